Context: an optimization exercise on an open-source flow, tuned for small area. The choices shown serve that exercise and are no tape-out recipe. Where RTL was checked, it was by simulation tests only, not by an equivalence proof against the original. Order is by start time. A run may have started before the one above it ended, and the first run may already hold edits. Some runs may be left out. An edit can pass the tests and still lose a function that they never use. The RTL of runs 2 to 6 and 10 to 15 was laid out without a check of its function. No activity file was given, so power comes from the tool's default toggle rates.

==> design/flow/design.v <==
package avalon_flit_bridge_mc_pkg;
  localparam logic [2:0] REG_STATUS  = 3'd0;
  localparam logic [2:0] REG_TX_DATA = 3'd1;
  localparam logic [2:0] REG_RX_DATA = 3'd2;
  localparam logic [2:0] REG_IRQ_EN  = 3'd3;
  localparam logic [2:0] REG_CH_SEL  = 3'd4;
  localparam logic [2:0] REG_COUNT   = 3'd5;
  localparam logic [2:0] REG_DROPS   = 3'd6;
  localparam logic [2:0] REG_CLEAR   = 3'd7;
  localparam int STAT_RX_NE_LSB = 0;
  localparam int STAT_TX_NF_LSB = 8;
  localparam int STAT_UNDERFLOW = 16;
  localparam int STAT_OVERFLOW  = 17;
  localparam int CLEAR_STICKY_BIT = 0;
  localparam int CLEAR_FLUSH_BIT  = 1;
  localparam logic [15:0] DROPS_MAX = 16'hFFFF;
endpackage
module flit_fifo #(
  parameter int W     = 32,
  parameter int DEPTH = 8
) (
  input  logic                     CLK,
  input  logic                     RST,
  input  logic                     enq,
  input  logic [W-1:0]             enq_data,
  input  logic                     deq,
  input  logic                     flush,
  output logic [W-1:0]             head,
  output logic                     full,
  output logic                     empty,
  output logic [$clog2(DEPTH):0]   count
);
  localparam int AW = $clog2(DEPTH);
  localparam logic [AW:0]   FULL_CNT = (AW+1)'(DEPTH);
  localparam logic [AW:0]   CNT_ONE  = (AW+1)'(1);
  localparam logic [AW-1:0] PTR_ONE  = AW'(1);
  logic [W-1:0]  mem [DEPTH];
  logic [AW-1:0] rd_ptr;
  logic [AW-1:0] wr_ptr;
  logic [AW:0]   cnt;
  logic          do_enq;
  logic          do_deq;
  assign empty = (cnt == '0);
  assign full  = (cnt == FULL_CNT);
  assign count = cnt;
  assign head  = empty ? '0 : mem[rd_ptr];
  assign do_deq = deq && !empty && !flush;
  assign do_enq = enq && (!full || do_deq) && !flush;
  always_ff @(posedge CLK or posedge RST) begin
    if (RST) begin
      rd_ptr <= '0;
      wr_ptr <= '0;
      cnt    <= '0;
    end else if (flush) begin
      rd_ptr <= '0;
      wr_ptr <= '0;
      cnt    <= '0;
    end else begin
      if (do_enq) wr_ptr <= wr_ptr + PTR_ONE;
      if (do_deq) rd_ptr <= rd_ptr + PTR_ONE;
      if (do_enq && !do_deq)      cnt <= cnt + CNT_ONE;
      else if (!do_enq && do_deq) cnt <= cnt - CNT_ONE;
    end
  end
  always_ff @(posedge CLK) begin
    if (do_enq) mem[wr_ptr] <= enq_data;
  end
endmodule
module avalon_flit_bridge_mc #(
  parameter int NUM_CH   = 4,
  parameter int FLIT_W   = 32,
  parameter int TX_DEPTH = 8,
  parameter int RX_DEPTH = 8
) (
  input  logic                       CLK,
  input  logic                       RST,
  input  logic [2:0]                 avs_address,
  input  logic                       avs_read,
  output logic [31:0]                avs_readdata,
  output logic                       avs_readdatavalid,
  input  logic                       avs_write,
  input  logic [31:0]                avs_writedata,
  output logic                       irq,
  output logic [NUM_CH*FLIT_W-1:0]   deq_flit,
  output logic [NUM_CH-1:0]          RDY_deq_flit,
  input  logic [NUM_CH-1:0]          EN_deq_flit,
  input  logic [NUM_CH*FLIT_W-1:0]   enq_flit,
  input  logic [NUM_CH-1:0]          EN_enq_flit,
  output logic [NUM_CH-1:0]          RDY_enq_flit
);
  localparam int TXC = $clog2(TX_DEPTH) + 1;
  localparam int RXC = $clog2(RX_DEPTH) + 1;
  logic [NUM_CH-1:0] tx_full, tx_empty, rx_full, rx_empty;
  logic [NUM_CH-1:0] tx_enq, rx_deq, flush, sel_mask;
  logic [TXC-1:0]    tx_count [NUM_CH];
  logic [RXC-1:0]    rx_count [NUM_CH];
  logic [FLIT_W-1:0] rx_head  [NUM_CH];
  logic [2:0]        ch_sel;
  logic [NUM_CH-1:0] irq_en;
  logic [15:0]       drops;
  logic              underflow, overflow;
  logic              rd_acc, wr_acc, tx_push_req, rx_pop_req, tx_drop;
  logic [FLIT_W-1:0] sel_rx_head;
  logic              sel_rx_empty, sel_tx_full, sel_core_deq;
  logic [TXC-1:0]    sel_tx_count;
  logic [RXC-1:0]    sel_rx_count;
  logic [31:0]       rd_mux;
  for (genvar i = 0; i < NUM_CH; i++) begin : g_ch
    flit_fifo #(.W(FLIT_W), .DEPTH(TX_DEPTH)) u_tx (
      .CLK      (CLK),
      .RST      (RST),
      .enq      (tx_enq[i]),
      .enq_data (avs_writedata[FLIT_W-1:0]),
      .deq      (EN_deq_flit[i]),
      .flush    (flush[i]),
      .head     (deq_flit[i*FLIT_W +: FLIT_W]),
      .full     (tx_full[i]),
      .empty    (tx_empty[i]),
      .count    (tx_count[i])
    );
    flit_fifo #(.W(FLIT_W), .DEPTH(RX_DEPTH)) u_rx (
      .CLK      (CLK),
      .RST      (RST),
      .enq      (EN_enq_flit[i]),
      .enq_data (enq_flit[i*FLIT_W +: FLIT_W]),
      .deq      (rx_deq[i]),
      .flush    (flush[i]),
      .head     (rx_head[i]),
      .full     (rx_full[i]),
      .empty    (rx_empty[i]),
      .count    (rx_count[i])
    );
  end
  assign RDY_deq_flit = ~tx_empty;
  assign RDY_enq_flit = ~rx_full;
  assign rd_acc = avs_read;
  assign wr_acc = avs_write && !avs_read;
  always_comb begin
    sel_mask     = '0;
    sel_rx_head  = '0;
    sel_rx_empty = 1'b1;
    sel_tx_full  = 1'b0;
    sel_core_deq = 1'b0;
    sel_tx_count = '0;
    sel_rx_count = '0;
    for (int i = 0; i < NUM_CH; i++) begin
      if (ch_sel == 3'(i)) begin
        sel_mask[i]  = 1'b1;
        sel_rx_head  = rx_head[i];
        sel_rx_empty = rx_empty[i];
        sel_tx_full  = tx_full[i];
        sel_core_deq = EN_deq_flit[i];
        sel_tx_count = tx_count[i];
        sel_rx_count = rx_count[i];
      end
    end
  end
  assign tx_push_req = wr_acc && (avs_address == avalon_flit_bridge_mc_pkg::REG_TX_DATA);
  assign rx_pop_req  = rd_acc && (avs_address == avalon_flit_bridge_mc_pkg::REG_RX_DATA);
  assign tx_enq      = tx_push_req ? sel_mask : '0;
  assign rx_deq      = rx_pop_req  ? sel_mask : '0;
  assign flush       = (wr_acc && (avs_address == avalon_flit_bridge_mc_pkg::REG_CLEAR) && avs_writedata[avalon_flit_bridge_mc_pkg::CLEAR_FLUSH_BIT])
                       ? sel_mask : '0;
  assign tx_drop     = tx_push_req && sel_tx_full && !sel_core_deq;
  always_comb begin
    rd_mux = '0;
    case (avs_address)
      avalon_flit_bridge_mc_pkg::REG_STATUS: begin
        rd_mux[avalon_flit_bridge_mc_pkg::STAT_RX_NE_LSB +: NUM_CH] = ~rx_empty;
        rd_mux[avalon_flit_bridge_mc_pkg::STAT_TX_NF_LSB +: NUM_CH] = ~tx_full;
        rd_mux[avalon_flit_bridge_mc_pkg::STAT_UNDERFLOW]           = underflow;
        rd_mux[avalon_flit_bridge_mc_pkg::STAT_OVERFLOW]            = overflow;
      end
      avalon_flit_bridge_mc_pkg::REG_RX_DATA: rd_mux[FLIT_W-1:0] = sel_rx_head;
      avalon_flit_bridge_mc_pkg::REG_IRQ_EN:  rd_mux[NUM_CH-1:0] = irq_en;
      avalon_flit_bridge_mc_pkg::REG_CH_SEL:  rd_mux[2:0]        = ch_sel;
      avalon_flit_bridge_mc_pkg::REG_COUNT: begin
        rd_mux[7:0]  = 8'(sel_rx_count);
        rd_mux[15:8] = 8'(sel_tx_count);
      end
      avalon_flit_bridge_mc_pkg::REG_DROPS:   rd_mux[15:0]       = drops;
      default:     rd_mux             = '0;
    endcase
  end
  always_ff @(posedge CLK or posedge RST) begin
    if (RST) begin
      ch_sel    <= '0;
      irq_en    <= '0;
      drops     <= '0;
      underflow <= 1'b0;
      overflow  <= 1'b0;
      irq       <= 1'b0;
    end else begin
      if (wr_acc) begin
        case (avs_address)
          avalon_flit_bridge_mc_pkg::REG_IRQ_EN: irq_en <= avs_writedata[NUM_CH-1:0];
          avalon_flit_bridge_mc_pkg::REG_CH_SEL: if (avs_writedata < 32'(NUM_CH)) ch_sel <= avs_writedata[2:0];
          avalon_flit_bridge_mc_pkg::REG_DROPS:  drops <= '0;
          avalon_flit_bridge_mc_pkg::REG_CLEAR: begin
            if (avs_writedata[avalon_flit_bridge_mc_pkg::CLEAR_STICKY_BIT]) begin
              underflow <= 1'b0;
              overflow  <= 1'b0;
            end
          end
          default: ;
        endcase
      end
      if (tx_drop) begin
        overflow <= 1'b1;
        if (drops != avalon_flit_bridge_mc_pkg::DROPS_MAX) drops <= drops + 16'd1;
      end
      if (rx_pop_req && sel_rx_empty) underflow <= 1'b1;
      irq <= |(~rx_empty & irq_en);
    end
  end
  always_ff @(posedge CLK or posedge RST) begin
    if (RST) begin
      avs_readdata      <= '0;
      avs_readdatavalid <= 1'b0;
    end else begin
      avs_readdatavalid <= rd_acc;
      if (rd_acc) avs_readdata <= rd_mux;
    end
  end
endmodule
==> design/flow/run.sh <==
#!/bin/bash
# synth_recipe.tcl (not shown) runs the flow's synth.tcl, then flattens the netlist and writes it again
# the make line also repeats each setting of config.mk as NAME=value (left out here)
make -C /OpenROAD-flow-scripts/flow DESIGN_CONFIG=/design/flow/config.mk WORK_HOME=/design/flow/orfs CLKGATE_MAP_FILE= SYNTH_SCRIPT=/design/flow/synth_recipe.tcl finish
==> design/flow/config.mk <==
export PLATFORM = sky130hd
export DESIGN_NAME = avalon_flit_bridge_mc
export DESIGN_NICKNAME = avalon_flit_bridge_mc
export VERILOG_FILES = /design/flow/design.v
export SDC_FILE = /design/flow/constraint.sdc
export NUM_CORES = 4
export LEC_CHECK = 0
export CAP_MARGIN = 20
export CORE_MARGIN = 2
export CORE_UTILIZATION = 40
export SLEW_MARGIN = 20
==> design/flow/constraint.sdc <==
create_clock -name core_clock -period 5.5 [get_ports {CLK}]
set_input_delay 1.1000 -clock core_clock [delete_from_list [all_inputs] [get_ports {CLK}]]
set_output_delay 1.1000 -clock core_clock [all_outputs]
set_load 0.01 [all_outputs]
==> results of run 1 <==
==> layout by cell type, fill, tap and decap left out, types with 23 or more instances in the layout <==
| master | Yosys | routed |
|---|---|---|
| nand2b_1 | 23 | 23 |
| a21o_1 | 23 | 23 |
| clkinv_2 | 0 | 44 |
| bufinv_16 | 0 | 27 |
| buf_4 | 0 | 163 |
| dfrtp_1 | 139 | 119 |
| a22oi_1 | 126 | 126 |
| o21ai_0 | 36 | 36 |
| mux4_2 | 456 | 456 |
| nor2_1 | 236 | 185 |
| nand3_1 | 95 | 95 |
| a22o_1 | 40 | 40 |
| mux2i_1 | 269 | 269 |
| nor3_1 | 48 | 30 |
| clkbuf_16 | 0 | 220 |
| clkinv_1 | 1 | 48 |
| clkdlybuf4s50_1 | 0 | 344 |
| clkbuf_1 | 154 | 35 |
| ha_1 | 33 | 33 |
| nor2_4 | 0 | 49 |
| nand4_1 | 38 | 38 |
| nand2_1 | 88 | 88 |
| edfxtp_1 | 2048 | 2048 |
| a21oi_1 | 45 | 45 |
| inv_1 | 50 | 49 |
==> cells in the mapped netlist (4+ instances only) <==
| cell type | count | area (µm²) |
|---|---|---|
| a211oi_1 | 9 | 67.6 |
| a21o_1 | 23 | 173 |
| a21oi_1 | 45 | 225 |
| a221o_1 | 5 | 50.1 |
| a22o_1 | 40 | 350 |
| a22oi_1 | 126 | 946 |
| a31oi_1 | 5 | 31.3 |
| a41oi_1 | 5 | 43.8 |
| and2_1 | 9 | 56.3 |
| and3_1 | 15 | 93.8 |
| buf_1 | 58 | 218 |
| buf_2 | 11 | 55.1 |
| clkbuf_1 | 154 | 578 |
| dfrtp_1 | 139 | 3480 |
| edfxtp_1 | 2048 | 61500 |
| fa_1 | 8 | 160 |
| ha_1 | 33 | 413 |
| inv_1 | 50 | 188 |
| mux2_2 | 13 | 146 |
| mux2i_1 | 269 | 2690 |
| mux4_2 | 456 | 10300 |
| nand2_1 | 88 | 330 |
| nand2b_1 | 23 | 144 |
| nand3_1 | 95 | 475 |
| nand3b_1 | 5 | 37.5 |
| nand4_1 | 38 | 238 |
| nor2_1 | 236 | 886 |
| nor2b_1 | 12 | 75.1 |
| nor3_1 | 48 | 240 |
| nor3b_1 | 5 | 37.5 |
| nor4_1 | 20 | 125 |
| o211ai_1 | 5 | 37.5 |
| o21a_1 | 4 | 30.0 |
| o21ai_0 | 36 | 180 |
| o221ai_1 | 20 | 175 |
| o22ai_1 | 18 | 113 |
| o31ai_1 | 4 | 30.0 |
| or3_1 | 21 | 131 |
| or4_1 | 9 | 67.6 |
| or4b_2 | 7 | 70.1 |
| xnor2_1 | 9 | 78.8 |
| xor2_1 | 21 | 184 |
==> per-layer routing <==
layer | vias up | routed length (µm) | part of all wire | GRT usage
met4 | 50 | 6620 | 0.031 | 0.0628
met3 | 359 | 13800 | 0.065 | 0.0415
li1 | 18800 | - | - | -
met1 | 22900 | 87700 | 0.41 | 0.258
met5 | - | 301 | 0.0014 | 0
met2 | 1405 | 105000 | 0.49 | 0.322
==> state kept, by name, indices dropped and copies added (netlist names) <==
| signal | flops |
|---|---|
| g_ch.u_tx.mem | 1024 |
| avs_readdatavalid | 1 |
| irq_en | 4 |
| ch_sel | 3 |
| g_ch.u_tx.cnt | 16 |
| underflow | 1 |
| g_ch.u_rx.cnt | 16 |
| g_ch.u_tx.rd_ptr | 12 |
| g_ch.u_rx.rd_ptr | 12 |
| avs_readdata | 32 |
| g_ch.u_tx.wr_ptr | 12 |
| g_ch.u_rx.mem | 1024 |
| irq | 1 |
| drops | 16 |
| overflow | 1 |
| g_ch.u_rx.wr_ptr | 12 |
==> logic make-up (layout without fill, tap and decap cells) <==
kind of cell,Yosys count,count (layout),synth area share
flip-flops,2187,2187,0.756
AND/OR/NAND/NOR,649,649,0.0368
other,0,6,0
AO/OA/AOI/OAI,374,374,0.0316
buffers and inverters,275,983,0.0123
multiplexers,738,738,0.153
XOR/XNOR,32,32,0.00358
adder cells (fa/ha/maj),41,41,0.00667
==> cell type report <==
class / count / area (µm²)
clock buffers: 260 / 5710
fillers: 17800 / 113000
well taps: 2838 / 3550
repair buffers: 519 / 4910
clock inverters: 153 / 1660
inverters: 51 / 196
flip-flops and latches: 2187 / 65000
diodes: 6 / 15.0
multi-input cells: 1834 / 20400
==> stage by stage <==
stage | cell area (µm²) | util | hold WS [ps] | setup WS [ps]
CTS | 101000 | 0.474 | 489 | 642
detailed placement | 94100 | 0.440 | 465 | 540
global placement | 94100 | 0.440 | 465 | 640
finish | 101000 | 0.474 | 497 | 738
global route | 101000 | 0.474 | 533 | 528
floorplan | 85900 | - | 447 | 234
==> where the power goes <==
part | internal [µW] | total, µW | leakage (µW) | switching (µW)
registers | 19700 | 20900 | 0.0203 | 1290
logic | 5220 | 10700 | 0.00870 | 5500
clock network | 8720 | 15100 | 0.00358 | 6370
total | 33600 | 46800 | 0.0325 | 13200
==> worst max-delay path by stage <==
stage                            from                endpoint
6_report       g_ch[3].u_tx.rd_ptr[0]           deq_flit[115]
3_5_place_dp           avs_address[0]  g_ch[2].u_tx.mem[4][9]
2_1_floorplan          avs_address[0]  g_ch[2].u_tx.mem[0][0]
5_1_grt        g_ch[3].u_tx.rd_ptr[0]           deq_flit[127]
4_1_cts        g_ch[3].u_tx.rd_ptr[0]           deq_flit[115]
3_3_place_gp           avs_address[0]  g_ch[2].u_tx.mem[4][9]
==> worst min-delay path, cell delays in order, from the launching register on <==
cell and delay (ps):
dfrtp_1 350, nand2_1 50, o21ai_0 60
==> run_results.csv, run 1 <==
group,metric,value,unit
run_status,outcome,"no timing/DRC/antenna violations",
detailed_routing,wl_per_cell,27.2,µm
worst_setup_path,cpPeakStageDelay,950,ps
clock_network,cts_buffers,219,
detailed_routing,drc,0,
floorplanning,rows,170,
sta,fmaxAchievable,210,MHz
detailed_routing,first_pass_iters,5,
worst_setup_path,cpMaxStageDelayCell,"dfrtp_4",
clock_network,clock_path_buffers,3,
yosys,synth_area,85900,µm²
global_routing,grtUsageTotal,0.195,
yosys,synth_cell_types,72,
global_routing,grt_pass1_vias,44200,
power,max-vdd-ir-drop,0.000342,V
clock_network,clk_pin_slew,70,ps
clock_network,postCtsSetupBuffers,0,
yosys,synthesis.nets,4512,
placement,dp.cells,7429,
detailed_routing,finalWirelength,214000,µm
floorplanning,core_region_area,214000,µm²
global_routing,grt_max_degree,67,
clock_network,clkSinkCount,2187,
yosys,synth.avg_cell_area,20.0,µm²
worst_setup_path,end_kind,"output pin",
finish,syn_to_final_growth,18.1,%
floorplanning,die_area,218000,µm²
power,p_leak,0.0325,µW
yosys,synth_flop_cell,"edfxtp_1",
clock_network,hold_buffers,0,
yosys,syn_inst,4296,
floorplanning,die_w,467,µm
worst_setup_path,path_cells,"buf_12, mux4_2, mux2i_1, nor2_1, clkdlybuf4s50_1",
worst_setup_path,r2r-start,"ch_sel[1]",
detailed_routing,drt.antenna.violating_nets,0,
placement,dp_hpwl,138000,µm
worst_setup_path,worstSetupPathType,"reg2out",
run,maxCapViolCount,0,
finish,drive_gt1_frac,0.218,
detailed_routing,drt_iter0_drc,4045,
worst_setup_path,reg2reg_to,"g_ch[2].u_tx.mem[4][2]",
yosys,synthArstFlopShare,0.0636,
sta,fin_setup_tns,0,ps
yosys,ys.warnings.count,5,
worst_hold_path,min_to,"underflow",
clock_network,cts_tree,"done",
yosys,synth-seq-cells,2187,
worst_setup_path,path_delay_family,"flip-flops",
clock_network,cts_resized,0,
sta,max_slew.worst_pin.slew,1120,ps
worst_setup_path,r2r_cells,6,
yosys,ys_seq_area_frac,0.756,
floorplanning,die_height,467,µm
clock_network,clock_latency,870,ps
sta,setup_violations,0,
sta,fin_crit,4760,ps
clock_network,ctsRootBufferMaster,"clkbuf_16",
worst_setup_path,start_kind,"flip-flop",
floorplanning,num_io_pins,345,
sta,hold_viol_final,0,
worst_setup_path,crit_cells,5,
worst_setup_path,worstPathMaxFanout,37,
yosys,synth_edf_count,2048,
global_routing,antenna_found_initial,49,
worst_setup_path,r2r_slack,1520,ps
power,power_density,461,nW/µm²
worst_hold_path,hp-class,"reg2reg",
sta,period_share,0.866,
placement,place.gp.congestion,0.856,
detailed_routing,vias,43500,
placement,portBuffers,344,
floorplanning,start_util,0.401,
power,power.total,46800,µW
sta,rsz0062_at_grt,"no",
sta,maxSlewViolCount,0,
detailed_routing,via_per_inst,5.54,
finish,finalNonFillerCells,7848,
finish,final_nets,5028,
sta,clock_skew,45.3,ps
worst_hold_path,hold_depth,2,
sta,slew_headroom,0.245,
global_routing,grt-ovfl-total,0,
clock_network,htree_levels,4,
worst_hold_path,hold_start,"underflow",
worst_setup_path,critPathBufInv,2,
global_routing,grt_pass1_wl,311000,µm
worst_setup_path,critical_path_arrival,3660,ps
worst_setup_path,cp.required,4400,ps
==> run 2: changes to the inputs <==
--- a/design/flow/design.v
+++ b/design/flow/design.v
@@ -25,15 +25,13 @@
   input  logic [W-1:0]             enq_data,
   input  logic                     deq,
   input  logic                     flush,
-  output logic [W-1:0]             head,
+  output logic [DEPTH*W-1:0]       mem_flat,
+  output logic [DEPTH-1:0]         rd_oh,
   output logic                     full,
   output logic                     empty,
   output logic [$clog2(DEPTH):0]   count
 );
   localparam int AW = $clog2(DEPTH);
-  localparam logic [AW:0]   FULL_CNT = (AW+1)'(DEPTH);
-  localparam logic [AW:0]   CNT_ONE  = (AW+1)'(1);
-  localparam logic [AW-1:0] PTR_ONE  = AW'(1);
   logic [W-1:0]  mem [DEPTH];
   logic [AW-1:0] rd_ptr;
   logic [AW-1:0] wr_ptr;
@@ -41,11 +39,16 @@
   logic          do_enq;
   logic          do_deq;
   assign empty = (cnt == '0);
-  assign full  = (cnt == FULL_CNT);
+  assign full  = cnt[AW];
   assign count = cnt;
-  assign head  = empty ? '0 : mem[rd_ptr];
   assign do_deq = deq && !empty && !flush;
   assign do_enq = enq && (!full || do_deq) && !flush;
+  always_comb begin
+    for (int k = 0; k < DEPTH; k++) begin
+      rd_oh[k] = (rd_ptr == AW'(k));
+      mem_flat[k*W +: W] = mem[k];
+    end
+  end
   always_ff @(posedge CLK or posedge RST) begin
     if (RST) begin
       rd_ptr <= '0;
@@ -56,14 +59,15 @@
       wr_ptr <= '0;
       cnt    <= '0;
     end else begin
-      if (do_enq) wr_ptr <= wr_ptr + PTR_ONE;
-      if (do_deq) rd_ptr <= rd_ptr + PTR_ONE;
-      if (do_enq && !do_deq)      cnt <= cnt + CNT_ONE;
-      else if (!do_enq && do_deq) cnt <= cnt - CNT_ONE;
+      if (do_enq) wr_ptr <= wr_ptr + AW'(1);
+      if (do_deq) rd_ptr <= rd_ptr + AW'(1);
+      if (do_enq && !do_deq)      cnt <= cnt + (AW+1)'(1);
+      else if (!do_enq && do_deq) cnt <= cnt - (AW+1)'(1);
     end
   end
   always_ff @(posedge CLK) begin
-    if (do_enq) mem[wr_ptr] <= enq_data;
+    for (int k = 0; k < DEPTH; k++)
+      if (do_enq && wr_ptr == AW'(k)) mem[k] <= enq_data;
   end
 endmodule
 module avalon_flit_bridge_mc #(
@@ -94,17 +98,19 @@
   logic [NUM_CH-1:0] tx_enq, rx_deq, flush, sel_mask;
   logic [TXC-1:0]    tx_count [NUM_CH];
   logic [RXC-1:0]    rx_count [NUM_CH];
-  logic [FLIT_W-1:0] rx_head  [NUM_CH];
+  logic [TX_DEPTH*FLIT_W-1:0] tx_mem [NUM_CH];
+  logic [RX_DEPTH*FLIT_W-1:0] rx_mem [NUM_CH];
+  logic [TX_DEPTH-1:0] tx_rd_oh [NUM_CH];
+  logic [RX_DEPTH-1:0] rx_rd_oh [NUM_CH];
   logic [2:0]        ch_sel;
   logic [NUM_CH-1:0] irq_en;
   logic [15:0]       drops;
   logic              underflow, overflow;
-  logic              rd_acc, wr_acc, tx_push_req, rx_pop_req, tx_drop;
-  logic [FLIT_W-1:0] sel_rx_head;
+  logic              rd_acc, wr_acc, tx_push_req, rx_pop_req, tx_drop, rd_rx;
   logic              sel_rx_empty, sel_tx_full, sel_core_deq;
   logic [TXC-1:0]    sel_tx_count;
   logic [RXC-1:0]    sel_rx_count;
-  logic [31:0]       rd_mux;
+  logic [31:0]       rd_mux, rx_rd;
   for (genvar i = 0; i < NUM_CH; i++) begin : g_ch
     flit_fifo #(.W(FLIT_W), .DEPTH(TX_DEPTH)) u_tx (
       .CLK      (CLK),
@@ -113,7 +119,8 @@
       .enq_data (avs_writedata[FLIT_W-1:0]),
       .deq      (EN_deq_flit[i]),
       .flush    (flush[i]),
-      .head     (deq_flit[i*FLIT_W +: FLIT_W]),
+      .mem_flat (tx_mem[i]),
+      .rd_oh    (tx_rd_oh[i]),
       .full     (tx_full[i]),
       .empty    (tx_empty[i]),
       .count    (tx_count[i])
@@ -125,11 +132,17 @@
       .enq_data (enq_flit[i*FLIT_W +: FLIT_W]),
       .deq      (rx_deq[i]),
       .flush    (flush[i]),
-      .head     (rx_head[i]),
+      .mem_flat (rx_mem[i]),
+      .rd_oh    (rx_rd_oh[i]),
       .full     (rx_full[i]),
       .empty    (rx_empty[i]),
       .count    (rx_count[i])
     );
+    always_comb begin
+      deq_flit[i*FLIT_W +: FLIT_W] = '0;
+      for (int k = 0; k < TX_DEPTH; k++)
+        deq_flit[i*FLIT_W +: FLIT_W] |= tx_mem[i][k*FLIT_W +: FLIT_W] & {FLIT_W{tx_rd_oh[i][k]}};
+    end
   end
   assign RDY_deq_flit = ~tx_empty;
   assign RDY_enq_flit = ~rx_full;
@@ -137,7 +150,6 @@
   assign wr_acc = avs_write && !avs_read;
   always_comb begin
     sel_mask     = '0;
-    sel_rx_head  = '0;
     sel_rx_empty = 1'b1;
     sel_tx_full  = 1'b0;
     sel_core_deq = 1'b0;
@@ -146,7 +158,6 @@
     for (int i = 0; i < NUM_CH; i++) begin
       if (ch_sel == 3'(i)) begin
         sel_mask[i]  = 1'b1;
-        sel_rx_head  = rx_head[i];
         sel_rx_empty = rx_empty[i];
         sel_tx_full  = tx_full[i];
         sel_core_deq = EN_deq_flit[i];
@@ -162,8 +173,16 @@
   assign flush       = (wr_acc && (avs_address == avalon_flit_bridge_mc_pkg::REG_CLEAR) && avs_writedata[avalon_flit_bridge_mc_pkg::CLEAR_FLUSH_BIT])
                        ? sel_mask : '0;
   assign tx_drop     = tx_push_req && sel_tx_full && !sel_core_deq;
-  always_comb begin
-    rd_mux = '0;
+  assign rd_rx = (avs_address == avalon_flit_bridge_mc_pkg::REG_RX_DATA);
+  always_comb begin
+    rx_rd = '0;
+    for (int i = 0; i < NUM_CH; i++)
+      for (int k = 0; k < RX_DEPTH; k++)
+        rx_rd |= rx_mem[i][k*FLIT_W +: FLIT_W]
+                 & {FLIT_W{rd_rx && sel_mask[i] && !rx_empty[i] && rx_rd_oh[i][k]}};
+  end
+  always_comb begin
+    rd_mux = rx_rd;
     case (avs_address)
       avalon_flit_bridge_mc_pkg::REG_STATUS: begin
         rd_mux[avalon_flit_bridge_mc_pkg::STAT_RX_NE_LSB +: NUM_CH] = ~rx_empty;
@@ -171,7 +190,6 @@
         rd_mux[avalon_flit_bridge_mc_pkg::STAT_UNDERFLOW]           = underflow;
         rd_mux[avalon_flit_bridge_mc_pkg::STAT_OVERFLOW]            = overflow;
       end
-      avalon_flit_bridge_mc_pkg::REG_RX_DATA: rd_mux[FLIT_W-1:0] = sel_rx_head;
       avalon_flit_bridge_mc_pkg::REG_IRQ_EN:  rd_mux[NUM_CH-1:0] = irq_en;
       avalon_flit_bridge_mc_pkg::REG_CH_SEL:  rd_mux[2:0]        = ch_sel;
       avalon_flit_bridge_mc_pkg::REG_COUNT: begin
@@ -179,7 +197,7 @@
         rd_mux[15:8] = 8'(sel_tx_count);
       end
       avalon_flit_bridge_mc_pkg::REG_DROPS:   rd_mux[15:0]       = drops;
-      default:     rd_mux             = '0;
+      default: ;
     endcase
   end
   always_ff @(posedge CLK or posedge RST) begin
@@ -214,12 +232,8 @@
     end
   end
   always_ff @(posedge CLK or posedge RST) begin
-    if (RST) begin
-      avs_readdata      <= '0;
-      avs_readdatavalid <= 1'b0;
-    end else begin
-      avs_readdatavalid <= rd_acc;
-      if (rd_acc) avs_readdata <= rd_mux;
-    end
-  end
+    if (RST) avs_readdatavalid <= 1'b0;
+    else     avs_readdatavalid <= rd_acc;
+  end
+  always_ff @(posedge CLK) avs_readdata <= rd_mux;
 endmodule
==> run 2 against run 1 <==
Effect of this change: final area down 3.4%; still clean; hold slack better by 3.3 ps; critical path depth grew 2; sequential cell count stayed put; register-to-register slack got worse by 300 ps; final cell count rose by 2.4%; setup slack lost 49 ps; largest power group unchanged; largest cell class unchanged; wire length rose by 27%; critical path type unchanged; critical endpoint is now deq_flit[108]; core utilization is essentially flat.
==> run_results.csv, run 2 <==
group,metric,value,unit
run_status,outcome,"no timing/DRC/antenna violations",
yosys,synthMuxAreaShare,0.0307,
power,power.total,42300,µW
yosys,ys_top_cells_by_count,"edfxtp_1, a222oi_1, a22oi_1, clkbuf_1, nand2_1",
sta,period_share,0.875,
placement,portBuffers,344,
clock_network,clkSinkCount,2187,
finish,drive_gt1_frac,0.156,
yosys,synth_edf_count,2048,
floorplanning,num_io_pins,345,
sta,slew_headroom,0.166,
clock_network,clock_path_buffers,3,
clock_network,clock_latency,850,ps
sta,fin_setup_tns,0,ps
worst_setup_path,end_kind,"output pin",
worst_hold_path,hp-class,"reg2reg",
sta,rsz0062_at_grt,"no",
global_routing,antenna_found_initial,19,
yosys,synth.avg_cell_area,18.1,µm²
finish,fillers,17300,
sta,fin_crit,4810,ps
yosys,synth_top_area_share,0.741,
global_routing,grtUsageTotal,0.252,
placement,place_ws,495,ps
yosys,synth-seq-cells,2187,
yosys,synthAdderAreaFrac,0.0190,
sta,setup_violations,0,
clock_network,clk_pin_slew,60,ps
yosys,synthesis.nets,4890,
sta,fmaxAchievable,208,MHz
finish,top_regs,"g_ch.u_rx.mem (1024), g_ch.u_tx.mem (1024), avs_readdata (32)",
yosys,synth_area,83000,µm²
worst_setup_path,cp.required,4400,ps
clock_network,htree_levels,4,
worst_setup_path,worstSetupPathType,"reg2out",
global_routing,grt_pass1_vias,48100,
yosys,syn_inst,4594,
sta,worst_slack,689,ps
yosys,synth_top_area_cell,"edfxtp_1",
clock_network,cts_tree,"done",
yosys,ys_seq_area_frac,0.781,
worst_setup_path,start_kind,"flip-flop",
power,max-vdd-ir-drop,0.000328,V
detailed_routing,first_pass_iters,13,
placement,placed_area,91100,µm²
worst_setup_path,critical_path_arrival,3710,ps
power,p_leak,0.0324,µW
floorplanning,die_w,460,µm
floorplanning,core_region_area,207000,µm²
detailed_routing,via_per_inst,6.25,
yosys,synth_simple_gate_area_share,0.0421,
floorplanning,die_area,211000,µm²
finish,multi_input_area,17100,µm²
global_routing,grt-ovfl-total,0,
finish,syn_to_final_growth,18.0,%
clock_network,postCtsSetupBuffers,0,
clock_network,ctsRootBufferMaster,"clkbuf_16",
yosys,synth_compound_area_frac,0.108,
yosys,synth_cell_types,84,
placement,place.gp.congestion,0.887,
yosys,synthArstFlopShare,0.0489,
finish,final_nets,5441,
floorplanning,start_util,0.402,
run,maxCapViolCount,0,
worst_setup_path,worstPathMaxFanout,39,
yosys,synth_flop_cell,"edfxtp_1",
worst_setup_path,r2r_cells,7,
finish,fin_area,98000,µm²
yosys,synth_comb_area_leader,"compound AO/OA/AOI/OAI gates",
detailed_routing,drt.antenna.violating_nets,0,
sta,hold_viol_final,0,
yosys,ys.warnings.count,9,
global_routing,grt_max_degree,69,
finish,final_common_cell,"edfxtp_1",
detailed_routing,drt_iter0_drc,8428,
yosys,synthXorXnorAreaFrac,0.00325,
detailed_routing,wl_per_cell,33.8,µm
clock_network,cts_resized,0,
detailed_routing,vias,50300,
finish,seq_area,64800,µm²
clock_network,cts_buffers,212,
detailed_routing,finalWirelength,272000,µm
yosys,yosys.cell_count.top_type,"edfxtp_1",
detailed_routing,drc,0,
sta,clock_skew,29.4,ps
placement,dp_hpwl,167000,µm
yosys,synth_area_leaders,"edfxtp_1, dfrtp_1, a222oi_1, a22oi_1, ha_1",
sta,maxSlewViolCount,0,
worst_hold_path,hold_depth,2,
global_routing,grt_pass1_wl,376000,µm
finish,final_cell_mix,"edfxtp_1, clkdlybuf4s50_1, a222oi_1",
sta,max_slew.worst_pin.slew,1240,ps
floorplanning,rows,167,
clock_network,hold_buffers,0,
power,power_density,431,nW/µm²
floorplanning,die_height,460,µm
## run 2: worst max-delay path, stage by stage (launching register included)
cell and delay [ps]:
dfrtp_1 400, inv_1 130, ha_2 820, buf_4 360
a222oi_1 110, mux2i_1 210, a221o_1 260, clkdlybuf4s50_1 570
## run 2: metrics by stage
step / hold WS [ps] / util / cells
finish: 501 / 0.474 / 8037
global route: 521 / 0.474 / 8036
CTS: 490 / 0.474 / 8032
detailed placement: 462 / 0.441 / 7635
global placement: 474 / 0.441 / 7634
floorplan: 431 / - / 4594
## run 2: path summary, 6_finish.rpt
| kind | startpoint | to | slack (ps) |
|---|---|---|---|
| hold / removal | underflow | underflow | 500 |
| setup reg to reg | ch_sel[0] | g_ch[2].u_rx.mem[6][25] | 1220 |
| max in group asynchronous | RST | g_ch[0].u_rx.rd_ptr[2] | 3530 |
| min in group asynchronous | RST | g_ch[1].u_tx.rd_ptr[2] | 800 |
| setup / recovery | g_ch[3].u_tx.rd_ptr[0] | deq_flit[108] | 690 |
| hold reg to reg | underflow | underflow | 500 |
## run 2: cell families after synthesis
logic type                 after synthesis
AOI/OAI and AO/OA                     1075
xor gates and xnor gates                30
adders and majority gates              121
buffers and inverters                  328
DFF                                   2187
muxes                                  234
and+or+nand+nor                        619
## run 2: layer usage
metal  global-route usage  part of all wire  vias up
met5                    0           0.00041        -
li1                     -                 -    20400
met3               0.0624              0.12      627
met2                0.392              0.46     3553
met4               0.0981             0.044       18
met1                0.340              0.38    25600
## run 2: final cells by class
class,instances,share of cell area
sequential,2187,0.662
multi-input combinational,2079,0.175
inverter,60,0.00232
clock buffer,283,0.0593
timing repair buffer,605,0.0571
antenna,5,0.000128
tap,2704,0.0345
clock inverter,114,0.0105
## run 2: where the power goes
part	total (µW)	internal, µW	switching (µW)
logic	9020	3950	5080
registers	18800	18500	368
clock network	14400	8150	6260
total	42300	30600	11700
==> run 3: changes to the inputs <==
--- a/design/flow/design.v
+++ b/design/flow/design.v
@@ -33,14 +33,15 @@
 );
   localparam int AW = $clog2(DEPTH);
   logic [W-1:0]  mem [DEPTH];
-  logic [AW-1:0] rd_ptr;
+  logic [AW-1:0] rd_ptr;    
   logic [AW-1:0] wr_ptr;
   logic [AW:0]   cnt;
   logic          do_enq;
   logic          do_deq;
-  assign empty = (cnt == '0);
-  assign full  = cnt[AW];
-  assign count = cnt;
+  assign empty  = (cnt == '0);
+  assign full   = cnt[AW];
+  assign count  = cnt;
+  assign wr_ptr = rd_ptr + cnt[AW-1:0];
   assign do_deq = deq && !empty && !flush;
   assign do_enq = enq && (!full || do_deq) && !flush;
   always_comb begin
@@ -51,19 +52,16 @@
   end
   always_ff @(posedge CLK or posedge RST) begin
     if (RST) begin
-      rd_ptr <= '0;
-      wr_ptr <= '0;
       cnt    <= '0;
     end else if (flush) begin
-      rd_ptr <= '0;
-      wr_ptr <= '0;
       cnt    <= '0;
     end else begin
-      if (do_enq) wr_ptr <= wr_ptr + AW'(1);
-      if (do_deq) rd_ptr <= rd_ptr + AW'(1);
       if (do_enq && !do_deq)      cnt <= cnt + (AW+1)'(1);
       else if (!do_enq && do_deq) cnt <= cnt - (AW+1)'(1);
     end
+  end
+  always_ff @(posedge CLK) begin
+    if (do_deq) rd_ptr <= rd_ptr + AW'(1);
   end
   always_ff @(posedge CLK) begin
     for (int k = 0; k < DEPTH; k++)
--- a/design/flow/config.mk
+++ b/design/flow/config.mk
@@ -8,4 +8,5 @@
 export CAP_MARGIN = 20
 export CORE_MARGIN = 2
 export CORE_UTILIZATION = 40
+export CTS_BUF_LIST = sky130_fd_sc_hd__clkbuf_8
 export SLEW_MARGIN = 20
==> run 3 against run 2 <==
Effect of this change: largest cell class unchanged; critical path depth is the same; maximum frequency down 4.5%; sequential cell count shrank 24; global-route usage rose by 0.38 points; largest power group unchanged; clock-buffer cell count rose by 90; final cell count increased by 2.1%; synthesized cell count decreased by 0.48%; total power fell by 13%; via count decreased by 0.48%; die area fell by 1.8%; critical path type unchanged; highest routed layer unchanged; register-to-register slack worse by 80 ps.
==> run_results.csv, run 3 <==
group,metric,value,unit
clock_network,hold_buffers,0,
floorplanning,rows,165,
sta,rsz0062_at_grt,"no",
clock_network,clock_path_buffers,4,
power,max-vdd-ir-drop,0.000249,V
clock_network,cts_tree,"done",
sta,hold_viol_final,0,
yosys,ys_seq_area_frac,0.789,
yosys,ys_top_cells_by_count,"edfxtp_1, a22oi_1, a222oi_1, nand2_1, clkbuf_1",
floorplanning,start_util,0.403,
power,power_switching_share,0.266,
placement,dp_hpwl,161000,µm
sta,clock_skew,55.6,ps
detailed_routing,drt.antenna.violating_nets,0,
worst_setup_path,cp.required,4400,ps
power,p_switching,9810,µW
clock_network,ctsRootBufferMaster,"clkbuf_8",
run_status,outcome,"no timing/DRC/antenna violations",
placement,portBuffers,344,
yosys,synth_area_leaders,"edfxtp_1, a222oi_1, a22oi_1, dfrtp_1, a221oi_1",
finish,final_cell_mix,"edfxtp_1, clkbuf_8, clkdlybuf4s50_1",
power,power_density,383,nW/µm²
finish,fillers,17100,
global_routing,grt_max_degree,65,
clock_network,cts_resized,0,
power,share_comb_of_total_power,0.150,
sta,slew_headroom,0.266,
clock_network,clk_pin_slew,60,ps
yosys,ys.warnings.count,9,
sta,max_slew.worst_pin.slew,1100,ps
global_routing,grt-ovfl-total,0,
sta,period_share,0.916,
detailed_routing,vias,50000,
yosys,synth.avg_cell_area,17.8,µm²
detailed_routing,first_pass_iters,7,
worst_setup_path,end_kind,"output pin",
worst_hold_path,hp-class,"in2async",
detailed_routing,via_per_inst,6.10,
clock_network,htree_levels,5,
detailed_routing,finalWirelength,272000,µm
clock_network,clock_latency,1050,ps
floorplanning,die_area,208000,µm²
clock_network,clkSinkCount,2163,
worst_setup_path,critical_path_arrival,3940,ps
sta,fmaxAchievable,198,MHz
clock_network,cts_buffers,353,
yosys,synthArstFlopShare,0.0273,
power,p_leak,0.0314,µW
floorplanning,core_region_area,203000,µm²
yosys,syn_inst,4572,
yosys,synth_flop_cell,"edfxtp_1",
global_routing,grtUsageTotal,0.256,
yosys,synth_top_area_cell,"edfxtp_1",
sta,fin_crit,5040,ps
floorplanning,die_w,456,µm
finish,drive_gt1_frac,0.160,
floorplanning,die_height,456,µm
yosys,yosys.cell_count.top_type,"edfxtp_1",
sta,fin_setup_tns,0,ps
detailed_routing,wl_per_cell,33.2,µm
detailed_routing,drt_iter0_drc,7318,
worst_setup_path,worstSetupPathType,"reg2out",
finish,final_common_cell,"edfxtp_1",
sta,setup_violations,0,
placement,place.gp.congestion,0.873,
yosys,synthesis.nets,4836,
sta,maxSlewViolCount,0,
global_routing,antenna_found_initial,40,
yosys,synth-seq-cells,2163,
clock_network,postCtsSetupBuffers,0,
power,p_int,27100,µW
power,seqPwrFrac,0.504,
finish,syn_to_final_growth,18.2,%
placement,dp.cells,7571,
global_routing,grt_pass1_vias,49300,
run,maxCapViolCount,0,
finish,top_regs,"g_ch.u_rx.mem (1024), g_ch.u_tx.mem (1024), avs_readdata (32)",
finish,final_nets,5518,
detailed_routing,drc,0,
yosys,synth_top_area_share,0.763,
finish,finalNonFillerCells,8202,
global_routing,grt_pass1_wl,377000,µm
power,clockPowerShare,0.346,
worst_setup_path,start_kind,"flip-flop",
worst_setup_path,worstPathMaxFanout,39,
yosys,synth_edf_count,2072,
yosys,synth_area,81600,µm²
yosys,synth_cell_types,78,
floorplanning,num_io_pins,345,
==> run 3: worst paths after layout <==
| check | startpoint | cells after the start | end | slack [ps] |
|---|---|---|---|---|
| worst max-delay path | g_ch[2].u_tx.rd_ptr[0] | 7 | deq_flit[85] | 460 |
| worst min-delay path | RST | 2 | irq | 290 |
| worst max register to register | ch_sel[1] | 6 | g_ch[2].u_tx.mem[3][10] | 1140 |
| min in group core_clock | g_ch[3].u_rx.mem[4][4] | 2 | avs_readdata[4] | 450 |
| max in group asynchronous | RST | 3 | g_ch[1].u_tx.cnt[1] | 4200 |
| worst min register to register | g_ch[3].u_rx.mem[4][4] | 2 | avs_readdata[4] | 450 |
==> run 3: cell type report <==
| class | instances | area [µm²] | area share |
|---|---|---|---|
| Timing Repair Buffer | 584 | 5680 | 0.0589 |
| Clock buffer | 373 | 5130 | 0.0532 |
| Sequential cell | 2163 | 64300 | 0.667 |
| Antenna cell | 22 | 55.1 | 0.000571 |
| Tap cell | 2672 | 3340 | 0.0347 |
| Inverter | 52 | 195 | 0.00202 |
| Clock inverter | 236 | 1130 | 0.0117 |
| Multi-Input combinational cell | 2100 | 16600 | 0.172 |
==> run 3: stage by stage <==
step / hold WS [ps] / total power (µW) / utilization / area [µm²] / worst slack (ps)
after floorplan: 446 / 21500 / - / 81600 / 41.9
after global placement: 472 / 24500 / 0.445 / 90100 / 636
after detailed placement: 485 / 24500 / 0.445 / 90100 / 556
after CTS: 243 / 37200 / 0.476 / 96400 / 336
after global routing: 249 / 38200 / 0.476 / 96400 / 269
final: 288 / 36900 / 0.476 / 96400 / 462
==> run 3: critical path, cell delays in order (launching register included) <==
cell             delay [ps]
edfxtp_1                460
inv_1                   150
ha_2                    830
buf_4                   360
a222oi_1                130
mux2i_1                 260
a221o_1                 150
clkdlybuf4s50_1         530
==> run 3: metal layers <==
layer,track usage,vias up,part of all wire
met5,0.00138,-,0.00051
met4,0.122,16,0.051
met3,0.0611,698,0.11
met2,0.413,3272,0.47
met1,0.325,25500,0.37
li1,-,20600,-
==> run 3: power groups by stage <==
| stage | clock [µW] | sequential (µW) | combinational [µW] |
|---|---|---|---|
| global route | 13700 | 18600 | 5900 |
| finish | 12800 | 18600 | 5520 |
| floorplan | 0 | 18900 | 2680 |
| CTS | 12900 | 18600 | 5610 |
| detailed placement | 0 | 19000 | 5580 |
| global placement | 0 | 19000 | 5530 |
==> run 3: cells by family (layout without fill, tap and decap cells) <==
logic type               Yosys count  after routing  synth area share
AO/OA/AOI/OAI                   1092           1092             0.108
XOR/XNOR                          40             40           0.00429
adder cells (fa/ha/maj)           89             89            0.0151
buffers and inverters            309           1245            0.0152
flip-flops                      2163           2163             0.789
multiplexers                     177            177            0.0236
other                              0             22                 0
AND/OR/NAND/NOR                  702            702            0.0455
==> run 4: changes to the inputs <==
==> design/flow/flow/run.sh (new file) <==
#!/bin/bash
# Standard ORFS layout with smaller port buffers and no CTS dummy loads.
set -euo pipefail
export BUFFER_PORTS_ARGS="-buffer_cell sky130_fd_sc_hd__buf_1"
export CTS_ARGS="-sink_clustering_enable -repair_clock_nets -dont_use_dummy_load -buf_list sky130_fd_sc_hd__clkbuf_8"
bash standard.sh > standard.log 2>&1
==> design/flow/standard.sh (new file) <==
#!/bin/bash
# synth_recipe.tcl (not shown) runs the flow's synth.tcl, then flattens the netlist and writes it again
# the make line also repeats each setting of config.mk as NAME=value (left out here)
make -C /OpenROAD-flow-scripts/flow DESIGN_CONFIG=/design/flow/config.mk WORK_HOME=/design/flow/orfs CLKGATE_MAP_FILE= SYNTH_SCRIPT=/design/flow/synth_recipe.tcl "${@:-finish}"
--- a/design/flow/config.mk
+++ b/design/flow/config.mk
@@ -8,5 +8,4 @@
 export CAP_MARGIN = 20
 export CORE_MARGIN = 2
 export CORE_UTILIZATION = 40
-export CTS_BUF_LIST = sky130_fd_sc_hd__clkbuf_8
 export SLEW_MARGIN = 20
removed: design/flow/run.sh
==> run 4 against run 3 <==
Effect of this change: clock-buffer cell count is 13 lower; sequential power is essentially flat; critical path type unchanged; hold slack worse by 69 ps; critical endpoint is now deq_flit[63]; setup slack improved by 74 ps; final cell count down 3.5%; maximum frequency grew 1.5%; die area unchanged; still clean on timing, DRC and antenna.
==> run_results.csv, run 4 <==
group,metric,value,unit
finish,drive_gt1_frac,0.156,
clock_network,cts_resized,0,
worst_setup_path,cpMaxStageDelayCell,"edfxtp_1",
placement,dp_hpwl,161000,µm
sta,setup_violations,0,
worst_setup_path,cp.required,4400,ps
global_routing,antenna_found_initial,39,
detailed_routing,drc,0,
clock_network,clkSinkCount,2163,
sta,fin_setup_tns,0,ps
worst_hold_path,hp-class,"in2async",
finish,fin_util,0.457,
yosys,synth_area_leaders,"edfxtp_1, a222oi_1, a22oi_1, dfrtp_1, a221oi_1",
power,max-vdd-ir-drop,0.000279,V
run_status,outcome,"no timing/DRC/antenna violations",
floorplanning,die_area,208000,µm²
yosys,synth_cell_types,78,
sta,max_slew.worst_pin.slew,1220,ps
power,power_density,377,nW/µm²
yosys,synth_flop_cell,"edfxtp_1",
worst_setup_path,critical_path_arrival,3860,ps
yosys,yosys.cell_count.top_type,"edfxtp_1",
sta,fmaxAchievable,201,MHz
yosys,ys_seq_area_frac,0.789,
clock_network,clock_path_buffers,4,
clock_network,postCtsSetupBuffers,0,
power,p_leak,0.0293,µW
global_routing,grt_max_degree,65,
yosys,synthesis.nets,4836,
floorplanning,core_region_area,203000,µm²
yosys,ys.warnings.count,9,
yosys,synthArstFlopShare,0.0273,
worst_setup_path,cpMostUsedCell,"buf_4",
yosys,synth_edf_count,2072,
yosys,syn_inst,4572,
floorplanning,die_height,456,µm
run,maxCapViolCount,0,
worst_setup_path,worstPathMaxFanout,32,
detailed_routing,via_per_inst,6.27,
sta,clock_skew,81.0,ps
clock_network,clk_pin_slew,60,ps
yosys,synth-seq-cells,2163,
clock_network,htree_levels,5,
clock_network,clock_latency,1050,ps
sta,rsz0062_at_grt,"no",
detailed_routing,finalWirelength,270000,µm
floorplanning,num_io_pins,345,
floorplanning,die_w,456,µm
worst_setup_path,r2r_cells,7,
finish,fillers,17400,
placement,portBuffers,344,
finish,final_common_cell,"edfxtp_1",
worst_setup_path,reg2reg_to,"g_ch[3].u_rx.mem[3][10]",
global_routing,grt_pass1_vias,48300,
worst_setup_path,path_delay_family,"buffers and inverters",
clock_network,hold_buffers,0,
finish,final_cell_mix,"edfxtp_1, clkbuf_8, buf_1",
sta,period_share,0.903,
clock_network,cts_tree,"done",
clock_network,cts_buffers,360,
worst_setup_path,end_kind,"output pin",
finish,final_nets,5498,
detailed_routing,first_pass_iters,9,
global_routing,grt_pass1_wl,374000,µm
sta,slew_headroom,0.188,
detailed_routing,vias,49600,
clock_network,ctsRootBufferMaster,"clkbuf_8",
detailed_routing,drt.antenna.violating_nets,0,
worst_setup_path,r2r_slack,1560,ps
yosys,synth_top_area_share,0.763,
finish,top_regs,"g_ch.u_rx.mem (1024), g_ch.u_tx.mem (1024), avs_readdata (32)",
worst_setup_path,worstSetupPathType,"reg2out",
worst_setup_path,r2r-start,"ch_sel[1]",
sta,fin_crit,4960,ps
yosys,synth_area,81600,µm²
yosys,synth.avg_cell_area,17.8,µm²
detailed_routing,wl_per_cell,34.1,µm
worst_setup_path,path_cells,"inv_1, buf_4, ha_1, buf_4, a222oi_1, o21ai_0, buf_4, buf_4",
floorplanning,start_util,0.403,
yosys,ys_top_cells_by_count,"edfxtp_1, a22oi_1, a222oi_1, nand2_1, clkbuf_1",
global_routing,grtUsageTotal,0.254,
sta,hold_viol_final,0,
floorplanning,rows,165,
finish,syn_to_final_growth,13.4,%
sta,maxSlewViolCount,0,
worst_setup_path,cpPeakStageDelay,800,ps
placement,place.gp.congestion,0.868,
worst_setup_path,critPathBufInv,5,
worst_setup_path,start_kind,"flip-flop",
detailed_routing,drt_iter0_drc,7498,
yosys,synth_top_area_cell,"edfxtp_1",
global_routing,grt-ovfl-total,0,
run 4: cell counts after synthesis:
No cell type changed its count.
run 4: metal layers:
metal / wire length (µm) / track usage / vias to the layer above
met1: 99700 / 0.327 / 25500
met3: 28400 / 0.0602 / 670
met5: 184 / 0 / -
met2: 129000 / 0.411 / 3174
li1: - / - / 20200
met4: 12700 / 0.111 / 30
run 4: worst max-delay path by stage:
stage                                       from                      end  slack [ps]  cells after the start
after floorplan                   avs_address[0]   g_ch[2].u_rx.mem[4][0]          40                      8
after global placement            avs_address[0]  g_ch[2].u_tx.mem[5][13]         880                      6
after detailed placement          avs_address[0]      g_ch[3].u_tx.cnt[3]         800                     12
after CTS                 g_ch[1].u_tx.rd_ptr[2]             deq_flit[36]         420                      7
after global routing      g_ch[1].u_tx.rd_ptr[2]             deq_flit[63]         320                      8
final                     g_ch[1].u_tx.rd_ptr[2]             deq_flit[63]         540                      8
run 4: kinds of logic after synthesis:
| logic type | after synthesis | synth area share |
|---|---|---|
| flops | 2163 | 0.789 |
| compound gates | 1092 | 0.108 |
| simple gates | 702 | 0.0455 |
| buf+inv | 309 | 0.0152 |
| mux | 177 | 0.0236 |
| fa+ha+maj | 89 | 0.0151 |
| xor+xnor | 40 | 0.00429 |
run 4: worst min-delay path: stages:
cell	delay [ps]
buf_1	80
inv_2	40
buf_4	590
run 4: where the power goes:
| part | leakage, µW | total (µW) | switching, µW | internal [µW] |
|---|---|---|---|---|
| registers | 0.0196 | 18600 | 306 | 18300 |
| clock network | 0.00259 | 11400 | 5680 | 5760 |
| logic | 0.00705 | 4830 | 3240 | 1590 |
run 4: final cells by class:
type                            count  area [µm²]  share of cell area
Sequential cell                  2163       64300               0.695
Multi-Input combinational cell   2100       16600               0.179
Clock buffer                      360        4950              0.0535
Tap cell                         2672        3340              0.0361
Timing Repair Buffer              557        3090              0.0334
Inverter                           52         195             0.00211
Antenna cell                       11        27.5            0.000297
run 4: per-stage QoR:
step                setup slack [ps]  total power [µW]  area (µm²)  hold WS [ps]  std cells
floorplan                       41.9             21500       81600           446       4572
global placement                 882             23800       87500           467       7540
detailed placement               801             23900       87500           472       7543
CTS                              419             35200       92500           196       7903
global route                     318             36100       92500           251       7910
finish                           536             34900       92500           219       7915
==> run 5: changes to the inputs <==
==> design/flow/flow/run.sh (replaced) <==
#!/bin/bash
# Standard ORFS layout with smaller port buffers, larger CTS sink clusters and no CTS dummy loads.
set -euo pipefail
export BUFFER_PORTS_ARGS="-buffer_cell sky130_fd_sc_hd__buf_1"
export CTS_ARGS="-sink_clustering_enable -repair_clock_nets -dont_use_dummy_load -sink_clustering_size 30 -sink_clustering_max_diameter 60 -buf_list sky130_fd_sc_hd__clkbuf_16"
bash standard.sh > standard.log 2>&1
==> run 5 against run 4 <==
Effect of this change: still clean on timing, DRC and antenna; synthesized cell count unchanged; critical path depth did not move; non-clock buffer count is the same; wire length fell by 1.4%; hold slack improved by 270 ps; first-iteration DRC count rose by 7.4%.
==> run_results.csv, run 5 <==
group,metric,value,unit
worst_hold_path,min_to,"avs_readdata[4]",
floorplanning,die_w,456,µm
sta,fin_setup_tns,0,ps
finish,final_common_cell,"edfxtp_1",
sta,fin_crit,4700,ps
yosys,ys_seq_area_frac,0.789,
detailed_routing,drc,0,
detailed_routing,finalWirelength,266000,µm
run_status,outcome,"no timing/DRC/antenna violations",
yosys,synth-seq-cells,2163,
clock_network,hold_buffers,0,
clock_network,htree_levels,4,
yosys,yosys.cell_count.top_type,"edfxtp_1",
sta,clock_skew,64.8,ps
yosys,syn_inst,4572,
global_routing,grtUsageTotal,0.250,
worst_setup_path,critical_path_arrival,3600,ps
yosys,synth.avg_cell_area,17.8,µm²
floorplanning,die_height,456,µm
global_routing,grt-ovfl-total,0,
finish,final_nets,5272,
worst_setup_path,cpPeakStageDelay,790,ps
worst_setup_path,r2r_slack,1590,ps
worst_setup_path,worstPathMaxFanout,32,
sta,period_share,0.855,
worst_hold_path,hold_depth,2,
sta,rsz0062_at_grt,"no",
worst_setup_path,worstSetupPathType,"reg2out",
clock_network,clock_path_buffers,3,
power,power_density,361,nW/µm²
yosys,synth_area_leaders,"edfxtp_1, a222oi_1, a22oi_1, dfrtp_1, a221oi_1",
power,p_leak,0.0283,µW
sta,max_slew.worst_pin.slew,1230,ps
worst_setup_path,cpMaxStageDelayCell,"edfxtp_1",
yosys,ys.warnings.count,9,
sta,fmaxAchievable,213,MHz
finish,multi_input_area,16600,µm²
clock_network,clkSinkCount,2163,
clock_network,cts_buffers,134,
floorplanning,start_util,0.403,
yosys,synthArstFlopShare,0.0273,
yosys,synth_top_area_cell,"edfxtp_1",
clock_network,postCtsSetupBuffers,0,
clock_network,cts_resized,0,
finish,seq_area,64300,µm²
finish,drive_gt1_frac,0.118,
worst_setup_path,end_kind,"output pin",
worst_setup_path,r2r-start,"ch_sel[2]",
run,maxCapViolCount,0,
yosys,synth_area,81600,µm²
worst_setup_path,cp.required,4400,ps
worst_setup_path,cpMostUsedCell,"buf_4",
global_routing,antenna_found_initial,36,
floorplanning,core_region_area,203000,µm²
finish,top_regs,"g_ch.u_rx.mem (1024), g_ch.u_tx.mem (1024), avs_readdata (32)",
power,max-vdd-ir-drop,0.000322,V
global_routing,grt_pass1_vias,46600,
yosys,synth_top_area_share,0.763,
sta,whs,493,ps
finish,syn_to_final_growth,11.5,%
clock_network,clk_pin_slew,70,ps
worst_setup_path,r2r_cells,6,
yosys,synth_cell_types,78,
placement,portBuffers,344,
sta,setup_violations,0,
worst_setup_path,critPathBufInv,5,
floorplanning,rows,165,
worst_setup_path,reg2reg_to,"g_ch[2].u_tx.mem[5][13]",
yosys,synthesis.nets,4836,
detailed_routing,wl_per_cell,34.6,µm
finish,final_cell_mix,"edfxtp_1, buf_1, a22oi_1",
detailed_routing,vias,48400,
detailed_routing,drt.antenna.violating_nets,0,
sta,maxSlewViolCount,0,
global_routing,grt_pass1_wl,368000,µm
placement,dp_hpwl,161000,µm
clock_network,clock_latency,820,ps
yosys,synth_flop_cell,"edfxtp_1",
sta,hold_viol_final,0,
worst_setup_path,start_kind,"flip-flop",
global_routing,grt_max_degree,65,
yosys,ys_top_cells_by_count,"edfxtp_1, a22oi_1, a222oi_1, nand2_1, clkbuf_1",
clock_network,ctsRootBufferMaster,"clkbuf_16",
worst_hold_path,hp-class,"reg2reg",
finish,fillers,17500,
floorplanning,num_io_pins,345,
floorplanning,die_area,208000,µm²
placement,place.gp.congestion,0.868,
sta,slew_headroom,0.182,
worst_setup_path,path_cells,"inv_1, buf_4, ha_1, buf_4, a222oi_1, o21ai_0, buf_4, buf_4",
detailed_routing,via_per_inst,6.30,
worst_setup_path,path_delay_family,"buffers and inverters",
yosys,synth_edf_count,2072,
detailed_routing,drt_iter0_drc,8054,
detailed_routing,first_pass_iters,9,
worst_hold_path,hold_start,"g_ch[3].u_rx.mem[4][4]",
clock_network,cts_tree,"done",
[run 5: how the worst max path moves through the flow]
stage | from | to | slack, ps | cells after the start
after global placement | avs_address[0] | g_ch[2].u_tx.mem[5][13] | 880 | 6
after CTS | g_ch[1].u_tx.rd_ptr[2] | deq_flit[36] | 680 | 7
after global routing | g_ch[1].u_tx.rd_ptr[2] | deq_flit[63] | 590 | 8
final | g_ch[1].u_tx.rd_ptr[2] | deq_flit[63] | 800 | 8
after detailed placement | avs_address[0] | g_ch[3].u_tx.cnt[3] | 800 | 12
after floorplan | avs_address[0] | g_ch[2].u_rx.mem[4][0] | 40 | 8
[run 5: metrics by stage]
stage | total power [µW] | std cells | cell area (µm²) | setup slack (ps) | util
4_1_cts | 33000 | 7677 | 90900 | 677 | 0.449
5_1_grt | 33800 | 7679 | 90900 | 589 | 0.449
6_report | 32800 | 7687 | 90900 | 800 | 0.449
3_3_place_gp | 23800 | 7540 | 87500 | 882 | 0.432
2_1_floorplan | 21500 | 4572 | 81600 | 41.9 | -
3_5_place_dp | 23900 | 7543 | 87500 | 801 | 0.432
[run 5: metal layers]
| metal | vias up | part of all wire | track usage | wire [µm] |
|---|---|---|---|---|
| li1 | 19800 | - | - | - |
| met5 | - | 0.00061 | 0 | 162 |
| met2 | 3043 | 0.48 | 0.413 | 128000 |
| met3 | 568 | 0.10 | 0.0523 | 27600 |
| met1 | 25000 | 0.37 | 0.326 | 98600 |
| met4 | 28 | 0.045 | 0.0956 | 11900 |
[run 5: cells by family (layout without fill, tap and decap cells)]
logic type | count (synthesis) | after routing | synth area share
muxes | 177 | 177 | 0.0236
and+or+nand+nor | 702 | 702 | 0.0455
adders and majority gates | 89 | 89 | 0.0151
xor gates and xnor gates | 40 | 40 | 0.00429
AOI/OAI and AO/OA | 1092 | 1092 | 0.108
buffers and inverters | 309 | 743 | 0.0152
other | 0 | 9 | 0
DFF | 2163 | 2163 | 0.789
[run 5: area by class of cell]
cell class	count	share of cell area
inverters	52	0.00215
repair buffers	557	0.0340
flip-flops and latches	2163	0.708
clock buffers	134	0.0369
diodes	9	0.000248
well taps	2672	0.0368
multi-input cells	2100	0.182
[run 5: worst reg2reg max path, cell delays in order (launching register included)]
cell and delay, ps:
dfrtp_1 600, or3b_1 460, buf_4 240, nor3_1 510, a21boi_0 600, nor2b_1 310, and3b_2 810
[run 5: report_power, final]
part / switching [µW] / internal, µW
Sequential: 306 / 18300
Clock: 5040 / 4320
Combinational: 3230 / 1590
Total: 8570 / 24200
==> run 6: changes to the inputs <==
==> design/flow/flow/run.sh (replaced) <==
#!/bin/bash
# Standard ORFS layout with smaller port buffers, larger CTS sink clusters and no CTS dummy loads.
set -euo pipefail
export BUFFER_PORTS_ARGS="-buffer_cell sky130_fd_sc_hd__buf_1"
export CTS_ARGS="-sink_clustering_enable -repair_clock_nets -dont_use_dummy_load -sink_clustering_size 16 -sink_clustering_max_diameter 60 -buf_list sky130_fd_sc_hd__clkbuf_8"
bash standard.sh > standard.log 2>&1
==> run 6 against run 5 <==
Effect of this change: synthesized cell count is the same; setup slack lost 150 ps; clock skew grew 37 ps; sequential cell count is the same; area after synthesis is the same; die area is the same; still clean; non-clock buffer count is the same; clock power shrank 18%; clock-buffer cell count grew 35.
==> run_results.csv, run 6 <==
group,metric,value,unit
floorplanning,die_area,208000,µm²
yosys,synth_top_area_share,0.763,
global_routing,grt_pass1_vias,47000,
detailed_routing,vias,48500,
finish,drive_gt1_frac,0.124,
clock_network,cts_tree,"done",
global_routing,grt_pass1_wl,370000,µm
clock_network,cts_resized,0,
clock_network,postCtsSetupBuffers,0,
clock_network,clock_path_buffers,3,
clock_network,clkSinkCount,2163,
power,p_leak,0.0279,µW
finish,final_common_cell,"edfxtp_1",
floorplanning,die_height,456,µm
floorplanning,start_util,0.403,
placement,portBuffers,344,
yosys,syn_inst,4572,
run_status,outcome,"no timing/DRC/antenna violations",
sta,maxSlewViolCount,0,
yosys,ys.warnings.count,9,
finish,final_nets,5307,
worst_setup_path,worstPathMaxFanout,32,
yosys,synth_cell_types,78,
global_routing,grt_max_degree,65,
sta,fin_crit,4850,ps
sta,fin_setup_tns,0,ps
yosys,synth_flop_cell,"edfxtp_1",
worst_setup_path,start_kind,"flip-flop",
worst_setup_path,cpMostUsedCell,"buf_4",
yosys,ys_seq_area_frac,0.789,
sta,whs,320,ps
finish,syn_to_final_growth,10.2,%
finish,fin_area,89900,µm²
yosys,synth_area_leaders,"edfxtp_1, a222oi_1, a22oi_1, dfrtp_1, a221oi_1",
worst_setup_path,path_cells,"inv_1, buf_4, ha_1, buf_4, a222oi_1, o21ai_0, buf_4, buf_4",
sta,period_share,0.882,
sta,setup_violations,0,
worst_setup_path,cpMaxStageDelayCell,"edfxtp_1",
worst_setup_path,cp.required,4400,ps
yosys,synth-seq-cells,2163,
detailed_routing,drt_iter0_drc,7742,
worst_setup_path,critical_path_arrival,3750,ps
yosys,ys_top_cells_by_count,"edfxtp_1, a22oi_1, a222oi_1, nand2_1, clkbuf_1",
worst_hold_path,hp-class,"in2async",
worst_setup_path,end_kind,"output pin",
placement,place.gp.congestion,0.868,
detailed_routing,finalWirelength,266000,µm
clock_network,cts_buffers,169,
floorplanning,num_io_pins,345,
clock_network,clk_pin_slew,90,ps
clock_network,clock_latency,1000,ps
finish,multi_input_area,16600,µm²
detailed_routing,drt.antenna.violating_nets,0,
finish,fin_util,0.444,
finish,seq_area,64300,µm²
placement,dp_hpwl,161000,µm
detailed_routing,via_per_inst,6.27,
clock_network,htree_levels,4,
power,max-vdd-ir-drop,0.000255,V
finish,top_regs,"g_ch.u_rx.mem (1024), g_ch.u_tx.mem (1024), avs_readdata (32)",
yosys,synth_top_area_cell,"edfxtp_1",
run,maxCapViolCount,0,
detailed_routing,first_pass_iters,9,
sta,max_slew.worst_pin.slew,1190,ps
global_routing,antenna_found_initial,42,
worst_setup_path,cpPeakStageDelay,800,ps
detailed_routing,drc,0,
sta,fmaxAchievable,206,MHz
yosys,synthesis.nets,4836,
power,power_density,346,nW/µm²
yosys,synth_area,81600,µm²
sta,clock_skew,101,ps
yosys,yosys.cell_count.top_type,"edfxtp_1",
sta,slew_headroom,0.204,
worst_setup_path,worstSetupPathType,"reg2out",
clock_network,ctsRootBufferMaster,"clkbuf_8",
floorplanning,rows,165,
global_routing,grtUsageTotal,0.251,
yosys,synth.avg_cell_area,17.8,µm²
placement,placed_area,87500,µm²
yosys,synthArstFlopShare,0.0273,
yosys,synth_edf_count,2072,
floorplanning,die_w,456,µm
sta,rsz0062_at_grt,"no",
detailed_routing,wl_per_cell,34.5,µm
sta,hold_viol_final,0,
floorplanning,core_region_area,203000,µm²
finish,final_cell_mix,"edfxtp_1, buf_1, a22oi_1",
finish,fillers,17600,
worst_setup_path,r2r_slack,1590,ps
clock_network,hold_buffers,0,
global_routing,grt-ovfl-total,0,
-- run 6: critical path, delay by kind of cell (launching register included) --
family | cells | cell delay (ps)
AO/OA/AOI/OAI | 2 | 730
buffers and inverters | 5 | 1040
adder cells (fa/ha/maj) | 1 | 260
flip-flops | 1 | 800
-- run 6: report_power, final --
group          switching (µW)  internal (µW)
clock                    4950           2740
combinational            3230           1590
sequential                305          18300
-- run 6: through the flow --
step                worst slack, ps  total power (µW)  instances
floorplan                      41.9             21500       4572
global placement                882             23800       7540
detailed placement              801             23900       7543
CTS                             511             31300       7712
global route                    425             32200       7722
finish                          650             31100       7731
-- run 6: kinds of logic (layout without fill, tap and decap cells) --
logic type,count (synthesis),after routing,share of synthesized area
flip-flops,2163,2163,0.789
AO/OA/AOI/OAI,1092,1092,0.108
AND/OR/NAND/NOR,702,702,0.0455
buffers and inverters,309,778,0.0152
multiplexers,177,177,0.0236
adder cells (fa/ha/maj),89,89,0.0151
XOR/XNOR,40,40,0.00429
other,0,18,0
-- run 6: path summary, 6_finish.rpt --
check,from,to,cells after the start
min reg2reg,g_ch[0].u_rx.mem[0][21],avs_readdata[21],2
min in group core_clock,EN_enq_flit[0],g_ch[0].u_rx.cnt[3],3
max in group asynchronous,RST,g_ch[2].u_rx.cnt[0],3
min,RST,irq,3
max reg2reg,ch_sel[2],g_ch[2].u_tx.mem[5][1],6
max,g_ch[1].u_tx.rd_ptr[2],deq_flit[63],8
-- run 6: area by class of cell --
| type | instances | share of cell area |
|---|---|---|
| clock buffer | 169 | 0.0259 |
| multi-input combinational | 2100 | 0.184 |
| tap | 2672 | 0.0372 |
| antenna | 18 | 0.000501 |
| sequential | 2163 | 0.716 |
| inverter | 52 | 0.00217 |
| timing repair buffer | 557 | 0.0344 |
-- run 6: per-layer routing --
layer  global-route usage  vias to the layer above  wire length, µm
li1                     -                    19900                -
met4                0.106                       34            12500
met3               0.0555                      599            27100
met1                0.326                    25000            99500
met5                    0                        -              213
met2                0.409                     2976           127000
==> run 7: changes to the inputs <==
--- a/design/flow/design.v
+++ b/design/flow/design.v
@@ -100,7 +100,7 @@
   logic [RX_DEPTH*FLIT_W-1:0] rx_mem [NUM_CH];
   logic [TX_DEPTH-1:0] tx_rd_oh [NUM_CH];
   logic [RX_DEPTH-1:0] rx_rd_oh [NUM_CH];
-  logic [2:0]        ch_sel;
+  logic [1:0]        ch_sel;    
   logic [NUM_CH-1:0] irq_en;
   logic [15:0]       drops;
   logic              underflow, overflow;
@@ -154,7 +154,7 @@
     sel_tx_count = '0;
     sel_rx_count = '0;
     for (int i = 0; i < NUM_CH; i++) begin
-      if (ch_sel == 3'(i)) begin
+      if (ch_sel == 2'(i)) begin
         sel_mask[i]  = 1'b1;
         sel_rx_empty = rx_empty[i];
         sel_tx_full  = tx_full[i];
@@ -189,7 +189,7 @@
         rd_mux[avalon_flit_bridge_mc_pkg::STAT_OVERFLOW]            = overflow;
       end
       avalon_flit_bridge_mc_pkg::REG_IRQ_EN:  rd_mux[NUM_CH-1:0] = irq_en;
-      avalon_flit_bridge_mc_pkg::REG_CH_SEL:  rd_mux[2:0]        = ch_sel;
+      avalon_flit_bridge_mc_pkg::REG_CH_SEL:  rd_mux[2:0]        = {1'b0, ch_sel};
       avalon_flit_bridge_mc_pkg::REG_COUNT: begin
         rd_mux[7:0]  = 8'(sel_rx_count);
         rd_mux[15:8] = 8'(sel_tx_count);
@@ -210,7 +210,7 @@
       if (wr_acc) begin
         case (avs_address)
           avalon_flit_bridge_mc_pkg::REG_IRQ_EN: irq_en <= avs_writedata[NUM_CH-1:0];
-          avalon_flit_bridge_mc_pkg::REG_CH_SEL: if (avs_writedata < 32'(NUM_CH)) ch_sel <= avs_writedata[2:0];
+          avalon_flit_bridge_mc_pkg::REG_CH_SEL: if (avs_writedata < 32'(NUM_CH)) ch_sel <= avs_writedata[1:0];
           avalon_flit_bridge_mc_pkg::REG_DROPS:  drops <= '0;
           avalon_flit_bridge_mc_pkg::REG_CLEAR: begin
             if (avs_writedata[avalon_flit_bridge_mc_pkg::CLEAR_STICKY_BIT]) begin
==> design/flow/flow/run.sh (replaced) <==
#!/bin/bash
# ORFS layout as standard.sh runs it, with three changes:
#  - synthesis maps the logic with an area-oriented ABC script (same registers),
#  - port buffers use the smallest buffer cell,
#  - CTS uses larger sink clusters and no dummy loads.
set -euo pipefail
rm -rf scripts_area
cp -r "$FLOW_HOME/scripts" scripts_area
cp flow/abc_speed.script scripts_area/abc_speed.script
export BUFFER_PORTS_ARGS="-buffer_cell sky130_fd_sc_hd__buf_1"
export CTS_ARGS="-sink_clustering_enable -repair_clock_nets -dont_use_dummy_load -sink_clustering_size 16 -sink_clustering_max_diameter 60 -buf_list sky130_fd_sc_hd__clkbuf_8"
SCRIPTS_DIR="$PWD/scripts_area" bash standard.sh synth > synth.log 2>&1
bash standard.sh > standard.log 2>&1
==> design/flow/flow/abc_speed.script (new file) <==
&get -n
&st
&syn2
&dch
&nf -R 1000 -p
&put
==> run 7 against run 6 <==
Effect of this change: still clean; combinational power is 4.6% higher; clock power decreased by 3%; setup slack improved by 270 ps; synthesized cell count fell by 13%; clock skew grew 4.7 ps; sequential cell count is 1 lower; register-to-register slack improved by 290 ps; core utilization is 0.45 points higher; wire length is 12% lower; area after synthesis fell by 4.9%; critical path type unchanged; critical endpoint is now deq_flit[121].
==> run_results.csv, run 7 <==
group,metric,value,unit
floorplanning,die_area,197000,µm²
clock_network,ctsRootBufferMaster,"clkbuf_8",
detailed_routing,drt_iter0_drc,6673,
worst_setup_path,r2r_cells,8,
worst_hold_path,hp-class,"in2async",
global_routing,grt_pass1_wl,327000,µm
finish,multi_input_area,13600,µm²
power,power_density,361,nW/µm²
floorplanning,num_io_pins,345,
yosys,synth.avg_cell_area,19.6,µm²
yosys,synth_edf_count,2072,
sta,rsz0062_at_grt,"no",
clock_network,clock_path_buffers,3,
yosys,synthXorXnorAreaFrac,0.00553,
finish,finalNonFillerCells,7197,
yosys,yosys.cell_count.top_type,"edfxtp_1",
run,maxCapViolCount,0,
power,p_leak,0.0265,µW
worst_setup_path,crit_cells,7,
global_routing,grtUsageTotal,0.233,
worst_setup_path,cpPeakStageDelay,830,ps
finish,top_regs,"g_ch.u_rx.mem (1024), g_ch.u_tx.mem (1024), avs_readdata (32)",
finish,drive_gt1_frac,0.105,
sta,setup_violations,0,
clock_network,clk_pin_slew,90,ps
floorplanning,start_util,0.403,
sta,clock_skew,106,ps
clock_network,cts_tree,"done",
yosys,synth_area,77600,µm²
placement,portBuffers,344,
yosys,synthAdderAreaFrac,0.0159,
finish,fillers,16500,
run_status,outcome,"no timing/DRC/antenna violations",
finish,seq_area,64300,µm²
detailed_routing,finalWirelength,236000,µm
sta,period_share,0.833,
worst_setup_path,worstSetupPathType,"reg2out",
finish,final_nets,4921,
power,max-vdd-ir-drop,0.000239,V
sta,fmaxAchievable,218,MHz
yosys,synth_flop_cell,"edfxtp_1",
finish,final_common_cell,"edfxtp_1",
global_routing,grt_pass1_vias,43600,
worst_setup_path,path_cells,"clkinv_1, ha_1, nor2b_2, buf_4, a222oi_1, nand3_1, buf_1",
worst_setup_path,worstPathMaxFanout,17,
sta,fin_crit,4580,ps
sta,max_slew.worst_pin.slew,1100,ps
worst_setup_path,path_delay_family,"simple AND/OR/NAND/NOR gates",
clock_network,clock_latency,960,ps
worst_setup_path,cp.required,4400,ps
yosys,synth_simple_gate_area_share,0.0447,
detailed_routing,drc,0,
sta,slew_headroom,0.267,
global_routing,antenna_found_initial,37,
worst_setup_path,critical_path_arrival,3480,ps
clock_network,hold_buffers,0,
yosys,synthMuxAreaShare,0.00198,
sta,hold_viol_final,0,
yosys,ys_seq_area_frac,0.829,
clock_network,cts_resized,0,
sta,fin_setup_tns,0,ps
finish,final_cell_mix,"edfxtp_1, a222oi_1, buf_1",
floorplanning,die_w,444,µm
worst_setup_path,critPathBufInv,3,
sta,maxSlewViolCount,0,
detailed_routing,vias,44800,
floorplanning,die_height,444,µm
yosys,synth_comb_area_leader,"compound AO/OA/AOI/OAI gates",
global_routing,grt_max_degree,41,
yosys,synthArstFlopShare,0.0268,
yosys,synth_top_area_share,0.802,
finish,syn_to_final_growth,11.3,%
worst_setup_path,end_kind,"output pin",
placement,dp.cells,7016,
clock_network,htree_levels,4,
yosys,synth_compound_area_frac,0.100,
worst_setup_path,cpMaxStageDelayCell,"nor2b_2",
yosys,synth_area_leaders,"edfxtp_1, a222oi_1, a22oi_1, dfrtp_1, ha_1",
floorplanning,rows,161,
yosys,syn_inst,3962,
clock_network,postCtsSetupBuffers,0,
clock_network,cts_buffers,165,
yosys,synth-seq-cells,2162,
detailed_routing,first_pass_iters,10,
yosys,synthesis.nets,4226,
yosys,ys_top_cells_by_count,"edfxtp_1, a222oi_1, a22oi_1, nand3_1, nand2_1",
global_routing,grt-ovfl-total,0,
clock_network,clkSinkCount,2162,
yosys,synth_cell_types,46,
detailed_routing,drt.antenna.violating_nets,0,
yosys,synth_top_area_cell,"edfxtp_1",
placement,place.gp.congestion,0.827,
placement,dp_hpwl,143000,µm
yosys,ys.warnings.count,9,
detailed_routing,wl_per_cell,32.7,µm
floorplanning,core_region_area,193000,µm²
worst_setup_path,start_kind,"flip-flop",
detailed_routing,via_per_inst,6.23,
==> run 7: metrics by stage <==
stage / hold WS [ps] / worst slack, ps / area (µm²) / utilization / total power, µW
after detailed placement: 466 / 798 / 84000 / 0.436 / 24100
after global routing: 95.3 / 741 / 86300 / 0.448 / 32300
after floorplan: 447 / 416 / 77600 / - / 21500
after global placement: 466 / 815 / 84000 / 0.436 / 24100
final: 108 / 920 / 86400 / 0.448 / 31200
after CTS: 36.7 / 758 / 86300 / 0.448 / 31400
==> run 7: final timing paths <==
kind | endpoint | slack, ps | from
worst max register to register | avs_readdata[9] | 1880 | g_ch[1].u_rx.cnt[0]
worst min-delay path | drops[6] | 110 | RST
worst min register to register | avs_readdata[12] | 450 | g_ch[1].u_rx.mem[3][12]
max in group asynchronous | g_ch[0].u_tx.cnt[3] | 4410 | RST
min in group core_clock | avs_readdatavalid | 450 | avs_read
worst max-delay path | deq_flit[121] | 920 | g_ch[3].u_tx.rd_ptr[0]
==> run 7: area by class of cell <==
type                    instances  share of cell area
diodes                         16            0.000464
clock buffers                 165              0.0263
inverters                      52             0.00226
multi-input cells            1748               0.157
flip-flops and latches       2162               0.745
well taps                    2526              0.0366
repair buffers                528              0.0325
==> run 7: where the power goes <==
part	switching [µW]	internal (µW)
clock network	4810	2680
logic	3500	1550
registers	369	18300
==> run 7: per-layer routing <==
| metal | part of all wire | vias to the layer above | GRT usage |
|---|---|---|---|
| met5 | 0.00053 | - | 0 |
| met4 | 0.045 | 20 | 0.103 |
| met3 | 0.092 | 490 | 0.0420 |
| met2 | 0.49 | 2604 | 0.390 |
| met1 | 0.37 | 23100 | 0.298 |
| li1 | - | 18600 | - |
==> run 7: cells by family (layout without fill, tap and decap cells) <==
kind of cell	after synthesis	count (layout)
other	0	16
adder cells (fa/ha/maj)	89	89
AO/OA/AOI/OAI	898	898
multiplexers	14	14
flip-flops	2162	2162
AND/OR/NAND/NOR	698	698
XOR/XNOR	49	49
buffers and inverters	52	745
==> run 7: worst reg2reg max path, cell delays in order, from the launching register on <==
cell	delay, ps
dfrtp_1	490
or4_1	640
nand2_1	140
nor2_1	110
and3_2	550
a222oi_1	660
nand4_1	280
nor3_1	550
a21oi_1	80
==> run 8: changes to the inputs <==
--- a/design/flow/config.mk
+++ b/design/flow/config.mk
@@ -7,5 +7,6 @@
 export LEC_CHECK = 0
 export CAP_MARGIN = 20
 export CORE_MARGIN = 2
-export CORE_UTILIZATION = 40
+export CORE_UTILIZATION = 65
+export PLACE_DENSITY = 0.8
 export SLEW_MARGIN = 20
==> run 8 against run 7 <==
Effect of this change: total power fell by 1.3%; clock-buffer cell count decreased by 7; final cell count fell by 14%; register-to-register slack worse by 320 ps; final area fell by 1.7%; non-clock buffer count down 9; core utilization rose by 27 points; die area fell by 38%; global-route usage is 12 points higher; sequential cell count unchanged.
==> run_results.csv, run 8 <==
group,metric,value,unit
yosys,synth_area,77600,µm²
power,max-vdd-ir-drop,0.000259,V
worst_setup_path,worstSetupPathType,"reg2out",
placement,placed_area,82700,µm²
finish,final_common_cell,"edfxtp_1",
finish,final_cell_mix,"edfxtp_1, a222oi_1, buf_1",
yosys,ys.warnings.count,9,
detailed_routing,wl_per_cell,35.1,µm
yosys,ys_seq_area_frac,0.829,
floorplanning,die_area,122000,µm²
yosys,synth.avg_cell_area,19.6,µm²
detailed_routing,vias,46200,
global_routing,grt_max_degree,59,
global_routing,grt-ovfl-total,0,
floorplanning,start_util,0.656,
placement,portBuffers,344,
global_routing,grtUsageTotal,0.354,
placement,dp_hpwl,130000,µm
yosys,synth_edf_count,2072,
clock_network,clkSinkCount,2162,
worst_setup_path,end_kind,"output pin",
sta,setup_violations,0,
worst_setup_path,r2r_slack,1560,ps
yosys,syn_inst,3962,
global_routing,use_met2,0.554,
worst_setup_path,worstPathMaxFanout,21,
power,p_switching,8390,µW
yosys,synth_simple_gate_area_share,0.0447,
worst_setup_path,r2r_cells,10,
finish,top_regs,"g_ch.u_rx.mem (1024), g_ch.u_tx.mem (1024), avs_readdata (32)",
global_routing,grt_pass1_vias,45300,
power,power_switching_share,0.272,
detailed_routing,drt_iter0_drc,9773,
clock_network,htree_levels,4,
sta,max_slew.worst_pin.slew,1190,ps
run_status,outcome,"no timing/DRC/antenna violations",
sta,fin_crit,4520,ps
sta,fin_setup_tns,0,ps
placement,dp.cells,6016,
power,clockPowerShare,0.234,
yosys,synth_top_area_cell,"edfxtp_1",
yosys,synthMuxAreaShare,0.00198,
detailed_routing,drt.antenna.violating_nets,0,
yosys,synth_area_leaders,"edfxtp_1, a222oi_1, a22oi_1, dfrtp_1, ha_1",
floorplanning,num_io_pins,345,
worst_setup_path,critical_path_arrival,3420,ps
power,share_comb_of_total_power,0.160,
clock_network,cts_tree,"done",
global_routing,antenna_found_initial,24,
worst_setup_path,critPathLaunch,"g_ch[1].u_tx.rd_ptr[0]",
clock_network,clk_pin_slew,100,ps
worst_setup_path,critPathCapture,"deq_flit[62]",
yosys,synthXorXnorAreaFrac,0.00553,
power,seqPwrFrac,0.606,
sta,fmaxAchievable,221,MHz
finish,drive_gt1_frac,0.102,
clock_network,postCtsSetupBuffers,0,
worst_setup_path,cp.required,4400,ps
yosys,synth_comb_area_leader,"compound AO/OA/AOI/OAI gates",
detailed_routing,drc,0,
yosys,synth_compound_area_frac,0.100,
clock_network,hold_buffers,0,
detailed_routing,via_per_inst,7.47,
finish,fillers,6932,
detailed_routing,finalWirelength,217000,µm
power,p_leak,0.0264,µW
clock_network,ctsRootBufferMaster,"clkbuf_8",
sta,maxSlewViolCount,0,
clock_network,clock_path_buffers,3,
power,power.total,30800,µW
floorplanning,die_w,349,µm
yosys,synthArstFlopShare,0.0268,
floorplanning,die_height,349,µm
global_routing,grt.met1_usage,0.459,
sta,period_share,0.822,
sta,hold_viol_final,0,
yosys,synth_flop_cell,"edfxtp_1",
worst_setup_path,r2r-start,"g_ch[1].u_rx.cnt[1]",
finish,fin_area,84900,µm²
finish,final_nets,4905,
worst_hold_path,hp-class,"in2async",
yosys,synth-seq-cells,2162,
yosys,ys_top_cells_by_count,"edfxtp_1, a222oi_1, a22oi_1, nand3_1, nand2_1",
floorplanning,rows,126,
worst_setup_path,reg2reg_to,"avs_readdata[10]",
yosys,yosys.cell_count.top_type,"edfxtp_1",
run,maxCapViolCount,0,
power,p_int,22400,µW
global_routing,gr-usage-met3,0.0975,
sta,clock_skew,82.9,ps
yosys,synthesis.nets,4226,
finish,syn_to_final_growth,9.48,%
power,power_density,363,nW/µm²
yosys,synth_cell_types,46,
global_routing,grt_busiest_layer,"met2",
yosys,synthAdderAreaFrac,0.0159,
detailed_routing,first_pass_iters,10,
sta,slew_headroom,0.208,
yosys,synth_top_area_share,0.802,
global_routing,grt_pass1_wl,307000,µm
placement,place.gp.congestion,0.936,
floorplanning,core_region_area,118000,µm²
clock_network,clock_latency,890,ps
finish,finalNonFillerCells,6185,
clock_network,cts_buffers,158,
worst_setup_path,start_kind,"flip-flop",
clock_network,cts_resized,0,
sta,rsz0062_at_grt,"no",
sta,whs,452,ps
run 8: changes by cell type in the layout (fill, tap and decap cells not counted), sizes merged:
cell    previous run  this run
buf              501       490
clkbuf           192       187
diode             16        10
run 8: per-layer routing:
metal	share of wire	wire length [µm]
met1	0.32	70300
met2	0.47	102000
met3	0.15	32100
met4	0.058	12500
met5	0.00074	161
run 8: cell type report:
cell class	instances	area (µm²)	area share
antenna	10	25.0	0.000295
clock buffer	158	2170	0.0256
sequential	2162	64300	0.757
inverter	52	195	0.00230
tap	1536	1920	0.0226
timing repair buffer	519	2720	0.0321
multi-input combinational	1748	13600	0.160
run 8: worst min-delay path by stage:
| stage | from | endpoint | slack (ps) | depth (start not counted) |
|---|---|---|---|---|
| floorplan | g_ch[1].u_rx.mem[4][24] | avs_readdata[24] | 450 | 2 |
| global placement | overflow | overflow | 460 | 2 |
| detailed placement | g_ch[2].u_rx.mem[3][25] | avs_readdata[25] | 470 | 2 |
| CTS | RST | avs_readdatavalid | 440 | 3 |
| global route | RST | avs_readdatavalid | 500 | 3 |
| finish | RST | g_ch[3].u_tx.cnt[2] | 450 | 3 |
run 8: through the flow:
stage	setup slack, ps	utilization
floorplan	416	-
global placement	666	0.699
detailed placement	844	0.699
CTS	989	0.718
global route	887	0.718
finish	979	0.718
run 8: worst max-delay path: stages (launching register included):
cell	delay, ps
edfxtp_1	470
clkinv_1	110
ha_1	180
and2_1	880
buf_4	380
a222oi_1	140
nand3_1	170
buf_1	170
run 8: cells by family after synthesis:
kind of cell	after synthesis
flip-flops	2162
AO/OA/AOI/OAI	898
AND/OR/NAND/NOR	698
adder cells (fa/ha/maj)	89
buffers and inverters	52
XOR/XNOR	49
multiplexers	14
run 8: power groups by stage:
stage	combinational, µW	sequential [µW]	clock [µW]
after floorplan	2610	18900	0
after global placement	4720	19000	0
after detailed placement	4870	19000	0
after CTS	4890	18700	7210
after global routing	5280	18700	7750
final	4940	18700	7210
==> run 9: changes to the inputs <==
--- a/design/flow/flow/run.sh
+++ b/design/flow/flow/run.sh
@@ -8,6 +8,6 @@
 cp -r "$FLOW_HOME/scripts" scripts_area
 cp flow/abc_speed.script scripts_area/abc_speed.script
 export BUFFER_PORTS_ARGS="-buffer_cell sky130_fd_sc_hd__buf_1"
-export CTS_ARGS="-sink_clustering_enable -repair_clock_nets -dont_use_dummy_load -sink_clustering_size 16 -sink_clustering_max_diameter 60 -buf_list sky130_fd_sc_hd__clkbuf_8"
+export CTS_ARGS="-sink_clustering_enable -repair_clock_nets -dont_use_dummy_load -sink_clustering_size 28 -sink_clustering_max_diameter 100 -buf_list sky130_fd_sc_hd__clkbuf_16"
 SCRIPTS_DIR="$PWD/scripts_area" bash standard.sh synth > synth.log 2>&1
 bash standard.sh > standard.log 2>&1
--- a/design/flow/config.mk
+++ b/design/flow/config.mk
@@ -7,6 +7,5 @@
 export LEC_CHECK = 0
 export CAP_MARGIN = 20
 export CORE_MARGIN = 2
-export CORE_UTILIZATION = 65
-export PLACE_DENSITY = 0.8
+export CORE_UTILIZATION = 40
 export SLEW_MARGIN = 20
==> run 9 against run 8 <==
Effect of this change: final cell count is 15% higher; area after synthesis stayed put; hold slack worse by 160 ps; non-clock buffer count is 10 higher; sequential power hardly changed; clock power is 6.7% higher; critical path type unchanged; largest cell class unchanged; highest routed layer unchanged.
==> run_results.csv, run 9 <==
group,metric,value,unit
run_status,outcome,"no timing/DRC/antenna violations",
yosys,synthArstFlopShare,0.0268,
power,power_density,364,nW/µm²
sta,max_slew.worst_pin.slew,1130,ps
finish,drive_gt1_frac,0.0901,
worst_setup_path,cpPeakStageDelay,820,ps
clock_network,cts_buffers,91,
global_routing,grt-ovfl-total,0,
floorplanning,die_area,197000,µm²
power,power_switching_share,0.273,
worst_setup_path,worstSetupPathType,"reg2out",
yosys,yosys.cell_count.top_type,"edfxtp_1",
yosys,synth_area_leaders,"edfxtp_1, a222oi_1, a22oi_1, dfrtp_1, ha_1",
clock_network,clock_latency,790,ps
global_routing,grt_pass1_wl,325000,µm
detailed_routing,vias,44500,
detailed_routing,wl_per_cell,32.9,µm
worst_setup_path,path_cells,"clkinv_1, ha_1, nor2b_2, buf_4, a222oi_1, nand3_1, buf_1",
sta,fmaxAchievable,227,MHz
placement,dp_hpwl,143000,µm
power,share_comb_of_total_power,0.160,
global_routing,antenna_found_initial,36,
worst_setup_path,critical_path_arrival,3310,ps
sta,fin_setup_tns,0,ps
detailed_routing,finalWirelength,234000,µm
worst_setup_path,cpMaxStageDelayCell,"nor2b_2",
power,max-vdd-ir-drop,0.000313,V
worst_setup_path,reg2reg_to,"avs_readdata[9]",
global_routing,grt_pass1_vias,42900,
clock_network,postCtsSetupBuffers,0,
clock_network,cts_tree,"done",
sta,clock_skew,72.7,ps
sta,period_share,0.801,
worst_setup_path,worstPathMaxFanout,17,
detailed_routing,first_pass_iters,10,
clock_network,ctsRootBufferMaster,"clkbuf_16",
global_routing,grtUsageTotal,0.232,
clock_network,clock_path_buffers,3,
power,p_int,22800,µW
sta,rsz0062_at_grt,"no",
yosys,synth_top_area_cell,"edfxtp_1",
clock_network,clkSinkCount,2162,
worst_setup_path,end_kind,"output pin",
worst_setup_path,critPathLaunch,"g_ch[3].u_tx.rd_ptr[0]",
yosys,synth_cell_types,46,
detailed_routing,drt.antenna.violating_nets,0,
finish,final_nets,4848,
floorplanning,rows,161,
yosys,synth_area,77600,µm²
placement,portBuffers,344,
sta,maxSlewViolCount,0,
worst_setup_path,cp.required,4400,ps
run,maxCapViolCount,0,
power,p_leak,0.0265,µW
yosys,synth_edf_count,2072,
worst_hold_path,hp-class,"in2async",
yosys,synthesis.nets,4226,
power,seqPwrFrac,0.595,
worst_setup_path,r2r_cells,9,
worst_setup_path,critPathCapture,"deq_flit[121]",
clock_network,hold_buffers,0,
placement,place.gp.congestion,0.827,
clock_network,cts_resized,0,
detailed_routing,drt_iter0_drc,7076,
yosys,synth.avg_cell_area,19.6,µm²
worst_setup_path,r2r_slack,1820,ps
clock_network,htree_levels,3,
worst_setup_path,critPathBufInv,3,
sta,slew_headroom,0.248,
detailed_routing,drc,0,
worst_setup_path,start_kind,"flip-flop",
worst_setup_path,r2r-start,"g_ch[3].u_rx.cnt[1]",
finish,final_cell_mix,"edfxtp_1, a222oi_1, buf_1",
finish,final_common_cell,"edfxtp_1",
yosys,synth-seq-cells,2162,
detailed_routing,via_per_inst,6.24,
sta,whs,293,ps
finish,fin_util,0.448,
power,p_switching,8570,µW
yosys,synth_top_area_share,0.802,
clock_network,clk_pin_slew,100,ps
finish,syn_to_final_growth,11.3,%
floorplanning,start_util,0.403,
floorplanning,die_height,444,µm
yosys,synth_flop_cell,"edfxtp_1",
global_routing,grt_max_degree,41,
sta,setup_violations,0,
power,clockPowerShare,0.245,
yosys,ys_top_cells_by_count,"edfxtp_1, a222oi_1, a22oi_1, nand3_1, nand2_1",
finish,fillers,16500,
worst_setup_path,path_delay_family,"simple AND/OR/NAND/NOR gates",
yosys,ys_seq_area_frac,0.829,
sta,hold_viol_final,0,
floorplanning,core_region_area,193000,µm²
finish,top_regs,"g_ch.u_rx.mem (1024), g_ch.u_tx.mem (1024), avs_readdata (32)",
worst_setup_path,crit_cells,7,
sta,fin_crit,4410,ps
floorplanning,num_io_pins,345,
yosys,ys.warnings.count,9,
yosys,syn_inst,3962,
floorplanning,die_w,444,µm
-- run 9: changes by cell type in the layout (fill, tap and decap cells not counted), moves of 2 or more --
cell and change:
and2_2 -3, and2_1 +3, buf_4 +7, buf_1 +2, buf_12 +3, clkbuf_8 -158, clkbuf_2 -2, clkbuf_16 +91
-- run 9: worst min-delay path by stage --
stage,from,to
3_3_place_gp,overflow,overflow
4_1_cts,RST,drops[12]
2_1_floorplan,g_ch[1].u_rx.mem[4][24],avs_readdata[24]
5_1_grt,RST,drops[12]
3_5_place_dp,overflow,overflow
6_report,RST,drops[12]
-- run 9: power groups by stage --
stage          combinational [µW]  clock (µW)  sequential, µW
2_1_floorplan                2610           0           18900
4_1_cts                      5090        7780           18700
6_report                     5040        7690           18700
5_1_grt                      5450        8290           18700
3_5_place_dp                 5070           0           19000
3_3_place_gp                 5020           0           19000
-- run 9: routing by layer --
layer	share of wire	routed length, µm	global-route usage	vias up
met5	0.00052	122	0	-
met4	0.042	9840	0.0908	20
met3	0.090	21100	0.0376	442
met2	0.50	116000	0.392	2511
met1	0.37	87000	0.299	23000
li1	-	-	-	18500
-- run 9: cells by family after synthesis --
family,share of synthesized area
flops,0.829
compound gates,0.100
simple gates,0.0447
fa+ha+maj,0.0159
buf+inv,0.00252
xor+xnor,0.00553
mux,0.00198
-- run 9: cell type report --
class | instances | area [µm²] | area share
sequential | 2162 | 64300 | 0.745
inverter | 52 | 195 | 0.00226
antenna | 11 | 27.5 | 0.000319
clock buffer | 91 | 2280 | 0.0264
tap | 2526 | 3160 | 0.0366
multi-input combinational | 1748 | 13600 | 0.157
timing repair buffer | 529 | 2820 | 0.0327
-- run 9: stage by stage --
step                      std cells  cell area [µm²]  total power [µW]  setup slack, ps
after floorplan                3962            77600             21500              416
after global placement         7016            84000             24100              815
after detailed placement       7016            84000             24100              798
after CTS                      7107            86300             31600              994
after global routing           7115            86400             32500              934
final                          7119            86400             31400             1090
==> run 10: changes to the inputs <==
--- a/design/flow/design.v
+++ b/design/flow/design.v
@@ -16,8 +16,9 @@
   localparam logic [15:0] DROPS_MAX = 16'hFFFF;
 endpackage
 module flit_fifo #(
-  parameter int W     = 32,
-  parameter int DEPTH = 8
+  parameter int W       = 32,
+  parameter int DEPTH   = 8,
+  parameter bit KEEP_WR = 1'b0
 ) (
   input  logic                     CLK,
   input  logic                     RST,
@@ -25,47 +26,50 @@
   input  logic [W-1:0]             enq_data,
   input  logic                     deq,
   input  logic                     flush,
+  input  logic [DEPTH-1:0]         wr_oh_ext,
   output logic [DEPTH*W-1:0]       mem_flat,
   output logic [DEPTH-1:0]         rd_oh,
+  output logic [$clog2(DEPTH)-1:0] ptr,
   output logic                     full,
   output logic                     empty,
   output logic [$clog2(DEPTH):0]   count
 );
   localparam int AW = $clog2(DEPTH);
-  logic [W-1:0]  mem [DEPTH];
-  logic [AW-1:0] rd_ptr;    
-  logic [AW-1:0] wr_ptr;
-  logic [AW:0]   cnt;
-  logic          do_enq;
-  logic          do_deq;
-  assign empty  = (cnt == '0);
-  assign full   = cnt[AW];
-  assign count  = cnt;
-  assign wr_ptr = rd_ptr + cnt[AW-1:0];
+  logic [W-1:0]     mem [DEPTH];
+  logic [AW-1:0]    ptr_q;    
+  logic [AW:0]      cnt;
+  logic [DEPTH-1:0] wr_oh;
+  logic             do_enq;
+  logic             do_deq;
+  assign empty = (cnt == '0);
+  assign full  = cnt[AW];
+  assign count = cnt;
+  assign ptr   = ptr_q;
   assign do_deq = deq && !empty && !flush;
   assign do_enq = enq && (!full || do_deq) && !flush;
   always_comb begin
     for (int k = 0; k < DEPTH; k++) begin
-      rd_oh[k] = (rd_ptr == AW'(k));
+      rd_oh[k] = !KEEP_WR && (ptr_q == AW'(k));
+      wr_oh[k] = KEEP_WR ? (ptr_q == AW'(k)) : wr_oh_ext[k];
       mem_flat[k*W +: W] = mem[k];
     end
   end
   always_ff @(posedge CLK or posedge RST) begin
     if (RST) begin
-      cnt    <= '0;
+      cnt <= '0;
     end else if (flush) begin
-      cnt    <= '0;
+      cnt <= '0;
     end else begin
       if (do_enq && !do_deq)      cnt <= cnt + (AW+1)'(1);
       else if (!do_enq && do_deq) cnt <= cnt - (AW+1)'(1);
     end
   end
   always_ff @(posedge CLK) begin
-    if (do_deq) rd_ptr <= rd_ptr + AW'(1);
+    if (KEEP_WR ? do_enq : do_deq) ptr_q <= ptr_q + AW'(1);
   end
   always_ff @(posedge CLK) begin
     for (int k = 0; k < DEPTH; k++)
-      if (do_enq && wr_ptr == AW'(k)) mem[k] <= enq_data;
+      if (do_enq && wr_oh[k]) mem[k] <= enq_data;
   end
 endmodule
 module avalon_flit_bridge_mc #(
@@ -90,16 +94,21 @@
   input  logic [NUM_CH-1:0]          EN_enq_flit,
   output logic [NUM_CH-1:0]          RDY_enq_flit
 );
-  localparam int TXC = $clog2(TX_DEPTH) + 1;
-  localparam int RXC = $clog2(RX_DEPTH) + 1;
+  localparam int TXA = $clog2(TX_DEPTH);
+  localparam int RXA = $clog2(RX_DEPTH);
+  localparam int TXC = TXA + 1;
+  localparam int RXC = RXA + 1;
   logic [NUM_CH-1:0] tx_full, tx_empty, rx_full, rx_empty;
   logic [NUM_CH-1:0] tx_enq, rx_deq, flush, sel_mask;
   logic [TXC-1:0]    tx_count [NUM_CH];
   logic [RXC-1:0]    rx_count [NUM_CH];
+  logic [TXA-1:0]    tx_rd_ptr [NUM_CH];
+  logic [RXA-1:0]    rx_wr_ptr [NUM_CH];
   logic [TX_DEPTH*FLIT_W-1:0] tx_mem [NUM_CH];
   logic [RX_DEPTH*FLIT_W-1:0] rx_mem [NUM_CH];
   logic [TX_DEPTH-1:0] tx_rd_oh [NUM_CH];
-  logic [RX_DEPTH-1:0] rx_rd_oh [NUM_CH];
+  logic [TX_DEPTH-1:0] tx_wr_oh;
+  logic [RX_DEPTH-1:0] rx_rd_oh;
   logic [1:0]        ch_sel;    
   logic [NUM_CH-1:0] irq_en;
   logic [15:0]       drops;
@@ -108,33 +117,39 @@
   logic              sel_rx_empty, sel_tx_full, sel_core_deq;
   logic [TXC-1:0]    sel_tx_count;
   logic [RXC-1:0]    sel_rx_count;
+  logic [TXA-1:0]    sel_tx_rd_ptr, sel_tx_wr_ptr;
+  logic [RXA-1:0]    sel_rx_wr_ptr, sel_rx_rd_ptr;
   logic [31:0]       rd_mux, rx_rd;
   for (genvar i = 0; i < NUM_CH; i++) begin : g_ch
-    flit_fifo #(.W(FLIT_W), .DEPTH(TX_DEPTH)) u_tx (
-      .CLK      (CLK),
-      .RST      (RST),
-      .enq      (tx_enq[i]),
-      .enq_data (avs_writedata[FLIT_W-1:0]),
-      .deq      (EN_deq_flit[i]),
-      .flush    (flush[i]),
-      .mem_flat (tx_mem[i]),
-      .rd_oh    (tx_rd_oh[i]),
-      .full     (tx_full[i]),
-      .empty    (tx_empty[i]),
-      .count    (tx_count[i])
+    flit_fifo #(.W(FLIT_W), .DEPTH(TX_DEPTH), .KEEP_WR(1'b0)) u_tx (
+      .CLK       (CLK),
+      .RST       (RST),
+      .enq       (tx_enq[i]),
+      .enq_data  (avs_writedata[FLIT_W-1:0]),
+      .deq       (EN_deq_flit[i]),
+      .flush     (flush[i]),
+      .wr_oh_ext (tx_wr_oh),
+      .mem_flat  (tx_mem[i]),
+      .rd_oh     (tx_rd_oh[i]),
+      .ptr       (tx_rd_ptr[i]),
+      .full      (tx_full[i]),
+      .empty     (tx_empty[i]),
+      .count     (tx_count[i])
     );
-    flit_fifo #(.W(FLIT_W), .DEPTH(RX_DEPTH)) u_rx (
-      .CLK      (CLK),
-      .RST      (RST),
-      .enq      (EN_enq_flit[i]),
-      .enq_data (enq_flit[i*FLIT_W +: FLIT_W]),
-      .deq      (rx_deq[i]),
-      .flush    (flush[i]),
-      .mem_flat (rx_mem[i]),
-      .rd_oh    (rx_rd_oh[i]),
-      .full     (rx_full[i]),
-      .empty    (rx_empty[i]),
-      .count    (rx_count[i])
+    flit_fifo #(.W(FLIT_W), .DEPTH(RX_DEPTH), .KEEP_WR(1'b1)) u_rx (
+      .CLK       (CLK),
+      .RST       (RST),
+      .enq       (EN_enq_flit[i]),
+      .enq_data  (enq_flit[i*FLIT_W +: FLIT_W]),
+      .deq       (rx_deq[i]),
+      .flush     (flush[i]),
+      .wr_oh_ext ('0),
+      .mem_flat  (rx_mem[i]),
+      .rd_oh     (),
+      .ptr       (rx_wr_ptr[i]),
+      .full      (rx_full[i]),
+      .empty     (rx_empty[i]),
+      .count     (rx_count[i])
     );
     always_comb begin
       deq_flit[i*FLIT_W +: FLIT_W] = '0;
@@ -147,22 +162,32 @@
   assign rd_acc = avs_read;
   assign wr_acc = avs_write && !avs_read;
   always_comb begin
-    sel_mask     = '0;
-    sel_rx_empty = 1'b1;
-    sel_tx_full  = 1'b0;
-    sel_core_deq = 1'b0;
-    sel_tx_count = '0;
-    sel_rx_count = '0;
+    sel_mask      = '0;
+    sel_rx_empty  = 1'b1;
+    sel_tx_full   = 1'b0;
+    sel_core_deq  = 1'b0;
+    sel_tx_count  = '0;
+    sel_rx_count  = '0;
+    sel_tx_rd_ptr = '0;
+    sel_rx_wr_ptr = '0;
     for (int i = 0; i < NUM_CH; i++) begin
       if (ch_sel == 2'(i)) begin
-        sel_mask[i]  = 1'b1;
-        sel_rx_empty = rx_empty[i];
-        sel_tx_full  = tx_full[i];
-        sel_core_deq = EN_deq_flit[i];
-        sel_tx_count = tx_count[i];
-        sel_rx_count = rx_count[i];
-      end
-    end
+        sel_mask[i]   = 1'b1;
+        sel_rx_empty  = rx_empty[i];
+        sel_tx_full   = tx_full[i];
+        sel_core_deq  = EN_deq_flit[i];
+        sel_tx_count  = tx_count[i];
+        sel_rx_count  = rx_count[i];
+        sel_tx_rd_ptr = tx_rd_ptr[i];
+        sel_rx_wr_ptr = rx_wr_ptr[i];
+      end
+    end
+  end
+  assign sel_tx_wr_ptr = sel_tx_rd_ptr + sel_tx_count[TXA-1:0];
+  assign sel_rx_rd_ptr = sel_rx_wr_ptr - sel_rx_count[RXA-1:0];
+  always_comb begin
+    for (int k = 0; k < TX_DEPTH; k++) tx_wr_oh[k] = (sel_tx_wr_ptr == TXA'(k));
+    for (int k = 0; k < RX_DEPTH; k++) rx_rd_oh[k] = (sel_rx_rd_ptr == RXA'(k));
   end
   assign tx_push_req = wr_acc && (avs_address == avalon_flit_bridge_mc_pkg::REG_TX_DATA);
   assign rx_pop_req  = rd_acc && (avs_address == avalon_flit_bridge_mc_pkg::REG_RX_DATA);
@@ -177,7 +202,7 @@
     for (int i = 0; i < NUM_CH; i++)
       for (int k = 0; k < RX_DEPTH; k++)
         rx_rd |= rx_mem[i][k*FLIT_W +: FLIT_W]
-                 & {FLIT_W{rd_rx && sel_mask[i] && !rx_empty[i] && rx_rd_oh[i][k]}};
+                 & {FLIT_W{rd_rx && !sel_rx_empty && sel_mask[i] && rx_rd_oh[k]}};
   end
   always_comb begin
     rd_mux = rx_rd;
--- a/design/flow/flow/run.sh
+++ b/design/flow/flow/run.sh
@@ -8,6 +8,6 @@
 cp -r "$FLOW_HOME/scripts" scripts_area
 cp flow/abc_speed.script scripts_area/abc_speed.script
 export BUFFER_PORTS_ARGS="-buffer_cell sky130_fd_sc_hd__buf_1"
-export CTS_ARGS="-sink_clustering_enable -repair_clock_nets -dont_use_dummy_load -sink_clustering_size 28 -sink_clustering_max_diameter 100 -buf_list sky130_fd_sc_hd__clkbuf_16"
+export CTS_ARGS="-sink_clustering_enable -repair_clock_nets -dont_use_dummy_load -sink_clustering_size 16 -sink_clustering_max_diameter 60 -buf_list sky130_fd_sc_hd__clkbuf_8"
 SCRIPTS_DIR="$PWD/scripts_area" bash standard.sh synth > synth.log 2>&1
 bash standard.sh > standard.log 2>&1
--- a/design/flow/config.mk
+++ b/design/flow/config.mk
@@ -7,5 +7,6 @@
 export LEC_CHECK = 0
 export CAP_MARGIN = 20
 export CORE_MARGIN = 2
-export CORE_UTILIZATION = 40
+export CORE_UTILIZATION = 65
+export PLACE_DENSITY = 0.8
 export SLEW_MARGIN = 20
==> run 10 against run 9 <==
Effect of this change: still clean on timing, DRC and antenna; final cell count is 13% lower; combinational power is essentially flat; core utilization up 27 points; sequential cell count stayed put; sequential share of layout area is 1.1 points higher; maximum frequency down 9.0%; global-route usage rose by 13 points; clock-buffer cell count is 69 higher; total power is 1.2% lower; wire length shrank 5.4%; critical path type is now reg2reg; largest power group unchanged.
==> run_results.csv, run 10 <==
group,metric,value,unit
power,power_switching_share,0.275,
yosys,synth_flop_cell,"edfxtp_1",
clock_network,clock_latency,910,ps
detailed_routing,first_pass_iters,10,
sta,period_share,0.880,
yosys,synth_area,77400,µm²
floorplanning,die_w,349,µm
sta,whs,426,ps
placement,dp_hpwl,134000,µm
yosys,ys_top_cells_by_count,"edfxtp_1, a222oi_1, a22oi_1, nand3_1, nand2_1",
finish,fillers,6807,
finish,final_cell_mix,"edfxtp_1, a222oi_1, buf_1",
clock_network,cts_resized,0,
yosys,synth_area_leaders,"edfxtp_1, a222oi_1, a22oi_1, dfrtp_1, a221oi_1",
sta,hold_viol_final,0,
sta,maxSlewViolCount,0,
yosys,yosys.cell_count.top_type,"edfxtp_1",
floorplanning,die_area,122000,µm²
run_status,outcome,"no timing/DRC/antenna violations",
yosys,ys.warnings.count,12,
clock_network,ctsRootBufferMaster,"clkbuf_8",
clock_network,clock_path_buffers,3,
sta,setup_violations,0,
power,p_leak,0.0266,µW
detailed_routing,wl_per_cell,35.8,µm
yosys,synthAdderAreaFrac,0.0134,
finish,final_common_cell,"edfxtp_1",
power,power.total,31000,µW
placement,portBuffers,344,
worst_setup_path,end_kind,"flip-flop",
power,power_density,364,nW/µm²
clock_network,postCtsSetupBuffers,0,
clock_network,cts_tree,"done",
yosys,synth_comb_area_leader,"compound AO/OA/AOI/OAI gates",
floorplanning,die_height,349,µm
sta,rsz0062_at_grt,"no",
worst_setup_path,start_kind,"flip-flop",
global_routing,grt-ovfl-total,0,
sta,max_slew.worst_pin.slew,1230,ps
finish,top_regs,"g_ch.u_rx.mem (1024), g_ch.u_tx.mem (1024), avs_readdata (32)",
yosys,synth_simple_gate_area_share,0.0404,
yosys,ys_seq_area_frac,0.831,
power,p_int,22500,µW
sta,slew_headroom,0.176,
global_routing,grt_pass1_wl,311000,µm
yosys,synth.avg_cell_area,19.7,µm²
power,p_switching,8530,µW
yosys,synthXorXnorAreaFrac,0.00373,
placement,dp.cells,6006,
floorplanning,start_util,0.656,
power,seqPwrFrac,0.602,
yosys,synth-seq-cells,2162,
detailed_routing,drc,0,
yosys,synth_edf_count,2072,
power,share_comb_of_total_power,0.163,
yosys,synth_cell_types,42,
placement,placed_area,82800,µm²
detailed_routing,drt_iter0_drc,9155,
yosys,synthMuxAreaShare,0.00197,
yosys,synthesis.nets,4183,
yosys,synth_compound_area_frac,0.108,
yosys,synth_top_area_share,0.804,
power,max-vdd-ir-drop,0.000247,V
detailed_routing,via_per_inst,7.49,
clock_network,hold_buffers,0,
global_routing,grt_pass1_vias,44800,
clock_network,clk_pin_slew,100,ps
yosys,synthArstFlopShare,0.0268,
yosys,syn_inst,3931,
run,maxCapViolCount,0,
floorplanning,core_region_area,118000,µm²
worst_setup_path,r2r_cells,15,
floorplanning,rows,126,
worst_setup_path,worstSetupPathType,"reg2reg",
finish,drive_gt1_frac,0.105,
worst_hold_path,hp-class,"in2async",
worst_setup_path,cp.required,6250,ps
global_routing,grtUsageTotal,0.360,
floorplanning,num_io_pins,345,
worst_setup_path,critical_path_arrival,5590,ps
finish,finalNonFillerCells,6190,
global_routing,antenna_found_initial,35,
finish,syn_to_final_growth,9.96,%
placement,place.gp.congestion,0.926,
sta,fmaxAchievable,207,MHz
worst_setup_path,worstPathMaxFanout,20,
power,clockPowerShare,0.235,
sta,clock_skew,105,ps
detailed_routing,drt.antenna.violating_nets,0,
global_routing,grt_max_degree,59,
yosys,synth_top_area_cell,"edfxtp_1",
detailed_routing,vias,46400,
clock_network,htree_levels,4,
finish,fin_area,85100,µm²
sta,fin_setup_tns,0,ps
sta,fin_crit,4840,ps
finish,final_nets,4887,
clock_network,clkSinkCount,2162,
clock_network,cts_buffers,160,
detailed_routing,finalWirelength,222000,µm
[run 10: changes by cell type after synthesis, sizes merged, moves of 36 or more]
cell | before | now
a22o | 21 | 126
a221oi | 29 | 128
a222oi | 460 | 368
a22oi | 268 | 217
nor3 | 59 | 14
nand2 | 167 | 131
[run 10: area by class of cell]
type / count / area, µm² / area share
flip-flops and latches: 2162 / 64300 / 0.755
multi-input cells: 1720 / 13500 / 0.159
repair buffers: 542 / 2970 / 0.0349
clock buffers: 160 / 2200 / 0.0259
well taps: 1536 / 1920 / 0.0226
inverters: 49 / 184 / 0.00216
diodes: 21 / 52.6 / 0.000617
[run 10: power by group through the flow]
stage               combinational (µW)  clock, µW  sequential (µW)
finish                            5060       7280            18700
global route                      5380       7790            18700
CTS                               4990       7260            18700
detailed placement                4980          0            19000
global placement                  4840          0            19000
floorplan                         2580          0            18900
[run 10: path summary, 6_finish.rpt]
path	from	end	slack, ps
min	RST	g_ch[2].u_tx.cnt[1]	430
max reg2reg	ch_sel[0]	avs_readdata[1]	660
max	ch_sel[0]	avs_readdata[1]	660
min reg2reg	irq_en[1]	irq_en[1]	520
max in group asynchronous	RST	irq_en[1]	4440
min in group core_clock	irq_en[1]	irq_en[1]	520
[run 10: logic make-up (layout without fill, tap and decap cells)]
group,count (synthesis),after routing
xor gates and xnor gates,33,33
other,0,21
DFF,2162,2162
muxes,14,14
and+or+nand+nor,630,630
AOI/OAI and AO/OA,966,966
adders and majority gates,77,77
buffers and inverters,49,751
[run 10: layer usage]
metal / track usage / part of all wire / vias up
met1: 0.458 / 0.32 / 22700
li1: - / - / 18500
met5: 0 / 0.00068 / -
met2: 0.560 / 0.46 / 4322
met4: 0.199 / 0.064 / 22
met3: 0.109 / 0.16 / 832
[run 10: worst max-delay path, stage by stage, from the launching register on]
cell and delay, ps:
dfrtp_1 480, nand2b_1 300, buf_4 270, o22a_1 150, o221ai_1 180, fa_1 450
xnor2_1 310, xor2_1 330, nand2_1 310, nor2_4 910, buf_4 440, a22o_1 220
a221oi_1 50, nand3_1 100, nor3_1 70, a31oi_1 170
[run 10: stage by stage]
step                worst slack, ps  utilization
floorplan                      1120            -
global placement               1010        0.701
detailed placement              902        0.701
CTS                             824        0.720
global route                    491        0.721
finish                          659        0.721
==> run 11: changes to the inputs <==
--- a/design/flow/flow/run.sh
+++ b/design/flow/flow/run.sh
@@ -8,6 +8,6 @@
 cp -r "$FLOW_HOME/scripts" scripts_area
 cp flow/abc_speed.script scripts_area/abc_speed.script
 export BUFFER_PORTS_ARGS="-buffer_cell sky130_fd_sc_hd__buf_1"
-export CTS_ARGS="-sink_clustering_enable -repair_clock_nets -dont_use_dummy_load -sink_clustering_size 16 -sink_clustering_max_diameter 60 -buf_list sky130_fd_sc_hd__clkbuf_8"
+export CTS_ARGS="-sink_clustering_enable -repair_clock_nets -dont_use_dummy_load -sink_clustering_size 18 -sink_clustering_max_diameter 50 -buf_list sky130_fd_sc_hd__clkbuf_8"
 SCRIPTS_DIR="$PWD/scripts_area" bash standard.sh synth > synth.log 2>&1
 bash standard.sh > standard.log 2>&1
==> run 11 against run 10 <==
Effect of this change: wire length decreased by 0.29%; die area unchanged; clock skew increased by 1.0 ps; synthesized cell count unchanged; critical path depth unchanged; critical path type unchanged; non-clock buffer count unchanged; final cell count about the same.
==> run_results.csv, run 11 <==
group,metric,value,unit
run_status,outcome,"no timing/DRC/antenna violations",
worst_setup_path,worstSetupPathType,"reg2reg",
floorplanning,die_w,349,µm
worst_setup_path,worstPathMaxFanout,20,
global_routing,antenna_found_initial,31,
sta,setup_violations,0,
global_routing,grt_pass1_vias,44700,
worst_setup_path,cp.required,6260,ps
yosys,ys.warnings.count,12,
clock_network,cts_buffers,157,
finish,drive_gt1_frac,0.105,
detailed_routing,first_pass_iters,11,
yosys,synth_flop_cell,"edfxtp_1",
worst_setup_path,r2r-start,"ch_sel[0]",
sta,fin_setup_tns,0,ps
sta,max_slew.worst_pin.slew,1190,ps
floorplanning,die_area,122000,µm²
clock_network,hold_buffers,0,
worst_setup_path,critical_path_arrival,5600,ps
worst_setup_path,end_kind,"flip-flop",
sta,hold_viol_final,0,
finish,syn_to_final_growth,9.90,%
finish,multi_input_area,13500,µm²
sta,maxSlewViolCount,0,
detailed_routing,drt.antenna.violating_nets,0,
global_routing,grt_max_degree,59,
floorplanning,die_height,349,µm
clock_network,clock_path_buffers,3,
detailed_routing,drc,0,
yosys,synth_edf_count,2072,
detailed_routing,vias,46400,
detailed_routing,via_per_inst,7.50,
global_routing,grtUsageTotal,0.359,
yosys,synth_top_area_share,0.804,
finish,fillers,6823,
run,maxCapViolCount,0,
finish,final_common_cell,"edfxtp_1",
yosys,synthesis.nets,4183,
yosys,synth_area_leaders,"edfxtp_1, a222oi_1, a22oi_1, dfrtp_1, a221oi_1",
worst_hold_path,hp-class,"in2async",
placement,dp_hpwl,134000,µm
floorplanning,core_region_area,118000,µm²
placement,place.gp.congestion,0.926,
clock_network,postCtsSetupBuffers,0,
sta,worst_slack,663,ps
yosys,ys_seq_area_frac,0.831,
clock_network,cts_resized,0,
finish,final_cell_mix,"edfxtp_1, a222oi_1, buf_1",
yosys,synth_cell_types,42,
worst_setup_path,start_kind,"flip-flop",
yosys,synth_area,77400,µm²
detailed_routing,wl_per_cell,35.8,µm
power,max-vdd-ir-drop,0.000351,V
sta,fmaxAchievable,207,MHz
power,power_density,363,nW/µm²
sta,period_share,0.879,
clock_network,ctsRootBufferMaster,"clkbuf_8",
yosys,synth.avg_cell_area,19.7,µm²
finish,seq_area,64300,µm²
global_routing,grt_pass1_wl,310000,µm
floorplanning,num_io_pins,345,
detailed_routing,finalWirelength,221000,µm
yosys,synth_top_area_cell,"edfxtp_1",
yosys,syn_inst,3931,
yosys,synth-seq-cells,2162,
sta,rsz0062_at_grt,"no",
power,p_leak,0.0266,µW
finish,final_nets,4884,
placement,place_ws,902,ps
global_routing,grt-ovfl-total,0,
yosys,ys_top_cells_by_count,"edfxtp_1, a222oi_1, a22oi_1, nand3_1, nand2_1",
sta,slew_headroom,0.208,
clock_network,clock_latency,900,ps
yosys,yosys.cell_count.top_type,"edfxtp_1",
floorplanning,rows,126,
clock_network,htree_levels,4,
detailed_routing,drt_iter0_drc,9278,
clock_network,cts_tree,"done",
yosys,synthArstFlopShare,0.0268,
finish,top_regs,"g_ch.u_rx.mem (1024), g_ch.u_tx.mem (1024), avs_readdata (32)",
sta,fin_crit,4840,ps
clock_network,clk_pin_slew,100,ps
placement,portBuffers,344,
worst_setup_path,critPathLaunch,"ch_sel[0]",
clock_network,clkSinkCount,2162,
sta,clock_skew,106,ps
floorplanning,start_util,0.656,
[run 11: cells by family (layout without fill, tap and decap cells)]
group	Yosys count	in the layout	synth area share
DFF	2162	2162	0.831
AOI/OAI and AO/OA	966	966	0.108
and+or+nand+nor	630	630	0.0404
adders and majority gates	77	77	0.0134
buffers and inverters	49	748	0.00238
xor gates and xnor gates	33	33	0.00373
muxes	14	14	0.00197
other	0	19	0
[run 11: layout make-up]
cell class / count / area share
timing repair buffer: 542 / 0.0349
antenna: 19 / 0.000559
multi-input combinational: 1720 / 0.159
inverter: 49 / 0.00216
sequential: 2162 / 0.756
tap: 1536 / 0.0226
clock buffer: 157 / 0.0254
[run 11: per-stage QoR]
step	util	hold slack (ps)	power, µW	instances	instance area, µm²
2_1_floorplan	-	446	21500	3931	77400
3_3_place_gp	0.701	495	23900	6005	82800
3_5_place_dp	0.701	505	24000	6006	82800
4_1_cts	0.720	410	30800	6163	85000
5_1_grt	0.721	491	31800	6182	85100
6_report	0.721	442	30900	6185	85100
[run 11: path summary, 6_finish.rpt]
check	cells past startpoint	slack [ps]	to
worst max-delay path	15	660	avs_readdata[1]
worst min-delay path	3	440	g_ch[2].u_tx.cnt[1]
worst max register to register	15	660	avs_readdata[1]
worst min register to register	3	500	avs_readdata[30]
max in group asynchronous	3	4430	ch_sel[1]
min in group core_clock	3	500	avs_readdata[30]
[run 11: worst max-delay path, cell delays in order (launching register included)]
cell,delay (ps)
dfrtp_1,480
nand2b_1,280
buf_4,260
o22a_1,150
o221ai_1,190
fa_1,460
xnor2_1,290
xor2_1,330
nand2_1,310
nor2_4,920
buf_4,450
a22o_1,200
a221oi_1,50
nand3_1,120
nor3_1,80
a31oi_1,160
[run 11: layer usage]
metal | vias to the layer above | part of all wire | global-route usage
met5 | - | 0.00070 | 0.00960
met4 | 22 | 0.061 | 0.204
met3 | 784 | 0.15 | 0.104
met2 | 4350 | 0.47 | 0.556
met1 | 22700 | 0.32 | 0.460
li1 | 18500 | - | -
[run 11: report_power, final]
group / switching, µW / total (µW) / internal, µW
combinational: 3490 / 5070 / 1580
clock: 4610 / 7170 / 2560
sequential: 366 / 18700 / 18300
==> run 12: changes to the inputs <==
--- a/design/flow/flow/run.sh
+++ b/design/flow/flow/run.sh
@@ -8,6 +8,6 @@
 cp -r "$FLOW_HOME/scripts" scripts_area
 cp flow/abc_speed.script scripts_area/abc_speed.script
 export BUFFER_PORTS_ARGS="-buffer_cell sky130_fd_sc_hd__buf_1"
-export CTS_ARGS="-sink_clustering_enable -repair_clock_nets -dont_use_dummy_load -sink_clustering_size 18 -sink_clustering_max_diameter 50 -buf_list sky130_fd_sc_hd__clkbuf_8"
+export CTS_ARGS="-sink_clustering_enable -repair_clock_nets -dont_use_dummy_load -sink_clustering_size 16 -sink_clustering_max_diameter 60 -buf_list sky130_fd_sc_hd__clkbuf_8"
 SCRIPTS_DIR="$PWD/scripts_area" bash standard.sh synth > synth.log 2>&1
 bash standard.sh > standard.log 2>&1
--- a/design/flow/config.mk
+++ b/design/flow/config.mk
@@ -8,5 +8,6 @@
 export CAP_MARGIN = 20
 export CORE_MARGIN = 2
 export CORE_UTILIZATION = 65
+export GPL_TIMING_DRIVEN = 0
 export PLACE_DENSITY = 0.8
 export SLEW_MARGIN = 20
==> run 12 against run 11 <==
Effect of this change: the layout now fails its checks (negative setup slack); register-to-register slack lost 740 ps; via count grew 2.9%; sequential cell count is the same; clock-buffer cell count grew 4; core utilization grew 2.1 points; critical path type unchanged; critical endpoint unchanged; highest routed layer unchanged.
==> run_results.csv, run 12 <==
group,metric,value,unit
run_status,so_faults,"negative setup slack",
worst_setup_path,critPathBufInv,1,
worst_setup_path,end_kind,"flip-flop",
sta,hold_viol_final,0,
yosys,ys_seq_area_frac,0.831,
finish,syn_to_final_growth,13.1,%
run_status,outcome,"complete, but fails checks",
worst_setup_path,r2r_cells,14,
placement,place.gp.congestion,0.912,
worst_setup_path,cpMaxStageDelayCell,"nor2_4",
sta,maxSlewViolCount,0,
clock_network,ctsRootBufferMaster,"clkbuf_8",
detailed_routing,drt_iter0_drc,9886,
worst_setup_path,worstSetupPathType,"reg2reg",
global_routing,antenna_found_initial,42,
floorplanning,num_io_pins,345,
sta,whs,395,ps
detailed_routing,wl_per_cell,38.7,µm
detailed_routing,finalWirelength,238000,µm
worst_setup_path,cp.required,6190,ps
detailed_routing,vias,47800,
yosys,ys.warnings.count,12,
global_routing,grt_pass1_vias,46500,
yosys,synth_area,77400,µm²
yosys,synthArstFlopShare,0.0268,
sta,max_slew.worst_pin.slew,1140,ps
floorplanning,die_area,122000,µm²
power,power_density,361,nW/µm²
global_routing,grt_max_degree,37,
sta,clock_skew,118,ps
clock_network,postCtsSetupBuffers,0,
clock_network,clock_latency,910,ps
worst_setup_path,path_delay_family,"simple AND/OR/NAND/NOR gates",
floorplanning,die_height,349,µm
yosys,synth_cell_types,42,
worst_setup_path,cpPeakStageDelay,780,ps
finish,final_common_cell,"edfxtp_1",
finish,final_cell_mix,"edfxtp_1, a222oi_1, buf_1",
yosys,synth_edf_count,2072,
yosys,synth-seq-cells,2162,
sta,fin_crit,5570,ps
yosys,yosys.cell_count.top_type,"edfxtp_1",
finish,seq_area,64300,µm²
yosys,synthesis.nets,4183,
sta,slew_headroom,0.232,
placement,portBuffers,344,
yosys,synth_flop_cell,"edfxtp_1",
clock_network,clk_pin_slew,100,ps
clock_network,clock_path_buffers,3,
finish,final_nets,4847,
global_routing,grt_pass1_wl,331000,µm
clock_network,cts_buffers,161,
worst_setup_path,start_kind,"flip-flop",
clock_network,cts_tree,"done",
power,p_leak,0.0272,µW
global_routing,grt-ovfl-total,0,
floorplanning,rows,126,
run,maxCapViolCount,0,
power,max-vdd-ir-drop,0.000273,V
finish,top_regs,"g_ch.u_rx.mem (1024), g_ch.u_tx.mem (1024), avs_readdata (32)",
clock_network,clkSinkCount,2162,
worst_hold_path,hp-class,"in2async",
sta,setup_violations,2,
global_routing,grtUsageTotal,0.390,
yosys,synth.avg_cell_area,19.7,µm²
detailed_routing,drc,0,
placement,place_ws,-232,ps
floorplanning,die_w,349,µm
finish,fillers,6247,
sta,fmaxAchievable,179,MHz
yosys,synth_area_leaders,"edfxtp_1, a222oi_1, a22oi_1, dfrtp_1, a221oi_1",
finish,drive_gt1_frac,0.106,
yosys,synth_top_area_cell,"edfxtp_1",
finish,multi_input_area,13700,µm²
power,power.total,31600,µW
worst_setup_path,path_cells,"nand2b_2, o22ai_1, nor2_1, ha_1, clkinv_1, fa_1, xnor2_1, xor2_1, nand3_1, nor2_4, a222oi_1, nand4_1, nor3_1, a31oi_1",
clock_network,htree_levels,4,
worst_setup_path,critical_path_arrival,6270,ps
yosys,ys_top_cells_by_count,"edfxtp_1, a222oi_1, a22oi_1, nand3_1, nand2_1",
worst_setup_path,worstPathMaxFanout,15,
worst_setup_path,crit_cells,14,
finish,fin_util,0.742,
detailed_routing,via_per_inst,7.76,
placement,dp_hpwl,146000,µm
detailed_routing,first_pass_iters,14,
sta,worst_slack,-74.8,ps
floorplanning,core_region_area,118000,µm²
yosys,syn_inst,3931,
detailed_routing,drt.antenna.violating_nets,0,
yosys,synth_top_area_share,0.804,
sta,period_share,1.01,
floorplanning,start_util,0.656,
## run 12: cell counts after synthesis
No cell type changed its count.
## run 12: where the power goes
part / switching (µW) / internal (µW) / total (µW)
registers: 348 / 18300 / 18700
clock network: 4720 / 2620 / 7350
logic: 3770 / 1860 / 5620
total: 8840 / 22800 / 31600
## run 12: cell type report
cell class | instances | share of cell area
clock buffer | 161 | 0.0253
antenna | 28 | 0.000800
tap | 1536 | 0.0219
inverter | 49 | 0.00211
sequential | 2162 | 0.734
multi-input combinational | 1720 | 0.157
timing repair buffer | 501 | 0.0590
## run 12: final timing paths
path                            slack [ps]               startpoint                  end
max in group asynchronous             4470                      RST             drops[8]
worst min-delay path                   400                      RST  g_ch[2].u_tx.cnt[1]
worst min register to register         500  g_ch[3].u_rx.mem[4][27]     avs_readdata[27]
min in group core_clock                490           EN_enq_flit[0]  g_ch[0].u_rx.cnt[3]
worst max-delay path                   -70                ch_sel[1]      avs_readdata[1]
worst max register to register         -70                ch_sel[1]      avs_readdata[1]
## run 12: what timing repair did
item | in CTS | in global routing
hold buffers | 0 | 0
cloned | 0 | 0
resized for setup | 4 | 8
endpoints found under the setup margin | 2 | 4
## run 12: stage by stage
| stage | cell area [µm²] | std cells | setup TNS (ps) |
|---|---|---|---|
| finish | 87600 | 6157 | -109 |
| global route | 87600 | 6148 | -2.07 |
| floorplan | 77400 | 3931 | 0 |
| global placement | 80600 | 5811 | -1042750 |
| detailed placement | 85300 | 5968 | -232 |
| CTS | 87500 | 6129 | 0 |
## run 12: kinds of logic after synthesis
group           after synthesis  synth area share
simple gates                630            0.0404
mux                          14           0.00197
fa+ha+maj                    77            0.0134
flops                      2162             0.831
xor+xnor                     33           0.00373
compound gates              966             0.108
buf+inv                      49           0.00238
## run 12: metal layers
layer,vias to the layer above,track usage,part of all wire
met2,4939,0.593,0.45
met3,1100,0.137,0.17
met4,36,0.239,0.074
li1,18500,-,-
met1,23200,0.486,0.30
met5,-,0,0.0013
==> run 13: changes to the inputs <==
==> design/flow/flow/run.sh (replaced) <==
#!/bin/bash
# ORFS layout as standard.sh runs it, with three changes:
#  - synthesis maps the logic with an area-oriented ABC script (same registers),
#  - port buffers use the smallest buffer cell,
#  - CTS uses larger sink clusters and no dummy loads,
#  - placement and routing repair buffer with the smaller buffer cells only.
set -euo pipefail
rm -rf scripts_area
cp -r "$FLOW_HOME/scripts" scripts_area
cp flow/abc_speed.script scripts_area/abc_speed.script
export BUFFER_PORTS_ARGS="-buffer_cell sky130_fd_sc_hd__buf_1"
export CTS_ARGS="-sink_clustering_enable -repair_clock_nets -dont_use_dummy_load -sink_clustering_size 16 -sink_clustering_max_diameter 60 -buf_list sky130_fd_sc_hd__clkbuf_8"
SCRIPTS_DIR="$PWD/scripts_area" bash standard.sh synth > synth.log 2>&1
export DONT_USE_CELLS="sky130_fd_sc_hd__buf_4 sky130_fd_sc_hd__buf_6 sky130_fd_sc_hd__buf_8 sky130_fd_sc_hd__buf_12 sky130_fd_sc_hd__buf_16 sky130_fd_sc_hd__clkbuf_4 sky130_fd_sc_hd__clkbuf_16"
bash standard.sh > standard.log 2>&1
--- a/design/flow/config.mk
+++ b/design/flow/config.mk
@@ -8,6 +8,5 @@
 export CAP_MARGIN = 20
 export CORE_MARGIN = 2
 export CORE_UTILIZATION = 65
-export GPL_TIMING_DRIVEN = 0
 export PLACE_DENSITY = 0.8
 export SLEW_MARGIN = 20
==> run 13 against run 12 <==
Effect of this change: critical endpoint unchanged; critical path depth up 1; core utilization shrank 2.1 points; combinational power is about 10% lower; now clean on timing, DRC and antenna; highest routed layer unchanged; first-iteration DRC count fell by 7.4%.
==> run_results.csv, run 13 <==
group,metric,value,unit
finish,fillers,6807,
floorplanning,rows,126,
worst_setup_path,cp.required,6250,ps
worst_setup_path,critical_path_arrival,5590,ps
finish,syn_to_final_growth,9.96,%
sta,fin_setup_tns,0,ps
yosys,ys.warnings.count,12,
clock_network,htree_levels,4,
worst_setup_path,worstSetupPathType,"reg2reg",
yosys,synthArstFlopShare,0.0268,
detailed_routing,drt_iter0_drc,9155,
yosys,synthAdderAreaFrac,0.0134,
finish,drive_gt1_frac,0.105,
finish,final_common_cell,"edfxtp_1",
clock_network,clock_path_buffers,3,
sta,fmaxAchievable,207,MHz
finish,seq_area,64300,µm²
detailed_routing,first_pass_iters,10,
run,maxCapViolCount,0,
global_routing,grt_pass1_vias,44800,
finish,fin_area,85100,µm²
finish,final_nets,4887,
global_routing,grt-ovfl-total,0,
yosys,synth_top_area_share,0.804,
global_routing,antenna_found_initial,35,
yosys,synth_top_area_cell,"edfxtp_1",
yosys,ys_seq_area_frac,0.831,
clock_network,ctsRootBufferMaster,"clkbuf_8",
yosys,synth_flop_cell,"edfxtp_1",
yosys,synth_compound_area_frac,0.108,
worst_setup_path,start_kind,"flip-flop",
yosys,ys_top_cells_by_count,"edfxtp_1, a222oi_1, a22oi_1, nand3_1, nand2_1",
floorplanning,die_height,349,µm
global_routing,grtUsageTotal,0.360,
sta,rsz0062_at_grt,"no",
floorplanning,die_w,349,µm
yosys,synthMuxAreaShare,0.00197,
floorplanning,start_util,0.656,
clock_network,clock_latency,910,ps
clock_network,cts_buffers,160,
floorplanning,die_area,122000,µm²
yosys,synth_simple_gate_area_share,0.0404,
sta,period_share,0.880,
yosys,synth_edf_count,2072,
yosys,synthXorXnorAreaFrac,0.00373,
detailed_routing,vias,46400,
yosys,synthesis.nets,4183,
power,p_leak,0.0266,µW
global_routing,grt_max_degree,59,
yosys,syn_inst,3931,
placement,place.gp.congestion,0.926,
worst_setup_path,worstPathMaxFanout,20,
placement,placed_area,82800,µm²
yosys,synth_comb_area_leader,"compound AO/OA/AOI/OAI gates",
worst_setup_path,r2r-start,"ch_sel[0]",
sta,clock_skew,105,ps
detailed_routing,drt.antenna.violating_nets,0,
clock_network,clk_pin_slew,100,ps
yosys,synth_cell_types,42,
sta,max_slew.worst_pin.slew,1230,ps
power,power_density,364,nW/µm²
sta,slew_headroom,0.176,
detailed_routing,via_per_inst,7.49,
sta,setup_violations,0,
clock_network,hold_buffers,0,
finish,top_regs,"g_ch.u_rx.mem (1024), g_ch.u_tx.mem (1024), avs_readdata (32)",
yosys,synth_area,77400,µm²
floorplanning,core_region_area,118000,µm²
placement,portBuffers,344,
yosys,yosys.cell_count.top_type,"edfxtp_1",
run_status,outcome,"no timing/DRC/antenna violations",
worst_hold_path,hp-class,"in2async",
sta,maxSlewViolCount,0,
clock_network,cts_tree,"done",
clock_network,postCtsSetupBuffers,0,
finish,multi_input_area,13500,µm²
detailed_routing,wl_per_cell,35.8,µm
yosys,synth_area_leaders,"edfxtp_1, a222oi_1, a22oi_1, dfrtp_1, a221oi_1",
global_routing,grt_pass1_wl,311000,µm
yosys,synth.avg_cell_area,19.7,µm²
floorplanning,num_io_pins,345,
power,max-vdd-ir-drop,0.000247,V
detailed_routing,drc,0,
sta,fin_crit,4840,ps
worst_setup_path,end_kind,"flip-flop",
placement,dp_hpwl,134000,µm
finish,final_cell_mix,"edfxtp_1, a222oi_1, buf_1",
clock_network,cts_resized,0,
detailed_routing,finalWirelength,222000,µm
sta,hold_viol_final,0,
clock_network,clkSinkCount,2162,
yosys,synth-seq-cells,2162,
worst_setup_path,critPathLaunch,"ch_sel[0]",
## run 13: cell count changes in the layout (fill, tap and decap cells not counted), moves of 18 or more
cell / change
and3_2: +24
and3_4: -24
buf_12: -46
buf_16: -95
buf_2: -32
buf_4: +183
clkbuf_2: +18
## run 13: kinds of logic after synthesis
family                   after synthesis
buffers and inverters                 49
multiplexers                          14
XOR/XNOR                              33
flip-flops                          2162
AND/OR/NAND/NOR                      630
adder cells (fa/ha/maj)               77
AO/OA/AOI/OAI                        966
## run 13: layout make-up
cell class / instances / share of cell area
antenna: 21 / 0.000617
clock buffer: 160 / 0.0259
timing repair buffer: 542 / 0.0349
sequential: 2162 / 0.755
multi-input combinational: 1720 / 0.159
inverter: 49 / 0.00216
tap: 1536 / 0.0226
## run 13: path summary, 6_finish.rpt
check | end | slack [ps] | cells past startpoint
max | avs_readdata[1] | 660 | 15
min | g_ch[2].u_tx.cnt[1] | 430 | 3
max reg2reg | avs_readdata[1] | 660 | 15
min reg2reg | irq_en[1] | 520 | 1
max in group asynchronous | irq_en[1] | 4440 | 3
min in group core_clock | irq_en[1] | 520 | 1
## run 13: report_power, final
part           switching (µW)  leakage [µW]  internal, µW
Sequential                365        0.0196         18300
Combinational            3490       0.00587          1570
Clock                    4670       0.00115          2610
## run 13: through the flow
stage	worst slack (ps)	hold slack, ps	power [µW]	utilization	cells
6_report	659	426	31000	0.721	6190
5_1_grt	491	487	31900	0.721	6184
4_1_cts	824	403	30900	0.720	6166
3_5_place_dp	902	505	24000	0.701	6006
3_3_place_gp	1010	495	23900	0.701	6005
2_1_floorplan	1120	446	21500	-	3931
## run 13: routing by layer
layer,GRT usage,vias up,share of wire
met2,0.560,4322,0.46
li1,-,18500,-
met4,0.199,22,0.064
met3,0.109,832,0.16
met5,0,-,0.00068
met1,0.458,22700,0.32
## run 13: critical path: stages (launching register included)
cell and delay [ps]:
dfrtp_1 480, nand2b_1 300, buf_4 270, o22a_1 150
o221ai_1 180, fa_1 450, xnor2_1 310, xor2_1 330
nand2_1 310, nor2_4 910, buf_4 440, a22o_1 220
a221oi_1 50, nand3_1 100, nor3_1 70, a31oi_1 170
==> run 14: changes to the inputs <==
==> design/flow/flow/run.sh (replaced) <==
#!/bin/bash
# ORFS layout as standard.sh runs it, with these changes:
#  - synthesis maps the logic with an area-oriented ABC script and lets ABC
#    map the small adders too (no adder cells); the registers are unchanged,
#  - port buffers use the smallest buffer cell,
#  - CTS uses larger sink clusters and no dummy loads.
set -euo pipefail
rm -rf scripts_area
cp -r "$FLOW_HOME/scripts" scripts_area
cp flow/abc_speed.script scripts_area/abc_speed.script
export BUFFER_PORTS_ARGS="-buffer_cell sky130_fd_sc_hd__buf_1"
export CTS_ARGS="-sink_clustering_enable -repair_clock_nets -dont_use_dummy_load -sink_clustering_size 16 -sink_clustering_max_diameter 60 -buf_list sky130_fd_sc_hd__clkbuf_8"
ADDER_MAP_FILE= SCRIPTS_DIR="$PWD/scripts_area" bash standard.sh synth > synth.log 2>&1
bash standard.sh > standard.log 2>&1
==> design/flow/flow/abc_speed.script (replaced) <==
&get -n
&st
&syn2
&dch -f
&nf -R 1000 -p -C 32
&put
==> run 14 against run 13 <==
Effect of this change: still clean on timing, DRC and antenna; combinational power shrank 37%; sequential share of layout area grew 0.48 points; clock power shrank 0.5%; first-iteration DRC count grew 4.6%; critical endpoint is now avs_readdata[8]; largest cell class unchanged; highest routed layer unchanged.
==> run_results.csv, run 14 <==
group,metric,value,unit
run_status,outcome,"no timing/DRC/antenna violations",
sta,whs,392,ps
floorplanning,start_util,0.658,
worst_setup_path,critical_path_arrival,5610,ps
sta,fmaxAchievable,206,MHz
placement,place_ws,779,ps
sta,worst_slack,657,ps
floorplanning,die_area,121000,µm²
floorplanning,num_io_pins,345,
yosys,synth_area_leaders,"edfxtp_1, a222oi_1, a22oi_1, dfrtp_1, nand4_1",
worst_setup_path,end_kind,"flip-flop",
yosys,synthesis.nets,4185,
clock_network,clock_latency,900,ps
yosys,ys.warnings.count,12,
finish,syn_to_final_growth,10.4,%
detailed_routing,via_per_inst,7.55,
finish,top_regs,"g_ch.u_rx.mem (1024), g_ch.u_tx.mem (1024), avs_readdata (32)",
sta,setup_violations,0,
yosys,syn_inst,4010,
yosys,synth_flop_cell,"edfxtp_1",
yosys,synth_cell_types,45,
floorplanning,die_w,347,µm
placement,place.gp.congestion,0.922,
detailed_routing,first_pass_iters,13,
worst_setup_path,r2r_slack,660,ps
detailed_routing,wl_per_cell,35.7,µm
clock_network,clkSinkCount,2162,
yosys,yosys.cell_count.top_type,"edfxtp_1",
global_routing,grt_pass1_wl,313000,µm
sta,rsz0062_at_grt,"no",
placement,dp_hpwl,129000,µm
sta,maxSlewViolCount,0,
yosys,synth.avg_cell_area,19.1,µm²
yosys,synth_top_area_cell,"edfxtp_1",
sta,hold_viol_final,0,
sta,fin_setup_tns,0,ps
sta,fin_crit,4840,ps
finish,final_nets,4876,
worst_hold_path,hp-class,"in2async",
worst_setup_path,worstPathMaxFanout,24,
global_routing,grt_max_degree,59,
worst_setup_path,start_kind,"flip-flop",
clock_network,clk_pin_slew,90,ps
global_routing,grtUsageTotal,0.366,
power,power_density,350,nW/µm²
detailed_routing,drt_iter0_drc,9574,
floorplanning,core_region_area,117000,µm²
detailed_routing,finalWirelength,223000,µm
worst_setup_path,r2r-start,"ch_sel[0]",
sta,period_share,0.881,
clock_network,cts_resized,0,
clock_network,ctsRootBufferMaster,"clkbuf_8",
clock_network,htree_levels,4,
worst_setup_path,cp.required,6260,ps
placement,portBuffers,344,
yosys,ys_seq_area_frac,0.839,
clock_network,hold_buffers,0,
finish,final_common_cell,"edfxtp_1",
worst_setup_path,reg2reg_to,"avs_readdata[8]",
yosys,synth_edf_count,2072,
global_routing,grt-ovfl-total,0,
detailed_routing,drt.antenna.violating_nets,0,
run,maxCapViolCount,0,
detailed_routing,vias,47100,
yosys,synth_area,76700,µm²
finish,drive_gt1_frac,0.105,
finish,fin_area,84600,µm²
sta,clock_skew,95.0,ps
power,p_leak,0.0258,µW
sta,slew_headroom,0.221,
power,max-vdd-ir-drop,0.000290,V
finish,final_cell_mix,"edfxtp_1, a22oi_1, a222oi_1",
yosys,synthArstFlopShare,0.0268,
clock_network,cts_buffers,159,
global_routing,antenna_found_initial,29,
finish,fillers,6601,
detailed_routing,drc,0,
placement,placed_area,82300,µm²
clock_network,postCtsSetupBuffers,0,
clock_network,cts_tree,"done",
global_routing,grt_pass1_vias,45300,
worst_setup_path,critPathLaunch,"ch_sel[0]",
floorplanning,rows,125,
yosys,ys_top_cells_by_count,"edfxtp_1, a22oi_1, a222oi_1, nand2_1, nand4_1",
worst_setup_path,r2r_cells,13,
clock_network,clock_path_buffers,3,
yosys,synth_top_area_share,0.812,
floorplanning,die_height,347,µm
sta,max_slew.worst_pin.slew,1170,ps
worst_setup_path,worstSetupPathType,"reg2reg",
yosys,synth-seq-cells,2162,
run 14: area by class of cell:
type / instances / area (µm²) / share of cell area
Inverter: 24 / 90.1 / 0.00106
Tap cell: 1524 / 1910 / 0.0225
Antenna cell: 16 / 40.0 / 0.000473
Timing Repair Buffer: 530 / 2950 / 0.0349
Clock buffer: 159 / 2190 / 0.0259
Multi-Input combinational cell: 1824 / 13100 / 0.155
Sequential cell: 2162 / 64300 / 0.760
run 14: cell families (layout without fill, tap and decap cells):
group,after synthesis,after routing,share of synthesized area
AO/OA/AOI/OAI,942,942,0.101
XOR/XNOR,33,33,0.00377
buffers and inverters,24,713,0.00118
flip-flops,2162,2162,0.839
multiplexers,12,12,0.00171
other,0,16,0
AND/OR/NAND/NOR,837,837,0.0535
run 14: per-stage QoR:
stage / utilization / std cells / power (µW)
6_report: 0.726 / 6239 / 29600
5_1_grt: 0.726 / 6231 / 30200
4_1_cts: 0.725 / 6220 / 29400
3_5_place_dp: 0.706 / 6061 / 22600
3_3_place_gp: 0.705 / 6055 / 22500
2_1_floorplan: - / 4010 / 20800
run 14: worst max-delay path by stage:
stage,end,slack [ps],cells after the start
2_1_floorplan,g_ch[2].u_rx.mem[2][0],-340,7
3_3_place_gp,g_ch[3].u_tx.mem[3][23],920,9
3_5_place_dp,g_ch[3].u_tx.mem[3][23],780,9
4_1_cts,deq_flit[118],790,6
5_1_grt,avs_readdata[8],460,13
6_report,avs_readdata[8],660,13
run 14: power by group:
part / total (µW) / leakage [µW] / switching [µW] / internal [µW]
Sequential: 19200 / 0.0197 / 435 / 18700
Clock: 7240 / 0.00114 / 4650 / 2590
Combinational: 3170 / 0.00492 / 2410 / 759
run 14: metal layers:
| layer | share of wire | wire [µm] | global-route usage |
|---|---|---|---|
| met3 | 0.16 | 36700 | 0.107 |
| met5 | 0.00076 | 170 | 0.00200 |
| met2 | 0.46 | 103000 | 0.570 |
| met4 | 0.060 | 13400 | 0.182 |
| met1 | 0.31 | 69500 | 0.477 |
run 14: critical path, cell delays in order (launching register included):
cell      delay [ps]
dfrtp_1          600
or2_0            770
o22ai_1          200
nor2_1           250
or2_0            320
nand2_1          120
nor3_1           310
nand2_1          300
nor2_4           990
buf_4            360
a222oi_1         130
nand2_1          140
nor3_1            60
a41oi_1          230
==> run 15: changes to the inputs <==
--- a/design/flow/config.mk
+++ b/design/flow/config.mk
@@ -7,6 +7,5 @@
 export LEC_CHECK = 0
 export CAP_MARGIN = 20
 export CORE_MARGIN = 2
-export CORE_UTILIZATION = 65
-export PLACE_DENSITY = 0.8
+export CORE_UTILIZATION = 40
 export SLEW_MARGIN = 20
==> run 15 against run 14 <==
Effect of this change: still clean; clock power increased by 3.7%; die area increased by 62%; sequential share of layout area decreased by 1.2 points; setup slack improved by 120 ps; via count decreased by 3.6%; area after synthesis unchanged; critical path type unchanged; highest routed layer unchanged.
==> run_results.csv, run 15 <==
group,metric,value,unit
run_status,outcome,"no timing/DRC/antenna violations",
clock_network,clock_latency,950,ps
finish,fin_util,0.451,
yosys,synth-seq-cells,2162,
yosys,ys_seq_area_frac,0.839,
power,power.total,29900,µW
global_routing,grt-ovfl-total,0,
yosys,synth_cell_types,45,
sta,period_share,0.859,
power,max-vdd-ir-drop,0.000284,V
floorplanning,start_util,0.403,
sta,hold_viol_final,0,
placement,dp_hpwl,142000,µm
detailed_routing,vias,45400,
sta,setup_violations,0,
worst_setup_path,cp.required,6320,ps
sta,clock_skew,82.7,ps
worst_setup_path,critical_path_arrival,5550,ps
yosys,synthArstFlopShare,0.0268,
yosys,synth_area,76700,µm²
floorplanning,die_area,195000,µm²
worst_setup_path,reg2reg_to,"avs_readdata[20]",
clock_network,cts_resized,0,
power,clockPowerShare,0.251,
sta,rsz0062_at_grt,"no",
worst_setup_path,cpMaxStageDelayCell,"a22oi_1",
worst_setup_path,start_kind,"flip-flop",
floorplanning,rows,160,
floorplanning,num_io_pins,345,
yosys,yosys.cell_count.top_type,"edfxtp_1",
yosys,syn_inst,4010,
yosys,synthesis.nets,4185,
sta,maxSlewViolCount,0,
detailed_routing,drt.antenna.violating_nets,0,
finish,final_cell_mix,"edfxtp_1, a22oi_1, a222oi_1",
worst_setup_path,worstSetupPathType,"reg2reg",
yosys,synth_area_leaders,"edfxtp_1, a222oi_1, a22oi_1, dfrtp_1, nand4_1",
sta,fin_crit,4720,ps
worst_setup_path,worstPathMaxFanout,19,
yosys,synth.avg_cell_area,19.1,µm²
detailed_routing,first_pass_iters,13,
worst_setup_path,cpPeakStageDelay,770,ps
yosys,synth_edf_count,2072,
power,seqPwrFrac,0.640,
floorplanning,core_region_area,190000,µm²
detailed_routing,finalWirelength,240000,µm
finish,final_common_cell,"edfxtp_1",
finish,syn_to_final_growth,12.1,%
clock_network,ctsRootBufferMaster,"clkbuf_8",
worst_setup_path,end_kind,"flip-flop",
global_routing,antenna_found_initial,30,
worst_setup_path,r2r_slack,780,ps
floorplanning,die_w,442,µm
yosys,synth_top_area_share,0.812,
worst_hold_path,hp-class,"in2async",
placement,place.gp.congestion,0.830,
finish,drive_gt1_frac,0.106,
clock_network,cts_tree,"done",
floorplanning,die_height,442,µm
sta,max_slew.worst_pin.slew,1170,ps
clock_network,clkSinkCount,2162,
global_routing,grt_pass1_wl,334000,µm
detailed_routing,drc,0,
sta,worst_slack,777,ps
power,p_leak,0.0258,µW
detailed_routing,via_per_inst,6.29,
power,share_comb_of_total_power,0.108,
placement,portBuffers,344,
clock_network,postCtsSetupBuffers,0,
worst_setup_path,critPathBufInv,1,
sta,fmaxAchievable,212,MHz
finish,top_regs,"g_ch.u_rx.mem (1024), g_ch.u_tx.mem (1024), avs_readdata (32)",
sta,slew_headroom,0.218,
clock_network,clock_path_buffers,3,
run,maxCapViolCount,0,
global_routing,grtUsageTotal,0.240,
placement,place_ws,819,ps
sta,whs,369,ps
yosys,synth_top_area_cell,"edfxtp_1",
power,power_density,348,nW/µm²
clock_network,hold_buffers,0,
power,p_switching,7770,µW
detailed_routing,drt_iter0_drc,7244,
clock_network,clk_pin_slew,90,ps
power,p_int,22100,µW
yosys,ys.warnings.count,12,
worst_setup_path,r2r-start,"ch_sel[0]",
detailed_routing,wl_per_cell,33.3,µm
global_routing,grt_pass1_vias,43800,
power,power_switching_share,0.260,
clock_network,cts_buffers,163,
global_routing,grt_max_degree,59,
worst_setup_path,path_delay_family,"simple AND/OR/NAND/NOR gates",
yosys,synth_flop_cell,"edfxtp_1",
yosys,ys_top_cells_by_count,"edfxtp_1, a22oi_1, a222oi_1, nand2_1, nand4_1",
finish,final_nets,4879,
clock_network,htree_levels,4,
worst_setup_path,path_cells,"nand2b_1, o22ai_1, nor2_1, xnor2_1, mux2i_1, a22oi_1, nor2_4, buf_4, a22o_1, a221oi_1, nand4_1, nor3_1, nand3_1",
worst_setup_path,r2r_cells,13,
run 15: cell counts after synthesis:
No cell type changed its count.
run 15: worst max-delay path by stage:
stage	depth (start not counted)	slack (ps)	to	from
after detailed placement	10	820	avs_readdata[10]	avs_address[1]
after global routing	12	500	avs_readdata[9]	ch_sel[0]
after CTS	8	870	g_ch[0].u_tx.mem[0][23]	ch_sel[0]
after floorplan	7	-340	g_ch[2].u_rx.mem[2][0]	avs_write
final	13	780	avs_readdata[20]	ch_sel[0]
after global placement	10	840	avs_readdata[10]	avs_address[1]
run 15: power by group through the flow:
stage / combinational (µW) / sequential [µW] / clock [µW]
2_1_floorplan: 1360 / 19400 / 0
3_3_place_gp: 3200 / 19500 / 0
3_5_place_dp: 3240 / 19500 / 0
4_1_cts: 3250 / 19100 / 7610
5_1_grt: 3420 / 19200 / 8160
6_report: 3240 / 19200 / 7510
run 15: kinds of logic after synthesis:
kind of cell,count (synthesis),share of synthesized area
flip-flops,2162,0.839
AO/OA/AOI/OAI,942,0.101
AND/OR/NAND/NOR,837,0.0535
XOR/XNOR,33,0.00377
buffers and inverters,24,0.00118
multiplexers,12,0.00171
run 15: through the flow:
stage | std cells | instance area (µm²) | setup TNS [ps]
4_1_cts | 7211 | 85800 | 0
5_1_grt | 7220 | 85900 | 0
3_3_place_gp | 7039 | 83400 | 0
6_report | 7224 | 85900 | 0
3_5_place_dp | 7048 | 83600 | 0
2_1_floorplan | 4010 | 76700 | -23050
run 15: area by class of cell:
| class | count | area (µm²) |
|---|---|---|
| timing repair buffer | 529 | 2990 |
| multi-input combinational | 1824 | 13100 |
| inverter | 24 | 90.1 |
| antenna | 11 | 27.5 |
| tap | 2511 | 3140 |
| clock buffer | 163 | 2240 |
| fill | 16300 | 104000 |
| sequential | 2162 | 64300 |
run 15: tightest hold or removal path, delay by kind of cell:
kind | cells | cell delay [ps]
buffers and inverters | 3 | 700
run 15: layer usage:
layer | share of wire | global-route usage | up-vias
met5 | 0.00050 | 0 | -
met4 | 0.039 | 0.0896 | 20
met3 | 0.10 | 0.0464 | 457
met2 | 0.49 | 0.400 | 2839
met1 | 0.37 | 0.313 | 23400
li1 | - | - | 18700
==> run 16: changes to the inputs <==
--- a/design/flow/design.v
+++ b/design/flow/design.v
@@ -64,8 +64,9 @@
       else if (!do_enq && do_deq) cnt <= cnt - (AW+1)'(1);
     end
   end
-  always_ff @(posedge CLK) begin
-    if (KEEP_WR ? do_enq : do_deq) ptr_q <= ptr_q + AW'(1);
+  always_ff @(posedge CLK or posedge RST) begin
+    if (RST)                            ptr_q <= '0;
+    else if (KEEP_WR ? do_enq : do_deq) ptr_q <= ptr_q + AW'(1);
   end
   always_ff @(posedge CLK) begin
     for (int k = 0; k < DEPTH; k++)
@@ -143,7 +144,7 @@
       .enq_data  (enq_flit[i*FLIT_W +: FLIT_W]),
       .deq       (rx_deq[i]),
       .flush     (flush[i]),
-      .wr_oh_ext ('0),
+      .wr_oh_ext ({RX_DEPTH{1'b0}}),
       .mem_flat  (rx_mem[i]),
       .rd_oh     (),
       .ptr       (rx_wr_ptr[i]),
@@ -151,11 +152,12 @@
       .empty     (rx_empty[i]),
       .count     (rx_count[i])
     );
-    always_comb begin
-      deq_flit[i*FLIT_W +: FLIT_W] = '0;
-      for (int k = 0; k < TX_DEPTH; k++)
-        deq_flit[i*FLIT_W +: FLIT_W] |= tx_mem[i][k*FLIT_W +: FLIT_W] & {FLIT_W{tx_rd_oh[i][k]}};
-    end
+    logic [FLIT_W-1:0] tx_or [TX_DEPTH+1];
+    assign tx_or[0] = '0;
+    for (genvar k = 0; k < TX_DEPTH; k++) begin : g_tx_rd
+      assign tx_or[k+1] = tx_or[k] | (tx_mem[i][k*FLIT_W +: FLIT_W] & {FLIT_W{tx_rd_oh[i][k]}});
+    end
+    assign deq_flit[i*FLIT_W +: FLIT_W] = tx_or[TX_DEPTH];
   end
   assign RDY_deq_flit = ~tx_empty;
   assign RDY_enq_flit = ~rx_full;
@@ -197,13 +199,16 @@
                        ? sel_mask : '0;
   assign tx_drop     = tx_push_req && sel_tx_full && !sel_core_deq;
   assign rd_rx = (avs_address == avalon_flit_bridge_mc_pkg::REG_RX_DATA);
-  always_comb begin
-    rx_rd = '0;
-    for (int i = 0; i < NUM_CH; i++)
-      for (int k = 0; k < RX_DEPTH; k++)
-        rx_rd |= rx_mem[i][k*FLIT_W +: FLIT_W]
-                 & {FLIT_W{rd_rx && !sel_rx_empty && sel_mask[i] && rx_rd_oh[k]}};
-  end
+  logic [FLIT_W-1:0] rx_or [NUM_CH*RX_DEPTH+1];
+  assign rx_or[0] = '0;
+  for (genvar i = 0; i < NUM_CH; i++) begin : g_rx_rd_ch
+    for (genvar k = 0; k < RX_DEPTH; k++) begin : g_rx_rd
+      assign rx_or[i*RX_DEPTH+k+1] = rx_or[i*RX_DEPTH+k]
+        | (rx_mem[i][k*FLIT_W +: FLIT_W]
+           & {FLIT_W{rd_rx && !sel_rx_empty && sel_mask[i] && rx_rd_oh[k]}});
+    end
+  end
+  assign rx_rd = rx_or[NUM_CH*RX_DEPTH];
   always_comb begin
     rd_mux = rx_rd;
     case (avs_address)
--- a/design/flow/config.mk
+++ b/design/flow/config.mk
@@ -7,5 +7,6 @@
 export LEC_CHECK = 0
 export CAP_MARGIN = 20
 export CORE_MARGIN = 2
-export CORE_UTILIZATION = 40
+export CORE_UTILIZATION = 65
+export PLACE_DENSITY = 0.8
 export SLEW_MARGIN = 20
==> run 16 against run 15 <==
Effect of this change: still clean on timing, DRC and antenna; core utilization grew 27 points; sequential share of layout area increased by 1.0 points; clock skew decreased by 7.5 ps; synthesized cell count rose by 0.85%; final cell count shrank 13%; total power rose by 4.1%; non-clock buffer count up 1; area after synthesis about the same; sequential power rose by 3%; via count increased by 2.4%; final area down 1.5%; critical endpoint is now avs_readdata[0]; largest cell class unchanged.
==> run_results.csv, run 16 <==
group,metric,value,unit
run_status,outcome,"no timing/DRC/antenna violations",
sta,max_slew.worst_pin.slew,1200,ps
worst_hold_path,hp-class,"in2async",
detailed_routing,finalWirelength,219000,µm
worst_setup_path,start_kind,"flip-flop",
detailed_routing,drt_iter0_drc,9050,
floorplanning,rows,126,
clock_network,postCtsSetupBuffers,0,
clock_network,cts_buffers,157,
power,power_density,368,nW/µm²
yosys,synth_area_leaders,"edfxtp_1, a222oi_1, a22oi_1, dfrtp_1, nand4_1",
global_routing,grt_pass1_vias,45500,
sta,hold_viol_final,0,
sta,setup_violations,0,
placement,dp_hpwl,129000,µm
worst_setup_path,cp.required,6180,ps
yosys,synth_edf_count,2048,
detailed_routing,drt.antenna.violating_nets,0,
finish,fin_util,0.719,
global_routing,grt-ovfl-total,0,
clock_network,hold_buffers,0,
power,max-vdd-ir-drop,0.000291,V
finish,final_cell_mix,"edfxtp_1, a22oi_1, a222oi_1",
floorplanning,start_util,0.652,
global_routing,grt_pass1_wl,310000,µm
yosys,syn_inst,4044,
finish,fillers,6860,
finish,final_common_cell,"edfxtp_1",
yosys,synthArstFlopShare,0.0379,
sta,maxSlewViolCount,0,
run,maxCapViolCount,0,
worst_setup_path,critical_path_arrival,5410,ps
worst_setup_path,worstPathMaxFanout,25,
clock_network,cts_tree,"done",
global_routing,grt_max_degree,45,
detailed_routing,drc,0,
sta,period_share,0.860,
yosys,ys_top_cells_by_count,"edfxtp_1, a22oi_1, a222oi_1, nand2_1, nand4_1",
clock_network,clock_path_buffers,3,
yosys,yosys.cell_count.top_type,"edfxtp_1",
worst_setup_path,r2r-start,"ch_sel[1]",
detailed_routing,wl_per_cell,34.8,µm
worst_setup_path,end_kind,"flip-flop",
sta,fmaxAchievable,211,MHz
finish,final_nets,4908,
yosys,synth.avg_cell_area,19.0,µm²
finish,drive_gt1_frac,0.103,
placement,portBuffers,344,
clock_network,ctsRootBufferMaster,"clkbuf_8",
detailed_routing,via_per_inst,7.42,
yosys,synth-seq-cells,2162,
worst_setup_path,r2r_cells,11,
detailed_routing,vias,46500,
yosys,synth_cell_types,42,
yosys,ys.warnings.count,22,
worst_setup_path,r2r_slack,770,ps
clock_network,clkSinkCount,2162,
clock_network,htree_levels,4,
worst_setup_path,reg2reg_to,"avs_readdata[0]",
yosys,ys_seq_area_frac,0.837,
floorplanning,core_region_area,118000,µm²
power,p_leak,0.0261,µW
detailed_routing,first_pass_iters,13,
yosys,synthesis.nets,4219,
power,power.total,31100,µW
floorplanning,die_height,348,µm
global_routing,grtUsageTotal,0.360,
clock_network,clk_pin_slew,90,ps
global_routing,antenna_found_initial,20,
yosys,synth_area,76700,µm²
finish,syn_to_final_growth,10.3,%
worst_setup_path,worstSetupPathType,"reg2reg",
sta,fin_crit,4730,ps
clock_network,cts_resized,0,
yosys,synth_top_area_share,0.801,
floorplanning,die_w,348,µm
sta,slew_headroom,0.196,
yosys,synth_flop_cell,"edfxtp_1",
sta,rsz0062_at_grt,"no",
finish,top_regs,"g_ch.u_rx.mem (1024), g_ch.u_tx.mem (1024), avs_readdata (32)",
clock_network,clock_latency,900,ps
floorplanning,die_area,121000,µm²
placement,place.gp.congestion,0.952,
yosys,synth_top_area_cell,"edfxtp_1",
floorplanning,num_io_pins,345,
sta,clock_skew,75.3,ps
run 16: cell families (layout without fill, tap and decap cells):
logic type	after synthesis	after routing	share of synthesized area
flip-flops	2162	2162	0.837
buffers and inverters	12	699	0.000587
multiplexers	12	12	0.00173
AO/OA/AOI/OAI	949	949	0.101
adder cells (fa/ha/maj)	1	1	0.000130
XOR/XNOR	44	44	0.00502
AND/OR/NAND/NOR	864	864	0.0549
other	0	6	0
run 16: worst max path at each step:
stage,start,cells past startpoint,slack (ps),endpoint
floorplan,avs_write,7,-10,g_ch[2].u_rx.mem[0][0]
global placement,avs_address[1],12,900,g_ch[3].u_tx.cnt[3]
detailed placement,ch_sel[1],11,820,avs_readdata[0]
CTS,ch_sel[1],11,820,avs_readdata[0]
global route,ch_sel[0],11,510,avs_readdata[0]
finish,ch_sel[1],11,770,avs_readdata[0]
run 16: metal layers:
layer	vias to the layer above	part of all wire	track usage
li1	18800	-	-
met1	22800	0.32	0.462
met2	4230	0.47	0.572
met3	725	0.15	0.0990
met4	32	0.057	0.182
met5	-	0.00088	0
run 16: final cells by class:
cell class	instances	area (µm²)	area share
tap	1536	1920	0.0227
antenna	6	15.0	0.000177
sequential	2162	64200	0.759
timing repair buffer	530	2970	0.0351
multi-input combinational	1870	13300	0.157
clock buffer	157	2160	0.0255
inverter	12	46.3	0.000547
run 16: worst max-delay path, cell delays in order (launching register included):
cell and delay [ps]:
dfrtp_1 570, or2_0 780, a21oi_1 190, nor4_1 420, nor2_1 180, nand2_1 600
nor2_4 390, buf_4 310, a222oi_1 360, nand3_1 140, nor4_1 530, a31oi_1 70
run 16: per-stage QoR:
stage / hold WS [ps] / setup TNS [ps] / cells / area [µm²] / setup WS, ps
final: 354 / 0 / 6273 / 84600 / 769
after global placement: 427 / 0 / 6100 / 82200 / 901
after detailed placement: 437 / 0 / 6107 / 82400 / 816
after global routing: 368 / 0 / 6271 / 84600 / 508
after CTS: 328 / 0 / 6264 / 84500 / 817
after floorplan: 421 / -410 / 4044 / 76800 / -12.8
run 16: report_power, final:
group,switching [µW],leakage (µW),internal (µW)
Sequential,629,0.0198,19100
Combinational,3190,0.00518,1060
Clock,4610,0.00113,2560
==> run 17: changes to the inputs <==
--- a/design/flow/config.mk
+++ b/design/flow/config.mk
@@ -7,6 +7,5 @@
 export LEC_CHECK = 0
 export CAP_MARGIN = 20
 export CORE_MARGIN = 2
-export CORE_UTILIZATION = 65
-export PLACE_DENSITY = 0.8
+export CORE_UTILIZATION = 40
 export SLEW_MARGIN = 20
==> run 17 against run 16 <==
Effect of this change: core utilization decreased by 27 points; setup slack improved by 57 ps; synthesized cell count unchanged; global-route usage decreased by 11 points; area after synthesis unchanged; clock-buffer cell count rose by 5; sequential cell count unchanged; largest power group unchanged; final cell count is 16% higher; largest cell class unchanged; wire length is 13% higher; non-clock buffer count grew 15; sequential share of layout area decreased by 1.2 points; total power increased by 1.4%.
==> run_results.csv, run 17 <==
group,metric,value,unit
sta,rsz0062_at_grt,"no",
sta,period_share,0.850,
worst_setup_path,path_cells,"nand2b_1, buf_4, o22ai_1, nor2_1, xor2_1, mux2i_1, a22oi_1, nor2_4, a22o_1, a221oi_1, nand4_1, nor4_1, nor2_1",
global_routing,grt-ovfl-total,0,
yosys,syn_inst,4044,
floorplanning,die_area,195000,µm²
power,max-vdd-ir-drop,0.000261,V
clock_network,cts_resized,0,
global_routing,antenna_found_initial,49,
yosys,synth_edf_count,2048,
finish,fin_util,0.451,
worst_setup_path,worstPathMaxFanout,16,
global_routing,grtUsageTotal,0.246,
clock_network,ctsRootBufferMaster,"clkbuf_8",
finish,final_common_cell,"edfxtp_1",
sta,fin_setup_tns,0,ps
yosys,synth.avg_cell_area,19.0,µm²
placement,portBuffers,344,
sta,setup_violations,0,
clock_network,clock_latency,940,ps
worst_setup_path,critical_path_arrival,5480,ps
worst_hold_path,hp-class,"in2async",
floorplanning,die_height,442,µm
worst_setup_path,r2r_cells,13,
finish,final_cell_mix,"edfxtp_1, a22oi_1, a222oi_1",
run_status,outcome,"no timing/DRC/antenna violations",
worst_setup_path,worstSetupPathType,"reg2reg",
worst_setup_path,start_kind,"flip-flop",
yosys,synth_area_leaders,"edfxtp_1, a222oi_1, a22oi_1, dfrtp_1, nand4_1",
sta,slew_headroom,0.149,
global_routing,grt_max_degree,46,
worst_setup_path,cp.required,6300,ps
clock_network,clk_pin_slew,100,ps
worst_setup_path,cpMaxStageDelayCell,"a22oi_1",
yosys,synth_top_area_cell,"edfxtp_1",
sta,max_slew.worst_pin.slew,1270,ps
placement,place.gp.congestion,0.828,
sta,maxSlewViolCount,0,
worst_setup_path,reg2reg_to,"avs_readdata[17]",
clock_network,postCtsSetupBuffers,0,
floorplanning,rows,160,
finish,final_nets,4928,
finish,seq_area,64200,µm²
finish,multi_input_area,13300,µm²
yosys,yosys.cell_count.top_type,"edfxtp_1",
clock_network,cts_buffers,162,
clock_network,clkSinkCount,2162,
sta,whs,190,ps
worst_setup_path,end_kind,"flip-flop",
yosys,synth_cell_types,42,
floorplanning,core_region_area,190000,µm²
placement,dp_hpwl,144000,µm
detailed_routing,via_per_inst,6.29,
detailed_routing,finalWirelength,246000,µm
detailed_routing,vias,45800,
power,power_density,367,nW/µm²
yosys,synthArstFlopShare,0.0379,
detailed_routing,first_pass_iters,10,
yosys,synth_top_area_share,0.801,
yosys,synthesis.nets,4219,
clock_network,hold_buffers,0,
worst_setup_path,cpMostUsedCell,"nor2_1",
global_routing,grt_pass1_wl,341000,µm
sta,clock_skew,90.1,ps
run,maxCapViolCount,0,
floorplanning,num_io_pins,345,
yosys,ys_top_cells_by_count,"edfxtp_1, a22oi_1, a222oi_1, nand2_1, nand4_1",
yosys,synth_flop_cell,"edfxtp_1",
floorplanning,die_w,442,µm
detailed_routing,drt.antenna.violating_nets,0,
yosys,synth-seq-cells,2162,
sta,fmaxAchievable,214,MHz
floorplanning,start_util,0.403,
finish,top_regs,"g_ch.u_rx.mem (1024), g_ch.u_tx.mem (1024), avs_readdata (32)",
detailed_routing,drt_iter0_drc,7725,
finish,fillers,16300,
clock_network,htree_levels,4,
yosys,synth_area,76700,µm²
yosys,ys_seq_area_frac,0.837,
finish,drive_gt1_frac,0.107,
worst_setup_path,r2r_slack,830,ps
worst_setup_path,r2r-start,"ch_sel[1]",
yosys,ys.warnings.count,22,
clock_network,clock_path_buffers,3,
global_routing,grt_pass1_vias,44000,
worst_setup_path,cpPeakStageDelay,800,ps
clock_network,cts_tree,"done",
sta,hold_viol_final,0,
power,p_leak,0.0261,µW
detailed_routing,drc,0,
finish,syn_to_final_growth,12.0,%
sta,fin_crit,4670,ps
detailed_routing,wl_per_cell,33.9,µm
run 17: critical path, delay by kind of cell, from the launching register on:
kind	cells	cell delay (ps)
xor gates and xnor gates	1	420
AOI/OAI and AO/OA	4	1490
DFF	1	630
buffers and inverters	1	250
and+or+nand+nor	6	1580
muxes	1	180
run 17: kinds of logic after synthesis:
kind of cell / count (synthesis) / synth area share
flip-flops: 2162 / 0.837
AO/OA/AOI/OAI: 949 / 0.101
AND/OR/NAND/NOR: 864 / 0.0549
XOR/XNOR: 44 / 0.00502
buffers and inverters: 12 / 0.000587
multiplexers: 12 / 0.00173
adder cells (fa/ha/maj): 1 / 0.000130
run 17: metrics by stage:
stage | instances | total power (µW) | instance area [µm²] | setup WS (ps)
2_1_floorplan | 4044 | 21800 | 76800 | -12.8
3_3_place_gp | 7099 | 24400 | 83600 | 1090
3_5_place_dp | 7100 | 24500 | 83600 | 969
4_1_cts | 7262 | 31700 | 85900 | 770
5_1_grt | 7273 | 32500 | 85900 | 606
6_report | 7280 | 31600 | 85900 | 826
run 17: power by group:
part | internal [µW] | total, µW | switching (µW)
clock | 2640 | 7490 | 4850
combinational | 1020 | 4390 | 3370
sequential | 19100 | 19700 | 602
run 17: area by class of cell:
class | count | area share
multi-input cells | 1870 | 0.155
flip-flops and latches | 2162 | 0.747
clock buffers | 162 | 0.0259
inverters | 12 | 0.000553
well taps | 2511 | 0.0366
diodes | 18 | 0.000524
repair buffers | 545 | 0.0343
run 17: worst max path at each step:
| stage | startpoint | end | slack [ps] | cells past startpoint |
|---|---|---|---|---|
| 2_1_floorplan | avs_write | g_ch[2].u_rx.mem[0][0] | -10 | 7 |
| 5_1_grt | ch_sel[1] | avs_readdata[9] | 610 | 14 |
| 6_report | ch_sel[1] | avs_readdata[17] | 830 | 13 |
| 3_5_place_dp | ch_sel[1] | avs_readdata[17] | 970 | 13 |
| 4_1_cts | g_ch[3].u_tx.ptr_q[0] | deq_flit[111] | 770 | 5 |
| 3_3_place_gp | ch_sel[1] | avs_readdata[17] | 1090 | 13 |
run 17: per-layer routing:
metal,track usage,part of all wire,up-vias
met3,0.0490,0.10,578
met2,0.404,0.48,2971
met5,0,0.00088,-
met4,0.107,0.047,38
li1,-,-,18800
met1,0.318,0.37,23400
==> run 18: changes to the inputs <==
--- a/design/flow/config.mk
+++ b/design/flow/config.mk
@@ -5,7 +5,8 @@
 export SDC_FILE = /design/flow/constraint.sdc
 export NUM_CORES = 4
 export LEC_CHECK = 0
-export CAP_MARGIN = 20
+export CAP_MARGIN = 0
 export CORE_MARGIN = 2
-export CORE_UTILIZATION = 40
-export SLEW_MARGIN = 20
+export CORE_UTILIZATION = 65
+export PLACE_DENSITY = 0.8
+export SLEW_MARGIN = 0
==> run 18 against run 17 <==
Effect of this change: still clean; clock skew down 19 ps; combinational power down 4%; sequential cell count unchanged; clock power down 4.4%; critical path depth down 2; global-route usage up 11 points; sequential share of layout area up 1.4 points; hold slack better by 140 ps; critical path type unchanged.
==> run_results.csv, run 18 <==
group,metric,value,unit
global_routing,antenna_found_initial,20,
clock_network,cts_resized,0,
clock_network,clkSinkCount,2162,
yosys,yosys.cell_count.top_type,"edfxtp_1",
detailed_routing,finalWirelength,218000,µm
global_routing,grt_max_degree,45,
sta,fin_setup_tns,0,ps
sta,hold_viol_final,0,
yosys,synth_top_area_cell,"edfxtp_1",
placement,portBuffers,344,
run,maxCapViolCount,0,
power,p_leak,0.0260,µW
yosys,ys.warnings.count,22,
worst_setup_path,critical_path_arrival,5520,ps
power,power_density,369,nW/µm²
clock_network,clock_path_buffers,3,
worst_setup_path,path_cells,"or2_0, a21oi_1, nor4_1, nor2_1, nand2_1, nor2_4, buf_4, a222oi_1, nand3_1, nor4_1, a31oi_1",
floorplanning,start_util,0.652,
floorplanning,rows,126,
floorplanning,die_height,348,µm
sta,fin_crit,4830,ps
finish,final_common_cell,"edfxtp_1",
placement,dp.cells,6100,
finish,top_regs,"g_ch.u_rx.mem (1024), g_ch.u_tx.mem (1024), avs_readdata (32)",
floorplanning,num_io_pins,345,
detailed_routing,drc,0,
finish,syn_to_final_growth,9.91,%
yosys,synth.avg_cell_area,19.0,µm²
yosys,synth_area_leaders,"edfxtp_1, a222oi_1, a22oi_1, dfrtp_1, nand4_1",
worst_setup_path,critPathBufInv,1,
worst_setup_path,r2r-start,"ch_sel[1]",
yosys,synthesis.nets,4219,
clock_network,clock_latency,890,ps
finish,final_cell_mix,"edfxtp_1, a22oi_1, a222oi_1",
yosys,synth_cell_types,42,
worst_hold_path,hp-class,"in2async",
detailed_routing,drt.antenna.violating_nets,0,
yosys,synth-seq-cells,2162,
power,max-vdd-ir-drop,0.000337,V
placement,dp_hpwl,128000,µm
clock_network,postCtsSetupBuffers,0,
detailed_routing,via_per_inst,7.39,
sta,whs,335,ps
floorplanning,core_region_area,118000,µm²
finish,final_nets,4898,
global_routing,grt_pass1_wl,308000,µm
worst_setup_path,cp.required,6190,ps
worst_setup_path,path_delay_family,"simple AND/OR/NAND/NOR gates",
run_status,outcome,"no timing/DRC/antenna violations",
detailed_routing,first_pass_iters,9,
floorplanning,die_area,121000,µm²
yosys,ys_top_cells_by_count,"edfxtp_1, a22oi_1, a222oi_1, nand2_1, nand4_1",
global_routing,grt-ovfl-total,0,
sta,worst_slack,675,ps
placement,place.gp.congestion,0.952,
yosys,synth_flop_cell,"edfxtp_1",
worst_setup_path,end_kind,"flip-flop",
global_routing,grtUsageTotal,0.358,
clock_network,cts_tree,"done",
yosys,syn_inst,4044,
detailed_routing,drt_iter0_drc,8640,
worst_setup_path,cpMaxStageDelayCell,"or2_0",
clock_network,cts_buffers,157,
finish,finalNonFillerCells,6264,
sta,setup_violations,0,
detailed_routing,wl_per_cell,34.7,µm
sta,fmaxAchievable,207,MHz
yosys,synth_area,76700,µm²
worst_setup_path,worstPathMaxFanout,25,
sta,clock_skew,71.2,ps
yosys,synthArstFlopShare,0.0379,
clock_network,htree_levels,4,
finish,drive_gt1_frac,0.101,
worst_setup_path,worstSetupPathType,"reg2reg",
sta,slew_headroom,0.0557,
sta,period_share,0.877,
yosys,ys_seq_area_frac,0.837,
yosys,synth_top_area_share,0.801,
worst_setup_path,critPathLaunch,"ch_sel[1]",
clock_network,hold_buffers,0,
sta,rsz0062_at_grt,"no",
clock_network,clk_pin_slew,100,ps
global_routing,grt_pass1_vias,45400,
finish,fin_util,0.717,
clock_network,ctsRootBufferMaster,"clkbuf_8",
floorplanning,die_w,348,µm
yosys,synth_edf_count,2048,
worst_setup_path,cpPeakStageDelay,840,ps
worst_setup_path,start_kind,"flip-flop",
detailed_routing,vias,46300,
sta,maxSlewViolCount,0,
sta,max_slew.worst_pin.slew,1400,ps
worst_setup_path,cpMostUsedCell,"nor4_1",
placement,place_ws,815,ps
## run 18: cell counts after synthesis
No cell type changed its count.
## run 18: kinds of logic after synthesis
| group | synth area share |
|---|---|
| flops | 0.837 |
| simple gates | 0.0549 |
| mux | 0.00173 |
| xor+xnor | 0.00502 |
| fa+ha+maj | 0.000130 |
| compound gates | 0.101 |
| buf+inv | 0.000587 |
## run 18: routing by layer
metal	wire (µm)	vias to the layer above	global-route usage
li1	-	18800	-
met1	70200	22600	0.460
met2	102000	4146	0.567
met3	32400	746	0.0991
met4	13300	26	0.186
met5	160	-	0
## run 18: path summary, 6_finish.rpt
| check | end | slack [ps] | cells after the start |
|---|---|---|---|
| worst min-delay path | avs_readdatavalid | 330 | 2 |
| worst max register to register | avs_readdata[0] | 670 | 11 |
| max in group asynchronous | g_ch[3].u_rx.cnt[1] | 4030 | 3 |
| worst max-delay path | avs_readdata[0] | 670 | 11 |
| worst min register to register | avs_readdata[24] | 440 | 2 |
| min in group core_clock | avs_readdata[24] | 440 | 2 |
## run 18: report_power, final
part           total (µW)  switching [µW]  internal (µW)
sequential          19700             626          19100
combinational        4220            3180           1040
clock                7160            4600           2560
total               31100            8410          22700
## run 18: per-stage QoR
step	power, µW	cell area, µm²
finish	31100	84300
global route	31900	84300
CTS	31000	84300
floorplan	21800	76800
global placement	24100	82200
detailed placement	24200	82200
## run 18: layout make-up
type	instances	area, µm²
flip-flops and latches	2162	64200
fillers	6914	33300
multi-input cells	1870	13300
repair buffers	520	2710
clock buffers	157	2160
well taps	1536	1920
inverters	12	46.3
diodes	7	17.5
==> run 19: changes to the inputs <==
--- a/design/flow/flow/run.sh
+++ b/design/flow/flow/run.sh
@@ -9,6 +9,6 @@
 cp -r "$FLOW_HOME/scripts" scripts_area
 cp flow/abc_speed.script scripts_area/abc_speed.script
 export BUFFER_PORTS_ARGS="-buffer_cell sky130_fd_sc_hd__buf_1"
-export CTS_ARGS="-sink_clustering_enable -repair_clock_nets -dont_use_dummy_load -sink_clustering_size 16 -sink_clustering_max_diameter 60 -buf_list sky130_fd_sc_hd__clkbuf_8"
+export CTS_ARGS="-sink_clustering_enable -repair_clock_nets -dont_use_dummy_load -sink_clustering_size 18 -sink_clustering_max_diameter 60 -buf_list sky130_fd_sc_hd__clkbuf_8"
 ADDER_MAP_FILE= SCRIPTS_DIR="$PWD/scripts_area" bash standard.sh synth > synth.log 2>&1
 bash standard.sh > standard.log 2>&1
==> run 19 against run 18 <==
Effect of this change: highest routed layer unchanged; still clean; die area unchanged; critical endpoint unchanged; final cell count shrank 0.14%; core utilization decreased by 0.12 points; critical path depth is the same; wire length fell by 0.13%; synthesized cell count unchanged; clock-buffer cell count is 11 lower.
==> run_results.csv, run 19 <==
group,metric,value,unit
run_status,outcome,"no timing/DRC/antenna violations",
sta,fmaxAchievable,208,MHz
power,p_switching,8360,µW
placement,place.gp.congestion,0.952,
yosys,synth.avg_cell_area,19.0,µm²
sta,setup_violations,0,
clock_network,cts_resized,0,
global_routing,grt-ovfl-total,0,
clock_network,clk_pin_slew,100,ps
power,p_leak,0.0259,µW
finish,drive_gt1_frac,0.0985,
clock_network,clock_latency,920,ps
power,power_density,367,nW/µm²
detailed_routing,met1Wirelength,70300,µm
floorplanning,die_w,348,µm
clock_network,ctsRootBufferMaster,"clkbuf_8",
yosys,synth-seq-cells,2162,
worst_setup_path,r2r_slack,690,ps
detailed_routing,wl_per_cell,34.7,µm
detailed_routing,first_pass_iters,10,
worst_setup_path,start_kind,"flip-flop",
sta,worst_slack,685,ps
global_routing,grt_pass1_wl,307000,µm
clock_network,postCtsSetupBuffers,0,
worst_setup_path,cp.required,6200,ps
detailed_routing,wl_met3,32200,µm
sta,maxSlewViolCount,0,
yosys,synth_top_area_share,0.801,
yosys,synth_flop_cell,"edfxtp_1",
power,max-vdd-ir-drop,0.000317,V
worst_setup_path,worstPathMaxFanout,25,
yosys,synth_simple_gate_area_share,0.0549,
power,share_comb_of_total_power,0.136,
finish,syn_to_final_growth,9.72,%
sta,hold_viol_final,0,
yosys,synthXorXnorAreaFrac,0.00502,
sta,period_share,0.875,
floorplanning,core_region_area,118000,µm²
finish,fin_util,0.716,
sta,max_slew.worst_pin.slew,1430,ps
detailed_routing,vias,46200,
placement,dp_hpwl,128000,µm
placement,place_ws,815,ps
floorplanning,num_io_pins,345,
clock_network,cts_buffers,146,
global_routing,antenna_found_initial,18,
global_routing,grt_pass1_vias,45300,
yosys,synth_edf_count,2048,
yosys,synth_comb_area_leader,"compound AO/OA/AOI/OAI gates",
finish,final_common_cell,"edfxtp_1",
yosys,synthesis.nets,4219,
yosys,synth_compound_area_frac,0.101,
power,seqPwrFrac,0.638,
clock_network,hold_buffers,0,
yosys,synthArstFlopShare,0.0379,
yosys,yosys.cell_count.top_type,"edfxtp_1",
worst_setup_path,critical_path_arrival,5520,ps
yosys,synthAdderAreaFrac,0.000130,
power,power_switching_share,0.271,
yosys,synth_area_leaders,"edfxtp_1, a222oi_1, a22oi_1, dfrtp_1, nand4_1",
yosys,ys.warnings.count,22,
clock_network,clkSinkCount,2162,
clock_network,clock_path_buffers,3,
finish,top_regs,"g_ch.u_rx.mem (1024), g_ch.u_tx.mem (1024), avs_readdata (32)",
yosys,ys_top_cells_by_count,"edfxtp_1, a22oi_1, a222oi_1, nand2_1, nand4_1",
yosys,ys_seq_area_frac,0.837,
sta,slew_headroom,0.0346,
floorplanning,die_height,348,µm
power,p_int,22500,µW
worst_setup_path,worstSetupPathType,"reg2reg",
finish,fillers,6906,
detailed_routing,drt_iter0_drc,8796,
floorplanning,rows,126,
detailed_routing,finalWirelength,217000,µm
sta,rsz0062_at_grt,"no",
sta,clock_skew,105,ps
clock_network,cts_tree,"done",
yosys,synth_cell_types,42,
placement,portBuffers,344,
yosys,synthMuxAreaShare,0.00173,
floorplanning,start_util,0.652,
power,clockPowerShare,0.225,
global_routing,grtUsageTotal,0.357,
detailed_routing,drt.antenna.violating_nets,0,
finish,final_cell_mix,"edfxtp_1, a22oi_1, a222oi_1",
detailed_routing,wl_met2,102000,µm
detailed_routing,drc,0,
run,maxCapViolCount,0,
worst_hold_path,hp-class,"in2async",
yosys,synth_area,76700,µm²
floorplanning,die_area,121000,µm²
finish,multi_input_area,13300,µm²
global_routing,grt_max_degree,45,
yosys,syn_inst,4044,
finish,seq_area,64200,µm²
detailed_routing,via_per_inst,7.39,
sta,fin_crit,4810,ps
clock_network,htree_levels,4,
yosys,synth_top_area_cell,"edfxtp_1",
finish,final_nets,4887,
worst_setup_path,end_kind,"flip-flop",
detailed_routing,routed.top_layer,"met5",
## run 19: changes by cell type in the layout (fill, tap and decap cells not counted)
| cell | change |
|---|---|
| clkbuf_8 | -11 |
| diode_2 | +2 |
## run 19: power groups by stage
| stage | clock, µW | sequential [µW] | combinational [µW] |
|---|---|---|---|
| after floorplan | 0 | 19900 | 1900 |
| after global placement | 0 | 20000 | 4050 |
| after detailed placement | 0 | 20100 | 4120 |
| after CTS | 6930 | 19700 | 4130 |
| after global routing | 7460 | 19800 | 4380 |
| final | 6960 | 19700 | 4210 |
## run 19: cell type report
cell class                      count  area share
Tap cell                         1536      0.0228
Multi-Input combinational cell   1870       0.158
Clock buffer                      146      0.0239
Timing Repair Buffer              520      0.0321
Antenna cell                        9    0.000268
Sequential cell                  2162       0.762
Inverter                           12    0.000550
## run 19: critical path: stages, from the launching register on
cell	delay (ps)
dfrtp_1	560
or2_0	850
a21oi_1	170
nor4_1	440
nor2_1	190
nand2_1	610
nor2_4	410
buf_4	320
a222oi_1	380
nand3_1	150
nor4_1	540
a31oi_1	70
## run 19: cell families after synthesis
group,count (synthesis)
flip-flops,2162
AO/OA/AOI/OAI,949
AND/OR/NAND/NOR,864
XOR/XNOR,44
buffers and inverters,12
multiplexers,12
adder cells (fa/ha/maj),1
## run 19: stage by stage
step | TNS (ps) | cells | total power, µW | hold slack (ps) | cell area, µm²
3_5_place_dp | 0 | 6100 | 24200 | 437 | 82200
4_1_cts | 0 | 6246 | 30700 | 320 | 84200
3_3_place_gp | 0 | 6100 | 24100 | 427 | 82200
2_1_floorplan | -410 | 4044 | 21800 | 421 | 76800
5_1_grt | 0 | 6248 | 31600 | 367 | 84200
6_report | 0 | 6255 | 30900 | 327 | 84200
## run 19: final timing paths
kind / cells after the start / endpoint / start
min reg2reg: 2 / avs_readdata[26] / g_ch[2].u_rx.mem[1][26]
min: 2 / avs_readdatavalid / RST
min in group core_clock: 2 / avs_readdata[26] / g_ch[2].u_rx.mem[1][26]
max in group asynchronous: 3 / g_ch[3].u_rx.cnt[1] / RST
max reg2reg: 11 / avs_readdata[0] / ch_sel[1]
max: 11 / avs_readdata[0] / ch_sel[1]
## run 19: per-layer routing
layer	global-route usage	vias to the layer above
met5	0	-
met3	0.102	701
met1	0.456	22700
li1	-	18700
met4	0.183	22
met2	0.566	4115
==> run 20: changes to the inputs <==
--- a/design/flow/config.mk
+++ b/design/flow/config.mk
@@ -8,5 +8,6 @@
 export CAP_MARGIN = 0
 export CORE_MARGIN = 2
 export CORE_UTILIZATION = 65
+export GPL_ROUTABILITY_DRIVEN = 0
 export PLACE_DENSITY = 0.8
 export SLEW_MARGIN = 0
==> run 20 against run 19 <==
Effect of this change: still clean on timing, DRC and antenna; clock power down 0.6%; critical path depth unchanged; area after synthesis is the same; sequential cell count unchanged; critical path type unchanged; largest power group unchanged.
==> run_results.csv, run 20 <==
group,metric,value,unit
global_routing,grt_pass1_wl,310000,µm
yosys,synth_comb_area_leader,"compound AO/OA/AOI/OAI gates",
floorplanning,die_height,348,µm
power,power.total,30900,µW
global_routing,grt_pass1_vias,45200,
clock_network,cts_buffers,144,
clock_network,clkSinkCount,2162,
yosys,yosys.cell_count.top_type,"edfxtp_1",
detailed_routing,first_pass_iters,10,
clock_network,postCtsSetupBuffers,0,
floorplanning,rows,126,
yosys,synth_area,76700,µm²
clock_network,clock_latency,900,ps
finish,syn_to_final_growth,9.65,%
sta,fin_crit,5310,ps
detailed_routing,drc,0,
yosys,ys_top_cells_by_count,"edfxtp_1, a22oi_1, a222oi_1, nand2_1, nand4_1",
global_routing,antenna_found_initial,13,
yosys,synth_simple_gate_area_share,0.0549,
finish,final_cell_mix,"edfxtp_1, a22oi_1, a222oi_1",
yosys,synth_compound_area_frac,0.101,
power,power_density,367,nW/µm²
sta,fmaxAchievable,188,MHz
finish,fin_util,0.715,
global_routing,grt_max_degree,49,
yosys,synth_top_area_share,0.801,
clock_network,htree_levels,4,
yosys,syn_inst,4044,
yosys,ys.warnings.count,22,
clock_network,clock_path_buffers,3,
floorplanning,start_util,0.652,
finish,final_nets,4883,
power,max-vdd-ir-drop,0.000322,V
detailed_routing,drt.antenna.violating_nets,0,
yosys,synthXorXnorAreaFrac,0.00502,
yosys,synth_cell_types,42,
detailed_routing,vias,46700,
clock_network,ctsRootBufferMaster,"clkbuf_8",
finish,drive_gt1_frac,0.0977,
yosys,synthMuxAreaShare,0.00173,
yosys,synthArstFlopShare,0.0379,
yosys,synthesis.nets,4219,
power,p_leak,0.0259,µW
run_status,outcome,"no timing/DRC/antenna violations",
clock_network,hold_buffers,0,
placement,dp_hpwl,128000,µm
yosys,synthAdderAreaFrac,0.000130,
yosys,synth_area_leaders,"edfxtp_1, a222oi_1, a22oi_1, dfrtp_1, nand4_1",
sta,maxSlewViolCount,0,
worst_setup_path,worstPathMaxFanout,17,
yosys,synth.avg_cell_area,19.0,µm²
yosys,ys_seq_area_frac,0.837,
finish,top_regs,"g_ch.u_rx.mem (1024), g_ch.u_tx.mem (1024), avs_readdata (32)",
sta,period_share,0.965,
clock_network,cts_tree,"done",
worst_setup_path,end_kind,"flip-flop",
yosys,synth_flop_cell,"edfxtp_1",
sta,clock_skew,89.2,ps
worst_setup_path,start_kind,"flip-flop",
yosys,synth-seq-cells,2162,
floorplanning,num_io_pins,345,
clock_network,clk_pin_slew,120,ps
sta,setup_violations,0,
detailed_routing,drt_iter0_drc,9185,
sta,hold_viol_final,0,
sta,whs,256,ps
floorplanning,die_area,121000,µm²
run,maxCapViolCount,0,
yosys,synth_top_area_cell,"edfxtp_1",
sta,rsz0062_at_grt,"no",
finish,final_common_cell,"edfxtp_1",
worst_setup_path,cp.required,6200,ps
detailed_routing,via_per_inst,7.48,
floorplanning,core_region_area,118000,µm²
worst_setup_path,critical_path_arrival,6010,ps
worst_hold_path,hp-class,"in2async",
sta,slew_headroom,0.127,
sta,max_slew.worst_pin.slew,1310,ps
yosys,synth_edf_count,2048,
detailed_routing,finalWirelength,220000,µm
global_routing,grtUsageTotal,0.361,
floorplanning,die_w,348,µm
detailed_routing,wl_per_cell,35.2,µm
global_routing,grt-ovfl-total,0,
worst_setup_path,worstSetupPathType,"reg2reg",
clock_network,cts_resized,0,
placement,portBuffers,344,
## run 20: cell types whose count changed in the layout (fill, tap and decap cells not counted), sizes merged
cell    change
diode       -4
buf         -2
clkbuf      -2
## run 20: critical path, cell delays in order, from the launching register on
cell and delay, ps:
dfrtp_1 570, or2_0 790, o221ai_1 300, or2_0 390, nand3_1 140, o21ai_0 130
a21oi_1 770, nor2_4 360, a222oi_1 560, nand4_1 240, nor4_1 840, a31oi_1 60
## run 20: kinds of logic (layout without fill, tap and decap cells)
group                    Yosys count  count (layout)
AO/OA/AOI/OAI                    949             949
XOR/XNOR                          44              44
adder cells (fa/ha/maj)            1               1
buffers and inverters             12             674
flip-flops                      2162            2162
multiplexers                      12              12
other                              0               5
AND/OR/NAND/NOR                  864             864
## run 20: worst paths after layout
check	start	endpoint	slack, ps	cells after the start
max in group asynchronous	RST	g_ch[1].u_rx.cnt[2]	4060	3
hold reg to reg	g_ch[0].u_rx.mem[3][19]	avs_readdata[19]	410	2
setup / recovery	ch_sel[0]	avs_readdata[0]	190	11
setup reg to reg	ch_sel[0]	avs_readdata[0]	190	11
min in group core_clock	g_ch[0].u_rx.mem[3][19]	avs_readdata[19]	410	2
hold / removal	RST	avs_readdatavalid	260	2
## run 20: area by class of cell
cell class,count,area [µm²]
diodes,5,12.5
clock buffers,144,1980
repair buffers,518,2690
fillers,6957,33500
flip-flops and latches,2162,64200
multi-input cells,1870,13300
well taps,1536,1920
inverters,12,46.3
## run 20: metrics by stage
step / area [µm²] / setup slack, ps / cells / setup TNS, ps
6_report: 84100 / 192 / 6247 / 0
3_5_place_dp: 82100 / 446 / 6098 / 0
4_1_cts: 84100 / 407 / 6242 / 0
2_1_floorplan: 76800 / -12.8 / 4044 / -410
3_3_place_gp: 82100 / 662 / 6098 / 0
5_1_grt: 84100 / 16.9 / 6245 / 0
## run 20: power breakdown
part	leakage, µW	internal (µW)	switching, µW
combinational	0.00505	1020	3230
clock	0.00104	2360	4560
sequential	0.0198	19100	620
total	0.0259	22500	8410
## run 20: metal layers
metal  global-route usage  wire length (µm)
met5                    0               132
met2                0.568            103000
met4                0.178             12400
met1                0.467             70500
met3                0.105             33900

==> what the ideal ports hide <==
In the flow no input, the clock included, has a driving cell. The finished layouts below were timed again as built, in two steps. Step 1, drivers: a clkbuf_16 drives CLK and a buf_2 each remaining input, both assumed. Step 2, shift: input delay + t, output delay - t, t = (earliest + latest rising clock arrival at the registers) / 2. This alone moves slack from input paths to output paths. Slacks: ideal ports / drivers / drivers and shift; pairs: ideal ports / drivers.
run	shift t [ns]	setup slack, ns	cell pins on the clock port's net
run 1	0.942	0.738 / 0.639 / 0.568	1
run 2	0.914	0.689 / 0.607 / 0.422	1
run 3	1.123	0.462 / 0.373 / 0.502	1
run 4	1.097	0.536 / 0.456 / 0.743	1
run 5	0.859	0.800 / 0.714 / 0.777	1
run 6	1.023	0.650 / 0.560 / 0.764	1
run 7	0.995	0.920 / 0.837 / 0.685	1
run 8	0.910	0.979 / 0.918 / 0.611	1
run 9	0.819	1.093 / 1.011 / 0.678	1
run 10	0.921	0.659 / 0.659 / 0.659	1
run 11	0.914	0.663 / 0.663 / 0.663	1
run 12	0.935	-0.075 / -0.075 / -0.075	1
run 13	0.921	0.659 / 0.659 / 0.659	1
run 14	0.930	0.657 / 0.657 / 0.657	1
run 15	0.995	0.777 / 0.777 / 0.777	1
run 16	0.937	0.769 / 0.769 / 0.667	1
run 17	0.991	0.826 / 0.826 / 0.826	1
run 18	0.929	0.675 / 0.675 / 0.628	1
run 19	0.943	0.685 / 0.685 / 0.665	1
run 20	0.924	0.192 / 0.192 / 0.192	1
For run 9, which loses most, drivers alone change the setup slack by -0.082 ns; drivers and shift together by -0.415 ns.
